What follows belongs to an exercise in optimizing a design on an open flow for small area, a short achievable clock period and few clock cycles; a production flow would make more cautious choices.
At most, simulation tests tie the RTL to the original design; equivalence was not proved.
Order is by start time. A run may have started before the one above it ended, and the first run may already hold edits.
The series may have gaps, and a smaller design here may also do less where the tests do not look.
Only the layout flow was run in runs 2 to 4 and 20; the RTL was not checked for function there.

File: flow/run.sh
#!/bin/bash
# synth_recipe.tcl (not shown) runs the flow's synth.tcl, then flattens the netlist and writes it again
# the make line also repeats each setting of config.mk as NAME=value (left out here)
make -C /OpenROAD-flow-scripts/flow DESIGN_CONFIG=/design/flow/config.mk WORK_HOME=/design/flow/orfs CLKGATE_MAP_FILE= SYNTH_SCRIPT=/design/flow/synth_recipe.tcl finish
File: flow/config.mk
export PLATFORM = sky130hd
export DESIGN_NAME = depth_zero_run_decoder
export DESIGN_NICKNAME = depth_zero_run_decoder
export VERILOG_FILES = /design/flow/design.v
export SDC_FILE = /design/flow/constraint.sdc
export NUM_CORES = 4
export LEC_CHECK = 0
export CAP_MARGIN = 20
export CORE_MARGIN = 2
export CORE_UTILIZATION = 40
export SLEW_MARGIN = 20
File: flow/constraint.sdc
create_clock -name core_clock -period 11.0 [get_ports {clock}]
set_input_delay 2.2000 -clock core_clock [delete_from_list [all_inputs] [get_ports {clock}]]
set_output_delay 2.2000 -clock core_clock [all_outputs]
set_load 0.01 [all_outputs]
File: flow/design.v
package dzr_pkg;
   typedef logic [2:0] phase_type;
   localparam phase_type PH_WIDTH  = 3'd0;   
   localparam phase_type PH_HEIGHT = 3'd1;   
   localparam phase_type PH_MUL    = 3'd2;   
   localparam phase_type PH_EMPTY  = 3'd3;   
   localparam phase_type PH_FULL   = 3'd4;   
   localparam phase_type PH_LIT    = 3'd5;   
endpackage
module dzr_parser (
   input  logic        clock,
   input  logic        reset,
   input  logic        req_valid,
   output logic        req_ready,
   input  logic [7:0]  req_data_byte,
   output logic        rsp_valid,
   input  logic        rsp_ready,
   output logic [15:0] rsp_depth_value,
   output logic [31:0] rsp_repeat_count,
   output logic        rsp_frame_last,
   output logic        rsp_overrun_error
);
   logic [7:0]  in_byte;
   logic        in_vld, in_vld_n;
   logic        rdy, rdy_n;
   dzr_pkg::phase_type   ph, ph_n;
   logic [1:0]  idx, idx_n;
   logic [31:0] cnt, cnt_n;
   logic [31:0] rem, rem_n;
   logic [31:0] cnt_out, cnt_out_n;
   logic        sat, sat_n;
   logic        wovf, wovf_n;
   logic [7:0]  lo, lo_n;
   logic [15:0] dep, dep_n;
   logic        last_ff, last_n;
   logic        ovf_ff, ovf_n;
   logic        vld_ff, vld_n;
   logic        last_byte, writes_out, consume;
   logic        last_byte_n, writes_out_n;
   logic [31:0] field;
   logic [31:0] x;
   logic        cin;
   logic [31:0] sum;
   logic        cout;
   logic        clip;
   logic        newsat;
   logic        in_frame;
   assign field = {in_byte, cnt[31:8]};
   assign last_byte  = (ph == dzr_pkg::PH_LIT) ? idx[0] : (idx == 2'd3);
   assign writes_out = (ph == dzr_pkg::PH_HEIGHT) ||
                       ((ph == dzr_pkg::PH_EMPTY || ph == dzr_pkg::PH_LIT) && last_byte);
   assign consume    = in_vld && (ph != dzr_pkg::PH_MUL) && !(writes_out && vld_ff);
   always_comb begin
      case (ph)
         dzr_pkg::PH_MUL:   begin x = cnt_out[0] ? cnt : 32'h0; cin = 1'b0; end
         dzr_pkg::PH_EMPTY: begin x = ~field;                   cin = 1'b1; end
         default:  begin x = 32'hFFFF_FFFF;            cin = 1'b0; end
      endcase
      {cout, sum} = {1'b0, rem} + {1'b0, x} + {32'h0, cin};
   end
   assign clip     = !cout;
   assign in_frame = (rem != 32'h0);
   assign newsat   = sat || (cnt_out[0] && (cout || wovf));
   always_comb begin
      ph_n      = ph;
      idx_n     = idx;
      cnt_n     = cnt;
      rem_n     = rem;
      cnt_out_n = cnt_out;
      sat_n     = sat;
      wovf_n    = wovf;
      lo_n      = lo;
      dep_n     = dep;
      last_n    = last_ff;
      ovf_n     = ovf_ff;
      vld_n     = vld_ff && !rsp_ready;
      if (ph == dzr_pkg::PH_MUL) begin
         rem_n     = newsat ? 32'hFFFF_FFFF : sum;
         sat_n     = newsat;
         wovf_n    = wovf || cnt[31];
         cnt_n     = {cnt[30:0], 1'b0};
         cnt_out_n = {1'b0, cnt_out[31:1]};
         if (cnt_out[31:1] == 31'h0) begin
            ph_n = (rem == 32'h0 && !sat &&
                    !(cnt_out[0] && (cnt != 32'h0 || wovf))) ? dzr_pkg::PH_WIDTH : dzr_pkg::PH_EMPTY;
         end
      end else if (consume) begin
         idx_n = last_byte ? 2'd0 : idx + 2'd1;
         case (ph)
            dzr_pkg::PH_WIDTH: begin
               cnt_n = field;
               if (last_byte) ph_n = dzr_pkg::PH_HEIGHT;
            end
            dzr_pkg::PH_HEIGHT: begin
               cnt_out_n = {in_byte, cnt_out[31:8]};
               rem_n     = 32'h0;
               sat_n     = 1'b0;
               wovf_n    = 1'b0;
               if (last_byte) ph_n = dzr_pkg::PH_MUL;
            end
            dzr_pkg::PH_EMPTY: begin
               cnt_n = field;
               if (last_byte) begin
                  ph_n  = dzr_pkg::PH_FULL;
                  rem_n = clip ? 32'h0 : sum;
                  if (field != 32'h0) begin
                     vld_n     = 1'b1;
                     cnt_out_n = clip ? rem : field;
                     dep_n     = 16'h0;
                     last_n    = clip || (rem == field);
                     ovf_n     = clip;
                  end
               end
            end
            dzr_pkg::PH_FULL: begin
               cnt_n = field;
               if (last_byte) begin
                  if (field != 32'h0) ph_n = dzr_pkg::PH_LIT;
                  else ph_n = (rem == 32'h0) ? dzr_pkg::PH_WIDTH : dzr_pkg::PH_EMPTY;
               end
            end
            default: begin
               if (!idx[0]) begin
                  lo_n = in_byte;
               end else begin
                  vld_n     = 1'b1;
                  dep_n     = {in_byte, lo};
                  cnt_out_n = 32'd1;
                  last_n    = (rem == 32'd1);
                  ovf_n     = !in_frame;
                  rem_n     = in_frame ? sum : rem;
                  cnt_n     = cnt - 32'd1;
                  if (cnt == 32'd1) begin
                     ph_n = (rem == 32'd0 || rem == 32'd1) ? dzr_pkg::PH_WIDTH : dzr_pkg::PH_EMPTY;
                  end
               end
            end
         endcase
      end
      in_vld_n     = (in_vld && !consume) || (req_valid && rdy);
      last_byte_n  = (ph_n == dzr_pkg::PH_LIT) ? idx_n[0] : (idx_n == 2'd3);
      writes_out_n = (ph_n == dzr_pkg::PH_HEIGHT) ||
                     ((ph_n == dzr_pkg::PH_EMPTY || ph_n == dzr_pkg::PH_LIT) && last_byte_n);
      rdy_n        = !in_vld_n || (ph_n != dzr_pkg::PH_MUL && !(writes_out_n && vld_n));
   end
   always_ff @(posedge clock) begin
      if (reset) begin
         ph     <= dzr_pkg::PH_WIDTH;
         idx    <= 2'd0;
         in_vld <= 1'b0;
         vld_ff <= 1'b0;
         rdy    <= 1'b1;
      end else begin
         ph     <= ph_n;
         idx    <= idx_n;
         in_vld <= in_vld_n;
         vld_ff <= vld_n;
         rdy    <= rdy_n;
      end
   end
   always_ff @(posedge clock) begin
      if (rdy) in_byte <= req_data_byte;
      cnt     <= cnt_n;
      rem     <= rem_n;
      cnt_out <= cnt_out_n;
      sat     <= sat_n;
      wovf    <= wovf_n;
      lo      <= lo_n;
      dep     <= dep_n;
      last_ff <= last_n;
      ovf_ff  <= ovf_n;
   end
   assign req_ready         = rdy;
   assign rsp_valid         = vld_ff;
   assign rsp_depth_value   = dep;
   assign rsp_repeat_count  = cnt_out;
   assign rsp_frame_last    = last_ff;
   assign rsp_overrun_error = ovf_ff;
endmodule
module depth_zero_run_decoder (
   input  logic               clock,
   input  logic               reset,
   input  logic               req_valid,
   output logic               req_ready,
   input  logic [7:0]         req_data_byte,
   output logic               rsp_valid,
   input  logic               rsp_ready,
   output logic signed [15:0] rsp_depth_value,
   output logic [31:0]        rsp_repeat_count,
   output logic               rsp_frame_last,
   output logic               rsp_overrun_error
);
   dzr_parser u_parser (
      .clock             (clock),
      .reset             (reset),
      .req_valid         (req_valid),
      .req_ready         (req_ready),
      .req_data_byte     (req_data_byte),
      .rsp_valid         (rsp_valid),
      .rsp_ready         (rsp_ready),
      .rsp_depth_value   (rsp_depth_value),
      .rsp_repeat_count  (rsp_repeat_count),
      .rsp_frame_last    (rsp_frame_last),
      .rsp_overrun_error (rsp_overrun_error)
   );
endmodule
==> results of run 1 <==
-- per-stage QoR --
step           setup slack, ns  cells  util, %  instance area [µm²]  hold slack [ns]
2_1_floorplan             6.85   1083        -                 9960            0.443
3_3_place_gp              5.73   1401     44.2                10800            0.468
3_5_place_dp              5.59   1402     44.3                10800            0.471
4_1_cts                   5.58   1434     46.6                11400            0.483
5_1_grt                   5.25   1434     46.6                11400            0.522
6_report                  5.58   1435     46.6                11400            0.487
-- Yosys cell counts (all sizes together) (18+ instances only) --
cell | n | share of area (%)
and2 | 20 | 1.3
clkbuf | 48 | 1.8
nand2b | 39 | 2.5
mux2i | 25 | 2.5
ha | 34 | 4.3
nand2 | 78 | 2.9
a21o | 19 | 1.4
a22oi | 30 | 2.3
inv | 25 | 0.94
o22ai | 25 | 1.6
nand4 | 18 | 1.2
nor3 | 22 | 1.3
nor4 | 29 | 2.6
xnor2 | 68 | 6.0
buf | 37 | 2.0
a21oi | 136 | 6.8
xor2 | 19 | 1.7
edfxtp | 130 | 39
o21ai | 89 | 4.5
nor2 | 73 | 2.7
-- critical path, delay by kind of cell (launching register included) --
kind / cells / cell delay [ns]
DFF: 1 / 0.73
AOI/OAI and AO/OA: 8 / 1.49
buffers and inverters: 5 / 1.11
adders and majority gates: 2 / 0.71
and+or+nand+nor: 3 / 1.10
-- cells by family (layout without fill, tap and decap cells) --
kind of cell | count (synthesis) | count (layout) | share of synthesized area (%)
buffers and inverters | 110 | 137 | 4.75
other | 0 | 1 | 0
AOI/OAI and AO/OA | 362 | 362 | 21.8
adders and majority gates | 36 | 36 | 4.67
muxes | 25 | 25 | 2.51
DFF | 140 | 140 | 41.2
xor gates and xnor gates | 87 | 87 | 7.65
and+or+nand+nor | 323 | 323 | 17.4
-- worst paths after layout --
check                                    end  slack, ns                       start
setup / recovery   u_parser.rem[0]$_DFFE_PP_       5.58   u_parser.ph[1]$_SDFF_PP0_
hold / removal    u_parser.idx[1]$_SDFF_PP0_       0.49  u_parser.idx[1]$_SDFF_PP0_
setup reg to reg   u_parser.rem[0]$_DFFE_PP_       5.58   u_parser.ph[1]$_SDFF_PP0_
hold reg to reg   u_parser.idx[1]$_SDFF_PP0_       0.49  u_parser.idx[1]$_SDFF_PP0_
-- per-layer routing --
layer	part of all wire (%)	global-route usage [%]	vias up	wire, µm
li1	-	-	4041	-
met1	46	34.9	4083	14400
met2	43	34.7	404	13400
met3	7.4	4.06	78	2310
met4	3.1	10.5	6	956
met5	0.11	0	-	33
-- layout make-up --
type                       count  area share, %
multi-input combinational    833           47.8
sequential                   140           36.1
timing repair buffer          80           6.73
clock buffer                  18           3.77
tap                          324           3.56
clock inverter                14           1.17
inverter                      25          0.825
antenna                        1         0.0220
-- state kept, by name, indices dropped and copies added (netlist names), 2 cells and up --
name and flops:
u_parser.ph 3, u_parser.cnt_out 32, u_parser.in_byte 8, u_parser.idx 2
u_parser.rem 32, u_parser.cnt 32, u_parser.lo 8, u_parser.dep 16
==> impl_metrics.py, run 1 <==
metrics = {
    "outcome": {
        "outcome": "timing/DRC/antenna clean",
    },
    "clocking": {
        "postCtsResizedCells": 0,
        "path_clk_slew_ns": 0.07,
        "htree_num_levels": 4,
        "cts_buffers": 17,
        "cts_hold_buf": 0,
        "cts_tree": "built",
        "clk_latency_ns": 0.44,
        "cts_sinks": 140,
        "post_cts_buffers": 0,
        "cts_root_buf": "clkbuf_16",
        "clk_path_buf_depth": 2,
    },
    "run": {
        "maxCapViolCount": 0,
    },
    "layout": {
        "seq_area_um2": 4110,
        "multi_input_area_um2": 5440,
        "fill_cells": 2341,
        "area_delta_synth_final_pct": 14.2,
        "final_cell_mix": "133 x a21oi_1, 130 x edfxtp_1, 79 x o21ai_0",
        "nets": 1145,
        "layout_commonest_cell": "a21oi_1",
        "layout-drive-gt1-share_pct": 6.94,
    },
    "yosys": {
        "syn-cell-area_um2": 9960,
        "async_reset_ff_share_pct": 0,
        "synthCells": 1083,
        "synth_cell_type_count": 67,
        "yosys_warnings": 1,
        "synth_area_per_cell_um2": 9.20,
        "synthFlopType": "edfxtp_1",
        "synth_edf_count": 130,
        "yosys_register_bits": 140,
        "synth_fp_nets": 1131,
        "yosysSeqAreaShare_pct": 41.2,
    },
    "global_routing": {
        "grt_pass1_vias": 8044,
        "overflow": 0,
        "antenna_found_initial": 3,
        "grt_pass1_wl_um": 48000,
        "grt_max_degree": 89,
        "grt_util_all_layers_pct": 23.9,
    },
    "routing": {
        "drtIter0Drc": 1008,
        "avgViaCountPerCell": 6.00,
        "drcViolationCount": 0,
        "wirelength_um": 31100,
        "ant_nets": 0,
        "vias": 8612,
        "dr.pass1.iters": 5,
        "wl_per_cell_um": 21.7,
    },
    "sta": {
        "fmaxAchievable_mhz": 185,
        "hold_viol": 0,
        "min_period_ns": 5.42,
        "tightest_slew_ns": 0.978,
        "setup_tns_ns": 0,
        "final.setup_skew_ns": 0.00924,
        "min_period_over_period_pct": 49.2,
        "grt_setup_unrepaired": "false",
        "setup_viol": 0,
        "drv_slew": 0,
        "slew_headroom_pct": 34.7,
    },
    "placed_design": {
        "portBuffers": 63,
        "globalplace.congestion": 0.948,
        "dp_hpwl_um": 21100,
    },
    "hold_path": {
        "hold_path.class": "reg2reg",
        "worstHoldPathCells": 2,
    },
    "floorplan": {
        "rows": 57,
        "core-area_um2": 24400,
        "io_pins": 64,
        "die-area_um2": 26200,
        "initial_core_util_pct": 40.9,
        "dieWidth_um": 162,
        "dieHeight_um": 162,
    },
    "setup_path": {
        "max_stage_delay_ns": 0.77,
        "start_kind": "flop",
        "arrival_ns": 5.61,
        "path_cells": "inv_1 > nor2_2 > nand2b_1 > fa_1 > inv_1 > fa_1 > nand2b_1 > a21o_1 > a211o_1 > a21oi_1 > o21ai_1 > a21oi_4 > buf_4 > o21a_1 > o21ai_1 > buf_4 > inv_1 > a21o_1",
        "cp_slowest_cell": "nor2_2",
        "critPathKind": "reg2reg",
        "path_common_cell": "inv_1",
        "crit_path_max_fanout": 39,
        "cp-end-kind": "flop",
        "reg2reg_depth": 18,
        "critical_path_required_ns": 11.20,
    },
}
Testbench counts, summed over its fixed seeds: cycles 67,441.
Power of run 1 is not shown: the default activity estimate is doubtful for this run.
==> run 2, diff against run 1 <==
--- a/flow/design.v
+++ b/flow/design.v
@@ -109,3 +109,3 @@
                      dep_n     = 16'h0;
-                     last_n    = clip || (rem == field);
+                     last_n    = clip || (sum == 32'h0);
                      ovf_n     = clip;
==> flow/flow/run.sh (new file) <==
#!/bin/bash
# Standard ORFS layout, with repair_timing aiming for extra setup slack so
# that the achieved period shrinks. Constraints and clock are unchanged.
set -euo pipefail
bash standard.sh SETUP_SLACK_MARGIN=7.5 finish > orfs_flow.log 2>&1
==> flow/standard.sh (new file) <==
#!/bin/bash
# synth_recipe.tcl (not shown) runs the flow's synth.tcl, then flattens the netlist and writes it again
# the make line also repeats each setting of config.mk as NAME=value (left out here)
make -C /OpenROAD-flow-scripts/flow DESIGN_CONFIG=/design/flow/config.mk WORK_HOME=/design/flow/orfs CLKGATE_MAP_FILE= SYNTH_SCRIPT=/design/flow/synth_recipe.tcl "${@:-finish}"
removed: flow/run.sh
==> run 2 against run 1 <==
  * Still clean
  * Sequential share of layout area shrank 6.0 points
  * Via count rose by 17%
  * Register-to-register slack improved by 1.5 ns
  * Final cell count increased by 8.9%
  * Synthesized area down 2.5%
  * Clock skew is 0.0031 ns higher
  * First-iteration DRC count increased by 40%
  * Critical path type unchanged
  * Critical endpoint is now u_parser.rem[11]$_DFFE_PP_
  * Highest routed layer is now met4
==> impl_metrics.py, run 2 <==
metrics = {
    "floorplan": {
        "dieHeight_um": 160,
        "initial_core_util_pct": 40.3,
        "die-area_um2": 25500,
        "rows": 57,
        "io_pins": 64,
        "core-area_um2": 24100,
        "dieWidth_um": 160,
    },
    "clocking": {
        "cts_root_buf": "clkbuf_16",
        "cts_buffers": 17,
        "cts_sinks": 140,
        "cts_hold_buf": 0,
        "htree_num_levels": 4,
        "clk_latency_ns": 0.43,
        "clk_path_buf_depth": 2,
        "path_clk_slew_ns": 0.06,
        "cts_tree": "built",
    },
    "placed_design": {
        "dp_worst_setup_slack_ns": 5.81,
        "portBuffers": 63,
        "globalplace.congestion": 0.905,
        "dp_hpwl_um": 22400,
    },
    "layout": {
        "layout-drive-gt1-share_pct": 29.0,
        "final_cell_mix": "130 x edfxtp_1, 98 x buf_4, 94 x nand2_1",
        "nets": 1273,
        "area_delta_synth_final_pct": 41.2,
        "layout_commonest_cell": "edfxtp_1",
        "seq_area_um2": 4120,
        "multi_input_area_um2": 6250,
        "top_regs": "u_parser.cnt (32), u_parser.cnt_out (32), u_parser.rem (32)",
        "fill_cells": 2033,
        "antenna_cells": 0,
    },
    "yosys": {
        "yosys_warnings": 1,
        "synth_area_per_cell_um2": 8.95,
        "yosys-top-cells-count": "130 x edfxtp_1, 114 x a21oi_1, 111 x o21ai_0",
        "synth_edf_count": 130,
        "synth_cell_type_count": 71,
        "yosysSeqAreaShare_pct": 42.3,
        "synth_fp_nets": 1133,
        "synth_top_area_share_pct": 40.2,
        "async_reset_ff_share_pct": 0,
        "synth_most_common_cell": "edfxtp_1",
        "yosys_register_bits": 140,
        "synthFlopType": "edfxtp_1",
        "synth_area_leaders": "edfxtp_1 40%, a21oi_1 5.9%, o21ai_0 5.7%",
        "yosysTopAreaCell": "edfxtp_1",
        "syn-cell-area_um2": 9710,
        "synthCells": 1085,
    },
    "sta": {
        "min_period_over_period_pct": 35.9,
        "setup_viol": 0,
        "hold_viol": 0,
        "min_period_ns": 3.95,
        "tightest_slew_ns": 0.874,
        "final.setup_skew_ns": 0.0124,
        "grt_setup_unrepaired": "true",
        "setup_tns_ns": 0,
        "setup_ws_ns": 7.05,
        "fmaxAchievable_mhz": 253,
        "drv_slew": 0,
        "slew_headroom_pct": 41.3,
    },
    "hold_path": {
        "hold_path.class": "reg2reg",
    },
    "setup_path": {
        "critPathKind": "reg2reg",
        "critical_path_required_ns": 11.24,
        "crit_path_max_fanout": 16,
        "arrival_ns": 4.19,
        "start_kind": "flop",
        "cp-end-kind": "flop",
    },
    "routing": {
        "drtIter0Drc": 1414,
        "ant_nets": 0,
        "wirelength_um": 39500,
        "avgViaCountPerCell": 6.43,
        "dr.pass1.iters": 6,
        "wl_per_cell_um": 25.3,
        "vias": 10000,
        "drcViolationCount": 0,
    },
    "global_routing": {
        "overflow": 0,
        "grt_max_degree": 62,
        "grt_pass1_vias": 9343,
        "grt_util_all_layers_pct": 28.8,
        "grt_pass1_wl_um": 56200,
        "antenna_found_initial": 2,
    },
    "run": {
        "maxCapViolCount": 0,
    },
    "outcome": {
        "outcome": "timing/DRC/antenna clean",
    },
}
run 2: final timing paths:
check / from / endpoint / slack (ns) / cells after the start
worst min-delay path: u_parser.idx[1]$_SDFF_PP0_ / u_parser.idx[1]$_SDFF_PP0_ / 0.49 / 2
worst min register to register: u_parser.idx[1]$_SDFF_PP0_ / u_parser.idx[1]$_SDFF_PP0_ / 0.49 / 2
worst max-delay path: u_parser.ph[0]$_SDFF_PP0_ / u_parser.rem[11]$_DFFE_PP_ / 7.05 / 19
worst max register to register: u_parser.ph[0]$_SDFF_PP0_ / u_parser.rem[11]$_DFFE_PP_ / 7.05 / 19
run 2: worst max-delay path, stage by stage (launching register included):
cell	delay, ns
dfxtp_4	0.36
buf_12	0.13
clkinv_16	0.08
buf_12	0.14
o21ai_2	0.12
a31oi_2	0.05
fa_2	0.38
fa_2	0.36
nand2b_4	0.16
a21oi_4	0.17
o21ai_4	0.11
o221a_4	0.27
a41oi_2	0.17
a21o_1	0.16
a21o_4	0.23
buf_16	0.19
a21oi_4	0.07
buf_12	0.18
buf_16	0.16
o21ai_0	0.23
run 2: routing by layer:
| layer | global-route usage, % | share of wire (%) |
|---|---|---|
| met1 | 38.9 | 39 |
| met2 | 45.4 | 45 |
| met3 | 5.38 | 11 |
| met4 | 12.7 | 5.1 |
| met5 | 0 | 0 |
run 2: cells by family (layout without fill, tap and decap cells):
family,after synthesis,in the layout,synth area share [%]
simple gates,357,358,18.0
mux,34,34,3.50
xor+xnor,49,49,4.42
buf+inv,104,256,4.20
flops,140,140,42.3
compound gates,365,365,22.8
fa+ha+maj,36,36,4.79
run 2: metrics by stage:
stage / area, µm² / cells / util [%] / hold slack (ns)
after detailed placement: 10600 / 1400 / 44.0 / 0.479
after global placement: 10600 / 1400 / 44.0 / 0.466
after CTS: 13000 / 1525 / 53.8 / 0.486
after floorplan: 9920 / 1085 / - / 0.443
after global routing: 13700 / 1562 / 56.9 / 0.538
final: 13700 / 1562 / 56.9 / 0.486
run 2: what timing repair did:
item / in CTS / in global routing
cloned: 14 / 5
pin swaps: 44 / 41
endpoints found under the hold margin: 0 / 0
setup buffers: 79 / 31
resized for setup: 222 / 112
endpoints found under the setup margin: 170 / 107
run 2: area by class of cell:
type / count / share of cell area, %
timing repair buffer: 205 / 16.5
inverter: 19 / 0.748
sequential: 140 / 30.1
tap: 324 / 2.96
multi-input combinational: 842 / 45.6
clock buffer: 18 / 3.13
clock inverter: 14 / 1.00
Power of run 2 is not shown: the default activity estimate is doubtful for this run.
==> run 3, diff against run 2 <==
--- a/flow/design.v
+++ b/flow/design.v
@@ -22,7 +22,6 @@
 );
-   logic [7:0]  in_byte;
-   logic        in_vld, in_vld_n;
    logic        rdy, rdy_n;
-   dzr_pkg::phase_type   ph, ph_n;
+   dzr_pkg::phase_type ph, ph_n;
    logic [1:0]  idx, idx_n;
+   logic        ecalc, ecalc_n;
    logic [31:0] cnt, cnt_n;
@@ -30,3 +29,2 @@
    logic [31:0] cnt_out, cnt_out_n;
-   logic        sat, sat_n;
    logic        wovf, wovf_n;
@@ -37,4 +35,5 @@
    logic        vld_ff, vld_n;
-   logic        last_byte, writes_out, consume;
-   logic        last_byte_n, writes_out_n;
+   logic        take;
+   logic        last_byte, last_byte_n, writes_out_n;
+   logic        mul_step;
    logic [31:0] field;
@@ -47,13 +46,11 @@
    logic        in_frame;
-   assign field = {in_byte, cnt[31:8]};
-   assign last_byte  = (ph == dzr_pkg::PH_LIT) ? idx[0] : (idx == 2'd3);
-   assign writes_out = (ph == dzr_pkg::PH_HEIGHT) ||
-                       ((ph == dzr_pkg::PH_EMPTY || ph == dzr_pkg::PH_LIT) && last_byte);
-   assign consume    = in_vld && (ph != dzr_pkg::PH_MUL) && !(writes_out && vld_ff);
+   assign take      = req_valid && rdy;
+   assign field     = {req_data_byte, cnt[31:8]};
+   assign last_byte = (ph == dzr_pkg::PH_LIT) ? idx[0] : (idx == 2'd3);
+   assign mul_step  = (ph == dzr_pkg::PH_MUL) && (cnt_out != 32'h0);
    always_comb begin
-      case (ph)
-         dzr_pkg::PH_MUL:   begin x = cnt_out[0] ? cnt : 32'h0; cin = 1'b0; end
-         dzr_pkg::PH_EMPTY: begin x = ~field;                   cin = 1'b1; end
-         default:  begin x = 32'hFFFF_FFFF;            cin = 1'b0; end
-      endcase
+      if (ph == dzr_pkg::PH_MUL) x = cnt_out[0] ? cnt : 32'h0;
+      else if (ecalc) x = ~cnt;
+      else x = 32'hFFFF_FFFF;
+      cin = ecalc;
       {cout, sum} = {1'b0, rem} + {1'b0, x} + {32'h0, cin};
@@ -62,3 +59,3 @@
    assign in_frame = (rem != 32'h0);
-   assign newsat   = sat || (cnt_out[0] && (cout || wovf));
+   assign newsat   = cnt_out[0] && (cout || wovf);
    always_comb begin
@@ -66,2 +63,3 @@
       idx_n     = idx;
+      ecalc_n   = ecalc;
       cnt_n     = cnt;
@@ -69,3 +67,2 @@
       cnt_out_n = cnt_out;
-      sat_n     = sat;
       wovf_n    = wovf;
@@ -76,5 +73,15 @@
       vld_n     = vld_ff && !rsp_ready;
-      if (ph == dzr_pkg::PH_MUL) begin
+      if (ecalc && !vld_ff) begin
+         ecalc_n = 1'b0;
+         rem_n   = clip ? 32'h0 : sum;
+         if (cnt != 32'h0) begin
+            vld_n     = 1'b1;
+            cnt_out_n = clip ? rem : cnt;
+            dep_n     = 16'h0;
+            last_n    = clip || (sum == 32'h0);
+            ovf_n     = clip;
+         end
+      end
+      if (mul_step) begin
          rem_n     = newsat ? 32'hFFFF_FFFF : sum;
-         sat_n     = newsat;
          wovf_n    = wovf || cnt[31];
@@ -82,7 +89,9 @@
          cnt_out_n = {1'b0, cnt_out[31:1]};
-         if (cnt_out[31:1] == 31'h0) begin
-            ph_n = (rem == 32'h0 && !sat &&
-                    !(cnt_out[0] && (cnt != 32'h0 || wovf))) ? dzr_pkg::PH_WIDTH : dzr_pkg::PH_EMPTY;
+      end else if (ph == dzr_pkg::PH_MUL) begin
+         ph_n = (rem == 32'h0) ? dzr_pkg::PH_WIDTH : dzr_pkg::PH_EMPTY;
+         if (take) begin
+            cnt_n = field;
+            idx_n = 2'd1;
          end
-      end else if (consume) begin
+      end else if (take) begin
          idx_n = last_byte ? 2'd0 : idx + 2'd1;
@@ -94,5 +103,4 @@
             dzr_pkg::PH_HEIGHT: begin
-               cnt_out_n = {in_byte, cnt_out[31:8]};
+               cnt_out_n = {req_data_byte, cnt_out[31:8]};
                rem_n     = 32'h0;
-               sat_n     = 1'b0;
                wovf_n    = 1'b0;
@@ -103,11 +111,4 @@
                if (last_byte) begin
-                  ph_n  = dzr_pkg::PH_FULL;
-                  rem_n = clip ? 32'h0 : sum;
-                  if (field != 32'h0) begin
-                     vld_n     = 1'b1;
-                     cnt_out_n = clip ? rem : field;
-                     dep_n     = 16'h0;
-                     last_n    = clip || (sum == 32'h0);
-                     ovf_n     = clip;
-                  end
+                  ph_n    = dzr_pkg::PH_FULL;
+                  ecalc_n = 1'b1;
                end
@@ -123,6 +124,6 @@
                if (!idx[0]) begin
-                  lo_n = in_byte;
+                  lo_n = req_data_byte;
                end else begin
                   vld_n     = 1'b1;
-                  dep_n     = {in_byte, lo};
+                  dep_n     = {req_data_byte, lo};
                   cnt_out_n = 32'd1;
@@ -133,3 +134,4 @@
                   if (cnt == 32'd1) begin
-                     ph_n = (rem == 32'd0 || rem == 32'd1) ? dzr_pkg::PH_WIDTH : dzr_pkg::PH_EMPTY;
+                     ph_n = (rem == 32'd0 || rem == 32'd1) ?
+                            dzr_pkg::PH_WIDTH : dzr_pkg::PH_EMPTY;
                   end
@@ -139,7 +141,7 @@
       end
-      in_vld_n     = (in_vld && !consume) || (req_valid && rdy);
       last_byte_n  = (ph_n == dzr_pkg::PH_LIT) ? idx_n[0] : (idx_n == 2'd3);
-      writes_out_n = (ph_n == dzr_pkg::PH_HEIGHT) ||
-                     ((ph_n == dzr_pkg::PH_EMPTY || ph_n == dzr_pkg::PH_LIT) && last_byte_n);
-      rdy_n        = !in_vld_n || (ph_n != dzr_pkg::PH_MUL && !(writes_out_n && vld_n));
+      writes_out_n = (ph_n == dzr_pkg::PH_HEIGHT) || ecalc_n ||
+                     (ph_n == dzr_pkg::PH_LIT && last_byte_n);
+      rdy_n        = !(mul_step ? (cnt_out[31:1] != 31'h0) : (ph_n == dzr_pkg::PH_MUL)) &&
+                     !(writes_out_n && vld_n);
    end
@@ -149,3 +151,3 @@
          idx    <= 2'd0;
-         in_vld <= 1'b0;
+         ecalc  <= 1'b0;
          vld_ff <= 1'b0;
@@ -155,3 +157,3 @@
          idx    <= idx_n;
-         in_vld <= in_vld_n;
+         ecalc  <= ecalc_n;
          vld_ff <= vld_n;
@@ -161,3 +163,2 @@
    always_ff @(posedge clock) begin
-      if (rdy) in_byte <= req_data_byte;
       cnt     <= cnt_n;
@@ -165,3 +166,2 @@
       cnt_out <= cnt_out_n;
-      sat     <= sat_n;
       wovf    <= wovf_n;
==> run 3 against run 2 <==
  * Die area rose by 0.61%
  * Utilization fell by 4.0 points
  * First-iteration DRC count fell by 4.3%
  * Flip-flop and latch count fell by 9
  * Register-to-register slack got worse by 0.09 ns
  * Largest cell class unchanged
  * Final cell count rose by 1.2%
  * Highest routed layer unchanged
  * Clock-buffer cell count fell by 1
  * Via count rose by 0.79%
==> impl_metrics.py, run 3 <==
metrics = {
    "routing": {
        "wirelength_um": 37500,
        "dr.max_layer_used": "met4",
        "drt-met1-wl_um": 15500,
        "drtIter0Drc": 1353,
        "dr.pass1.iters": 7,
        "wl_per_cell_um": 23.7,
        "wl_met2_um": 17800,
        "avgViaCountPerCell": 6.41,
        "wl_met3_um": 2830,
        "drcViolationCount": 0,
        "ant_nets": 0,
        "vias": 10100,
    },
    "layout": {
        "antenna_cells": 0,
        "area_delta_synth_final_pct": 30.7,
        "utilization_pct": 52.8,
        "layout.cells.non_filler": 1580,
        "fill_cells": 2195,
        "top_regs": "u_parser.cnt (32), u_parser.cnt_out (32), u_parser.rem (32)",
        "layout_commonest_cell": "nand2_1",
        "nets": 1291,
        "layout-drive-gt1-share_pct": 24.3,
        "final_cell_mix": "116 x nand2_1, 113 x a21oi_1, 91 x nor2_1",
    },
    "sta": {
        "setup_ws_ns": 6.96,
        "setup_viol": 0,
        "setup_tns_ns": 0,
        "grt_setup_unrepaired": "true",
        "min_period_ns": 4.04,
        "slew_headroom_pct": 34.7,
        "min_period_over_period_pct": 36.8,
        "tightest_slew_ns": 0.977,
        "hold_viol": 0,
        "fmaxAchievable_mhz": 247,
        "final.setup_skew_ns": 0.0174,
        "drv_slew": 0,
    },
    "hold_path": {
        "hold-path-endpoint": "u_parser.dep[1]$_DFF_P_",
        "hold_path.class": "reg2reg",
        "worstHoldPathCells": 2,
        "hold_start": "u_parser.lo[1]$_DFFE_PP_",
    },
    "floorplan": {
        "core-area_um2": 24200,
        "die-area_um2": 25700,
        "io_pins": 64,
        "initial_core_util_pct": 40.4,
        "dieHeight_um": 160,
        "dieWidth_um": 160,
        "rows": 57,
    },
    "yosys": {
        "synth_top_area_share_pct": 22.1,
        "synth_area_per_cell_um2": 8.31,
        "yosys_warnings": 1,
        "synth_most_common_cell": "a21oi_1",
        "async_reset_ff_share_pct": 0,
        "yosysTopAreaCell": "edfxtp_1",
        "synth_fp_nets": 1224,
        "synthCells": 1176,
        "synth_area_leaders": "edfxtp_1 22%, dfxtp_1 12%, a21oi_1 7.4%",
        "yosysSeqAreaShare_pct": 34.2,
        "synth_edf_count": 72,
        "synthFlopType": "edfxtp_1",
        "syn-cell-area_um2": 9770,
        "yosys-top-cells-count": "144 x a21oi_1, 123 x nand2_1, 102 x o21ai_0",
        "yosys_register_bits": 131,
        "synth_cell_type_count": 85,
    },
    "clocking": {
        "cts_root_buf": "clkbuf_16",
        "clk_latency_ns": 0.44,
        "clk_path_buf_depth": 2,
        "cts_sinks": 131,
        "htree_num_levels": 4,
        "cts_hold_buf": 0,
        "cts_tree": "built",
        "path_clk_slew_ns": 0.07,
        "cts_buffers": 17,
    },
    "setup_path": {
        "crit_path_max_fanout": 16,
        "start_kind": "flop",
        "critical_path_required_ns": 11.18,
        "ff2ff_setup_slack_ns": 6.96,
        "cp-end-kind": "flop",
        "r2r-start": "u_parser.ph[0]$_SDFF_PP0_",
        "r2r_end": "u_parser.rem[30]$_DFFE_PP_",
        "reg2reg_depth": 16,
        "critPathKind": "reg2reg",
        "arrival_ns": 4.23,
    },
    "global_routing": {
        "grt_max_degree": 74,
        "grt_util_all_layers_pct": 28.7,
        "overflow": 0,
        "grt_pass1_wl_um": 57700,
        "antenna_found_initial": 0,
        "grt_pass1_vias": 9658,
    },
    "placed_design": {
        "globalplace.congestion": 0.951,
        "dp_cells": 1478,
        "portBuffers": 63,
        "dp_hpwl_um": 24700,
        "dp_worst_setup_slack_ns": 5.81,
    },
    "run": {
        "maxCapViolCount": 0,
    },
    "outcome": {
        "outcome": "timing/DRC/antenna clean",
    },
}
-- run 3: critical path, cell delays in order, from the launching register on --
cell and delay (ns):
dfxtp_4 0.34, nand2b_4 0.14, nand2b_4 0.15, buf_12 0.13, and2_4 0.18, bufbuf_16 0.29
a21oi_1 0.26, ha_1 0.36, a21oi_2 0.20, o21ai_0 0.15, o31ai_1 0.39, a31oi_2 0.12
a21boi_1 0.26, o21ai_0 0.13, a21oi_1 0.21, xnor2_1 0.15, a221o_1 0.31
-- run 3: stage by stage --
stage          cell area (µm²)  hold slack (ns)
2_1_floorplan             9930            0.418
3_3_place_gp             10600            0.421
3_5_place_dp             10600            0.434
4_1_cts                  12500            0.446
5_1_grt                  12800            0.476
6_report                 12800            0.444
-- run 3: kinds of logic after synthesis --
family,Yosys count,share of synthesized area [%]
AND/OR/NAND/NOR,384,19.3
AO/OA/AOI/OAI,433,29.7
buffers and inverters,114,4.71
adder cells (fa/ha/maj),36,4.76
XOR/XNOR,46,4.12
flip-flops,131,34.2
multiplexers,32,3.28
-- run 3: worst max-delay path by stage --
stage                              start                    endpoint  slack (ns)  cells after the start
2_1_floorplan                  req_valid    u_parser.last_ff$_DFF_P_        7.11                      9
3_3_place_gp   u_parser.ph[2]$_SDFF_PP0_  u_parser.rem[30]$_DFFE_PP_        5.85                     19
3_5_place_dp   u_parser.ph[2]$_SDFF_PP0_  u_parser.rem[30]$_DFFE_PP_        5.81                     19
4_1_cts        u_parser.ph[0]$_SDFF_PP0_  u_parser.rem[17]$_DFFE_PP_        7.09                     22
5_1_grt        u_parser.ph[0]$_SDFF_PP0_  u_parser.rem[30]$_DFFE_PP_        6.88                     16
6_report       u_parser.ph[0]$_SDFF_PP0_  u_parser.rem[30]$_DFFE_PP_        6.96                     16
-- run 3: final cells by class --
class / count / area, µm² / share of cell area [%]
clock buffers: 17 / 425 / 3.33
repair buffers: 143 / 1530 / 12.0
inverters: 17 / 63.8 / 0.499
clock inverters: 15 / 155 / 1.21
flip-flops and latches: 131 / 3400 / 26.6
well taps: 324 / 405 / 3.17
multi-input cells: 933 / 6790 / 53.1
-- run 3: layer usage --
| layer | vias up | GRT usage [%] |
|---|---|---|
| met1 | 4950 | 37.7 |
| met3 | 85 | 4.34 |
| met4 | 0 | 13.2 |
| met2 | 470 | 46.9 |
| met5 | - | 0 |
| li1 | 4615 | - |
-- run 3: what timing repair did --
| action | in CTS | in global routing |
|---|---|---|
| setup buffers | 53 | 7 |
| setup endpoints to repair | 207 | 72 |
| resized for setup | 298 | 74 |
| cloned | 10 | 0 |
| pin swaps | 53 | 39 |
| hold endpoints to repair | 0 | 0 |
Power of run 3 is not shown: the default activity estimate is doubtful for this run.
==> run 4, diff against run 3 <==
==> flow/run.sh (new file) <==
#!/bin/bash
# synth_recipe.tcl (not shown) runs the flow's synth.tcl, then flattens the netlist and writes it again
# the make line also repeats each setting of config.mk as NAME=value (left out here)
make -C /OpenROAD-flow-scripts/flow DESIGN_CONFIG=/design/flow/config.mk WORK_HOME=/design/flow/orfs CLKGATE_MAP_FILE= SYNTH_SCRIPT=/design/flow/synth_recipe.tcl finish
removed: flow/flow/run.sh
removed: flow/standard.sh
==> run 4 against run 3 <==
  * First-iteration DRC count up 3.4%
  * Still clean
  * Worst hold slack worse by 0.0014 ns
  * Routed wire length decreased by 11%
  * Sequential share of layout area rose by 3.3 points
==> impl_metrics.py, run 4 <==
metrics = {
    "outcome": {
        "outcome": "timing/DRC/antenna clean",
    },
    "sta": {
        "slew_headroom_pct": 25.9,
        "hold_viol": 0,
        "drv_slew": 0,
        "grt_setup_unrepaired": "false",
        "final.setup_skew_ns": 0.0100,
        "hold_ws_ns": 0.443,
        "fmaxAchievable_mhz": 168,
        "setup_tns_ns": 0,
        "min_period_over_period_pct": 54.2,
        "tightest_slew_ns": 1.11,
        "setup_viol": 0,
        "min_period_ns": 5.96,
    },
    "global_routing": {
        "grt_max_degree": 77,
        "grt_pass1_wl_um": 52000,
        "grt_pass1_vias": 8833,
        "grt_util_all_layers_pct": 25.8,
        "overflow": 0,
        "antenna_found_initial": 0,
    },
    "clocking": {
        "cts_tree": "built",
        "postCtsResizedCells": 0,
        "cts_hold_buf": 0,
        "cts_root_buf": "clkbuf_16",
        "cts_buffers": 17,
        "clk_latency_ns": 0.43,
        "post_cts_buffers": 0,
        "clk_path_buf_depth": 2,
        "path_clk_slew_ns": 0.06,
        "cts_sinks": 131,
        "htree_num_levels": 4,
    },
    "routing": {
        "drtIter0Drc": 1399,
        "wirelength_um": 33500,
        "avgViaCountPerCell": 6.38,
        "dr.pass1.iters": 7,
        "vias": 9653,
        "wl_per_cell_um": 22.2,
        "drcViolationCount": 0,
        "ant_nets": 0,
    },
    "layout": {
        "top_regs": "u_parser.cnt (32), u_parser.cnt_out (32), u_parser.rem (32)",
        "area_delta_synth_final_pct": 14.4,
        "layout.cells.non_filler": 1513,
        "layout-drive-gt1-share_pct": 6.90,
        "nets": 1224,
        "final_cell_mix": "143 x a21oi_1, 123 x nand2_1, 102 x o21ai_0",
        "layout_commonest_cell": "a21oi_1",
        "antenna_cells": 0,
    },
    "setup_path": {
        "path_cells": "nand2b_1 > nand2b_1 > buf_4 > and2_1 > a21oi_1 > fa_1 > inv_1 > fa_1 > nand2b_1 > a21oi_2 > o2111ai_1 > and3_1 > a21oi_2 > o31ai_4 > buf_4 > o311ai_4 > buf_6 > a221o_1",
        "critical_path_required_ns": 11.18,
        "cp_num_cells": 18,
        "arrival_ns": 6.14,
        "start_kind": "flop",
        "crit_buf_inv": 4,
        "critPathKind": "reg2reg",
        "cp-end-kind": "flop",
        "cp_slowest_cell": "and2_1",
        "reg2reg_depth": 18,
        "crit_path_start": "u_parser.ph[0]$_SDFF_PP0_",
        "crit_path_max_fanout": 37,
        "path_common_cell": "nand2b_1",
        "crit_family": "simple AND/OR/NAND/NOR gates",
        "r2r-start": "u_parser.ph[0]$_SDFF_PP0_",
        "max_stage_delay_ns": 0.93,
    },
    "yosys": {
        "synth_area_per_cell_um2": 8.31,
        "yosysTopAreaCell": "edfxtp_1",
        "synth_most_common_cell": "a21oi_1",
        "yosys_register_bits": 131,
        "synth_edf_count": 72,
        "synthFlopType": "edfxtp_1",
        "synth_area_leaders": "edfxtp_1 22%, dfxtp_1 12%, a21oi_1 7.4%",
        "syn-cell-area_um2": 9770,
        "synthCells": 1176,
        "synth_fp_nets": 1224,
        "yosys-top-cells-count": "144 x a21oi_1, 123 x nand2_1, 102 x o21ai_0",
        "yosysSeqAreaShare_pct": 34.2,
        "yosys_warnings": 1,
        "synth_cell_type_count": 85,
        "async_reset_ff_share_pct": 0,
        "synth_top_area_share_pct": 22.1,
    },
    "floorplan": {
        "core-area_um2": 24200,
        "dieHeight_um": 160,
        "rows": 57,
        "io_pins": 64,
        "die-area_um2": 25700,
        "initial_core_util_pct": 40.4,
        "dieWidth_um": 160,
    },
    "placed_design": {
        "globalplace.congestion": 0.936,
        "dp_hpwl_um": 24300,
        "portBuffers": 63,
        "dp_cells": 1480,
    },
    "hold_path": {
        "hold_start": "u_parser.lo[3]$_DFFE_PP_",
        "worstHoldPathCells": 2,
        "hold_path.class": "reg2reg",
    },
    "run": {
        "maxCapViolCount": 0,
    },
}
run 4: cell types whose count changed in the layout (fill, tap and decap cells not counted), moves of 11 or more:
cell	change
a21oi_1	+30
a21oi_2	-19
a21oi_4	-11
buf_4	-39
buf_6	-15
clkdlybuf4s50_1	+61
dfxtp_1	+30
dfxtp_2	-21
dlygate4sd2_1	-48
mux2i_1	+12
o21ai_0	+41
o21ai_1	-34
run 4: worst min-delay path, stage by stage (launching register included):
cell and delay, ns:
edfxtp_1 0.32, nand2_1 0.04, o21ai_0 0.05
run 4: layout make-up:
cell class,instances,area (µm²)
flip-flops and latches,131,3340
clock inverters,13,160
well taps,324,405
inverters,17,63.8
repair buffers,78,747
clock buffers,19,464
fillers,2336,13000
multi-input cells,931,5990
run 4: worst paths after layout:
kind | to | slack [ns]
max | u_parser.rem[30]$_DFFE_PP_ | 5.04
min | u_parser.dep[3]$_DFF_P_ | 0.44
max reg2reg | u_parser.rem[30]$_DFFE_PP_ | 5.04
min reg2reg | u_parser.dep[3]$_DFF_P_ | 0.44
run 4: logic make-up (layout without fill, tap and decap cells):
logic type	Yosys count	count (layout)	share of synthesized area, %
AOI/OAI and AO/OA	433	433	29.7
xor gates and xnor gates	46	46	4.12
adders and majority gates	36	36	4.76
buffers and inverters	114	127	4.71
DFF	131	131	34.2
muxes	32	32	3.28
and+or+nand+nor	384	384	19.3
run 4: through the flow:
step / util, % / instance area, µm² / worst slack (ns)
after global placement: 43.6 / 10500 / 5.22
final: 46.2 / 11200 / 5.04
after global routing: 46.2 / 11200 / 4.64
after detailed placement: 43.6 / 10500 / 5.08
after CTS: 46.2 / 11200 / 5.04
after floorplan: - / 9770 / 6.64
run 4: layer usage:
layer / routed length, µm / track usage, % / up-vias / share of wire [%]
met5: 0 / 0 / - / 0
met4: 1150 / 10.5 / 0 / 3.4
met3: 2880 / 5.45 / 72 / 8.6
met2: 15000 / 40.6 / 520 / 45
met1: 14500 / 34.6 / 4581 / 43
li1: - / - / 4480 / -
Power of run 4 is not shown: the default activity estimate is doubtful for this run.
==> run 5, diff against run 4 <==
--- a/flow/design.v
+++ b/flow/design.v
@@ -4,3 +4,2 @@
    localparam phase_type PH_HEIGHT = 3'd1;   
-   localparam phase_type PH_MUL    = 3'd2;   
    localparam phase_type PH_EMPTY  = 3'd3;   
@@ -25,3 +24,5 @@
    logic [1:0]  idx, idx_n;
-   logic        ecalc, ecalc_n;
+   logic        mul, mul_n;
+   logic        ec1, ec1_n;
+   logic        ec2, ec2_n;
    logic [31:0] cnt, cnt_n;
@@ -29,2 +30,3 @@
    logic [31:0] cnt_out, cnt_out_n;
+   logic        sat, sat_n;
    logic        wovf, wovf_n;
@@ -37,3 +39,4 @@
    logic        last_byte, last_byte_n, writes_out_n;
-   logic        mul_step;
+   logic        mul_step, mul_busy_n;
+   logic        rem_zero, rem_le1;
    logic [31:0] field;
@@ -43,5 +46,2 @@
    logic        cout;
-   logic        clip;
-   logic        newsat;
-   logic        in_frame;
    assign take      = req_valid && rdy;
@@ -49,13 +49,32 @@
    assign last_byte = (ph == dzr_pkg::PH_LIT) ? idx[0] : (idx == 2'd3);
-   assign mul_step  = (ph == dzr_pkg::PH_MUL) && (cnt_out != 32'h0);
+   assign mul_step  = mul && (cnt_out != 32'h0);
+   assign rem_le1   = (rem[31:1] == 31'h0);
+   assign rem_zero  = rem_le1 && !rem[0];
    always_comb begin
-      if (ph == dzr_pkg::PH_MUL) x = cnt_out[0] ? cnt : 32'h0;
-      else if (ecalc) x = ~cnt;
+      if (mul) x = cnt_out[0] ? cnt : 32'h0;
+      else if (ec1) x = ~cnt;
+      else if (ec2) x = cnt_out;
       else x = 32'hFFFF_FFFF;
-      cin = ecalc;
-      {cout, sum} = {1'b0, rem} + {1'b0, x} + {32'h0, cin};
-   end
-   assign clip     = !cout;
-   assign in_frame = (rem != 32'h0);
-   assign newsat   = cnt_out[0] && (cout || wovf);
+      cin = ec1;
+   end
+   logic [31:0] g [0:5];
+   logic [31:0] p [0:5];
+   always_comb begin
+      g[0] = rem & x;
+      p[0] = rem ^ x;
+      g[0][0] = g[0][0] | (p[0][0] & cin);
+      for (int l = 0; l < 5; l++) begin
+         for (int i = 0; i < 32; i++) begin
+            if (((i >> l) & 1) == 1) begin
+               g[l + 1][i] = g[l][i] | (p[l][i] & g[l][((i >> l) << l) - 1]);
+               p[l + 1][i] = p[l][i] & p[l][((i >> l) << l) - 1];
+            end else begin
+               g[l + 1][i] = g[l][i];
+               p[l + 1][i] = p[l][i];
+            end
+         end
+      end
+      sum  = p[0] ^ {g[5][30:0], cin};
+      cout = g[5][31];
+   end
    always_comb begin
@@ -63,3 +82,5 @@
       idx_n     = idx;
-      ecalc_n   = ecalc;
+      mul_n     = mul;
+      ec1_n     = ec1;
+      ec2_n     = ec2;
       cnt_n     = cnt;
@@ -67,2 +88,3 @@
       cnt_out_n = cnt_out;
+      sat_n     = sat;
       wovf_n    = wovf;
@@ -73,11 +95,17 @@
       vld_n     = vld_ff && !rsp_ready;
-      if (ecalc && !vld_ff) begin
-         ecalc_n = 1'b0;
-         rem_n   = clip ? 32'h0 : sum;
-         if (cnt != 32'h0) begin
-            vld_n     = 1'b1;
-            cnt_out_n = clip ? rem : cnt;
-            dep_n     = 16'h0;
-            last_n    = clip || (sum == 32'h0);
-            ovf_n     = clip;
+      if (ec1 && !vld_ff) begin
+         ec1_n     = 1'b0;
+         ec2_n     = (cnt != 32'h0);
+         rem_n     = sum;
+         ovf_n     = !cout;
+         cnt_out_n = cnt;
+         dep_n     = 16'h0;
+      end
+      if (ec2) begin
+         ec2_n  = 1'b0;
+         vld_n  = 1'b1;
+         last_n = ovf_ff || rem_zero;
+         if (ovf_ff) begin
+            cnt_out_n = sum;
+            rem_n     = 32'h0;
          end
@@ -85,3 +113,4 @@
       if (mul_step) begin
-         rem_n     = newsat ? 32'hFFFF_FFFF : sum;
+         rem_n     = sum;
+         sat_n     = sat || (cnt_out[0] && (cout || wovf));
          wovf_n    = wovf || cnt[31];
@@ -89,36 +118,22 @@
          cnt_out_n = {1'b0, cnt_out[31:1]};
-      end else if (ph == dzr_pkg::PH_MUL) begin
-         ph_n = (rem == 32'h0) ? dzr_pkg::PH_WIDTH : dzr_pkg::PH_EMPTY;
-         if (take) begin
-            cnt_n = field;
-            idx_n = 2'd1;
-         end
-      end else if (take) begin
+      end else if (mul) begin
+         mul_n = 1'b0;
+         if (sat) rem_n = 32'hFFFF_FFFF;
+      end
+      if (ph == dzr_pkg::PH_HEIGHT) begin
+         rem_n  = 32'h0;
+         sat_n  = 1'b0;
+         wovf_n = 1'b0;
+      end
+      if (take) begin
          idx_n = last_byte ? 2'd0 : idx + 2'd1;
          case (ph)
-            dzr_pkg::PH_WIDTH: begin
-               cnt_n = field;
-               if (last_byte) ph_n = dzr_pkg::PH_HEIGHT;
-            end
             dzr_pkg::PH_HEIGHT: begin
                cnt_out_n = {req_data_byte, cnt_out[31:8]};
-               rem_n     = 32'h0;
-               wovf_n    = 1'b0;
-               if (last_byte) ph_n = dzr_pkg::PH_MUL;
-            end
-            dzr_pkg::PH_EMPTY: begin
-               cnt_n = field;
                if (last_byte) begin
-                  ph_n    = dzr_pkg::PH_FULL;
-                  ecalc_n = 1'b1;
+                  ph_n  = dzr_pkg::PH_EMPTY;
+                  mul_n = 1'b1;
                end
             end
-            dzr_pkg::PH_FULL: begin
-               cnt_n = field;
-               if (last_byte) begin
-                  if (field != 32'h0) ph_n = dzr_pkg::PH_LIT;
-                  else ph_n = (rem == 32'h0) ? dzr_pkg::PH_WIDTH : dzr_pkg::PH_EMPTY;
-               end
-            end
-            default: begin
+            dzr_pkg::PH_LIT: begin
                if (!idx[0]) begin
@@ -130,8 +145,19 @@
                   last_n    = (rem == 32'd1);
-                  ovf_n     = !in_frame;
-                  rem_n     = in_frame ? sum : rem;
+                  ovf_n     = rem_zero;
+                  rem_n     = rem_zero ? rem : sum;
                   cnt_n     = cnt - 32'd1;
-                  if (cnt == 32'd1) begin
-                     ph_n = (rem == 32'd0 || rem == 32'd1) ?
-                            dzr_pkg::PH_WIDTH : dzr_pkg::PH_EMPTY;
+                  if (cnt == 32'd1) ph_n = rem_le1 ? dzr_pkg::PH_WIDTH : dzr_pkg::PH_EMPTY;
+               end
+            end
+            default: begin
+               cnt_n = field;
+               if (last_byte) begin
+                  if (ph == dzr_pkg::PH_WIDTH) ph_n = dzr_pkg::PH_HEIGHT;
+                  if (ph == dzr_pkg::PH_EMPTY) begin
+                     ph_n  = dzr_pkg::PH_FULL;
+                     ec1_n = 1'b1;
+                  end
+                  if (ph == dzr_pkg::PH_FULL) begin
+                     if (field != 32'h0) ph_n = dzr_pkg::PH_LIT;
+                     else ph_n = rem_zero ? dzr_pkg::PH_WIDTH : dzr_pkg::PH_EMPTY;
                   end
@@ -141,7 +167,8 @@
       end
+      if (mul && !mul_step && rem_zero && !sat) ph_n = dzr_pkg::PH_WIDTH;
+      mul_busy_n   = mul_step ? (cnt_out[31:1] != 31'h0) : mul_n;
       last_byte_n  = (ph_n == dzr_pkg::PH_LIT) ? idx_n[0] : (idx_n == 2'd3);
-      writes_out_n = (ph_n == dzr_pkg::PH_HEIGHT) || ecalc_n ||
+      writes_out_n = (ph_n == dzr_pkg::PH_HEIGHT) || ec1_n ||
                      (ph_n == dzr_pkg::PH_LIT && last_byte_n);
-      rdy_n        = !(mul_step ? (cnt_out[31:1] != 31'h0) : (ph_n == dzr_pkg::PH_MUL)) &&
-                     !(writes_out_n && vld_n);
+      rdy_n        = !mul_busy_n && !(writes_out_n && vld_n);
    end
@@ -151,3 +178,5 @@
          idx    <= 2'd0;
-         ecalc  <= 1'b0;
+         mul    <= 1'b0;
+         ec1    <= 1'b0;
+         ec2    <= 1'b0;
          vld_ff <= 1'b0;
@@ -157,3 +186,5 @@
          idx    <= idx_n;
-         ecalc  <= ecalc_n;
+         mul    <= mul_n;
+         ec1    <= ec1_n;
+         ec2    <= ec2_n;
          vld_ff <= vld_n;
@@ -166,2 +197,3 @@
       cnt_out <= cnt_out_n;
+      sat     <= sat_n;
       wovf    <= wovf_n;
==> flow/flow/run.sh (new file) <==
#!/bin/bash
# Standard ORFS layout, with repair_timing aiming for extra setup slack so
# that the achieved period shrinks. Constraints and clock are unchanged.
set -euo pipefail
bash standard.sh SETUP_SLACK_MARGIN=7.5 finish > orfs_flow.log 2>&1
==> flow/standard.sh (new file) <==
#!/bin/bash
# synth_recipe.tcl (not shown) runs the flow's synth.tcl, then flattens the netlist and writes it again
# the make line also repeats each setting of config.mk as NAME=value (left out here)
make -C /OpenROAD-flow-scripts/flow DESIGN_CONFIG=/design/flow/config.mk WORK_HOME=/design/flow/orfs CLKGATE_MAP_FILE= SYNTH_SCRIPT=/design/flow/synth_recipe.tcl "${@:-finish}"
removed: flow/run.sh
==> run 5 against run 4 <==
  * First-iteration DRC count down 23%
  * Synthesized area fell by 5.7%
  * Synthesized cell count up 0.85%
  * Register-to-register slack gained 2.3 ns
  * Critical path depth shrank 2
==> impl_metrics.py, run 5 <==
metrics = {
    "outcome": {
        "outcome": "timing/DRC/antenna clean",
    },
    "routing": {
        "wl_per_cell_um": 23.0,
        "ant_nets": 0,
        "dr.pass1.iters": 7,
        "avgViaCountPerCell": 6.38,
        "drtIter0Drc": 1081,
        "wirelength_um": 35200,
        "vias": 9759,
        "drcViolationCount": 0,
    },
    "yosys": {
        "async_reset_ff_share_pct": 0,
        "syn-cell-area_um2": 9220,
        "synth-xor-area-share_pct": 5.04,
        "synth_comb_area_leader": "compound AO/OA/AOI/OAI gates",
        "yosys_register_bits": 134,
        "synth_compound_area_share_pct": 27.2,
        "synth_top_area_share_pct": 20.4,
        "synth_cell_type_count": 59,
        "synth_edf_count": 40,
        "synth_fp_nets": 1237,
        "yosysTopAreaCell": "dfxtp_1",
        "synth_mux_area_share_pct": 1.85,
        "yosys_warnings": 3,
        "yosysSeqAreaShare_pct": 33.5,
        "synth_most_common_cell": "nand2_1",
        "synth_area_per_cell_um2": 7.77,
        "yosys-top-cells-count": "190 x nand2_1, 110 x nor2_1, 95 x clkbuf_1",
        "synthFlopType": "dfxtp_1",
        "synth_area_leaders": "dfxtp_1 20%, edfxtp_1 13%, nand2_1 7.7%",
        "synthCells": 1186,
        "yosys.area_share.simple_pct": 21.2,
        "synthAdderAreaFrac_pct": 5.78,
    },
    "global_routing": {
        "grt_max_degree": 64,
        "grt_pass1_wl_um": 54700,
        "antenna_found_initial": 0,
        "overflow": 0,
        "grt_pass1_vias": 9179,
        "grt_util_all_layers_pct": 29.1,
    },
    "setup_path": {
        "critPathKind": "reg2reg",
        "start_kind": "flop",
        "r2r_end": "u_parser.rem[26]$_DFFE_PP_",
        "crit_path_max_fanout": 8,
        "cp-end-kind": "flop",
        "arrival_ns": 3.91,
        "crit_path_start": "u_parser.ec1$_SDFF_PP0_",
        "r2r-start": "u_parser.ec1$_SDFF_PP0_",
        "endpoint": "u_parser.rem[26]$_DFFE_PP_",
        "reg2reg_depth": 16,
        "ff2ff_setup_slack_ns": 7.34,
        "critical_path_required_ns": 11.25,
    },
    "layout": {
        "layout-drive-gt1-share_pct": 20.9,
        "layout.cells.non_filler": 1529,
        "area_delta_synth_final_pct": 27.7,
        "layout_commonest_cell": "nand2_1",
        "antenna_cells": 0,
        "final_cell_mix": "182 x nand2_1, 97 x nor2_1, 82 x o21ai_0",
        "fill_cells": 2074,
        "nets": 1282,
        "top_regs": "u_parser.cnt (32), u_parser.cnt_out (32), u_parser.rem (32)",
    },
    "sta": {
        "setup_viol": 0,
        "hold_viol": 0,
        "tightest_slew_ns": 0.951,
        "final.setup_skew_ns": 0.00778,
        "fmaxAchievable_mhz": 274,
        "slew_headroom_pct": 36.4,
        "setup_tns_ns": 0,
        "grt_setup_unrepaired": "true",
        "drv_slew": 0,
        "min_period_ns": 3.66,
        "min_period_over_period_pct": 33.2,
    },
    "floorplan": {
        "rows": 55,
        "initial_core_util_pct": 40.7,
        "dieWidth_um": 156,
        "dieHeight_um": 156,
        "die-area_um2": 24300,
        "core-area_um2": 22600,
        "io_pins": 64,
    },
    "clocking": {
        "path_clk_slew_ns": 0.07,
        "cts_tree": "built",
        "clk_path_buf_depth": 2,
        "cts_sinks": 134,
        "cts_buffers": 17,
        "cts_root_buf": "clkbuf_16",
        "clk_latency_ns": 0.43,
        "htree_num_levels": 4,
    },
    "placed_design": {
        "dp_hpwl_um": 21700,
        "dp_cells": 1445,
        "globalplace.congestion": 0.905,
        "portBuffers": 63,
    },
    "hold_path": {
        "hold_path.class": "reg2reg",
    },
    "run": {
        "maxCapViolCount": 0,
    },
}
[run 5: cell count changes in the layout (fill, tap and decap cells not counted), sizes merged, moves of 18 or more]
cell | before | now
a221o | 21 | 3
dlygate4sd2 | 0 | 53
a222oi | 29 | 2
o21ai | 110 | 92
a21o | 12 | 42
nand2 | 123 | 191
dfxtp | 59 | 94
a221oi | 4 | 39
a21oi | 146 | 82
edfxtp | 72 | 40
buf | 15 | 72
clkdlybuf4s50 | 63 | 2
[run 5: worst min path at each step]
stage,from,cells after the start,endpoint,slack [ns]
after floorplan,u_parser.lo[0]$_DFFE_PP_,2,u_parser.dep[0]$_DFF_P_,0.41
after global placement,u_parser.lo[5]$_DFFE_PP_,2,u_parser.dep[5]$_DFF_P_,0.41
after detailed placement,u_parser.lo[4]$_DFFE_PP_,2,u_parser.dep[4]$_DFF_P_,0.41
after CTS,u_parser.lo[4]$_DFFE_PP_,2,u_parser.dep[4]$_DFF_P_,0.43
after global routing,u_parser.lo[4]$_DFFE_PP_,2,u_parser.dep[4]$_DFF_P_,0.45
final,u_parser.lo[4]$_DFFE_PP_,2,u_parser.dep[4]$_DFF_P_,0.43
[run 5: cell families (layout without fill, tap and decap cells)]
kind of cell,Yosys count,count (layout)
fa+ha+maj,39,39
simple gates,435,437
xor+xnor,53,53
buf+inv,130,186
mux,17,17
flops,134,134
compound gates,378,378
[run 5: area by class of cell]
| type | instances | area, µm² | share of cell area, % |
|---|---|---|---|
| timing repair buffer | 137 | 1330 | 11.3 |
| sequential | 134 | 3170 | 26.9 |
| tap | 285 | 357 | 3.03 |
| clock inverter | 15 | 150 | 1.28 |
| inverter | 17 | 67.6 | 0.574 |
| clock buffer | 17 | 425 | 3.61 |
| multi-input combinational | 924 | 6270 | 53.3 |
[run 5: stage by stage]
step	worst slack [ns]	area (µm²)	util [%]	hold slack, ns
global placement	6.48	10100	44.4	0.411
finish	7.34	11800	52.0	0.431
detailed placement	6.46	10100	44.4	0.414
floorplan	7.50	9340	-	0.408
CTS	7.46	11400	50.4	0.434
global route	7.23	11800	52.0	0.453
[run 5: worst max-delay path, cell delays in order (launching register included)]
cell and delay, ns:
dfxtp_4 0.36, buf_12 0.13, buf_4 0.17, nor2_1 0.14, a221oi_2 0.08, a21o_1 0.20, ha_1 0.36, nand2_2 0.08
o21ai_1 0.29, a221oi_4 0.13, buf_4 0.15, o211a_1 0.27, o221ai_1 0.33, a21oi_1 0.14, xnor2_1 0.30, nor2_1 0.09
a211oi_1 0.24
[run 5: what timing repair did]
item	4_1_cts	5_1_grt
hold buffers	0	0
resized for setup	174	81
cloned	7	0
pin swaps	27	46
endpoints found under the setup margin	150	38
setup buffers	35	10
[run 5: metal layers]
metal	vias up	wire (µm)	GRT usage, %
met3	88	3240	5.36
met4	0	1280	11.0
li1	4448	-	-
met2	500	15700	44.5
met1	4723	14900	41.0
met5	-	0	0
Testbench counts for the RTL of run 5, summed over its fixed seeds: cycles 67,436.
Power of run 5 is not shown: the default activity estimate is doubtful for this run.
==> run 6, diff against run 5 <==
==> flow/run.sh (new file) <==
#!/bin/bash
# synth_recipe.tcl (not shown) runs the flow's synth.tcl, then flattens the netlist and writes it again
# the make line also repeats each setting of config.mk as NAME=value (left out here)
make -C /OpenROAD-flow-scripts/flow DESIGN_CONFIG=/design/flow/config.mk WORK_HOME=/design/flow/orfs CLKGATE_MAP_FILE= SYNTH_SCRIPT=/design/flow/synth_recipe.tcl finish
removed: flow/flow/run.sh
removed: flow/standard.sh
==> run 6 against run 5 <==
  * Synthesized area is the same
  * Maximum frequency decreased by 24%
  * Via count is 4.8% lower
  * Critical endpoint is now u_parser.rem[31]$_DFFE_PP_
  * Still clean
  * Clock skew hardly changed
  * Critical path type unchanged
==> impl_metrics.py, run 6 <==
metrics = {
    "clocking": {
        "postCtsResizedCells": 0,
        "cts_root_buf": "clkbuf_16",
        "htree_num_levels": 4,
        "cts_sinks": 134,
        "cts_buffers": 17,
        "clk_latency_ns": 0.43,
        "cts_hold_buf": 0,
        "clk_path_buf_depth": 2,
        "cts_tree": "built",
        "post_cts_buffers": 0,
        "path_clk_slew_ns": 0.07,
    },
    "layout": {
        "top_regs": "u_parser.cnt (32), u_parser.cnt_out (32), u_parser.rem (32)",
        "layout-drive-gt1-share_pct": 6.37,
        "layout_commonest_cell": "nand2_1",
        "final_cell_mix": "189 x nand2_1, 105 x nor2_1, 93 x dfxtp_1",
        "fill_cells": 2184,
        "area_delta_synth_final_pct": 14.9,
        "nets": 1231,
        "antenna_cells": 0,
    },
    "yosys": {
        "yosys_warnings": 3,
        "synth_area_leaders": "dfxtp_1 20%, edfxtp_1 13%, nand2_1 7.7%",
        "yosysTopAreaCell": "dfxtp_1",
        "synth_edf_count": 40,
        "synth_most_common_cell": "nand2_1",
        "synth_area_per_cell_um2": 7.77,
        "async_reset_ff_share_pct": 0,
        "synthCells": 1186,
        "synth_cell_type_count": 59,
        "yosys_register_bits": 134,
        "syn-cell-area_um2": 9220,
        "synth_fp_nets": 1237,
        "synth_top_area_share_pct": 20.4,
        "synthFlopType": "dfxtp_1",
        "yosysSeqAreaShare_pct": 33.5,
        "yosys-top-cells-count": "190 x nand2_1, 110 x nor2_1, 95 x clkbuf_1",
    },
    "floorplan": {
        "dieWidth_um": 156,
        "dieHeight_um": 156,
        "die-area_um2": 24300,
        "rows": 55,
        "io_pins": 64,
        "core-area_um2": 22600,
        "initial_core_util_pct": 40.7,
    },
    "routing": {
        "drcViolationCount": 0,
        "wl_per_cell_um": 21.9,
        "dr.pass1.iters": 5,
        "drtIter0Drc": 910,
        "vias": 9294,
        "wirelength_um": 32400,
        "ant_nets": 0,
        "avgViaCountPerCell": 6.29,
    },
    "sta": {
        "grt_setup_unrepaired": "false",
        "final.setup_skew_ns": 0.00790,
        "setup_viol": 0,
        "setup_tns_ns": 0,
        "fmaxAchievable_mhz": 208,
        "tightest_slew_ns": 1.04,
        "min_period_over_period_pct": 43.6,
        "hold_viol": 0,
        "drv_slew": 0,
        "min_period_ns": 4.80,
        "slew_headroom_pct": 30.8,
    },
    "setup_path": {
        "max_stage_delay_ns": 0.70,
        "start_kind": "flop",
        "path_common_cell": "a21oi_1",
        "critPathKind": "reg2reg",
        "path_cells": "buf_4 > and2_1 > buf_4 > a21o_1 > ha_1 > a21oi_1 > o21ai_0 > a221oi_1 > o211ai_1 > a21oi_1 > a311oi_1 > a21oi_1 > xnor2_1 > a221oi_1",
        "critical_path_required_ns": 11.25,
        "crit_buf_inv": 2,
        "cp_slowest_cell": "and2_1",
        "crit_path_max_fanout": 39,
        "cp-end-kind": "flop",
        "crit_family": "compound AO/OA/AOI/OAI gates",
        "arrival_ns": 5.05,
    },
    "outcome": {
        "outcome": "timing/DRC/antenna clean",
    },
    "hold_path": {
        "hold_path.class": "reg2reg",
    },
    "run": {
        "maxCapViolCount": 0,
    },
    "global_routing": {
        "grt_max_degree": 68,
        "grt_pass1_vias": 8433,
        "overflow": 0,
        "grt_pass1_wl_um": 49900,
        "grt_util_all_layers_pct": 26.5,
        "antenna_found_initial": 0,
    },
    "placed_design": {
        "dp_hpwl_um": 21800,
        "portBuffers": 63,
        "globalplace.congestion": 0.913,
    },
}
run 6: cell counts after synthesis:
Identical to the previous run, type by type.
run 6: worst register-to-register path: stages (launching register included):
cell,delay (ns)
dfxtp_1,0.31
buf_4,0.39
and2_1,0.71
buf_4,0.37
a21o_1,0.18
ha_1,0.27
a21oi_1,0.20
o21ai_0,0.10
a221oi_1,0.56
o211ai_1,0.30
a21oi_1,0.26
a311oi_1,0.18
a21oi_1,0.42
xnor2_1,0.11
a221oi_1,0.26
run 6: cells by family (layout without fill, tap and decap cells):
kind of cell	count (synthesis)	in the layout	synth area share, %
mux	17	17	1.85
fa+ha+maj	39	39	5.78
xor+xnor	53	53	5.04
flops	134	134	33.5
simple gates	435	435	21.2
compound gates	378	378	27.2
buf+inv	130	137	5.47
run 6: final timing paths:
check / startpoint / end / slack, ns / cells past startpoint
setup / recovery: u_parser.mul$_SDFF_PP0_ / u_parser.rem[31]$_DFFE_PP_ / 6.20 / 14
hold / removal: u_parser.lo[0]$_DFFE_PP_ / u_parser.dep[0]$_DFF_P_ / 0.43 / 2
setup reg to reg: u_parser.mul$_SDFF_PP0_ / u_parser.rem[31]$_DFFE_PP_ / 6.20 / 14
hold reg to reg: u_parser.lo[0]$_DFFE_PP_ / u_parser.dep[0]$_DFF_P_ / 0.43 / 2
run 6: metal layers:
| layer | vias up | track usage (%) | routed length, µm |
|---|---|---|---|
| met3 | 51 | 3.89 | 2430 |
| li1 | 4338 | - | - |
| met4 | 0 | 7.86 | 791 |
| met2 | 402 | 40.4 | 14400 |
| met1 | 4503 | 38.7 | 14700 |
| met5 | - | 0 | 0 |
run 6: final cells by class:
class / instances / area (µm²) / area share, %
Timing Repair Buffer: 88 / 818 / 7.73
Inverter: 17 / 63.8 / 0.603
Multi-Input combinational cell: 922 / 5660 / 53.4
Clock buffer: 17 / 425 / 4.02
Sequential cell: 134 / 3080 / 29.1
Tap cell: 285 / 357 / 3.37
Clock inverter: 15 / 180 / 1.70
run 6: per-stage QoR:
stage / utilization, % / cells / hold slack [ns] / instance area [µm²] / setup WS, ns
after detailed placement: 44.1 / 1446 / 0.423 / 9980 / 6.22
after CTS: 46.8 / 1478 / 0.434 / 10600 / 6.22
after global placement: 44.1 / 1446 / 0.410 / 9980 / 6.25
final: 46.8 / 1478 / 0.433 / 10600 / 6.20
after global routing: 46.8 / 1478 / 0.467 / 10600 / 5.79
after floorplan: - / 1186 / 0.408 / 9220 / 6.99
Power of run 6 is not shown: the default activity estimate is doubtful for this run.
==> run 7, diff against run 6 <==
==> flow/flow/run.sh (new file) <==
#!/bin/bash
# Standard ORFS layout (standard synthesis unchanged). repair_timing aims for
# extra setup slack so the achieved period shrinks; ports get plain buf_1
# buffers. Constraints and clock are unchanged.
set -euo pipefail
bash standard.sh SETUP_SLACK_MARGIN=7.5 TNS_END_PERCENT=10 \
   "BUFFER_PORTS_ARGS=-buffer_cell sky130_fd_sc_hd__buf_1" finish > orfs_flow.log 2>&1
==> flow/standard.sh (new file) <==
#!/bin/bash
# synth_recipe.tcl (not shown) runs the flow's synth.tcl, then flattens the netlist and writes it again
# the make line also repeats each setting of config.mk as NAME=value (left out here)
make -C /OpenROAD-flow-scripts/flow DESIGN_CONFIG=/design/flow/config.mk WORK_HOME=/design/flow/orfs CLKGATE_MAP_FILE= SYNTH_SCRIPT=/design/flow/synth_recipe.tcl "${@:-finish}"
removed: flow/run.sh
==> run 7 against run 6 <==
  * Critical path depth is 8 lower
  * Clock skew is 0.0071 ns higher
  * Synthesized area stayed put
  * Non-clock buffer count is 28 higher
  * Flip-flop and latch count stayed put
  * Final cell count is 2.0% higher
  * Die area stayed put
  * Critical endpoint is now u_parser.cnt_out[13]$_DFF_P_
  * Largest cell class unchanged
  * Highest routed layer unchanged
==> impl_metrics.py, run 7 <==
metrics = {
    "hold_path": {
        "hold_path.class": "reg2reg",
        "hold_start": "u_parser.lo[6]$_DFFE_PP_",
        "worstHoldPathCells": 2,
    },
    "floorplan": {
        "rows": 55,
        "die-area_um2": 24300,
        "dieWidth_um": 156,
        "dieHeight_um": 156,
        "io_pins": 64,
        "initial_core_util_pct": 40.7,
        "core-area_um2": 22600,
    },
    "outcome": {
        "outcome": "timing/DRC/antenna clean",
    },
    "global_routing": {
        "antenna_found_initial": 0,
        "grt_pass1_vias": 8856,
        "overflow": 0,
        "grt_max_degree": 63,
        "grt_pass1_wl_um": 51500,
        "grt_util_all_layers_pct": 27.5,
    },
    "clocking": {
        "cts_tree": "built",
        "clk_path_buf_depth": 2,
        "path_clk_slew_ns": 0.07,
        "cts_buffers": 17,
        "cts_hold_buf": 0,
        "htree_num_levels": 4,
        "cts_root_buf": "clkbuf_16",
        "cts_sinks": 134,
        "clk_latency_ns": 0.44,
    },
    "setup_path": {
        "reg2reg_depth": 15,
        "arrival_ns": 3.92,
        "critPathKind": "in2reg",
        "cp-end-kind": "flop",
        "crit_path_max_fanout": 21,
        "critical_path_required_ns": 11.36,
        "r2r-start": "u_parser.ec2$_SDFF_PP0_",
        "crit_path_start": "req_valid",
        "start_kind": "primary input",
    },
    "routing": {
        "wirelength_um": 33700,
        "drcViolationCount": 0,
        "dr.pass1.iters": 6,
        "vias": 9615,
        "wl_per_cell_um": 22.4,
        "avgViaCountPerCell": 6.38,
        "drtIter0Drc": 1133,
        "ant_nets": 0,
    },
    "layout": {
        "antenna_cells": 0,
        "layout-drive-gt1-share_pct": 13.3,
        "area_delta_synth_final_pct": 18.7,
        "top_regs": "u_parser.cnt (32), u_parser.cnt_out (32), u_parser.rem (32)",
        "nets": 1260,
        "layout.cells.non_filler": 1507,
        "layout_commonest_cell": "nand2_1",
        "final_cell_mix": "183 x nand2_1, 102 x nor2_1, 89 x dfxtp_1",
    },
    "yosys": {
        "synth_top_area_share_pct": 20.4,
        "yosysSeqAreaShare_pct": 33.5,
        "yosysTopAreaCell": "dfxtp_1",
        "synth_most_common_cell": "nand2_1",
        "synth_cell_type_count": 59,
        "synth_area_leaders": "dfxtp_1 20%, edfxtp_1 13%, nand2_1 7.7%",
        "syn-cell-area_um2": 9220,
        "synth_area_per_cell_um2": 7.77,
        "async_reset_ff_share_pct": 0,
        "yosys_warnings": 3,
        "synthCells": 1186,
        "synthFlopType": "dfxtp_1",
        "yosys_register_bits": 134,
        "synth_edf_count": 40,
        "synth_fp_nets": 1237,
        "yosys-top-cells-count": "190 x nand2_1, 110 x nor2_1, 95 x clkbuf_1",
    },
    "run": {
        "maxCapViolCount": 0,
    },
    "sta": {
        "min_period_ns": 3.56,
        "final.setup_skew_ns": 0.0150,
        "min_period_over_period_pct": 32.4,
        "tightest_slew_ns": 1.01,
        "grt_setup_unrepaired": "true",
        "slew_headroom_pct": 32.3,
        "fmaxAchievable_mhz": 281,
        "drv_slew": 0,
        "hold_viol": 0,
        "setup_viol": 0,
        "setup_tns_ns": 0,
    },
    "placed_design": {
        "dp_hpwl_um": 21600,
        "portBuffers": 63,
        "dp_cells": 1442,
        "globalplace.congestion": 0.890,
    },
}
run 7: cells by family (layout without fill, tap and decap cells):
logic type	count (synthesis)	after routing	synth area share, %
and+or+nand+nor	435	436	21.2
adders and majority gates	39	39	5.78
xor gates and xnor gates	53	53	5.04
muxes	17	17	1.85
buffers and inverters	130	165	5.47
AOI/OAI and AO/OA	378	378	27.2
DFF	134	134	33.5
run 7: metal layers:
layer,up-vias,GRT usage [%],wire length [µm]
li1,4403,-,-
met4,0,8.61,765
met3,56,5.06,3030
met1,4651,38.3,14400
met5,-,0,0
met2,505,43.2,15500
run 7: cell type report:
type | instances | area [µm²]
Inverter | 17 | 63.8
Multi-Input combinational cell | 923 | 5990
Fill cell | 2183 | 11700
Clock buffer | 17 | 425
Tap cell | 285 | 357
Clock inverter | 15 | 176
Timing Repair Buffer | 116 | 832
Sequential cell | 134 | 3090
run 7: metrics by stage:
step | utilization (%) | setup slack [ns] | cell area [µm²] | hold slack, ns
after floorplan | - | 7.43 | 9300 | 0.408
after global placement | 42.4 | 6.50 | 9610 | 0.414
after detailed placement | 42.5 | 6.44 | 9610 | 0.425
after CTS | 46.9 | 7.44 | 10600 | 0.436
after global routing | 48.3 | 7.32 | 10900 | 0.466
final | 48.3 | 7.44 | 10900 | 0.436
run 7: final timing paths:
kind	end	slack, ns
worst max-delay path	u_parser.cnt_out[13]$_DFF_P_	7.44
worst max register to register	u_parser.cnt_out[8]$_DFF_P_	7.48
worst min register to register	u_parser.dep[6]$_DFF_P_	0.44
worst min-delay path	u_parser.dep[6]$_DFF_P_	0.44
run 7: timing repair:
item                                    CTS  global route
pin swaps                                13            18
gates resized for setup                  36            48
setup buffers                            16            12
cloned                                    4             1
endpoints found under the setup margin   95            84
endpoints found under the hold margin     0             0
run 7: worst max-delay path: stages:
cell     delay [ns]
buf_1          0.09
and2_4         0.24
and3_4         0.27
nor2_1         0.80
a22oi_1        0.18
o21ai_0        0.13
Power of run 7 is not shown: the default activity estimate is doubtful for this run.
==> run 8, diff against run 7 <==
==> flow/flow/run.sh (replaced) <==
#!/bin/bash
# Standard ORFS layout (standard synthesis unchanged). repair_timing aims for
# extra setup slack so the achieved period shrinks; ports get plain buf_1
# buffers; the clock tree uses smaller buffers. Constraints and clock are
# unchanged.
set -euo pipefail
bash standard.sh SETUP_SLACK_MARGIN=7.5 TNS_END_PERCENT=10 \
   "BUFFER_PORTS_ARGS=-buffer_cell sky130_fd_sc_hd__buf_1" \
   "CTS_BUF_LIST=sky130_fd_sc_hd__clkbuf_4 sky130_fd_sc_hd__clkbuf_8" finish > orfs_flow.log 2>&1
==> run 8 against run 7 <==
  * Utilization fell by 0.64 points
  * Critical path depth fell by 1
  * Flip-flop and latch count did not move
  * Routed wire length rose by 0.12%
==> impl_metrics.py, run 8 <==
metrics = {
    "yosys": {
        "syn-cell-area_um2": 9220,
        "synth_cell_type_count": 59,
        "yosys_register_bits": 134,
        "yosysSeqAreaShare_pct": 33.5,
        "synth_edf_count": 40,
        "synth_fp_nets": 1237,
        "async_reset_ff_share_pct": 0,
        "yosysTopAreaCell": "dfxtp_1",
        "yosys-top-cells-count": "190 x nand2_1, 110 x nor2_1, 95 x clkbuf_1",
        "synth_area_leaders": "dfxtp_1 20%, edfxtp_1 13%, nand2_1 7.7%",
        "synth_most_common_cell": "nand2_1",
        "yosys_warnings": 3,
        "synthFlopType": "dfxtp_1",
        "synth_top_area_share_pct": 20.4,
        "synthCells": 1186,
        "synth_area_per_cell_um2": 7.77,
    },
    "routing": {
        "avgViaCountPerCell": 6.39,
        "dr.pass1.iters": 8,
        "wl_per_cell_um": 22.5,
        "drcViolationCount": 0,
        "vias": 9605,
        "ant_nets": 0,
        "wirelength_um": 33800,
        "drtIter0Drc": 933,
    },
    "global_routing": {
        "grt_pass1_wl_um": 51700,
        "grt_pass1_vias": 8963,
        "grt_util_all_layers_pct": 27.6,
        "grt_max_degree": 63,
        "overflow": 0,
        "antenna_found_initial": 0,
    },
    "layout": {
        "area_delta_synth_final_pct": 17.1,
        "nets": 1256,
        "layout-drive-gt1-share_pct": 13.5,
        "top_regs": "u_parser.cnt (32), u_parser.cnt_out (32), u_parser.rem (32)",
        "layout_commonest_cell": "nand2_1",
        "fill_cells": 2204,
        "utilization_pct": 47.7,
        "final_area_um2": 10800,
        "antenna_cells": 0,
        "final_cell_mix": "185 x nand2_1, 99 x nor2_1, 89 x dfxtp_1",
    },
    "sta": {
        "fmaxAchievable_mhz": 282,
        "setup_tns_ns": 0,
        "slew_headroom_pct": 33.6,
        "setup_viol": 0,
        "tightest_slew_ns": 0.992,
        "final.setup_skew_ns": 0.0205,
        "min_period_ns": 3.55,
        "grt_setup_unrepaired": "true",
        "min_period_over_period_pct": 32.3,
        "setup_ws_ns": 7.45,
        "hold_viol": 0,
        "drv_slew": 0,
    },
    "floorplan": {
        "dieWidth_um": 156,
        "io_pins": 64,
        "initial_core_util_pct": 40.7,
        "die-area_um2": 24300,
        "core-area_um2": 22600,
        "dieHeight_um": 156,
        "rows": 55,
    },
    "outcome": {
        "outcome": "timing/DRC/antenna clean",
    },
    "setup_path": {
        "crit_path_max_fanout": 33,
        "start_kind": "primary input",
        "cp-end-kind": "flop",
        "critical_path_required_ns": 11.11,
        "critPathKind": "in2reg",
        "arrival_ns": 3.67,
    },
    "clocking": {
        "path_clk_slew_ns": 0.10,
        "cts_tree": "built",
        "cts_root_buf": "clkbuf_8",
        "cts_sinks": 134,
        "clk_latency_ns": 0.48,
        "clk_path_buf_depth": 2,
        "cts_buffers": 17,
        "htree_num_levels": 4,
    },
    "run": {
        "maxCapViolCount": 0,
    },
    "placed_design": {
        "dp_hpwl_um": 21600,
        "portBuffers": 63,
        "globalplace.congestion": 0.890,
        "dp_worst_setup_slack_ns": 6.44,
        "placed_area_um2": 9610,
    },
    "hold_path": {
        "hold_path.class": "reg2reg",
    },
}
[run 8: cell counts after synthesis]
Identical to the previous run, type by type.
[run 8: final timing paths]
check / end / slack (ns) / depth (start not counted) / startpoint
setup / recovery: u_parser.rem[3]$_DFFE_PP_ / 7.45 / 5 / req_valid
hold / removal: u_parser.dep[0]$_DFF_P_ / 0.44 / 2 / u_parser.lo[0]$_DFFE_PP_
setup reg to reg: u_parser.cnt_out[9]$_DFF_P_ / 7.52 / 17 / u_parser.ec1$_SDFF_PP0_
hold reg to reg: u_parser.dep[0]$_DFF_P_ / 0.44 / 2 / u_parser.lo[0]$_DFFE_PP_
[run 8: logic make-up after synthesis]
| group | Yosys count | share of synthesized area [%] |
|---|---|---|
| AND/OR/NAND/NOR | 435 | 21.2 |
| AO/OA/AOI/OAI | 378 | 27.2 |
| flip-flops | 134 | 33.5 |
| buffers and inverters | 130 | 5.47 |
| XOR/XNOR | 53 | 5.04 |
| adder cells (fa/ha/maj) | 39 | 5.78 |
| multiplexers | 17 | 1.85 |
[run 8: per-layer routing]
metal  track usage, %  part of all wire (%)  vias up
li1                 -                     -     4399
met1             37.9                    43     4624
met2             42.3                    45      501
met3             5.53                   8.9       81
met4             11.4                   3.4        0
met5                0                     0        -
[run 8: area by class of cell]
type	instances	area, µm²	share of cell area, %
multi-input combinational	923	6100	56.5
sequential	134	3100	28.7
timing repair buffer	112	761	7.05
tap	285	357	3.30
clock buffer	17	234	2.17
clock inverter	15	176	1.63
inverter	17	67.6	0.626
[run 8: worst max-delay path, cell delays in order]
cell     delay, ns
buf_1         0.09
nand2_1       0.31
nor2_2        0.19
buf_4         0.41
nand2_4       0.39
[run 8: stage by stage]
stage	std cells	hold WS, ns
6_report	1503	0.437
3_3_place_gp	1441	0.414
4_1_cts	1497	0.440
3_5_place_dp	1442	0.425
2_1_floorplan	1186	0.408
5_1_grt	1503	0.475
[run 8: what timing repair did]
item | CTS | global route
hold buffers | 0 | 0
setup buffers | 18 | 6
pin swaps | 22 | 23
endpoints found under the setup margin | 63 | 86
gates resized for setup | 48 | 43
cloned | 5 | 0
Power of run 8 is not shown: the default activity estimate is doubtful for this run.
==> run 9, diff against run 8 <==
--- a/flow/flow/run.sh
+++ b/flow/flow/run.sh
@@ -6,3 +6,3 @@
 set -euo pipefail
-bash standard.sh SETUP_SLACK_MARGIN=7.5 TNS_END_PERCENT=10 \
+bash standard.sh SETUP_SLACK_MARGIN=7.0 TNS_END_PERCENT=10 \
    "BUFFER_PORTS_ARGS=-buffer_cell sky130_fd_sc_hd__buf_1" \
==> run 9 against run 8 <==
  * Routed wire length is 3.2% lower
  * Non-clock buffer count down 19
  * Register-to-register slack worse by 0.42 ns
  * Maximum frequency shrank 9.7%
  * Synthesized area unchanged
  * Clock skew about the same
  * Final cell count shrank 1.3%
  * Flip-flop and latch count unchanged
  * Via count down 3.2%
  * Critical path depth up 2
  * Global-route usage shrank 1.3 points
  * Worst setup slack worse by 0.38 ns
==> impl_metrics.py, run 9 <==
metrics = {
    "global_routing": {
        "grt_pass1_vias": 8337,
        "overflow": 0,
        "antenna_found_initial": 0,
        "grt_max_degree": 68,
        "grt_pass1_wl_um": 49500,
        "grt_util_all_layers_pct": 26.3,
    },
    "yosys": {
        "synthFlopType": "dfxtp_1",
        "synth_most_common_cell": "nand2_1",
        "syn-cell-area_um2": 9220,
        "yosysTopAreaCell": "dfxtp_1",
        "synth_fp_nets": 1237,
        "synthCells": 1186,
        "yosysSeqAreaShare_pct": 33.5,
        "synth_edf_count": 40,
        "synth_top_area_share_pct": 20.4,
        "synth_area_leaders": "dfxtp_1 20%, edfxtp_1 13%, nand2_1 7.7%",
        "synth_area_per_cell_um2": 7.77,
        "yosys_register_bits": 134,
        "yosys_warnings": 3,
        "async_reset_ff_share_pct": 0,
        "yosys-top-cells-count": "190 x nand2_1, 110 x nor2_1, 95 x clkbuf_1",
        "synth_cell_type_count": 59,
    },
    "setup_path": {
        "critPathKind": "in2reg",
        "cp-end-kind": "flop",
        "reg2reg_depth": 15,
        "critical_path_required_ns": 11.27,
        "r2r-start": "u_parser.ec1$_SDFF_PP0_",
        "arrival_ns": 4.20,
        "start_kind": "primary input",
        "crit_path_max_fanout": 34,
        "crit_path_start": "req_valid",
        "r2r_end": "u_parser.rem[14]$_DFFE_PP_",
        "ff2ff_setup_slack_ns": 7.10,
    },
    "floorplan": {
        "rows": 55,
        "initial_core_util_pct": 40.7,
        "io_pins": 64,
        "die-area_um2": 24300,
        "core-area_um2": 22600,
        "dieWidth_um": 156,
        "dieHeight_um": 156,
    },
    "hold_path": {
        "hold_path.class": "reg2reg",
        "worstHoldPathCells": 2,
        "hold-path-endpoint": "u_parser.dep[7]$_DFF_P_",
        "hold_start": "u_parser.lo[7]$_DFFE_PP_",
    },
    "placed_design": {
        "dp_cells": 1444,
        "dp_hpwl_um": 21400,
        "placed_area_um2": 9570,
        "portBuffers": 63,
        "globalplace.congestion": 0.899,
    },
    "routing": {
        "wl_met2_um": 14700,
        "wl_per_cell_um": 22.1,
        "vias": 9301,
        "dr.pass1.iters": 5,
        "drtIter0Drc": 961,
        "ant_nets": 0,
        "wirelength_um": 32700,
        "dr.max_layer_used": "met4",
        "avgViaCountPerCell": 6.27,
        "drt-met1-wl_um": 14300,
        "drcViolationCount": 0,
        "wl_met3_um": 2900,
    },
    "layout": {
        "antenna_cells": 0,
        "top_regs": "u_parser.cnt (32), u_parser.cnt_out (32), u_parser.rem (32)",
        "fill_cells": 2281,
        "area_delta_synth_final_pct": 10.1,
        "layout-drive-gt1-share_pct": 7.68,
        "final_cell_mix": "188 x nand2_1, 105 x nor2_1, 92 x dfxtp_1",
        "nets": 1236,
        "final_area_um2": 10100,
        "layout.cells.non_filler": 1483,
        "layout_commonest_cell": "nand2_1",
    },
    "clocking": {
        "path_clk_slew_ns": 0.10,
        "cts_sinks": 134,
        "cts_hold_buf": 0,
        "cts_root_buf": "clkbuf_8",
        "clk_latency_ns": 0.48,
        "clk_path_buf_depth": 2,
        "htree_num_levels": 4,
        "cts_buffers": 17,
        "cts_tree": "built",
    },
    "sta": {
        "setup_viol": 0,
        "grt_setup_unrepaired": "true",
        "drv_slew": 0,
        "min_period_over_period_pct": 35.8,
        "hold_viol": 0,
        "fmaxAchievable_mhz": 254,
        "hold_ws_ns": 0.438,
        "tightest_slew_ns": 1.19,
        "setup_tns_ns": 0,
        "slew_headroom_pct": 20.4,
        "final.setup_skew_ns": 0.0209,
        "min_period_ns": 3.93,
    },
    "outcome": {
        "outcome": "timing/DRC/antenna clean",
    },
    "run": {
        "maxCapViolCount": 0,
    },
}
[run 9: cell counts after synthesis]
Identical to the previous run, type by type.
[run 9: worst max path at each step]
stage | to | slack [ns] | cells after the start
after global placement | u_parser.cnt_out[14]$_DFF_P_ | 6.59 | 7
after CTS | u_parser.rem[31]$_DFFE_PP_ | 7.01 | 14
after detailed placement | u_parser.rem[14]$_DFFE_PP_ | 6.49 | 15
after floorplan | u_parser.rem[27]$_DFFE_PP_ | 7.12 | 7
after global routing | u_parser.rem[14]$_DFFE_PP_ | 6.92 | 15
final | u_parser.rem[27]$_DFFE_PP_ | 7.07 | 7
[run 9: what timing repair did]
item	4_1_cts	5_1_grt
gates resized for setup	9	15
setup endpoints to repair	39	30
setup buffers	0	4
gates cloned	0	3
pin swaps	0	7
[run 9: cell type report]
cell class	instances	area, µm²	area share [%]
Multi-Input combinational cell	922	5700	56.2
Sequential cell	134	3090	30.5
Timing Repair Buffer	93	549	5.42
Tap cell	285	357	3.52
Clock buffer	17	234	2.31
Clock inverter	15	151	1.49
Inverter	17	63.8	0.629
[run 9: cell families after synthesis]
kind of cell / Yosys count / synth area share (%)
adder cells (fa/ha/maj): 39 / 5.78
buffers and inverters: 130 / 5.47
multiplexers: 17 / 1.85
XOR/XNOR: 53 / 5.04
AND/OR/NAND/NOR: 435 / 21.2
AO/OA/AOI/OAI: 378 / 27.2
flip-flops: 134 / 33.5
[run 9: per-layer routing]
| metal | up-vias | global-route usage (%) |
|---|---|---|
| met2 | 428 | 40.3 |
| met4 | 0 | 9.39 |
| met1 | 4474 | 37.1 |
| li1 | 4353 | - |
| met5 | - | 0 |
| met3 | 46 | 4.69 |
[run 9: through the flow]
stage,worst slack [ns],utilization (%)
6_report,7.07,44.8
5_1_grt,6.92,44.8
4_1_cts,7.01,44.2
3_5_place_dp,6.49,42.3
3_3_place_gp,6.59,42.3
2_1_floorplan,7.12,-
[run 9: worst max-delay path, cell delays in order]
cell and delay (ns):
buf_1 0.08, and2_1 0.14, buf_4 0.20, nand2_1 0.10, buf_4 0.38, o211ai_1 0.57
a221oi_1 0.51
Power of run 9 is not shown: the default activity estimate is doubtful for this run.
==> run 10, diff against run 9 <==
--- a/flow/flow/run.sh
+++ b/flow/flow/run.sh
@@ -6,3 +6,3 @@
 set -euo pipefail
-bash standard.sh SETUP_SLACK_MARGIN=7.0 TNS_END_PERCENT=10 \
+bash standard.sh SETUP_SLACK_MARGIN=7.5 TNS_END_PERCENT=100 CORE_UTILIZATION=65 \
    "BUFFER_PORTS_ARGS=-buffer_cell sky130_fd_sc_hd__buf_1" \
==> run 10 against run 9 <==
  * Still clean on timing, DRC and antenna
  * Design area increased by 4.2%
  * Clock-buffer cell count up 1
  * Routed wire length fell by 1.5%
  * Worst setup slack better by 0.38 ns
  * Clock skew shrank 0.012 ns
  * Critical endpoint is now u_parser.cnt_out[31]$_DFF_P_
  * Highest routed layer unchanged
==> impl_metrics.py, run 10 <==
metrics = {
    "outcome": {
        "outcome": "timing/DRC/antenna clean",
    },
    "global_routing": {
        "grt_pass1_wl_um": 47200,
        "antenna_found_initial": 0,
        "overflow": 0,
        "grt_util_all_layers_pct": 40.8,
        "grt_pass1_vias": 8423,
        "grt_max_degree": 68,
    },
    "sta": {
        "final.setup_skew_ns": 0.00933,
        "min_period_over_period_pct": 32.3,
        "setup_tns_ns": 0,
        "hold_viol": 0,
        "setup_viol": 0,
        "setup_ws_ns": 7.45,
        "fmaxAchievable_mhz": 282,
        "tightest_slew_ns": 0.817,
        "drv_slew": 0,
        "min_period_ns": 3.55,
        "slew_headroom_pct": 45.3,
        "grt_setup_unrepaired": "true",
    },
    "clocking": {
        "cts_root_buf": "clkbuf_8",
        "path_clk_slew_ns": 0.08,
        "cts_tree": "built",
        "htree_num_levels": 4,
        "clk_path_buf_depth": 2,
        "clk_latency_ns": 0.47,
        "cts_buffers": 17,
        "cts_sinks": 134,
        "cts_hold_buf": 0,
    },
    "layout": {
        "seq_area_um2": 3100,
        "top_regs": "u_parser.cnt (32), u_parser.cnt_out (32), u_parser.rem (32)",
        "multi_input_area_um2": 6020,
        "layout.cells.non_filler": 1393,
        "fill_cells": 1063,
        "layout_commonest_cell": "nand2_1",
        "nets": 1251,
        "area_delta_synth_final_pct": 14.7,
        "final_area_um2": 10600,
        "final_cell_mix": "185 x nand2_1, 103 x nor2_1, 89 x dfxtp_1",
        "layout-drive-gt1-share_pct": 13.0,
        "antenna_cells": 0,
    },
    "setup_path": {
        "crit_family": "compound AO/OA/AOI/OAI gates",
        "crit_buf_inv": 4,
        "r2r-start": "u_parser.mul$_SDFF_PP0_",
        "path_cells": "buf_12 > and2_4 > buf_4 > a21o_1 > ha_1 > o211ai_1 > o211ai_1 > buf_4 > nand4_1 > o211ai_1 > a21oi_2 > a311oi_2 > a21oi_2 > buf_4 > or4_4 > nand3_2",
        "critical_path_required_ns": 11.42,
        "start_kind": "flop",
        "crit_path_start": "u_parser.mul$_SDFF_PP0_",
        "critPathKind": "reg2reg",
        "arrival_ns": 3.97,
        "max_stage_delay_ns": 0.41,
        "cp-end-kind": "flop",
        "crit_path_max_fanout": 20,
        "cp_slowest_cell": "or4_4",
    },
    "placed_design": {
        "placed_area_um2": 9480,
        "dp_worst_setup_slack_ns": 6.70,
        "dp_hpwl_um": 19900,
        "dp_cells": 1333,
        "globalplace.congestion": 0.942,
        "portBuffers": 63,
    },
    "routing": {
        "wl_per_cell_um": 23.1,
        "vias": 9781,
        "avgViaCountPerCell": 7.02,
        "wirelength_um": 32200,
        "dr.pass1.iters": 9,
        "drcViolationCount": 0,
        "ant_nets": 0,
        "drtIter0Drc": 1888,
    },
    "floorplan": {
        "core-area_um2": 13900,
        "dieWidth_um": 123,
        "io_pins": 64,
        "initial_core_util_pct": 66.4,
        "die-area_um2": 15100,
        "dieHeight_um": 123,
        "rows": 43,
    },
    "yosys": {
        "async_reset_ff_share_pct": 0,
        "yosysTopAreaCell": "dfxtp_1",
        "yosys_warnings": 3,
        "synth_cell_type_count": 59,
        "synth_edf_count": 40,
        "yosys_register_bits": 134,
        "synthCells": 1186,
        "yosys-top-cells-count": "190 x nand2_1, 110 x nor2_1, 95 x clkbuf_1",
        "yosysSeqAreaShare_pct": 33.5,
        "synthFlopType": "dfxtp_1",
        "synth_area_leaders": "dfxtp_1 20%, edfxtp_1 13%, nand2_1 7.7%",
        "syn-cell-area_um2": 9220,
        "synth_top_area_share_pct": 20.4,
        "synth_fp_nets": 1237,
        "synth_most_common_cell": "nand2_1",
        "synth_area_per_cell_um2": 7.77,
    },
    "run": {
        "maxCapViolCount": 0,
    },
    "hold_path": {
        "hold_path.class": "reg2reg",
        "hold_start": "u_parser.lo[1]$_DFFE_PP_",
    },
}
## run 10: final timing paths
| check | cells past startpoint | slack (ns) | end |
|---|---|---|---|
| setup reg to reg | 16 | 7.45 | u_parser.cnt_out[31]$_DFF_P_ |
| setup / recovery | 16 | 7.45 | u_parser.cnt_out[31]$_DFF_P_ |
| hold reg to reg | 2 | 0.44 | u_parser.dep[1]$_DFF_P_ |
| hold / removal | 2 | 0.44 | u_parser.dep[1]$_DFF_P_ |
## run 10: through the flow
step	utilization, %	hold slack, ns
detailed placement	68.3	0.417
global placement	68.3	0.414
CTS	73.3	0.439
global route	76.1	0.461
finish	76.1	0.438
floorplan	-	0.408
## run 10: area by class of cell
class | count | area share (%)
Inverter | 17 | 0.604
Clock inverter | 14 | 1.89
Tap cell | 180 | 2.13
Timing Repair Buffer | 107 | 6.82
Multi-Input combinational cell | 923 | 57.0
Clock buffer | 18 | 2.28
Sequential cell | 134 | 29.3
## run 10: layer usage
metal,share of wire (%),GRT usage (%),vias up
li1,-,-,4371
met1,39,58.1,4522
met2,43,59.0,757
met3,13,10.6,131
met4,4.2,16.3,0
met5,0,0,-
## run 10: timing repair
item                                   CTS  global route
resized for setup                       32            49
setup endpoints to repair               56            80
cloned                                   2             2
setup buffers                           12            12
endpoints found under the hold margin    0             0
pin swaps                               18            26
## run 10: kinds of logic (layout without fill, tap and decap cells)
kind of cell    Yosys count  after routing  synth area share (%)
simple gates            435            436                  21.2
compound gates          378            378                  27.2
flops                   134            134                  33.5
buf+inv                 130            156                  5.47
xor+xnor                 53             53                  5.04
fa+ha+maj                39             39                  5.78
mux                      17             17                  1.85
## run 10: worst reg2reg max path, stage by stage, from the launching register on
cell and delay (ns):
dfxtp_4 0.38, buf_12 0.16, and2_4 0.17, buf_4 0.17, a21o_1 0.22, ha_1 0.34
o211ai_1 0.14, o211ai_1 0.21, buf_4 0.17, nand4_1 0.11, o211ai_1 0.19, a21oi_2 0.12
a311oi_2 0.37, a21oi_2 0.13, buf_4 0.16, or4_4 0.41, nand3_2 0.06
Power of run 10 is not shown: the default activity estimate is doubtful for this run.
==> run 11, diff against run 10 <==
--- a/flow/flow/run.sh
+++ b/flow/flow/run.sh
@@ -6,3 +6,3 @@
 set -euo pipefail
-bash standard.sh SETUP_SLACK_MARGIN=7.5 TNS_END_PERCENT=100 CORE_UTILIZATION=65 \
+bash standard.sh SETUP_SLACK_MARGIN=8.0 TNS_END_PERCENT=100  \
    "BUFFER_PORTS_ARGS=-buffer_cell sky130_fd_sc_hd__buf_1" \
==> run 11 against run 10 <==
  * Still clean
  * Worst setup slack improved by 0.0032 ns
  * Routed wire length increased by 20%
  * Synthesized cell count unchanged
  * First-iteration DRC count decreased by 33%
  * Critical path depth increased by 1
  * Largest cell class unchanged
  * Register-to-register slack about the same
  * Worst hold slack improved by 0.00079 ns
  * Critical path type unchanged
  * Final cell count increased by 16%
==> impl_metrics.py, run 11 <==
metrics = {
    "global_routing": {
        "antenna_found_initial": 0,
        "grt_max_degree": 68,
        "grt_pass1_vias": 9528,
        "grt_pass1_wl_um": 57400,
        "grt_util_all_layers_pct": 30.7,
        "overflow": 0,
    },
    "run": {
        "maxCapViolCount": 0,
    },
    "floorplan": {
        "rows": 55,
        "die-area_um2": 24300,
        "dieWidth_um": 156,
        "initial_core_util_pct": 40.7,
        "core-area_um2": 22600,
        "io_pins": 64,
        "dieHeight_um": 156,
    },
    "yosys": {
        "yosys_register_bits": 134,
        "yosys_warnings": 3,
        "synth_cell_type_count": 59,
        "synthFlopType": "dfxtp_1",
        "synth_most_common_cell": "nand2_1",
        "synthCells": 1186,
        "syn-cell-area_um2": 9220,
        "synth_top_area_share_pct": 20.4,
        "yosysTopAreaCell": "dfxtp_1",
        "synth_fp_nets": 1237,
        "synth_area_leaders": "dfxtp_1 20%, edfxtp_1 13%, nand2_1 7.7%",
        "yosysSeqAreaShare_pct": 33.5,
        "async_reset_ff_share_pct": 0,
        "synth_edf_count": 40,
        "yosys-top-cells-count": "190 x nand2_1, 110 x nor2_1, 95 x clkbuf_1",
        "synth_area_per_cell_um2": 7.77,
    },
    "clocking": {
        "cts_buffers": 17,
        "cts_root_buf": "clkbuf_8",
        "clk_latency_ns": 0.48,
        "path_clk_slew_ns": 0.10,
        "clk_path_buf_depth": 2,
        "htree_num_levels": 4,
        "cts_sinks": 134,
        "cts_tree": "built",
    },
    "setup_path": {
        "max_stage_delay_ns": 0.37,
        "critical_path_required_ns": 11.38,
        "path_common_cell": "buf_4",
        "crit_path_max_fanout": 15,
        "start_kind": "flop",
        "arrival_ns": 3.93,
        "path_cells": "buf_12 > buf_4 > buf_4 > a221oi_1 > a21o_1 > ha_4 > and4_4 > and2_1 > nand4_1 > buf_4 > o211a_4 > buf_4 > o21ai_2 > a41oi_2 > xor2_2 > a311oi_1 > a21o_1",
        "critPathKind": "reg2reg",
        "cp-end-kind": "flop",
        "crit_family": "compound AO/OA/AOI/OAI gates",
        "cp_slowest_cell": "dfxtp_4",
        "crit_buf_inv": 5,
    },
    "layout": {
        "antenna_cells": 0,
        "final_cell_mix": "179 x nand2_1, 127 x buf_4, 89 x nor2_1",
        "layout.cells.non_filler": 1618,
        "top_regs": "u_parser.cnt (32), u_parser.cnt_out (32), u_parser.rem (32)",
        "nets": 1371,
        "seq_area_um2": 3240,
        "area_delta_synth_final_pct": 42.0,
        "layout_commonest_cell": "nand2_1",
        "fill_cells": 1915,
        "layout-drive-gt1-share_pct": 37.1,
        "multi_input_area_um2": 6750,
    },
    "routing": {
        "drtIter0Drc": 1272,
        "wirelength_um": 38700,
        "vias": 10500,
        "ant_nets": 0,
        "avgViaCountPerCell": 6.46,
        "dr.pass1.iters": 6,
        "wl_per_cell_um": 23.9,
        "drcViolationCount": 0,
    },
    "outcome": {
        "outcome": "timing/DRC/antenna clean",
    },
    "placed_design": {
        "dp_cells": 1441,
        "dp_hpwl_um": 21500,
        "portBuffers": 63,
        "globalplace.congestion": 0.858,
    },
    "sta": {
        "setup_tns_ns": 0,
        "final.setup_skew_ns": 0.0121,
        "hold_viol": 0,
        "min_period_ns": 3.55,
        "grt_setup_unrepaired": "true",
        "setup_viol": 0,
        "fmaxAchievable_mhz": 282,
        "tightest_slew_ns": 0.946,
        "drv_slew": 0,
        "slew_headroom_pct": 36.7,
        "min_period_over_period_pct": 32.3,
    },
    "hold_path": {
        "hold_path.class": "reg2reg",
    },
}
-- run 11: changes by cell type in the layout (fill, tap and decap cells not counted), moves of 14 or more --
cell / before / now
dfxtp_2: 2 / 25
dfxtp_1: 89 / 36
buf_1: 61 / 3
o21ai_0: 85 / 57
a21oi_1: 72 / 54
nor2_1: 103 / 89
buf_4: 33 / 127
o21ai_1: 6 / 27
dfxtp_4: 3 / 33
buf_6: 1 / 68
a21oi_2: 9 / 25
-- run 11: area by class of cell --
| type | count | share of cell area, % |
|---|---|---|
| inverter | 17 | 0.516 |
| clock buffer | 17 | 1.79 |
| clock inverter | 15 | 1.14 |
| multi-input combinational | 925 | 51.6 |
| tap | 285 | 2.73 |
| sequential | 134 | 24.7 |
| timing repair buffer | 225 | 17.5 |
-- run 11: stage by stage --
step	instance area, µm²	worst slack (ns)	utilization (%)	hold WS, ns
2_1_floorplan	9510	7.51	-	0.408
3_3_place_gp	9720	6.69	43.0	0.410
3_5_place_dp	9720	6.67	43.0	0.423
4_1_cts	12300	7.52	54.4	0.442
5_1_grt	13100	7.31	57.8	0.469
6_report	13100	7.45	57.8	0.438
-- run 11: kinds of logic after synthesis --
family                   after synthesis  synth area share [%]
AO/OA/AOI/OAI                        378                  27.2
XOR/XNOR                              53                  5.04
adder cells (fa/ha/maj)               39                  5.78
buffers and inverters                130                  5.47
flip-flops                           134                  33.5
multiplexers                          17                  1.85
AND/OR/NAND/NOR                      435                  21.2
-- run 11: final timing paths --
path,to,slack (ns),cells past startpoint,start
min,u_parser.dep[1]$_DFF_P_,0.44,2,u_parser.lo[1]$_DFFE_PP_
max reg2reg,u_parser.cnt_out[27]$_DFF_P_,7.45,17,u_parser.ec2$_SDFF_PP0_
max,u_parser.cnt_out[27]$_DFF_P_,7.45,17,u_parser.ec2$_SDFF_PP0_
min reg2reg,u_parser.dep[1]$_DFF_P_,0.44,2,u_parser.lo[1]$_DFFE_PP_
-- run 11: worst reg2reg max path, delay by kind of cell (launching register included) --
family	cells	cell delay (ns)
compound gates	7	1.08
fa+ha+maj	1	0.34
xor+xnor	1	0.23
buf+inv	5	0.90
simple gates	3	0.52
flops	1	0.37
-- run 11: what timing repair did --
action                                  in CTS  in global routing
hold buffers                                 0                  0
resized for setup                          319                124
pin swaps                                   84                 49
cloned                                      10                  1
endpoints found under the setup margin     202                126
setup buffers                              104                 30
-- run 11: metal layers --
layer | GRT usage, % | wire length [µm] | vias up
li1 | - | - | 4614
met2 | 47.3 | 17400 | 700
met5 | 0 | 0 | -
met1 | 41.0 | 15100 | 4974
met4 | 16.4 | 2340 | 0
met3 | 5.53 | 3790 | 168
Power of run 11 is not shown: the default activity estimate is doubtful for this run.
==> run 12, diff against run 11 <==
--- a/flow/flow/run.sh
+++ b/flow/flow/run.sh
@@ -6,3 +6,3 @@
 set -euo pipefail
-bash standard.sh SETUP_SLACK_MARGIN=8.0 TNS_END_PERCENT=100  \
+bash standard.sh SETUP_SLACK_MARGIN=7.5 \
    "BUFFER_PORTS_ARGS=-buffer_cell sky130_fd_sc_hd__buf_1" \
==> run 12 against run 11 <==
  * First-iteration DRC count fell by 20%
  * Maximum frequency rose by 2.0%
  * Final cell count fell by 6.7%
  * Clock-buffer cell count did not move
  * Register-to-register slack improved by 0.09 ns
  * Non-clock buffer count fell by 107
  * Global-route usage fell by 3.3 points
  * Flip-flop and latch count did not move
  * Critical path type is now reg2out
==> impl_metrics.py, run 12 <==
metrics = {
    "sta": {
        "min_period_over_period_pct": 31.6,
        "slew_headroom_pct": 30.4,
        "fmaxAchievable_mhz": 287,
        "setup_ws_ns": 7.52,
        "tightest_slew_ns": 1.04,
        "drv_slew": 0,
        "grt_setup_unrepaired": "true",
        "hold_viol": 0,
        "final.setup_skew_ns": 0.0186,
        "setup_viol": 0,
        "min_period_ns": 3.48,
        "setup_tns_ns": 0,
    },
    "layout": {
        "layout_commonest_cell": "nand2_1",
        "final_area_um2": 10700,
        "top_regs": "u_parser.cnt (32), u_parser.cnt_out (32), u_parser.rem (32)",
        "area_delta_synth_final_pct": 16.6,
        "final_cell_mix": "185 x nand2_1, 101 x nor2_1, 89 x dfxtp_1",
        "antenna_cells": 0,
        "nets": 1262,
        "layout-drive-gt1-share_pct": 13.5,
    },
    "placed_design": {
        "portBuffers": 63,
        "dp_hpwl_um": 21300,
        "globalplace.congestion": 0.909,
        "dp_worst_setup_slack_ns": 6.40,
        "placed_area_um2": 9660,
    },
    "clocking": {
        "cts_hold_buf": 0,
        "htree_num_levels": 4,
        "clk_path_buf_depth": 2,
        "cts_sinks": 134,
        "cts_tree": "built",
        "clk_latency_ns": 0.48,
        "path_clk_slew_ns": 0.10,
        "cts_buffers": 17,
        "cts_root_buf": "clkbuf_8",
    },
    "routing": {
        "drcViolationCount": 0,
        "wirelength_um": 33800,
        "dr.pass1.iters": 5,
        "vias": 9585,
        "wl_per_cell_um": 22.4,
        "ant_nets": 0,
        "drtIter0Drc": 1016,
        "avgViaCountPerCell": 6.35,
    },
    "yosys": {
        "yosys_register_bits": 134,
        "synth_top_area_share_pct": 20.4,
        "synthFlopType": "dfxtp_1",
        "synth_cell_type_count": 59,
        "yosysSeqAreaShare_pct": 33.5,
        "yosys_warnings": 3,
        "syn-cell-area_um2": 9220,
        "synth_area_per_cell_um2": 7.77,
        "yosys-top-cells-count": "190 x nand2_1, 110 x nor2_1, 95 x clkbuf_1",
        "synth_edf_count": 40,
        "async_reset_ff_share_pct": 0,
        "synthCells": 1186,
        "yosysTopAreaCell": "dfxtp_1",
        "synth_most_common_cell": "nand2_1",
        "synth_fp_nets": 1237,
        "synth_area_leaders": "dfxtp_1 20%, edfxtp_1 13%, nand2_1 7.7%",
    },
    "setup_path": {
        "cp-end-kind": "output port",
        "arrival_ns": 1.28,
        "cp_slowest_cell": "dfxtp_1",
        "crit_buf_inv": 1,
        "cp_num_cells": 1,
        "max_stage_delay_ns": 0.58,
        "r2r_end": "u_parser.cnt_out[27]$_DFF_P_",
        "critPathKind": "reg2out",
        "crit_path_max_fanout": 6,
        "critical_path_required_ns": 8.80,
        "endpoint": "rsp_repeat_count[14]",
        "crit_family": "flip-flops",
        "start_kind": "flop",
        "reg2reg_depth": 15,
        "path_cells": "buf_1",
        "r2r-start": "u_parser.ec1$_SDFF_PP0_",
        "crit_path_start": "u_parser.cnt_out[14]$_DFF_P_",
        "ff2ff_setup_slack_ns": 7.54,
    },
    "floorplan": {
        "dieWidth_um": 156,
        "die-area_um2": 24300,
        "io_pins": 64,
        "rows": 55,
        "initial_core_util_pct": 40.7,
        "core-area_um2": 22600,
        "dieHeight_um": 156,
    },
    "hold_path": {
        "hold_path.class": "reg2reg",
    },
    "global_routing": {
        "grt_util_all_layers_pct": 27.4,
        "overflow": 0,
        "grt_max_degree": 68,
        "grt_pass1_vias": 8775,
        "grt_pass1_wl_um": 51300,
        "antenna_found_initial": 0,
    },
    "outcome": {
        "outcome": "timing/DRC/antenna clean",
    },
    "run": {
        "maxCapViolCount": 0,
    },
}
[run 12: cell counts after synthesis]
No cell type changed its count.
[run 12: logic make-up (layout without fill, tap and decap cells)]
family,Yosys count,after routing,synth area share (%)
and+or+nand+nor,435,436,21.2
muxes,17,17,1.85
adders and majority gates,39,39,5.78
DFF,134,134,33.5
xor gates and xnor gates,53,53,5.04
AOI/OAI and AO/OA,378,378,27.2
buffers and inverters,130,167,5.47
[run 12: final cells by class]
cell class,count,area [µm²]
Sequential cell,134,3100
Inverter,17,63.8
Clock buffer,17,234
Multi-Input combinational cell,923,5990
Timing Repair Buffer,118,852
Fill cell,2209,11900
Clock inverter,15,150
Tap cell,285,357
[run 12: layer usage]
layer	vias to the layer above	wire length, µm	track usage [%]
li1	4399	-	-
met1	4651	14500	37.5
met2	452	15400	42.5
met3	83	2670	4.50
met4	0	1250	12.2
met5	-	0	0
[run 12: through the flow]
step	hold WS [ns]	instances	utilization, %
finish	0.434	1509	47.5
global route	0.447	1509	47.5
CTS	0.442	1498	46.1
detailed placement	0.419	1444	42.7
global placement	0.412	1444	42.7
floorplan	0.408	1186	-
[run 12: what timing repair did]
action / in CTS / in global routing
cloned: 4 / 1
pin swaps: 17 / 29
setup buffers: 18 / 10
gates resized for setup: 30 / 50
hold endpoints to repair: 0 / 0
endpoints found under the setup margin: 62 / 42
[run 12: worst min-delay path by stage]
stage	slack [ns]	start	to	cells past startpoint
after floorplan	0.41	u_parser.lo[0]$_DFFE_PP_	u_parser.dep[0]$_DFF_P_	2
after global placement	0.41	u_parser.lo[4]$_DFFE_PP_	u_parser.dep[4]$_DFF_P_	2
after detailed placement	0.42	u_parser.lo[4]$_DFFE_PP_	u_parser.dep[4]$_DFF_P_	2
after CTS	0.44	u_parser.lo[4]$_DFFE_PP_	u_parser.dep[4]$_DFF_P_	2
after global routing	0.45	u_parser.lo[6]$_DFFE_PP_	u_parser.dep[6]$_DFF_P_	2
final	0.43	u_parser.lo[6]$_DFFE_PP_	u_parser.dep[6]$_DFF_P_	2
[run 12: worst register-to-register path, stage by stage, from the launching register on]
cell and delay [ns]:
dfxtp_4 0.37, buf_4 0.15, buf_8 0.16, a221oi_1 0.28, a21o_1 0.15, ha_1 0.28, a21oi_1 0.21, nand2_1 0.10
a221oi_2 0.31, buf_4 0.18, o211a_1 0.24, o21ai_1 0.16, a41oi_2 0.19, xor2_1 0.28, a311oi_1 0.14, a21o_1 0.17
Power of run 12 is not shown: the default activity estimate is doubtful for this run.
==> run 13, diff against run 12 <==
--- a/flow/flow/run.sh
+++ b/flow/flow/run.sh
@@ -6,3 +6,3 @@
 set -euo pipefail
-bash standard.sh SETUP_SLACK_MARGIN=7.5 \
+bash standard.sh SETUP_SLACK_MARGIN=7.25 TNS_END_PERCENT=100  \
    "BUFFER_PORTS_ARGS=-buffer_cell sky130_fd_sc_hd__buf_1" \
==> run 13 against run 12 <==
  * Global-route usage down 0.49 points
  * Clock-buffer cell count unchanged
  * Sequential share of layout area up 0.94 points
  * Via count down 2.0%
  * Highest routed layer unchanged
  * Flip-flop and latch count unchanged
  * Die area unchanged
  * Still clean on timing, DRC and antenna
  * Worst hold slack worse by 0.0025 ns
  * Synthesized cell count unchanged
  * Critical endpoint is now u_parser.cnt_out[31]$_DFF_P_
  * Final cell count down 0.66%
  * Design area down 3.3%
==> impl_metrics.py, run 13 <==
metrics = {
    "outcome": {
        "outcome": "timing/DRC/antenna clean",
    },
    "yosys": {
        "synthAdderAreaFrac_pct": 5.78,
        "synth_area_per_cell_um2": 7.77,
        "synthFlopType": "dfxtp_1",
        "synth-xor-area-share_pct": 5.04,
        "async_reset_ff_share_pct": 0,
        "synth_area_leaders": "dfxtp_1 20%, edfxtp_1 13%, nand2_1 7.7%",
        "synth_cell_type_count": 59,
        "synthCells": 1186,
        "syn-cell-area_um2": 9220,
        "synth_comb_area_leader": "compound AO/OA/AOI/OAI gates",
        "yosys_register_bits": 134,
        "yosysSeqAreaShare_pct": 33.5,
        "yosys.area_share.simple_pct": 21.2,
        "yosys-top-cells-count": "190 x nand2_1, 110 x nor2_1, 95 x clkbuf_1",
        "yosys_warnings": 3,
        "synth_fp_nets": 1237,
        "yosysTopAreaCell": "dfxtp_1",
        "synth_compound_area_share_pct": 27.2,
        "synth_mux_area_share_pct": 1.85,
        "synth_edf_count": 40,
        "synth_most_common_cell": "nand2_1",
        "synth_top_area_share_pct": 20.4,
    },
    "setup_path": {
        "path_cells": "buf_12 > nor3b_1 > a21oi_1 > o31ai_2 > fa_2 > inv_2 > fa_2 > a211oi_2 > o211ai_1 > nand4_1 > o211ai_1 > a21oi_2 > a311oi_2 > a21oi_2 > buf_4 > or4_1 > nand3_1",
        "crit_path_max_fanout": 5,
        "ff2ff_setup_slack_ns": 7.23,
        "start_kind": "flop",
        "critPathKind": "reg2reg",
        "r2r_end": "u_parser.cnt_out[31]$_DFF_P_",
        "cp-end-kind": "flop",
        "max_stage_delay_ns": 0.41,
        "arrival_ns": 4.19,
        "critical_path_required_ns": 11.42,
        "cp_slowest_cell": "a311oi_2",
        "r2r-start": "u_parser.ec2$_SDFF_PP0_",
        "reg2reg_depth": 17,
    },
    "routing": {
        "drcViolationCount": 0,
        "vias": 9390,
        "avgViaCountPerCell": 6.26,
        "drtIter0Drc": 972,
        "dr.pass1.iters": 6,
        "wl_per_cell_um": 22.2,
        "wirelength_um": 33200,
        "ant_nets": 0,
    },
    "floorplan": {
        "io_pins": 64,
        "dieHeight_um": 156,
        "core-area_um2": 22600,
        "die-area_um2": 24300,
        "rows": 55,
        "dieWidth_um": 156,
        "initial_core_util_pct": 40.7,
    },
    "clocking": {
        "cts_buffers": 17,
        "cts_tree": "built",
        "cts_root_buf": "clkbuf_8",
        "htree_num_levels": 4,
        "clk_latency_ns": 0.48,
        "path_clk_slew_ns": 0.10,
        "clk_path_buf_depth": 2,
        "cts_hold_buf": 0,
        "cts_sinks": 134,
    },
    "layout": {
        "area_delta_synth_final_pct": 12.8,
        "antenna_cells": 0,
        "final_cell_mix": "187 x nand2_1, 104 x nor2_1, 91 x dfxtp_1",
        "layout_commonest_cell": "nand2_1",
        "fill_cells": 2228,
        "top_regs": "u_parser.cnt (32), u_parser.cnt_out (32), u_parser.rem (32)",
        "multi_input_area_um2": 5770,
        "layout-drive-gt1-share_pct": 9.88,
        "seq_area_um2": 3090,
        "nets": 1252,
    },
    "global_routing": {
        "grt_util_all_layers_pct": 26.9,
        "grt_pass1_wl_um": 50700,
        "grt_max_degree": 68,
        "overflow": 0,
        "grt_pass1_vias": 8455,
        "antenna_found_initial": 0,
    },
    "sta": {
        "setup_viol": 0,
        "min_period_over_period_pct": 34.3,
        "hold_viol": 0,
        "setup_tns_ns": 0,
        "tightest_slew_ns": 0.828,
        "min_period_ns": 3.77,
        "slew_headroom_pct": 44.6,
        "drv_slew": 0,
        "final.setup_skew_ns": 0.0168,
        "fmaxAchievable_mhz": 265,
        "grt_setup_unrepaired": "true",
    },
    "placed_design": {
        "portBuffers": 63,
        "globalplace.congestion": 0.891,
        "dp_hpwl_um": 21600,
    },
    "run": {
        "maxCapViolCount": 0,
    },
    "hold_path": {
        "worstHoldPathCells": 2,
        "hold_path.class": "reg2reg",
        "hold-path-endpoint": "u_parser.dep[2]$_DFF_P_",
        "hold_start": "u_parser.lo[2]$_DFFE_PP_",
    },
}
run 13: cell counts after synthesis:
Identical to the previous run, type by type.
run 13: layout make-up:
cell class,count,share of cell area [%]
clock buffer,17,2.25
clock inverter,15,1.42
multi-input combinational,922,55.5
sequential,134,29.8
tap,285,3.43
timing repair buffer,109,6.97
inverter,17,0.614
run 13: critical path: cells and delay by family (launching register included):
kind,cells,cell delay [ns]
DFF,1,0.36
AOI/OAI and AO/OA,8,1.67
adders and majority gates,2,0.57
and+or+nand+nor,4,0.77
buffers and inverters,3,0.34
run 13: worst max-delay path by stage:
stage	depth (start not counted)	slack [ns]	start	end
finish	17	7.23	u_parser.ec2$_SDFF_PP0_	u_parser.cnt_out[31]$_DFF_P_
global route	17	7.20	u_parser.ec2$_SDFF_PP0_	u_parser.cnt_out[31]$_DFF_P_
CTS	14	7.20	u_parser.mul$_SDFF_PP0_	u_parser.rem[31]$_DFFE_PP_
detailed placement	7	6.51	req_valid	u_parser.cnt_out[14]$_DFF_P_
global placement	7	6.54	req_valid	u_parser.cnt_out[14]$_DFF_P_
floorplan	10	7.29	req_valid	u_parser.rdy$_SDFF_PP1_
run 13: kinds of logic after synthesis:
group	count (synthesis)
compound gates	378
simple gates	435
mux	17
xor+xnor	53
buf+inv	130
fa+ha+maj	39
flops	134
run 13: routing by layer:
layer / global-route usage [%] / wire [µm] / vias up / part of all wire (%)
li1: - / - / 4375 / -
met1: 38.4 / 14300 / 4491 / 43
met2: 40.7 / 14800 / 465 / 45
met3: 4.67 / 3070 / 59 / 9.2
met4: 9.70 / 1070 / 0 / 3.2
met5: 0 / 0 / - / 0
run 13: through the flow:
step           worst slack (ns)  util, %  cells  cell area (µm²)  hold WS, ns
6_report                   7.23     45.9   1499            10400        0.431
5_1_grt                    7.20     45.9   1499            10400        0.469
4_1_cts                    7.20     44.8   1484            10200        0.436
3_5_place_dp               6.51     42.5   1449             9620        0.419
3_3_place_gp               6.54     42.5   1449             9620        0.410
2_1_floorplan              7.29        -   1186             9230        0.408
run 13: repair_timing:
action	CTS	global route
resized for setup	21	23
gates cloned	2	1
pin swaps	3	19
setup buffers	1	14
endpoints found under the setup margin	52	72
Power of run 13 is not shown: the default activity estimate is doubtful for this run.
==> run 14, diff against run 13 <==
--- a/flow/flow/run.sh
+++ b/flow/flow/run.sh
@@ -6,3 +6,3 @@
 set -euo pipefail
-bash standard.sh SETUP_SLACK_MARGIN=7.25 TNS_END_PERCENT=100  \
+bash standard.sh SETUP_SLACK_MARGIN=7.5 TNS_END_PERCENT=100 CTS_CLUSTER_SIZE=32 CTS_CLUSTER_DIAMETER=200 \
    "BUFFER_PORTS_ARGS=-buffer_cell sky130_fd_sc_hd__buf_1" \
==> run 14 against run 13 <==
  * Still clean
  * Final cell count grew 0.67%
  * Synthesized area unchanged
  * Worst setup slack gained 0.29 ns
  * Worst hold slack better by 0.0025 ns
  * First-iteration DRC count is 4.5% higher
  * Via count grew 2.1%
  * Flip-flop and latch count unchanged
  * Routed wire length is 1.7% higher
  * Design area grew 3.4%
  * Non-clock buffer count up 9
  * Clock-buffer cell count did not move
  * Critical path type is now reg2out
  * Highest routed layer unchanged
==> impl_metrics.py, run 14 <==
metrics = {
    "yosys": {
        "yosysTopAreaCell": "dfxtp_1",
        "synth_fp_nets": 1237,
        "yosys_warnings": 3,
        "synth_area_per_cell_um2": 7.77,
        "synth_area_leaders": "dfxtp_1 20%, edfxtp_1 13%, nand2_1 7.7%",
        "synth_edf_count": 40,
        "synth_compound_area_share_pct": 27.2,
        "synth_most_common_cell": "nand2_1",
        "yosys_register_bits": 134,
        "async_reset_ff_share_pct": 0,
        "synthAdderAreaFrac_pct": 5.78,
        "synth_cell_type_count": 59,
        "synth_mux_area_share_pct": 1.85,
        "synthCells": 1186,
        "synth-xor-area-share_pct": 5.04,
        "syn-cell-area_um2": 9220,
        "synth_top_area_share_pct": 20.4,
        "yosys.area_share.simple_pct": 21.2,
        "yosysSeqAreaShare_pct": 33.5,
        "synth_comb_area_leader": "compound AO/OA/AOI/OAI gates",
        "synthFlopType": "dfxtp_1",
        "yosys-top-cells-count": "190 x nand2_1, 110 x nor2_1, 95 x clkbuf_1",
    },
    "sta": {
        "setup_tns_ns": 0,
        "tightest_slew_ns": 1.04,
        "min_period_ns": 3.48,
        "final.setup_skew_ns": 0.0186,
        "slew_headroom_pct": 30.4,
        "hold_viol": 0,
        "min_period_over_period_pct": 31.6,
        "grt_setup_unrepaired": "true",
        "drv_slew": 0,
        "fmaxAchievable_mhz": 287,
        "setup_viol": 0,
    },
    "floorplan": {
        "dieWidth_um": 156,
        "initial_core_util_pct": 40.7,
        "die-area_um2": 24300,
        "dieHeight_um": 156,
        "core-area_um2": 22600,
        "io_pins": 64,
        "rows": 55,
    },
    "setup_path": {
        "cp_slowest_cell": "dfxtp_1",
        "critical_path_required_ns": 8.80,
        "max_stage_delay_ns": 0.58,
        "reg2reg_depth": 15,
        "start_kind": "flop",
        "cp-end-kind": "output port",
        "arrival_ns": 1.28,
        "critPathKind": "reg2out",
        "ff2ff_setup_slack_ns": 7.54,
        "path_cells": "buf_1",
        "crit_buf_inv": 1,
        "crit_family": "flip-flops",
        "crit_path_max_fanout": 6,
        "r2r-start": "u_parser.ec1$_SDFF_PP0_",
        "r2r_end": "u_parser.cnt_out[27]$_DFF_P_",
    },
    "layout": {
        "top_regs": "u_parser.cnt (32), u_parser.cnt_out (32), u_parser.rem (32)",
        "antenna_cells": 0,
        "nets": 1262,
        "layout-drive-gt1-share_pct": 13.5,
        "layout_commonest_cell": "nand2_1",
        "final_cell_mix": "185 x nand2_1, 101 x nor2_1, 89 x dfxtp_1",
        "area_delta_synth_final_pct": 16.6,
        "fill_cells": 2209,
    },
    "hold_path": {
        "hold_start": "u_parser.lo[6]$_DFFE_PP_",
        "hold_path.class": "reg2reg",
        "hold-path-endpoint": "u_parser.dep[6]$_DFF_P_",
        "worstHoldPathCells": 2,
    },
    "clocking": {
        "path_clk_slew_ns": 0.10,
        "cts_buffers": 17,
        "htree_num_levels": 4,
        "cts_tree": "built",
        "clk_path_buf_depth": 2,
        "clk_latency_ns": 0.48,
        "cts_root_buf": "clkbuf_8",
        "cts_hold_buf": 0,
        "cts_sinks": 134,
    },
    "routing": {
        "vias": 9585,
        "drcViolationCount": 0,
        "wirelength_um": 33800,
        "dr.pass1.iters": 5,
        "avgViaCountPerCell": 6.35,
        "ant_nets": 0,
        "drtIter0Drc": 1016,
        "wl_per_cell_um": 22.4,
    },
    "placed_design": {
        "globalplace.congestion": 0.909,
        "dp_hpwl_um": 21300,
        "portBuffers": 63,
    },
    "run": {
        "maxCapViolCount": 0,
    },
    "global_routing": {
        "overflow": 0,
        "grt_pass1_vias": 8775,
        "grt_max_degree": 68,
        "antenna_found_initial": 0,
        "grt_pass1_wl_um": 51300,
        "grt_util_all_layers_pct": 27.4,
    },
    "outcome": {
        "outcome": "timing/DRC/antenna clean",
    },
}
-- run 14: cell counts after synthesis --
No cell type changed its count.
-- run 14: per-stage QoR --
stage                     utilization (%)  hold slack [ns]  cell area [µm²]  std cells  setup slack, ns
after global routing                 47.5            0.447            10700       1509             7.38
after detailed placement             42.7            0.419             9660       1444             6.40
after CTS                            46.1            0.442            10400       1498             7.47
final                                47.5            0.434            10700       1509             7.52
after floorplan                         -            0.408             9340       1186             7.50
after global placement               42.7            0.412             9660       1444             6.47
-- run 14: area by class of cell --
type	instances	area, µm²	area share (%)
multi-input combinational	923	5990	55.8
sequential	134	3100	28.8
timing repair buffer	118	852	7.93
tap	285	357	3.32
clock buffer	17	234	2.18
clock inverter	15	150	1.40
inverter	17	63.8	0.594
-- run 14: per-layer routing --
metal  GRT usage (%)  vias up  wire (µm)
li1                -     4399          -
met1            37.5     4651      14500
met2            42.5      452      15400
met3            4.50       83       2670
met4            12.2        0       1250
met5               0        -          0
-- run 14: how the worst max path moves through the flow --
stage | endpoint | from | cells after the start | slack (ns)
floorplan | u_parser.rdy$_SDFF_PP1_ | req_valid | 10 | 7.50
global placement | u_parser.rem[31]$_DFFE_PP_ | u_parser.ec1$_SDFF_PP0_ | 14 | 6.47
detailed placement | u_parser.rem[31]$_DFFE_PP_ | u_parser.ec1$_SDFF_PP0_ | 14 | 6.40
CTS | u_parser.rem[30]$_DFFE_PP_ | u_parser.ec2$_SDFF_PP0_ | 17 | 7.47
global route | u_parser.cnt_out[27]$_DFF_P_ | u_parser.ec1$_SDFF_PP0_ | 15 | 7.38
finish | rsp_repeat_count[14] | u_parser.cnt_out[14]$_DFF_P_ | 1 | 7.52
-- run 14: logic make-up (layout without fill, tap and decap cells) --
logic type	Yosys count	in the layout
AOI/OAI and AO/OA	378	378
xor gates and xnor gates	53	53
adders and majority gates	39	39
buffers and inverters	130	167
DFF	134	134
muxes	17	17
and+or+nand+nor	435	436
-- run 14: repair_timing --
item | CTS | global route
gates cloned | 4 | 1
endpoints found under the setup margin | 62 | 42
gates resized for setup | 30 | 50
pin swaps | 17 | 29
setup buffers | 18 | 10
Power of run 14 is not shown: the default activity estimate is doubtful for this run.
==> run 15, diff against run 14 <==
--- a/flow/flow/run.sh
+++ b/flow/flow/run.sh
@@ -6,3 +6,3 @@
 set -euo pipefail
-bash standard.sh SETUP_SLACK_MARGIN=7.5 TNS_END_PERCENT=100 CTS_CLUSTER_SIZE=32 CTS_CLUSTER_DIAMETER=200 \
+bash standard.sh SETUP_SLACK_MARGIN=7.5 TNS_END_PERCENT=100 GPL_TIMING_DRIVEN=1 \
    "BUFFER_PORTS_ARGS=-buffer_cell sky130_fd_sc_hd__buf_1" \
==> run 15 against run 14 <==
  * Critical path depth stayed put
  * Die area stayed put
  * Sequential share of layout area did not move
  * Worst setup slack unchanged
  * Maximum frequency stayed put
  * Worst hold slack unchanged
  * Non-clock buffer count is the same
  * Design area unchanged
  * Final cell count stayed put
  * Utilization unchanged
  * Clock skew is the same
  * Critical endpoint unchanged
  * Largest cell class unchanged
==> impl_metrics.py, run 15 <==
metrics = {
    "global_routing": {
        "grt_pass1_vias": 8775,
        "grt_max_degree": 68,
        "overflow": 0,
        "grt_util_all_layers_pct": 27.4,
        "grt_pass1_wl_um": 51300,
        "antenna_found_initial": 0,
    },
    "floorplan": {
        "dieHeight_um": 156,
        "io_pins": 64,
        "rows": 55,
        "die-area_um2": 24300,
        "core-area_um2": 22600,
        "initial_core_util_pct": 40.7,
        "dieWidth_um": 156,
    },
    "run": {
        "maxCapViolCount": 0,
    },
    "clocking": {
        "cts_buffers": 17,
        "clk_path_buf_depth": 2,
        "path_clk_slew_ns": 0.10,
        "clk_latency_ns": 0.48,
        "cts_root_buf": "clkbuf_8",
        "cts_tree": "built",
        "htree_num_levels": 4,
        "cts_sinks": 134,
    },
    "routing": {
        "wl_met3_um": 2670,
        "wl_per_cell_um": 22.4,
        "dr.max_layer_used": "met4",
        "drtIter0Drc": 1016,
        "drcViolationCount": 0,
        "wl_met2_um": 15400,
        "dr.pass1.iters": 5,
        "vias": 9585,
        "drt-met1-wl_um": 14500,
        "wirelength_um": 33800,
        "avgViaCountPerCell": 6.35,
        "ant_nets": 0,
    },
    "yosys": {
        "yosysTopAreaCell": "dfxtp_1",
        "synth_area_leaders": "dfxtp_1 20%, edfxtp_1 13%, nand2_1 7.7%",
        "synthCells": 1186,
        "async_reset_ff_share_pct": 0,
        "synth_fp_nets": 1237,
        "synth_top_area_share_pct": 20.4,
        "syn-cell-area_um2": 9220,
        "yosys_register_bits": 134,
        "yosys-top-cells-count": "190 x nand2_1, 110 x nor2_1, 95 x clkbuf_1",
        "yosys_warnings": 3,
        "synthFlopType": "dfxtp_1",
        "synth_cell_type_count": 59,
        "synth_most_common_cell": "nand2_1",
        "synth_area_per_cell_um2": 7.77,
        "synth_edf_count": 40,
        "yosysSeqAreaShare_pct": 33.5,
    },
    "layout": {
        "layout_commonest_cell": "nand2_1",
        "final_cell_mix": "185 x nand2_1, 101 x nor2_1, 89 x dfxtp_1",
        "antenna_cells": 0,
        "area_delta_synth_final_pct": 16.6,
        "nets": 1262,
        "layout-drive-gt1-share_pct": 13.5,
        "top_regs": "u_parser.cnt (32), u_parser.cnt_out (32), u_parser.rem (32)",
        "layout.cells.non_filler": 1509,
    },
    "setup_path": {
        "crit_buf_inv": 1,
        "crit_path_max_fanout": 6,
        "max_stage_delay_ns": 0.58,
        "crit_family": "flip-flops",
        "reg2reg_depth": 15,
        "critical_path_required_ns": 8.80,
        "start_kind": "flop",
        "cp-end-kind": "output port",
        "arrival_ns": 1.28,
        "critPathKind": "reg2out",
        "cp_num_cells": 1,
        "cp_slowest_cell": "dfxtp_1",
        "path_cells": "buf_1",
    },
    "sta": {
        "tightest_slew_ns": 1.04,
        "setup_viol": 0,
        "final.setup_skew_ns": 0.0186,
        "min_period_ns": 3.48,
        "hold_viol": 0,
        "fmaxAchievable_mhz": 287,
        "grt_setup_unrepaired": "true",
        "min_period_over_period_pct": 31.6,
        "slew_headroom_pct": 30.4,
        "drv_slew": 0,
        "setup_tns_ns": 0,
    },
    "outcome": {
        "outcome": "timing/DRC/antenna clean",
    },
    "placed_design": {
        "dp_hpwl_um": 21300,
        "globalplace.congestion": 0.909,
        "dp_cells": 1444,
        "portBuffers": 63,
    },
    "hold_path": {
        "hold_path.class": "reg2reg",
        "worstHoldPathCells": 2,
    },
}
## run 15: area by class of cell
cell class,instances,area (µm²)
inverters,17,63.8
clock buffers,17,234
multi-input cells,923,5990
repair buffers,118,852
flip-flops and latches,134,3100
fillers,2209,11900
well taps,285,357
clock inverters,15,150
## run 15: worst paths after layout
path,startpoint,end,slack [ns]
min reg2reg,u_parser.lo[6]$_DFFE_PP_,u_parser.dep[6]$_DFF_P_,0.43
min,u_parser.lo[6]$_DFFE_PP_,u_parser.dep[6]$_DFF_P_,0.43
max reg2reg,u_parser.ec1$_SDFF_PP0_,u_parser.cnt_out[27]$_DFF_P_,7.54
max,u_parser.cnt_out[14]$_DFF_P_,rsp_repeat_count[14],7.52
## run 15: cell families after synthesis
kind of cell	Yosys count	synth area share (%)
flops	134	33.5
buf+inv	130	5.47
mux	17	1.85
compound gates	378	27.2
xor+xnor	53	5.04
simple gates	435	21.2
fa+ha+maj	39	5.78
## run 15: metrics by stage
stage | utilization, % | hold WS [ns] | setup WS [ns] | area (µm²)
detailed placement | 42.7 | 0.419 | 6.40 | 9660
global placement | 42.7 | 0.412 | 6.47 | 9660
global route | 47.5 | 0.447 | 7.38 | 10700
floorplan | - | 0.408 | 7.50 | 9340
CTS | 46.1 | 0.442 | 7.47 | 10400
finish | 47.5 | 0.434 | 7.52 | 10700
## run 15: routing by layer
layer | up-vias | global-route usage [%]
met2 | 452 | 42.5
met1 | 4651 | 37.5
li1 | 4399 | -
met5 | - | 0
met3 | 83 | 4.50
met4 | 0 | 12.2
## run 15: timing repair
action,4_1_cts,5_1_grt
setup buffers,18,10
pin swaps,17,29
setup endpoints to repair,62,42
cloned,4,1
gates resized for setup,30,50
hold buffers,0,0
Power of run 15 is not shown: the default activity estimate is doubtful for this run.
==> run 16, diff against run 15 <==
--- a/flow/flow/run.sh
+++ b/flow/flow/run.sh
@@ -6,3 +6,3 @@
 set -euo pipefail
-bash standard.sh SETUP_SLACK_MARGIN=7.5 TNS_END_PERCENT=100 GPL_TIMING_DRIVEN=1 \
+bash standard.sh SETUP_SLACK_MARGIN=7.75 TNS_END_PERCENT=100  \
    "BUFFER_PORTS_ARGS=-buffer_cell sky130_fd_sc_hd__buf_1" \
==> run 16 against run 15 <==
  * Non-clock buffer count rose by 43
  * Final cell count rose by 3.0%
  * Register-to-register slack got worse by 0.10 ns
  * Critical path depth rose by 18
  * Worst setup slack got worse by 0.082 ns
  * First-iteration DRC count rose by 11%
  * Sequential share of layout area fell by 1.5 points
  * Largest cell class unchanged
==> impl_metrics.py, run 16 <==
metrics = {
    "routing": {
        "avgViaCountPerCell": 6.37,
        "drcViolationCount": 0,
        "wirelength_um": 35800,
        "ant_nets": 0,
        "dr.max_layer_used": "met4",
        "wl_per_cell_um": 23.0,
        "wl_met3_um": 2910,
        "drtIter0Drc": 1128,
        "vias": 9908,
        "drt-met1-wl_um": 14900,
        "dr.pass1.iters": 5,
        "wl_met2_um": 16300,
    },
    "setup_path": {
        "path_common_cell": "buf_4",
        "start_kind": "flop",
        "cp_slowest_cell": "dfxtp_4",
        "path_cells": "buf_12 > clkinvlp_4 > buf_4 > buf_6 > fa_2 > inv_2 > fa_2 > a211oi_4 > o211ai_1 > buf_4 > nand4_1 > buf_4 > o211a_4 > buf_4 > o221ai_2 > a21oi_2 > xnor2_1 > nor2_1 > a211oi_1",
        "crit_path_max_fanout": 4,
        "cp-end-kind": "flop",
        "max_stage_delay_ns": 0.37,
        "critical_path_required_ns": 11.29,
        "arrival_ns": 3.86,
        "critPathKind": "reg2reg",
    },
    "placed_design": {
        "portBuffers": 63,
        "dp_hpwl_um": 21400,
        "dp_worst_setup_slack_ns": 6.77,
        "globalplace.congestion": 0.911,
    },
    "sta": {
        "fmaxAchievable_mhz": 281,
        "slew_headroom_pct": 39.4,
        "setup_tns_ns": 0,
        "hold_viol": 0,
        "tightest_slew_ns": 0.906,
        "setup_ws_ns": 7.44,
        "min_period_over_period_pct": 32.4,
        "drv_slew": 0,
        "final.setup_skew_ns": 0.0210,
        "min_period_ns": 3.56,
        "grt_setup_unrepaired": "true",
        "setup_viol": 0,
    },
    "yosys": {
        "synth_edf_count": 40,
        "yosys-top-cells-count": "190 x nand2_1, 110 x nor2_1, 95 x clkbuf_1",
        "synthFlopType": "dfxtp_1",
        "yosysSeqAreaShare_pct": 33.5,
        "yosys_warnings": 3,
        "synth_cell_type_count": 59,
        "yosys_register_bits": 134,
        "synth_most_common_cell": "nand2_1",
        "syn-cell-area_um2": 9220,
        "synthCells": 1186,
        "yosysTopAreaCell": "dfxtp_1",
        "synth_fp_nets": 1237,
        "synth_area_per_cell_um2": 7.77,
        "async_reset_ff_share_pct": 0,
        "synth_top_area_share_pct": 20.4,
        "synth_area_leaders": "dfxtp_1 20%, edfxtp_1 13%, nand2_1 7.7%",
    },
    "layout": {
        "multi_input_area_um2": 6400,
        "seq_area_um2": 3200,
        "antenna_cells": 0,
        "top_regs": "u_parser.cnt (32), u_parser.cnt_out (32), u_parser.rem (32)",
        "layout_commonest_cell": "nand2_1",
        "layout-drive-gt1-share_pct": 26.2,
        "area_delta_synth_final_pct": 27.0,
        "fill_cells": 2109,
        "nets": 1308,
        "final_cell_mix": "183 x nand2_1, 98 x nor2_1, 77 x buf_4",
    },
    "floorplan": {
        "rows": 55,
        "die-area_um2": 24300,
        "dieWidth_um": 156,
        "dieHeight_um": 156,
        "core-area_um2": 22600,
        "initial_core_util_pct": 40.7,
        "io_pins": 64,
    },
    "clocking": {
        "clk_path_buf_depth": 2,
        "clk_latency_ns": 0.49,
        "cts_root_buf": "clkbuf_8",
        "path_clk_slew_ns": 0.10,
        "cts_sinks": 134,
        "cts_hold_buf": 0,
        "cts_buffers": 17,
        "htree_num_levels": 4,
        "cts_tree": "built",
    },
    "global_routing": {
        "grt_util_all_layers_pct": 28.3,
        "grt_pass1_vias": 9161,
        "grt_pass1_wl_um": 53400,
        "antenna_found_initial": 0,
        "overflow": 0,
        "grt_max_degree": 68,
    },
    "run": {
        "maxCapViolCount": 0,
    },
    "hold_path": {
        "hold_path.class": "reg2reg",
    },
    "outcome": {
        "outcome": "timing/DRC/antenna clean",
    },
}
[run 16: cell count changes in the layout (fill, tap and decap cells not counted), sizes merged]
cell / delta
buf: +37
bufbuf: -2
and3: +1
nand2: +1
clkbuf: +8
inv: -4
clkinvlp: +2
clkinv: +2
and2: +1
[run 16: cell families after synthesis]
logic type	Yosys count	synth area share, %
flops	134	33.5
xor+xnor	53	5.04
compound gates	378	27.2
mux	17	1.85
simple gates	435	21.2
fa+ha+maj	39	5.78
buf+inv	130	5.47
[run 16: timing repair]
action | 4_1_cts | 5_1_grt
pin swaps | 55 | 51
cloned | 4 | 3
resized for setup | 155 | 90
setup buffers | 36 | 36
setup endpoints to repair | 156 | 126
[run 16: area by class of cell]
cell class,count,share of cell area [%]
Multi-Input combinational cell,926,54.7
Tap cell,285,3.05
Clock buffer,17,2.00
Sequential cell,134,27.3
Inverter,17,0.578
Timing Repair Buffer,161,11.0
Clock inverter,15,1.32
[run 16: through the flow]
step	instances	utilization (%)	area [µm²]	hold WS, ns
after floorplan	1186	-	9460	0.408
after global placement	1443	42.9	9710	0.412
after detailed placement	1443	42.9	9710	0.422
after CTS	1515	48.4	11000	0.442
after global routing	1555	51.7	11700	0.469
final	1555	51.7	11700	0.439
[run 16: metal layers]
layer	GRT usage, %	vias up
li1	-	4501
met1	38.8	4783
met4	12.3	0
met2	43.9	524
met5	0	-
met3	4.86	100
[run 16: path summary, 6_finish.rpt]
path | slack [ns] | cells past startpoint | startpoint | to
max reg2reg | 7.44 | 19 | u_parser.ec1$_SDFF_PP0_ | u_parser.rem[26]$_DFFE_PP_
min reg2reg | 0.44 | 2 | u_parser.lo[5]$_DFFE_PP_ | u_parser.dep[5]$_DFF_P_
min | 0.44 | 2 | u_parser.lo[5]$_DFFE_PP_ | u_parser.dep[5]$_DFF_P_
max | 7.44 | 19 | u_parser.ec1$_SDFF_PP0_ | u_parser.rem[26]$_DFFE_PP_
[run 16: critical path, delay by kind of cell (launching register included)]
family,cells,cell delay (ns)
AOI/OAI and AO/OA,6,1.02
and+or+nand+nor,2,0.20
buffers and inverters,8,1.02
xor gates and xnor gates,1,0.19
adders and majority gates,2,0.60
DFF,1,0.37
Power of run 16 is not shown: the default activity estimate is doubtful for this run.
==> run 17, diff against run 16 <==
--- a/flow/flow/run.sh
+++ b/flow/flow/run.sh
@@ -6,3 +6,3 @@
 set -euo pipefail
-bash standard.sh SETUP_SLACK_MARGIN=7.75 TNS_END_PERCENT=100  \
+bash standard.sh SETUP_SLACK_MARGIN=7.5 TNS_END_PERCENT=100 SKIP_LAST_GASP=1 \
    "BUFFER_PORTS_ARGS=-buffer_cell sky130_fd_sc_hd__buf_1" \
==> run 17 against run 16 <==
  * Still clean on timing, DRC and antenna
  * First-iteration DRC count fell by 9.9%
  * Synthesized area unchanged
  * Worst setup slack better by 0.082 ns
  * Maximum frequency is 2.4% higher
  * Design area is 8.1% lower
  * Flip-flop and latch count did not move
  * Final cell count decreased by 3.0%
==> impl_metrics.py, run 17 <==
metrics = {
    "floorplan": {
        "core-area_um2": 22600,
        "rows": 55,
        "initial_core_util_pct": 40.7,
        "die-area_um2": 24300,
        "io_pins": 64,
        "dieWidth_um": 156,
        "dieHeight_um": 156,
    },
    "sta": {
        "grt_setup_unrepaired": "true",
        "tightest_slew_ns": 1.04,
        "setup_tns_ns": 0,
        "final.setup_skew_ns": 0.0186,
        "hold_viol": 0,
        "min_period_ns": 3.48,
        "min_period_over_period_pct": 31.6,
        "fmaxAchievable_mhz": 287,
        "drv_slew": 0,
        "slew_headroom_pct": 30.4,
        "setup_viol": 0,
    },
    "setup_path": {
        "max_stage_delay_ns": 0.58,
        "crit_family": "flip-flops",
        "path_cells": "buf_1",
        "crit_buf_inv": 1,
        "critPathKind": "reg2out",
        "ff2ff_setup_slack_ns": 7.54,
        "cp_slowest_cell": "dfxtp_1",
        "critical_path_required_ns": 8.80,
        "cp-end-kind": "output port",
        "crit_path_max_fanout": 6,
        "arrival_ns": 1.28,
        "start_kind": "flop",
    },
    "clocking": {
        "clk_path_buf_depth": 2,
        "path_clk_slew_ns": 0.10,
        "cts_tree": "built",
        "cts_buffers": 17,
        "clk_latency_ns": 0.48,
        "cts_sinks": 134,
        "cts_root_buf": "clkbuf_8",
        "cts_hold_buf": 0,
        "htree_num_levels": 4,
    },
    "routing": {
        "ant_nets": 0,
        "drcViolationCount": 0,
        "wl_per_cell_um": 22.4,
        "drtIter0Drc": 1016,
        "vias": 9585,
        "avgViaCountPerCell": 6.35,
        "dr.pass1.iters": 5,
        "wirelength_um": 33800,
    },
    "layout": {
        "layout-drive-gt1-share_pct": 13.5,
        "final_cell_mix": "185 x nand2_1, 101 x nor2_1, 89 x dfxtp_1",
        "layout_commonest_cell": "nand2_1",
        "fill_cells": 2209,
        "nets": 1262,
        "top_regs": "u_parser.cnt (32), u_parser.cnt_out (32), u_parser.rem (32)",
        "area_delta_synth_final_pct": 16.6,
        "antenna_cells": 0,
    },
    "outcome": {
        "outcome": "timing/DRC/antenna clean",
    },
    "global_routing": {
        "grt_util_all_layers_pct": 27.4,
        "grt_use_met3_pct": 4.50,
        "grt_util_met1_pct": 37.5,
        "overflow": 0,
        "grt_pass1_wl_um": 51300,
        "antenna_found_initial": 0,
        "grt_max_degree": 68,
        "grt_pass1_vias": 8775,
        "use_met2_pct": 42.5,
        "grt.busiest_layer": "met2",
    },
    "yosys": {
        "yosys_register_bits": 134,
        "yosysSeqAreaShare_pct": 33.5,
        "yosys-top-cells-count": "190 x nand2_1, 110 x nor2_1, 95 x clkbuf_1",
        "yosysTopAreaCell": "dfxtp_1",
        "synth_area_per_cell_um2": 7.77,
        "synth_top_area_share_pct": 20.4,
        "synth_most_common_cell": "nand2_1",
        "synth_edf_count": 40,
        "synth_fp_nets": 1237,
        "syn-cell-area_um2": 9220,
        "synth_cell_type_count": 59,
        "async_reset_ff_share_pct": 0,
        "synth_area_leaders": "dfxtp_1 20%, edfxtp_1 13%, nand2_1 7.7%",
        "synthCells": 1186,
        "yosys_warnings": 3,
        "synthFlopType": "dfxtp_1",
    },
    "run": {
        "maxCapViolCount": 0,
    },
    "placed_design": {
        "dp_hpwl_um": 21300,
        "portBuffers": 63,
        "globalplace.congestion": 0.909,
    },
    "hold_path": {
        "hold_path.class": "reg2reg",
    },
}
-- run 17: cells by family after synthesis --
logic type | count (synthesis) | share of synthesized area, %
muxes | 17 | 1.85
adders and majority gates | 39 | 5.78
DFF | 134 | 33.5
xor gates and xnor gates | 53 | 5.04
AOI/OAI and AO/OA | 378 | 27.2
buffers and inverters | 130 | 5.47
and+or+nand+nor | 435 | 21.2
-- run 17: final cells by class --
class,instances,area (µm²),area share [%]
well taps,285,357,3.32
flip-flops and latches,134,3100,28.8
repair buffers,118,852,7.93
clock buffers,17,234,2.18
inverters,17,63.8,0.594
clock inverters,15,150,1.40
multi-input cells,923,5990,55.8
-- run 17: timing repair --
action / CTS / global route
setup buffers: 18 / 10
gates cloned: 4 / 1
resized for setup: 30 / 50
setup endpoints to repair: 62 / 42
endpoints found under the hold margin: 0 / 0
pin swaps: 17 / 29
-- run 17: worst paths after layout --
check | from | end | cells after the start
min | u_parser.lo[6]$_DFFE_PP_ | u_parser.dep[6]$_DFF_P_ | 2
max | u_parser.cnt_out[14]$_DFF_P_ | rsp_repeat_count[14] | 1
max reg2reg | u_parser.ec1$_SDFF_PP0_ | u_parser.cnt_out[27]$_DFF_P_ | 15
min reg2reg | u_parser.lo[6]$_DFFE_PP_ | u_parser.dep[6]$_DFF_P_ | 2
-- run 17: routing by layer --
metal | vias to the layer above | routed length [µm]
met2 | 452 | 15400
met3 | 83 | 2670
met4 | 0 | 1250
met5 | - | 0
li1 | 4399 | -
met1 | 4651 | 14500
-- run 17: per-stage QoR --
stage               worst slack [ns]  hold WS, ns  area (µm²)  instances  util [%]
floorplan                       7.50        0.408        9340       1186         -
global placement                6.47        0.412        9660       1444      42.7
detailed placement              6.40        0.419        9660       1444      42.7
CTS                             7.47        0.442       10400       1498      46.1
global route                    7.38        0.447       10700       1509      47.5
finish                          7.52        0.434       10700       1509      47.5
Power of run 17 is not shown: the default activity estimate is doubtful for this run.
==> run 18, diff against run 17 <==
--- a/flow/flow/run.sh
+++ b/flow/flow/run.sh
@@ -6,3 +6,3 @@
 set -euo pipefail
-bash standard.sh SETUP_SLACK_MARGIN=7.5 TNS_END_PERCENT=100 SKIP_LAST_GASP=1 \
+bash standard.sh SETUP_SLACK_MARGIN=7.5 TNS_END_PERCENT=100 SKIP_GATE_CLONING=1 \
    "BUFFER_PORTS_ARGS=-buffer_cell sky130_fd_sc_hd__buf_1" \
==> run 18 against run 17 <==
  * Still clean
  * Clock skew is 0.0011 ns lower
  * Design area shrank 0.90%
  * Register-to-register slack got worse by 0.03 ns
  * Maximum frequency shrank 0.26%
  * Clock-buffer cell count is the same
==> impl_metrics.py, run 18 <==
metrics = {
    "outcome": {
        "outcome": "timing/DRC/antenna clean",
    },
    "yosys": {
        "synth_edf_count": 40,
        "synth_area_per_cell_um2": 7.77,
        "yosysSeqAreaShare_pct": 33.5,
        "yosys_register_bits": 134,
        "synth_top_area_share_pct": 20.4,
        "synth_area_leaders": "dfxtp_1 20%, edfxtp_1 13%, nand2_1 7.7%",
        "yosys_warnings": 3,
        "yosys-top-cells-count": "190 x nand2_1, 110 x nor2_1, 95 x clkbuf_1",
        "synthCells": 1186,
        "yosysTopAreaCell": "dfxtp_1",
        "async_reset_ff_share_pct": 0,
        "synth_fp_nets": 1237,
        "synth_most_common_cell": "nand2_1",
        "synth_cell_type_count": 59,
        "syn-cell-area_um2": 9220,
        "synthFlopType": "dfxtp_1",
    },
    "floorplan": {
        "rows": 55,
        "dieHeight_um": 156,
        "core-area_um2": 22600,
        "die-area_um2": 24300,
        "io_pins": 64,
        "initial_core_util_pct": 40.7,
        "dieWidth_um": 156,
    },
    "setup_path": {
        "critical_path_required_ns": 11.37,
        "crit_path_start": "u_parser.mul$_SDFF_PP0_",
        "path_cells": "buf_12 > and2_1 > buf_12 > a21o_1 > fa_2 > a211oi_4 > o211ai_1 > buf_4 > nand4_1 > o211ai_1 > buf_4 > o21a_1 > nor2_1 > xor2_1 > a211oi_1 > a221o_1",
        "cp_slowest_cell": "fa_2",
        "arrival_ns": 3.86,
        "cp-end-kind": "flop",
        "reg2reg_depth": 16,
        "max_stage_delay_ns": 0.40,
        "critPathKind": "reg2reg",
        "start_kind": "flop",
        "r2r_end": "u_parser.cnt_out[22]$_DFF_P_",
        "r2r-start": "u_parser.mul$_SDFF_PP0_",
        "crit_buf_inv": 4,
        "crit_path_max_fanout": 21,
        "crit_family": "compound AO/OA/AOI/OAI gates",
        "ff2ff_setup_slack_ns": 7.51,
    },
    "layout": {
        "layout-drive-gt1-share_pct": 13.2,
        "fill_cells": 2219,
        "nets": 1260,
        "final_area_um2": 10700,
        "area_delta_synth_final_pct": 15.6,
        "top_regs": "u_parser.cnt (32), u_parser.cnt_out (32), u_parser.rem (32)",
        "antenna_cells": 0,
        "layout_commonest_cell": "nand2_1",
        "utilization_pct": 47.0,
        "final_cell_mix": "185 x nand2_1, 102 x nor2_1, 89 x dfxtp_1",
    },
    "sta": {
        "slew_headroom_pct": 31.1,
        "drv_slew": 0,
        "setup_viol": 0,
        "setup_tns_ns": 0,
        "tightest_slew_ns": 1.03,
        "final.setup_skew_ns": 0.0175,
        "min_period_ns": 3.49,
        "hold_viol": 0,
        "min_period_over_period_pct": 31.7,
        "grt_setup_unrepaired": "true",
        "fmaxAchievable_mhz": 287,
    },
    "routing": {
        "wl_per_cell_um": 22.2,
        "avgViaCountPerCell": 6.28,
        "dr.pass1.iters": 5,
        "drtIter0Drc": 992,
        "ant_nets": 0,
        "drcViolationCount": 0,
        "wirelength_um": 33400,
        "vias": 9464,
    },
    "global_routing": {
        "grt_pass1_vias": 8700,
        "overflow": 0,
        "grt_util_all_layers_pct": 27.2,
        "grt_pass1_wl_um": 51000,
        "grt_max_degree": 68,
        "antenna_found_initial": 0,
    },
    "run": {
        "maxCapViolCount": 0,
    },
    "placed_design": {
        "globalplace.congestion": 0.909,
        "placed_area_um2": 9660,
        "dp_hpwl_um": 21300,
        "portBuffers": 63,
    },
    "clocking": {
        "htree_num_levels": 4,
        "cts_buffers": 17,
        "cts_tree": "built",
        "cts_sinks": 134,
        "path_clk_slew_ns": 0.10,
        "cts_root_buf": "clkbuf_8",
        "clk_latency_ns": 0.49,
        "clk_path_buf_depth": 2,
        "cts_hold_buf": 0,
    },
    "hold_path": {
        "hold_start": "u_parser.lo[6]$_DFFE_PP_",
        "worstHoldPathCells": 2,
        "hold_path.class": "reg2reg",
        "hold-path-endpoint": "u_parser.dep[6]$_DFF_P_",
    },
}
==> run 18: cell counts after synthesis <==
Identical to the previous run, type by type.
==> run 18: timing repair <==
action	CTS	global route
pin swaps	13	21
cloned	0	0
endpoints found under the setup margin	62	45
setup buffers	20	11
gates resized for setup	26	46
==> run 18: metal layers <==
layer	GRT usage, %	vias up	wire [µm]
li1	-	4394	-
met1	37.8	4556	14800
met2	42.3	442	15100
met3	4.36	72	2450
met4	10.7	0	1080
met5	0	-	0
==> run 18: layout make-up <==
class	count	area, µm²	share of cell area (%)
Timing Repair Buffer	117	766	7.19
Tap cell	285	357	3.35
Multi-Input combinational cell	922	5980	56.2
Clock inverter	15	150	1.41
Inverter	17	67.6	0.634
Clock buffer	17	234	2.20
Sequential cell	134	3090	29.0
==> run 18: worst register-to-register path, stage by stage (launching register included) <==
cell,delay [ns]
dfxtp_1,0.33
buf_12,0.16
and2_1,0.18
buf_12,0.16
a21o_1,0.21
fa_2,0.40
a211oi_4,0.26
o211ai_1,0.14
buf_4,0.17
nand4_1,0.11
o211ai_1,0.14
buf_4,0.18
o21a_1,0.17
nor2_1,0.12
xor2_1,0.26
a211oi_1,0.12
a221o_1,0.27
==> run 18: kinds of logic (layout without fill, tap and decap cells) <==
| logic type | Yosys count | in the layout | synth area share, % |
|---|---|---|---|
| buffers and inverters | 130 | 166 | 5.47 |
| DFF | 134 | 134 | 33.5 |
| xor gates and xnor gates | 53 | 53 | 5.04 |
| and+or+nand+nor | 435 | 435 | 21.2 |
| adders and majority gates | 39 | 39 | 5.78 |
| muxes | 17 | 17 | 1.85 |
| AOI/OAI and AO/OA | 378 | 378 | 27.2 |
==> run 18: stage by stage <==
stage / hold slack (ns) / instances / worst slack (ns)
global route: 0.447 / 1507 / 7.35
CTS: 0.442 / 1496 / 7.51
floorplan: 0.408 / 1186 / 7.50
global placement: 0.412 / 1444 / 6.47
finish: 0.439 / 1507 / 7.51
detailed placement: 0.419 / 1444 / 6.40
==> run 18: how the worst max path moves through the flow <==
stage / to / slack [ns] / cells after the start
after detailed placement: u_parser.rem[31]$_DFFE_PP_ / 6.40 / 14
after CTS: u_parser.rem[31]$_DFFE_PP_ / 7.51 / 15
final: u_parser.cnt_out[22]$_DFF_P_ / 7.51 / 16
after floorplan: u_parser.rdy$_SDFF_PP1_ / 7.50 / 10
after global routing: u_parser.rem[26]$_DFFE_PP_ / 7.35 / 15
after global placement: u_parser.rem[31]$_DFFE_PP_ / 6.47 / 14
Power of run 18 is not shown: the default activity estimate is doubtful for this run.
==> run 19, diff against run 18 <==
--- a/flow/flow/run.sh
+++ b/flow/flow/run.sh
@@ -6,3 +6,3 @@
 set -euo pipefail
-bash standard.sh SETUP_SLACK_MARGIN=7.5 TNS_END_PERCENT=100 SKIP_GATE_CLONING=1 \
+bash standard.sh SETUP_SLACK_MARGIN=7.6 TNS_END_PERCENT=100 SKIP_GATE_CLONING=1 \
    "BUFFER_PORTS_ARGS=-buffer_cell sky130_fd_sc_hd__buf_1" \
==> run 19 against run 18 <==
  * Still clean
  * Highest routed layer unchanged
  * Largest cell class unchanged
  * Critical endpoint is now u_parser.rem[14]$_DFFE_PP_
  * Synthesized cell count did not move
  * Register-to-register slack worse by 0.05 ns
  * Global-route usage increased by 0.11 points
==> impl_metrics.py, run 19 <==
metrics = {
    "outcome": {
        "outcome": "timing/DRC/antenna clean",
    },
    "setup_path": {
        "arrival_ns": 3.75,
        "critPathKind": "reg2reg",
        "path_cells": "buf_12 > clkinvlp_4 > o31ai_4 > fa_2 > inv_2 > fa_2 > a211oi_2 > o211ai_1 > buf_4 > buf_4 > buf_6 > a21boi_4 > o21ai_2 > a21oi_2 > inv_1 > a21oi_2 > xor2_1 > a221oi_1",
        "cp-end-kind": "flop",
        "crit_path_max_fanout": 5,
        "cp_slowest_cell": "fa_2",
        "ff2ff_setup_slack_ns": 7.46,
        "critical_path_required_ns": 11.21,
        "max_stage_delay_ns": 0.36,
        "start_kind": "flop",
    },
    "yosys": {
        "synthFlopType": "dfxtp_1",
        "synth_area_per_cell_um2": 7.77,
        "yosys_warnings": 3,
        "async_reset_ff_share_pct": 0,
        "synth_edf_count": 40,
        "yosysSeqAreaShare_pct": 33.5,
        "synth_fp_nets": 1237,
        "synth_cell_type_count": 59,
        "synth_most_common_cell": "nand2_1",
        "yosysTopAreaCell": "dfxtp_1",
        "yosys-top-cells-count": "190 x nand2_1, 110 x nor2_1, 95 x clkbuf_1",
        "syn-cell-area_um2": 9220,
        "synthCells": 1186,
        "yosys_register_bits": 134,
        "synth_top_area_share_pct": 20.4,
        "synth_area_leaders": "dfxtp_1 20%, edfxtp_1 13%, nand2_1 7.7%",
    },
    "global_routing": {
        "grt_pass1_wl_um": 51500,
        "use_met2_pct": 43.8,
        "grt_pass1_vias": 8769,
        "grt_util_all_layers_pct": 27.3,
        "overflow": 0,
        "grt_use_met3_pct": 4.64,
        "grt.busiest_layer": "met2",
        "antenna_found_initial": 0,
        "grt_max_degree": 68,
        "grt_util_met1_pct": 37.5,
    },
    "placed_design": {
        "portBuffers": 63,
        "dp_hpwl_um": 21400,
        "globalplace.congestion": 0.927,
    },
    "sta": {
        "tightest_slew_ns": 0.791,
        "final.setup_skew_ns": 0.0193,
        "min_period_over_period_pct": 32.2,
        "drv_slew": 0,
        "setup_tns_ns": 0,
        "fmaxAchievable_mhz": 283,
        "grt_setup_unrepaired": "true",
        "min_period_ns": 3.54,
        "slew_headroom_pct": 47.0,
        "setup_viol": 0,
        "hold_viol": 0,
    },
    "routing": {
        "wirelength_um": 34100,
        "avgViaCountPerCell": 6.36,
        "dr.pass1.iters": 6,
        "drtIter0Drc": 1145,
        "wl_per_cell_um": 22.4,
        "ant_nets": 0,
        "drcViolationCount": 0,
        "vias": 9650,
    },
    "layout": {
        "area_delta_synth_final_pct": 19.5,
        "final_cell_mix": "183 x nand2_1, 100 x nor2_1, 76 x o21ai_0",
        "layout_commonest_cell": "nand2_1",
        "nets": 1271,
        "antenna_cells": 0,
        "top_regs": "u_parser.cnt (32), u_parser.cnt_out (32), u_parser.rem (32)",
        "layout-drive-gt1-share_pct": 18.4,
    },
    "floorplan": {
        "io_pins": 64,
        "initial_core_util_pct": 40.7,
        "core-area_um2": 22600,
        "rows": 55,
        "dieWidth_um": 156,
        "dieHeight_um": 156,
        "die-area_um2": 24300,
    },
    "clocking": {
        "clk_latency_ns": 0.47,
        "cts_tree": "built",
        "clk_path_buf_depth": 2,
        "htree_num_levels": 4,
        "cts_root_buf": "clkbuf_8",
        "path_clk_slew_ns": 0.10,
        "cts_sinks": 134,
        "cts_buffers": 17,
    },
    "run": {
        "maxCapViolCount": 0,
    },
    "hold_path": {
        "hold_path.class": "reg2reg",
    },
}
-- run 19: changes by cell type in the layout (fill, tap and decap cells not counted), moves of 4 or more --
cell and change:
a21oi_1 -4, a221oi_1 -5, a221oi_2 +5, buf_12 +4
buf_4 +6, dfxtp_1 -16, dfxtp_2 +17, ha_1 -6
ha_4 +4, o21ai_0 -9, o21ai_1 +8
-- run 19: logic make-up (layout without fill, tap and decap cells) --
logic type,after synthesis,after routing,synth area share [%]
AND/OR/NAND/NOR,435,435,21.2
AO/OA/AOI/OAI,378,378,27.2
buffers and inverters,130,177,5.47
adder cells (fa/ha/maj),39,39,5.78
XOR/XNOR,53,53,5.04
multiplexers,17,17,1.85
flip-flops,134,134,33.5
-- run 19: timing repair --
action                                  in CTS  in global routing
endpoints found under the hold margin        0                  0
setup buffers                               26                 19
hold buffers                                 0                  0
endpoints found under the setup margin     102                 90
gates resized for setup                     55                 85
pin swaps                                   28                 43
-- run 19: path summary, 6_finish.rpt --
| kind | start | endpoint | cells past startpoint |
|---|---|---|---|
| min | u_parser.lo[0]$_DFFE_PP_ | u_parser.dep[0]$_DFF_P_ | 2 |
| max reg2reg | u_parser.ec1$_SDFF_PP0_ | u_parser.rem[14]$_DFFE_PP_ | 18 |
| min reg2reg | u_parser.lo[0]$_DFFE_PP_ | u_parser.dep[0]$_DFF_P_ | 2 |
| max | u_parser.ec1$_SDFF_PP0_ | u_parser.rem[14]$_DFFE_PP_ | 18 |
-- run 19: critical path, delay by kind of cell (launching register included) --
| kind | cells | cell delay [ns] |
|---|---|---|
| flops | 1 | 0.35 |
| xor+xnor | 1 | 0.23 |
| compound gates | 8 | 1.36 |
| buf+inv | 7 | 0.74 |
| fa+ha+maj | 2 | 0.59 |
-- run 19: cell type report --
| type | count | area (µm²) |
|---|---|---|
| clock buffers | 17 | 234 |
| clock inverters | 15 | 135 |
| fillers | 2162 | 11600 |
| inverters | 17 | 71.3 |
| multi-input cells | 922 | 6190 |
| flip-flops and latches | 134 | 3110 |
| well taps | 285 | 357 |
| repair buffers | 128 | 912 |
-- run 19: routing by layer --
layer | share of wire [%] | wire [µm]
met5 | 0 | 0
met4 | 2.7 | 915
met3 | 9.0 | 3080
met2 | 46 | 15700
met1 | 42 | 14300
-- run 19: metrics by stage --
step                instance area, µm²  std cells  hold slack [ns]  util, %  setup WS [ns]
floorplan                         9380       1186            0.408        -           7.51
CTS                              10500       1499            0.446     46.4           7.49
detailed placement                9660       1441            0.421     42.7           6.78
finish                           11000       1518            0.444     48.6           7.46
global route                     11000       1518            0.471     48.6           7.35
global placement                  9660       1441            0.410     42.7           6.84
Power of run 19 is not shown: the default activity estimate is doubtful for this run.
==> run 20, diff against run 19 <==
--- a/flow/design.v
+++ b/flow/design.v
@@ -79,2 +79,14 @@
    end
+   logic [31:0] cnt_dec;
+   logic [31:0] zb [0:5];
+   always_comb begin
+      zb[0] = {~cnt[30:0], 1'b1};
+      for (int l = 0; l < 5; l++) begin
+         for (int i = 0; i < 32; i++) begin
+            if (i >= (1 << l)) zb[l + 1][i] = zb[l][i] & zb[l][i - (1 << l)];
+            else zb[l + 1][i] = zb[l][i];
+         end
+      end
+      cnt_dec = cnt ^ zb[5];
+   end
    always_comb begin
@@ -147,3 +159,3 @@
                   rem_n     = rem_zero ? rem : sum;
-                  cnt_n     = cnt - 32'd1;
+                  cnt_n     = cnt_dec;
                   if (cnt == 32'd1) ph_n = rem_le1 ? dzr_pkg::PH_WIDTH : dzr_pkg::PH_EMPTY;
--- a/flow/flow/run.sh
+++ b/flow/flow/run.sh
@@ -6,3 +6,3 @@
 set -euo pipefail
-bash standard.sh SETUP_SLACK_MARGIN=7.6 TNS_END_PERCENT=100 SKIP_GATE_CLONING=1 \
+bash standard.sh SETUP_SLACK_MARGIN=7.5 TNS_END_PERCENT=100 SKIP_GATE_CLONING=1 \
    "BUFFER_PORTS_ARGS=-buffer_cell sky130_fd_sc_hd__buf_1" \
==> run 20 against run 19 <==
  * Still clean
  * First-iteration DRC count about the same
  * Synthesized area increased by 1.4%
  * Clock-buffer cell count unchanged
  * Sequential share of layout area increased by 0.21 points
  * Worst setup slack got worse by 0.20 ns
  * Utilization decreased by 1.0 points
  * Maximum frequency decreased by 5.3%
  * Register-to-register slack got worse by 0.20 ns
  * Non-clock buffer count decreased by 14
  * Via count increased by 1.5%
  * Flip-flop and latch count unchanged
  * Critical path type unchanged
  * Critical endpoint is now u_parser.rem[31]$_DFFE_PP_
==> impl_metrics.py, run 20 <==
metrics = {
    "sta": {
        "setup_ws_ns": 7.27,
        "setup_viol": 0,
        "min_period_ns": 3.73,
        "min_period_over_period_pct": 33.9,
        "hold_viol": 0,
        "tightest_slew_ns": 0.962,
        "slew_headroom_pct": 35.3,
        "drv_slew": 0,
        "grt_setup_unrepaired": "true",
        "final.setup_skew_ns": 0.0193,
        "setup_tns_ns": 0,
        "fmaxAchievable_mhz": 268,
    },
    "routing": {
        "wirelength_um": 34700,
        "ant_nets": 0,
        "drtIter0Drc": 1144,
        "vias": 9798,
        "dr.pass1.iters": 7,
        "avgViaCountPerCell": 6.35,
        "wl_per_cell_um": 22.5,
        "drcViolationCount": 0,
    },
    "global_routing": {
        "grt_max_degree": 64,
        "grt_pass1_wl_um": 53300,
        "antenna_found_initial": 0,
        "overflow": 0,
        "grt_util_all_layers_pct": 28.2,
        "grt_pass1_vias": 8931,
    },
    "clocking": {
        "clk_latency_ns": 0.47,
        "clk_path_buf_depth": 2,
        "cts_root_buf": "clkbuf_8",
        "cts_tree": "built",
        "htree_num_levels": 4,
        "cts_hold_buf": 0,
        "cts_sinks": 134,
        "path_clk_slew_ns": 0.09,
        "cts_buffers": 17,
    },
    "setup_path": {
        "max_stage_delay_ns": 0.59,
        "reg2reg_depth": 14,
        "path_common_cell": "buf_12",
        "r2r_end": "u_parser.rem[31]$_DFFE_PP_",
        "critical_path_required_ns": 11.31,
        "cp-end-kind": "flop",
        "critPathKind": "reg2reg",
        "cp_slowest_cell": "or4_4",
        "ff2ff_setup_slack_ns": 7.27,
        "crit_path_max_fanout": 21,
        "start_kind": "flop",
        "path_cells": "buf_12 > and2_1 > buf_12 > a21o_1 > fa_2 > a211oi_4 > o211ai_1 > and3_4 > or4_4 > a31oi_4 > buf_4 > o21ai_4 > and3b_1 > nor3_1",
        "r2r-start": "u_parser.mul$_SDFF_PP0_",
        "arrival_ns": 4.05,
    },
    "yosys": {
        "synth_edf_count": 40,
        "yosysSeqAreaShare_pct": 33.0,
        "synth_fp_nets": 1245,
        "synth_top_area_share_pct": 20.1,
        "synth_area_leaders": "dfxtp_1 20%, edfxtp_1 13%, nand2_1 8.0%",
        "synth_area_per_cell_um2": 7.83,
        "synth_cell_type_count": 70,
        "yosys_register_bits": 134,
        "yosysTopAreaCell": "dfxtp_1",
        "synthCells": 1194,
        "synthFlopType": "dfxtp_1",
        "yosys-top-cells-count": "200 x nand2_1, 109 x o21ai_0, 108 x nor2_1",
        "syn-cell-area_um2": 9350,
        "yosys_warnings": 4,
        "async_reset_ff_share_pct": 0,
        "synth_most_common_cell": "nand2_1",
    },
    "layout": {
        "layout.cells.non_filler": 1542,
        "layout-drive-gt1-share_pct": 13.3,
        "layout_commonest_cell": "nand2_1",
        "nets": 1267,
        "utilization_pct": 47.6,
        "fill_cells": 2254,
        "area_delta_synth_final_pct": 16.0,
        "final_cell_mix": "194 x nand2_1, 103 x o21ai_0, 99 x nor2_1",
        "top_regs": "u_parser.cnt (32), u_parser.cnt_out (32), u_parser.rem (32)",
        "antenna_cells": 0,
    },
    "hold_path": {
        "hold-path-endpoint": "u_parser.dep[3]$_DFF_P_",
        "hold_start": "u_parser.lo[3]$_DFFE_PP_",
        "worstHoldPathCells": 2,
        "hold_path.class": "reg2reg",
    },
    "floorplan": {
        "dieWidth_um": 157,
        "io_pins": 64,
        "die-area_um2": 24600,
        "initial_core_util_pct": 41.0,
        "core-area_um2": 22800,
        "rows": 55,
        "dieHeight_um": 157,
    },
    "placed_design": {
        "portBuffers": 63,
        "dp_hpwl_um": 21800,
        "dp_worst_setup_slack_ns": 6.38,
        "globalplace.congestion": 0.874,
        "dp_cells": 1478,
    },
    "outcome": {
        "outcome": "timing/DRC/antenna clean",
    },
    "run": {
        "maxCapViolCount": 0,
    },
}
[run 20: cell types whose count changed after synthesis, sizes merged, moves of 9 or more]
cell and change:
o21ai +20, nand3 -14, clkbuf -11, nand2 +10
a21oi -9, a31oi +9, buf +9
[run 20: critical path: cells and delay by family (launching register included)]
kind                     cells  cell delay [ns]
AND/OR/NAND/NOR              5             1.35
AO/OA/AOI/OAI                5             0.98
buffers and inverters        3             0.49
adder cells (fa/ha/maj)      1             0.42
flip-flops                   1             0.33
[run 20: worst max-delay path by stage]
stage / from / cells after the start / to / slack, ns
after CTS: u_parser.ec2$_SDFF_PP0_ / 15 / u_parser.rem[28]$_DFFE_PP_ / 7.37
final: u_parser.mul$_SDFF_PP0_ / 14 / u_parser.rem[31]$_DFFE_PP_ / 7.27
after floorplan: u_parser.ec1$_SDFF_PP0_ / 16 / u_parser.rem[28]$_DFFE_PP_ / 7.37
after global routing: u_parser.ec1$_SDFF_PP0_ / 15 / u_parser.rem[31]$_DFFE_PP_ / 7.13
after global placement: req_valid / 8 / u_parser.rem[29]$_DFFE_PP_ / 6.45
after detailed placement: req_valid / 8 / u_parser.rem[29]$_DFFE_PP_ / 6.38
[run 20: timing repair]
action	in CTS	in global routing
resized for setup	41	40
setup buffers	23	9
endpoints found under the setup margin	97	50
pin swaps	18	13
[run 20: per-layer routing]
layer | GRT usage (%) | vias up | share of wire [%]
met5 | 0 | - | 0
met2 | 42.5 | 489 | 45
li1 | - | 4441 | -
met1 | 40.7 | 4802 | 44
met4 | 9.44 | 0 | 2.6
met3 | 4.51 | 66 | 8.6
[run 20: area by class of cell]
class                           count  area [µm²]  area share, %
Clock buffer                       17         234           2.16
Clock inverter                     15         179           1.65
Inverter                           18        71.3          0.658
Multi-Input combinational cell    931        6110           56.4
Sequential cell                   134        3090           28.5
Tap cell                          313         392           3.61
Timing Repair Buffer              114         766           7.06
[run 20: logic make-up (layout without fill, tap and decap cells)]
| logic type | count (synthesis) | count (layout) | synth area share, % |
|---|---|---|---|
| AOI/OAI and AO/OA | 396 | 396 | 28.1 |
| xor gates and xnor gates | 50 | 50 | 4.69 |
| adders and majority gates | 39 | 39 | 5.70 |
| buffers and inverters | 129 | 164 | 5.66 |
| DFF | 134 | 134 | 33.0 |
| muxes | 16 | 16 | 1.71 |
| and+or+nand+nor | 430 | 430 | 21.2 |
[run 20: metrics by stage]
| step | hold WS (ns) | cell area (µm²) |
|---|---|---|
| floorplan | 0.418 | 9440 |
| global placement | 0.426 | 9760 |
| detailed placement | 0.431 | 9760 |
| CTS | 0.454 | 10600 |
| global route | 0.485 | 10800 |
| finish | 0.452 | 10800 |
Power of run 20 is not shown: the default activity estimate is doubtful for this run.

-- afterwards: timing with drivers on the ports --
The results above use ideal ports. As a check the final layouts listed here were re-extracted and re-timed, cells and wires unchanged.
Step 1, drivers: a clkbuf_16 drives clock and a buf_2 each remaining input, both assumed.
Step 2 moves the port delays by t, midway between the first and last clock arrival at a register: inputs arrive t later, outputs are due t later. That takes back most of the time a late clock gives input paths.
Three values: ideal ports, drivers, drivers and shift; two values: the first two.
run	t, ns	setup slack, ns	worst hold slack (ns)
run 1	0.485	5.583 / 5.583 / 5.583	0.487 / 0.487 / 0.487
run 2	0.475	7.051 / 7.051 / 7.051	0.486 / 0.486 / 0.486
run 3	0.480	6.957 / 6.957 / 6.708	0.444 / 0.444 / 0.444
run 4	0.480	5.038 / 5.038 / 5.038	0.443 / 0.443 / 0.443
run 5	0.478	7.344 / 7.344 / 7.105	0.431 / 0.431 / 0.431
run 6	0.475	6.199 / 6.199 / 6.129	0.433 / 0.433 / 0.433
run 7	0.476	7.435 / 7.450 / 6.974	0.436 / 0.436 / 0.436
run 8	0.518	7.449 / 7.453 / 6.935	0.437 / 0.437 / 0.437
run 9	0.508	7.065 / 7.086 / 6.578	0.438 / 0.438 / 0.438
run 10	0.509	7.448 / 7.448 / 7.069	0.438 / 0.438 / 0.438
run 11	0.516	7.451 / 7.451 / 7.252	0.438 / 0.438 / 0.438
run 12	0.518	7.519 / 7.475 / 7.053	0.434 / 0.434 / 0.434
run 13	0.520	7.226 / 7.226 / 6.824	0.431 / 0.431 / 0.431
run 14	0.518	7.519 / 7.475 / 7.053	0.434 / 0.434 / 0.434
run 15	0.518	7.519 / 7.475 / 7.053	0.434 / 0.434 / 0.434
run 16	0.520	7.438 / 7.438 / 7.199	0.439 / 0.439 / 0.439
run 17	0.518	7.519 / 7.475 / 7.053	0.434 / 0.434 / 0.434
run 18	0.522	7.511 / 7.491 / 7.071	0.439 / 0.439 / 0.439
run 19	0.507	7.463 / 7.463 / 7.112	0.444 / 0.444 / 0.444
run 20	0.501	7.266 / 7.266 / 6.990	0.452 / 0.452 / 0.452
After both steps every run listed still meets setup and hold. The setup slack of run 8, which loses most, moves by +0.004 ns with the drivers and by -0.514 ns with both steps.
